From an optimization exercise on the open Yosys and OpenROAD flow, aimed at small area; shortcuts taken in it are not production practice. RTL that was checked went through simulation tests only; none was proved equivalent to the original. The runs stand in the order in which they began. Some may have run side by side, so a run need not build on the results above it, and the first need not be the original design. The series may have gaps, and a smaller design here may also do less where the tests do not look. For runs 5 to 9, only the layout was checked, not whether the RTL still works. Power and IR drop assume default switching activity.

File: flow/design.v
`default_nettype none
module vfu_ctrl
(
    input  logic       clk,
    input  logic       rst_n,
    input  logic       en,
    input  logic [4:0] opcode,
    input  logic [2:0] funct,
    output logic [3:0] ctrl_sel,
    output logic [1:0] ctrl_perm,
    output logic       ctrl_bcast,
    output logic       ctrl_load,
    output logic       out_valid
);
    logic [3:0] sel;
    logic [1:0] perm;
    always_comb begin
        sel  = 4'd9;
        perm = 2'd2;
        case (opcode)
            5'd0:   sel = 4'd0;
            5'd1:   sel = 4'd1;
            5'd2:    sel = 4'd2;
            5'd3:    sel = 4'd3;
            5'd4:    sel = 4'd4;
            5'd5:  sel = 4'd5;
            5'd6: sel = 4'd6;
            5'd7: sel = 4'd7;
            5'd8: begin
                case (funct)
                    3'd0: begin
                        sel  = 4'd8;
                        perm = 2'd0;
                    end
                    3'd1: begin
                        sel  = 4'd8;
                        perm = 2'd1;
                    end
                    default: sel = 4'd9;
                endcase
            end
            default: sel = 4'd9;
        endcase
    end
    assign ctrl_sel   = sel;
    assign ctrl_perm  = perm;
    assign ctrl_bcast = (funct == 3'd5) && (sel != 4'd8) && (sel != 4'd9);
    assign ctrl_load  = en;
    always_ff @(posedge clk or negedge rst_n) begin
        if (!rst_n) begin
            out_valid <= 1'b0;
        end else begin
            out_valid <= en;
        end
    end
endmodule
`default_nettype wire
`default_nettype none
module vfu_permute
(
    input  logic [16*32-1:0] vec_a,
    input  logic [1:0]               perm,
    output logic [16*32-1:0] perm_vec
);
    logic [31:0] skew  [9];
    logic [31:0] trans [9];
    logic [31:0] a     [16];
    for (genvar i = 0; i < 16; i++) begin : g_split
        assign a[i] = vec_a[32*i +: 32];
    end
    assign skew[0] = '0;
    assign skew[1] = a[2];
    assign skew[2] = {~a[1][31], a[1][30:0]};
    assign skew[3] = {~a[2][31], a[2][30:0]};
    assign skew[4] = '0;
    assign skew[5] = a[0];
    assign skew[6] = a[1];
    assign skew[7] = {~a[0][31], a[0][30:0]};
    assign skew[8] = '0;
    for (genvar i = 0; i < 3; i++) begin : g_row
        for (genvar j = 0; j < 3; j++) begin : g_col
            assign trans[3*i+j] = a[3*j+i];
        end
    end
    always_comb begin
        perm_vec = '0;
        case (perm)
            2'd0: begin
                for (int k = 0; k < 9; k++) perm_vec[32*k +: 32] = skew[k];
            end
            2'd1: begin
                for (int k = 0; k < 9; k++) perm_vec[32*k +: 32] = trans[k];
            end
            default: perm_vec = '0;
        endcase
    end
endmodule
`default_nettype wire
`default_nettype none
module vfu_lane
(
    input  logic        clk,
    input  logic        rst_n,
    input  logic [3:0]  ctrl_sel,
    input  logic        ctrl_load,
    input  logic [31:0] a,
    input  logic [31:0] b,
    input  logic [31:0] perm_word,
    output logic [31:0] result
);
    logic        a_nan;
    logic        b_nan;
    logic        unordered;
    logic        both_zero;
    logic        mag_lt;
    logic        mag_gt;
    logic        aeqb;
    logic        altb;
    logic [31:0] min_w;
    logic [31:0] max_w;
    logic [31:0] sgnj;
    logic [31:0] sgnjn;
    logic [31:0] sgnjx;
    logic [31:0] sel_w;
    assign a_nan     = (a[30:23] == 8'hff) && (a[22:0] != '0);
    assign b_nan     = (b[30:23] == 8'hff) && (b[22:0] != '0);
    assign unordered = a_nan | b_nan;
    assign both_zero = (a[30:0] == '0) && (b[30:0] == '0);
    assign mag_lt = a[30:0] < b[30:0];
    assign mag_gt = a[30:0] > b[30:0];
    assign aeqb = !unordered && ((a == b) || both_zero);
    always_comb begin
        altb = 1'b0;
        if (!unordered && !both_zero) begin
            if (a[31] != b[31]) begin
                altb = a[31];
            end else if (a[31]) begin
                altb = mag_gt;
            end else begin
                altb = mag_lt;
            end
        end
    end
    always_comb begin
        if (a_nan && b_nan) begin
            min_w = 32'h7fc0_0000;
            max_w = 32'h7fc0_0000;
        end else if (a_nan) begin
            min_w = b;
            max_w = b;
        end else if (b_nan) begin
            min_w = a;
            max_w = a;
        end else if (both_zero && (a[31] != b[31])) begin
            min_w = {1'b1, 31'b0};
            max_w = '0;
        end else begin
            min_w = (altb || aeqb) ? a : b;
            max_w = altb ? b : a;
        end
    end
    assign sgnj  = {b[31], a[30:0]};
    assign sgnjn = {~b[31], a[30:0]};
    assign sgnjx = {a[31] ^ b[31], a[30:0]};
    always_comb begin
        case (ctrl_sel)
            4'd0:   sel_w = min_w;
            4'd1:   sel_w = max_w;
            4'd2:    sel_w = {31'b0, aeqb};
            4'd3:    sel_w = {31'b0, altb};
            4'd4:    sel_w = {31'b0, aeqb | altb};
            4'd5:  sel_w = sgnj;
            4'd6: sel_w = sgnjn;
            4'd7: sel_w = sgnjx;
            4'd8:  sel_w = perm_word;
            default:    sel_w = '0;
        endcase
    end
    always_ff @(posedge clk or negedge rst_n) begin
        if (!rst_n) begin
            result <= '0;
        end else if (ctrl_load) begin
            result <= sel_w;
        end
    end
endmodule
`default_nettype wire
`default_nettype none
module vfu_top
(
    input  logic                     clk,
    input  logic                     rst_n,
    input  logic                     en,
    input  logic [16*32-1:0] vec_a,
    input  logic [16*32-1:0] vec_b,
    input  logic [4:0]               opcode,
    input  logic [2:0]               funct,
    output logic [16*32-1:0] vec_out,
    output logic                     out_valid
);
    logic [3:0]               ctrl_sel;
    logic [1:0]               ctrl_perm;
    logic                     ctrl_bcast;
    logic                     ctrl_load;
    logic [16*32-1:0] perm_vec;
    vfu_ctrl u_ctrl (
        .clk        (clk),
        .rst_n      (rst_n),
        .en         (en),
        .opcode     (opcode),
        .funct      (funct),
        .ctrl_sel   (ctrl_sel),
        .ctrl_perm  (ctrl_perm),
        .ctrl_bcast (ctrl_bcast),
        .ctrl_load  (ctrl_load),
        .out_valid  (out_valid)
    );
    vfu_permute u_perm (
        .vec_a    (vec_a),
        .perm     (ctrl_perm),
        .perm_vec (perm_vec)
    );
    for (genvar i = 0; i < 16; i++) begin : g_lane
        vfu_lane u_lane (
            .clk       (clk),
            .rst_n     (rst_n),
            .ctrl_sel  (ctrl_sel),
            .ctrl_load (ctrl_load),
            .a         (ctrl_bcast ? vec_a[31:0] : vec_a[32*i +: 32]),
            .b         (vec_b[32*i +: 32]),
            .perm_word (perm_vec[32*i +: 32]),
            .result    (vec_out[32*i +: 32])
        );
    end
endmodule
`default_nettype wire
File: flow/run.sh
#!/bin/bash
# synth_recipe.tcl (not shown) runs the flow's synth.tcl, then flattens the netlist and writes it again
# the make line also repeats each setting of config.mk as NAME=value (left out here)
make -C /OpenROAD-flow-scripts/flow DESIGN_CONFIG=/design/flow/config.mk WORK_HOME=/design/flow/orfs CLKGATE_MAP_FILE= SYNTH_SCRIPT=/design/flow/synth_recipe.tcl finish
File: flow/config.mk
export PLATFORM = sky130hd
export DESIGN_NAME = vfu_top
export DESIGN_NICKNAME = vfu_top
export VERILOG_FILES = /design/flow/design.v
export SDC_FILE = /design/flow/constraint.sdc
export NUM_CORES = 8
export LEC_CHECK = 0
export CAP_MARGIN = 20
export CORE_AREA = 5 5 555 555
export DIE_AREA = 0 0 560 560
export SLEW_MARGIN = 20
File: flow/constraint.sdc
create_clock -name core_clock -period 6.0 [get_ports {clk}]
set_input_delay 1.2000 -clock core_clock [delete_from_list [all_inputs] [get_ports {clk}]]
set_output_delay 1.2000 -clock core_clock [all_outputs]
set_load 0.01 [all_outputs]
==> results.sh, run 1 <==
export IMPL_status="timing/DRC/antenna clean"
export IMPL_die_y_um=560
export IMPL_synth_seq_area_share_pct=21.9
export IMPL_ys_flop_type="dfrtp_1"
export IMPL_cap_violations=0
export IMPL_arrival_ns=6.50
export IMPL_clock_sinks=513
export IMPL_cp_end_kind="flip-flop"
export IMPL_critPathRequiredTime_ns=6.74
export IMPL_synth_avg_cell_area_sq_um=7.46
export IMPL_cts_tree="built"
export IMPL_cts_htree_levels=3
export IMPL_period_needed_ns=5.76
export IMPL_coreArea_sq_um=302000
export IMPL_tightestPinTransition_ns=1.18
export IMPL_drv_slew=0
export IMPL_ios=1548
export IMPL_final_antenna_net_count=0
export IMPL_die_area_sq_um=314000
export IMPL_via_count=85700
export IMPL_gp_congestion=1.04
export IMPL_finalSetupViolCount=0
export IMPL_hp_class="input pin to asynchronous set/reset pin"
export IMPL_syn_cell_area_sq_um=58600
export IMPL_max_freq_mhz=174
export IMPL_synth_seq_cells=513
export IMPL_mostFrequentLayoutCells="clkdlybuf4s50_1, buf_4, inv_1, a21oi_1, o21ai_0"
export IMPL_crit_fanout=29
export IMPL_detailed_place_hpwl_mm=474
export IMPL_critPathKind="input pin to flip-flop"
export IMPL_areaGrowthSynthToFinish_pct=58.3
export IMPL_routed_wl_mm=579
export IMPL_grt_overflow_total=0
export IMPL_grt_max_degree=101
export IMPL_clock_latency_ns=0.81
export IMPL_crit_path_start_kind="input pin"
export IMPL_crit_slowest_cell="o31ai_1"
export IMPL_synthCells=7848
export IMPL_r2r_end="g_lane[1].u_lane.result[0]"
export IMPL_num_nets_final=11800
export IMPL_async_flop_share_pct=100
export IMPL_synth_edff_count=0
export IMPL_instances_no_fill=14500
export IMPL_io_buffers=1547
export IMPL_netlist_area_leader_share_pct=21.9
export IMPL_synth_area_leaders="dfrtp_1, ha_1, a21oi_1, inv_1, o21ai_0"
export IMPL_wl_per_cell_um=40.1
export IMPL_antenna_found_initial=251
export IMPL_critPathMaxStageDelay_ns=0.63
export IMPL_fin_skew_ns=0
export IMPL_final_period_utilization_pct=96.0
export IMPL_grt_first_pass_wirelength_mm=755
export IMPL_r2r_start="g_lane[1].u_lane.result[0]"
export IMPL_cts_root_buffer_cell="clkbuf_16"
export IMPL_hold_viol=0
export IMPL_final_common_cell="clkdlybuf4s50_1"
export IMPL_synth_nets=9380
export IMPL_fin_tns_setup_ns=0
export IMPL_drtIter0Drc=13700
export IMPL_synth_top_area_cell="dfrtp_1"
export IMPL_yosys_warnings=6
export IMPL_cts_path_max_buffers=4
export IMPL_crit_top_cell="buf_4"
export IMPL_p_leak_nw=40.5
export IMPL_setup_ws_ns=0.240
export IMPL_start_util_pct=19.4
export IMPL_crit_path_cell_trace="clkdlybuf4s50_1 -> nor4b_4 -> buf_12 -> nand2_4 -> buf_4 -> buf_12 -> a21oi_1 -> buf_4 -> inv_1 -> ha_1 -> nand4_1 -> nor3_1 -> a211oi_1 -> nor3b_1 -> buf_4 -> o221ai_1 -> and4b_1 -> a2bb2oi_1 -> buf_4 -> o31ai_1 -> a22oi_1 -> o31ai_1"
export IMPL_die_w_um=560
export IMPL_vdd_ir_drop_max_mv=0.204
export IMPL_dp_slack_ns=-0.630
export IMPL_clk_pin_slew_ns=0.06
export IMPL_synth_cell_types=97
export IMPL_postCtsSetupRepairBufs=0
export IMPL_r2r_setup_slack_ns=4.01
export IMPL_numCtsBuffers=88
export IMPL_post_place_cells=14200
export IMPL_grt_pass1_vias=79400
export IMPL_drc=0
export IMPL_rsz0062_at_grt="no"
export IMPL_track_usage_pct=34.9
export IMPL_first_pass_iters=13
export IMPL_rows=202
export IMPL_vias_per_cell=5.92
export IMPL_ff2ff_path_depth=6
export IMPL_drive_above_1_share_pct=16.7
export IMPL_p_per_area_nw_per_um2=152
export IMPL_hold_ws_ns=0.427
export IMPL_relSlewSlack_pct=21.2
[flip-flops by register name, indices dropped and copies added (netlist names)]
name / flops
g_lane.u_lane.result: 512
u_ctrl.out_valid: 1
[cell families (layout without fill, tap and decap cells)]
logic type / after synthesis / after routing / share of synthesized area [%]
AO/OA/AOI/OAI: 3337 / 3337 / 40.1
AND/OR/NAND/NOR: 2022 / 2022 / 17.4
buffers and inverters: 1450 / 3941 / 9.44
other: 0 / 150 / 0
multiplexers: 13 / 13 / 0.229
flip-flops: 513 / 513 / 21.9
adder cells (fa/ha/maj): 498 / 498 / 10.6
XOR/XNOR: 15 / 15 / 0.224
[synth_stat cells (91+ instances only)]
library cell,n
inv_1,824
a21oi_1,720
o21ai_0,616
nand2_1,523
clkbuf_1,521
dfrtp_1,513
ha_1,497
nor2_1,404
a21o_1,325
nor4_1,232
a222oi_1,202
a22oi_1,200
nand4_1,180
a221o_1,162
nor3_1,144
a221oi_1,136
nand3_1,136
nor2b_1,114
a22o_1,94
o221ai_1,91
[critical path: cells and delay by family]
| kind | cells | cell delay, ns |
|---|---|---|
| AO/OA/AOI/OAI | 7 | 1.74 |
| buffers and inverters | 8 | 1.79 |
| adder cells (fa/ha/maj) | 1 | 0.29 |
| AND/OR/NAND/NOR | 6 | 1.41 |
[report_power, final]
part           switching [mW]  internal, mW  leakage [nW]
clock                    2.39          3.25          1.39
combinational            2.79          2.06          32.0
sequential             0.0849          3.54          7.09
[per-stage QoR]
stage	instance area, sq um	utilization, %	power [mW]
floorplan	58800	-	5.31
global placement	89400	29.6	8.36
detailed placement	89400	29.6	8.35
CTS	92300	30.6	14.0
global route	92500	30.6	14.5
finish	92700	30.7	14.1
[worst max-delay path by stage]
stage / slack, ns / startpoint / end
after global placement: -0.73 / opcode[3] / g_lane[11].u_lane.result[23]
after global routing: 0.01 / funct[1] / g_lane[11].u_lane.result[17]
final: 0.24 / funct[1] / g_lane[10].u_lane.result[24]
after floorplan: -0.02 / opcode[3] / g_lane[12].u_lane.result[22]
after CTS: 0.23 / funct[1] / g_lane[11].u_lane.result[23]
after detailed placement: -0.63 / opcode[3] / g_lane[11].u_lane.result[23]
[timing repair]
item,4_1_cts,5_1_grt
hold buffers,0,0
resized for setup,0,2
setup endpoints to repair,0,28
hold endpoints to repair,0,0
[routing by layer]
metal	GRT usage, %	vias to the layer above	share of wire, %
met5	0	-	0.14
met4	22.4	122	7.6
met3	14.3	1435	13
met2	50.6	6724	41
met1	42.4	42000	38
li1	-	35400	-
[final cells by class]
class / instances / area [sq um]
fill: 32300 / 209000
antenna: 150 / 375
clock buffer: 120 / 2470
multi-input combinational: 5885 / 40600
timing repair buffer: 2967 / 27900
sequential: 513 / 12800
clock inverter: 28 / 413
inverter: 826 / 3110
tap: 3978 / 4980
==> run 2, diff against run 1 <==
==> flow/design.v (replaced) <==
`default_nettype none
module vfu_ctrl
(
    input  logic [4:0] opcode,
    input  logic [2:0] funct,
    output logic       c_min,
    output logic       c_max,
    output logic       c_eq,
    output logic       c_lt,
    output logic       c_le,
    output logic       c_sgnj,
    output logic       c_sgnjn,
    output logic       c_sgnjx,
    output logic       c_skew,
    output logic       c_trans,
    output logic       c_bcast
);
    assign c_min   = opcode == 5'd0;
    assign c_max   = opcode == 5'd1;
    assign c_eq    = opcode == 5'd2;
    assign c_lt    = opcode == 5'd3;
    assign c_le    = opcode == 5'd4;
    assign c_sgnj  = opcode == 5'd5;
    assign c_sgnjn = opcode == 5'd6;
    assign c_sgnjx = opcode == 5'd7;
    assign c_skew  = (opcode == 5'd8) && (funct == 3'd0);
    assign c_trans = (opcode == 5'd8) && (funct == 3'd1);
    assign c_bcast = (funct == 3'd5) && (opcode[4:3] == 2'b00);
endmodule
`default_nettype wire
`default_nettype none
module vfu_magcmp
(
    input  logic [30:0] a,
    input  logic [30:0] b,
    output logic        lt,
    output logic        gt
);
    logic [31:0] l0, g0;
    logic [15:0] l1, g1;
    logic [7:0]  l2, g2;
    logic [3:0]  l3, g3;
    logic [1:0]  l4, g4;
    assign l0 = {1'b0, ~a & b};
    assign g0 = {1'b0, a & ~b};
    for (genvar i = 0; i < 16; i++) begin : g_l1
        assign l1[i] = l0[2*i+1] | (~g0[2*i+1] & l0[2*i]);
        assign g1[i] = g0[2*i+1] | (~l0[2*i+1] & g0[2*i]);
    end
    for (genvar i = 0; i < 8; i++) begin : g_l2
        assign l2[i] = l1[2*i+1] | (~g1[2*i+1] & l1[2*i]);
        assign g2[i] = g1[2*i+1] | (~l1[2*i+1] & g1[2*i]);
    end
    for (genvar i = 0; i < 4; i++) begin : g_l3
        assign l3[i] = l2[2*i+1] | (~g2[2*i+1] & l2[2*i]);
        assign g3[i] = g2[2*i+1] | (~l2[2*i+1] & g2[2*i]);
    end
    for (genvar i = 0; i < 2; i++) begin : g_l4
        assign l4[i] = l3[2*i+1] | (~g3[2*i+1] & l3[2*i]);
        assign g4[i] = g3[2*i+1] | (~l3[2*i+1] & g3[2*i]);
    end
    assign lt = l4[1] | (~g4[1] & l4[0]);
    assign gt = g4[1] | (~l4[1] & g4[0]);
endmodule
`default_nettype wire
`default_nettype none
module vfu_lane
#(
    parameter int K = 0
)
(
    input  logic        en,
    input  logic        c_min,
    input  logic        c_max,
    input  logic        c_eq,
    input  logic        c_lt,
    input  logic        c_le,
    input  logic        c_sgnj,
    input  logic        c_sgnjn,
    input  logic        c_sgnjx,
    input  logic        c_skew,
    input  logic        c_trans,
    input  logic        c_bcast,
    input  logic [31:0] a,       
    input  logic [31:0] a0,      
    input  logic        a0_nan,
    input  logic        a0_zero,
    input  logic [31:0] b,
    input  logic [31:0] ts,      
    input  logic [31:0] ss,      
    input  logic [31:0] q,
    output logic        a_nan_o,
    output logic        a_zero_o,
    output logic [31:0] d
);
    localparam bit DIAG  = (K == 0) || (K == 4) || (K == 8);
    localparam bit TSRC  = (K == 1) || (K == 2) || (K == 3) || (K == 5) || (K == 6) || (K == 7);
    localparam bit SSRC  = (K == 1) || (K == 2) || (K == 3) || (K == 6);
    localparam bit SA0   = (K == 5) || (K == 7);
    localparam bit SNEG  = (K == 2) || (K == 3) || (K == 7);
    logic        use_a0;
    logic [31:0] ae;
    logic        an_raw, az_raw, an, az, bn;
    logic        lt, gt, eq;
    logic        sa, sb, sd;
    logic        ltm, zm, unord, nn;
    logic        f_lt, f_eq, f_le, flag;
    logic        mm, mm_a, mm_b;
    logic        sel_a, sel_b, sel_t, sel_s, nn_mm;
    logic        sign;
    logic [31:0] w;
    assign an_raw   = (a[30:23] == 8'hff) && (a[22:0] != '0);
    assign az_raw   = (a[30:0] == '0);
    assign a_nan_o  = an_raw;
    assign a_zero_o = az_raw;
    if (K == 0) begin : g_l0
        assign use_a0 = 1'b1;
        assign ae     = a;
        assign an     = an_raw;
        assign az     = az_raw;
    end else begin : g_ln
        if (SA0) begin : g_sa0
            assign use_a0 = c_bcast | c_skew;
        end else begin : g_nsa0
            assign use_a0 = c_bcast;
        end
        assign ae = use_a0 ? a0 : a;
        assign an = use_a0 ? a0_nan : an_raw;
        assign az = use_a0 ? a0_zero : az_raw;
    end
    assign bn = (b[30:23] == 8'hff) && (b[22:0] != '0);
    vfu_magcmp u_cmp (.a(ae[30:0]), .b(b[30:0]), .lt(lt), .gt(gt));
    assign eq = ~(lt | gt);
    assign sa = ae[31];
    assign sb = b[31];
    assign sd = sa ^ sb;
    assign ltm   = sd ? sa : (sa ? gt : lt);
    assign zm    = eq & az;
    assign unord = an | bn;
    assign nn    = an & bn;
    assign f_lt = ~unord & ltm & ~zm;
    assign f_eq = ~unord & ((~sd & eq) | zm);
    assign f_le = f_lt | f_eq;
    assign flag = (c_eq & f_eq) | (c_lt & f_lt) | (c_le & f_le);
    assign mm   = c_min | c_max;
    assign mm_a = c_min ? (~an & (bn | ltm)) : (~nn & ~(~bn & (an | ltm)));
    assign mm_b = ~nn & ~mm_a;
    assign nn_mm = mm & nn;
    assign sel_a = (mm & mm_a) | c_sgnj | c_sgnjn | c_sgnjx
                 | (DIAG ? c_trans : 1'b0) | (SA0 ? c_skew : 1'b0);
    assign sel_b = mm & mm_b;
    assign sel_t = TSRC ? c_trans : 1'b0;
    assign sel_s = SSRC ? c_skew : 1'b0;
    assign sign = (mm & mm_a & sa) | (mm & mm_b & sb)
                | (c_sgnj & sb) | (c_sgnjn & ~sb) | (c_sgnjx & sd)
                | (DIAG ? (c_trans & sa) : 1'b0)
                | (SA0 ? (c_skew & (sa ^ SNEG)) : 1'b0)
                | (sel_t & ts[31])
                | (sel_s & (ss[31] ^ SNEG));
    assign w[31]    = sign;
    assign w[30:23] = ({8{sel_a}} & ae[30:23]) | ({8{sel_b}} & b[30:23])
                    | ({8{sel_t}} & ts[30:23]) | ({8{sel_s}} & ss[30:23]) | {8{nn_mm}};
    assign w[22]    = (sel_a & ae[22]) | (sel_b & b[22]) | (sel_t & ts[22]) | (sel_s & ss[22]) | nn_mm;
    assign w[21:1]  = ({21{sel_a}} & ae[21:1]) | ({21{sel_b}} & b[21:1])
                    | ({21{sel_t}} & ts[21:1]) | ({21{sel_s}} & ss[21:1]);
    assign w[0]     = (sel_a & ae[0]) | (sel_b & b[0]) | (sel_t & ts[0]) | (sel_s & ss[0]) | flag;
    assign d = en ? w : q;
endmodule
`default_nettype wire
`default_nettype none
module vfu_top
(
    input  logic                     clk,
    input  logic                     rst_n,
    input  logic                     en,
    input  logic [16*32-1:0] vec_a,
    input  logic [16*32-1:0] vec_b,
    input  logic [4:0]               opcode,
    input  logic [2:0]               funct,
    output logic [16*32-1:0] vec_out,
    output logic                     out_valid
);
    logic c_min, c_max, c_eq, c_lt, c_le, c_sgnj, c_sgnjn, c_sgnjx;
    logic c_skew, c_trans, c_bcast;
    logic [16-1:0]    a_nan, a_zero;
    logic [16*32-1:0] d;
    vfu_ctrl u_ctrl (
        .opcode  (opcode),
        .funct   (funct),
        .c_min   (c_min),
        .c_max   (c_max),
        .c_eq    (c_eq),
        .c_lt    (c_lt),
        .c_le    (c_le),
        .c_sgnj  (c_sgnj),
        .c_sgnjn (c_sgnjn),
        .c_sgnjx (c_sgnjx),
        .c_skew  (c_skew),
        .c_trans (c_trans),
        .c_bcast (c_bcast)
    );
    for (genvar i = 0; i < 16; i++) begin : g_lane
        localparam int TS = (i < 9) ? 3 * (i % 3) + (i / 3) : i;
        localparam int SS = (i == 1 || i == 3) ? 2 : (i == 2 || i == 6) ? 1 : i;
        vfu_lane #(.K(i)) u_lane (
            .en       (en),
            .c_min    (c_min),
            .c_max    (c_max),
            .c_eq     (c_eq),
            .c_lt     (c_lt),
            .c_le     (c_le),
            .c_sgnj   (c_sgnj),
            .c_sgnjn  (c_sgnjn),
            .c_sgnjx  (c_sgnjx),
            .c_skew   (c_skew),
            .c_trans  (c_trans),
            .c_bcast  (c_bcast),
            .a        (vec_a[32*i +: 32]),
            .a0       (vec_a[31:0]),
            .a0_nan   (a_nan[0]),
            .a0_zero  (a_zero[0]),
            .b        (vec_b[32*i +: 32]),
            .ts       (vec_a[32*TS +: 32]),
            .ss       (vec_a[32*SS +: 32]),
            .q        (vec_out[32*i +: 32]),
            .a_nan_o  (a_nan[i]),
            .a_zero_o (a_zero[i]),
            .d        (d[32*i +: 32])
        );
    end
    always_ff @(posedge clk or negedge rst_n) begin
        if (!rst_n) begin
            vec_out   <= '0;
            out_valid <= 1'b0;
        end else begin
            vec_out   <= d;
            out_valid <= en;
        end
    end
endmodule
`default_nettype wire
==> flow/flow/run.sh (new file) <==
#!/bin/bash
# Own layout flow: the standard ORFS flow, with two changes:
#  - synthesis maps with an area-oriented ABC script (synth_area.tcl);
#    registers are untouched since ABC runs on the combinational logic only.
#  - port buffers use sky130_fd_sc_hd__buf_1 instead of the default cell.
set -euo pipefail
W=$(pwd)
F=$W/flow
export MY_ABC_SCRIPT=$F/abc_area.script
bash $W/standard.sh \
  SYNTH_SCRIPT=$F/synth_area.tcl \
  "BUFFER_PORTS_ARGS=-buffer_cell sky130_fd_sc_hd__buf_1" \
  finish > $W/flow_make.log 2>&1
==> flow/flow/abc_area.script (new file) <==
strash
&get -n
&st
&dch
&nf -R 1000
&put
topo
==> flow/flow/synth_area.tcl (new file) <==
# Same as synth_recipe.tcl, but ABC maps with the script named by MY_ABC_SCRIPT.
proc abc {args} {
  set i [lsearch -exact $args -script]
  if { $i >= 0 } { lset args [expr {$i + 1}] $::env(MY_ABC_SCRIPT) }
  yosys abc {*}$args
}
source [file dirname [file normalize [info script]]]/../synth_recipe.tcl
==> flow/standard.sh (new file) <==
#!/bin/bash
# synth_recipe.tcl (not shown) runs the flow's synth.tcl, then flattens the netlist and writes it again
# the make line also repeats each setting of config.mk as NAME=value (left out here)
make -C /OpenROAD-flow-scripts/flow DESIGN_CONFIG=/design/flow/config.mk WORK_HOME=/design/flow/orfs CLKGATE_MAP_FILE= SYNTH_SCRIPT=/design/flow/synth_recipe.tcl "${@:-finish}"
--- a/flow/config.mk
+++ b/flow/config.mk
@@ -6,6 +6,6 @@
 export NUM_CORES = 8
 export LEC_CHECK = 0
 export CAP_MARGIN = 20
-export CORE_AREA = 5 5 555 555
-export DIE_AREA = 0 0 560 560
+export CORE_AREA = 5 5 335 335
+export DIE_AREA = 0 0 340 340
 export SLEW_MARGIN = 20
removed: flow/run.sh
==> results.sh, run 2 <==
export IMPL_status="stopped before the end"
export IMPL_haltStage="I/O pin placement (3_2_place_iop)"
export IMPL_error_line="[ERROR PPL-0024] Number of IO pins (1548) exceeds maximum number of available positions (1228). Increase the die perimeter from 1360.00um to 2105.28um."
export IMPL_yosys_warnings=1
export IMPL_synth_cell_types=51
export IMPL_synth_seq_cells=513
export IMPL_synth_common_cells="nor2_1, o21ai_0, nand2_1, a21oi_1, dfrtp_1"
export IMPL_die_w_um=340
export IMPL_synth_edff_count=0
export IMPL_start_util_pct=36.8
export IMPL_synth_nets=6810
export IMPL_rows=121
export IMPL_netlist_area_leader_share_pct=32.1
export IMPL_synth_seq_area_share_pct=32.1
export IMPL_synth_most_common_cell="nor2_1"
export IMPL_async_flop_share_pct=100
export IMPL_synth_top_area_cell="dfrtp_1"
export IMPL_synthCells=5775
export IMPL_syn_cell_area_sq_um=40000
export IMPL_synth_area_leaders="dfrtp_1, o21ai_0, nor2_1, a21oi_1, nand2_1"
export IMPL_ys_flop_type="dfrtp_1"
export IMPL_synth_avg_cell_area_sq_um=6.92
export IMPL_die_y_um=340
-- run 2: cell types whose count changed after synthesis, sizes merged, moves of 151 or more --
| cell | before | now |
|---|---|---|
| a22oi | 200 | 40 |
| a21o | 325 | 6 |
| nand2b | 22 | 252 |
| ha | 497 | 0 |
| a31oi | 84 | 355 |
| inv | 825 | 0 |
| o21ai | 622 | 847 |
| nand2 | 523 | 846 |
| a221o | 162 | 11 |
| a222oi | 202 | 0 |
| nor2 | 405 | 1097 |
| clkbuf | 525 | 0 |
-- run 2: cells by family after synthesis --
| group | after synthesis | share of synthesized area [%] |
|---|---|---|
| simple gates | 2729 | 30.3 |
| compound gates | 2459 | 36.3 |
| flops | 513 | 32.1 |
| buf+inv | 30 | 0.282 |
| xor+xnor | 28 | 0.614 |
| fa+ha+maj | 14 | 0.351 |
| mux | 2 | 0.0564 |
==> run 3, diff against run 2 <==
--- a/flow/flow/run.sh
+++ b/flow/flow/run.sh
@@ -3,6 +3,7 @@
 #  - synthesis maps with an area-oriented ABC script (synth_area.tcl);
 #    registers are untouched since ABC runs on the combinational logic only.
 #  - port buffers use sky130_fd_sc_hd__buf_1 instead of the default cell.
+#  - pins may sit on adjacent routing tracks, so a smaller die fits them.
 set -euo pipefail
 W=$(pwd)
 F=$W/flow
@@ -10,4 +11,5 @@
 bash $W/standard.sh \
   SYNTH_SCRIPT=$F/synth_area.tcl \
   "BUFFER_PORTS_ARGS=-buffer_cell sky130_fd_sc_hd__buf_1" \
+  "PLACE_PINS_ARGS=-min_distance 1 -min_distance_in_tracks" \
   finish > $W/flow_make.log 2>&1
--- a/flow/config.mk
+++ b/flow/config.mk
@@ -6,6 +6,6 @@
 export NUM_CORES = 8
 export LEC_CHECK = 0
 export CAP_MARGIN = 20
-export CORE_AREA = 5 5 335 335
-export DIE_AREA = 0 0 340 340
+export CORE_AREA = 5 5 395 395
+export DIE_AREA = 0 0 400 400
 export SLEW_MARGIN = 20
==> results.sh, run 3 <==
export IMPL_synthCells=5775
export IMPL_yosys_warnings=1
export IMPL_rows=143
export IMPL_status="stopped before the end"
export IMPL_synth_cell_types=51
export IMPL_haltStage="global routing (5_1_grt)"
export IMPL_synth_avg_cell_area_sq_um=6.92
export IMPL_start_util_pct=26.4
export IMPL_syn_cell_area_sq_um=40000
export IMPL_ys_flop_type="dfrtp_1"
export IMPL_synth_seq_cells=513
export IMPL_cts_hold_buffers=0
export IMPL_grt_max_degree=226
export IMPL_detailed_place_hpwl_mm=261
export IMPL_synth_nets=6810
export IMPL_numCtsBuffers=76
export IMPL_die_w_um=400
export IMPL_post_cts_resized=0
export IMPL_ios=1548
export IMPL_track_usage_pct=40.1
export IMPL_synth_edff_count=0
export IMPL_cts_path_max_buffers=3
export IMPL_synth_top_area_cell="dfrtp_1"
export IMPL_grt_pass1_vias=59400
export IMPL_synth_common_cells="nor2_1, o21ai_0, nand2_1, a21oi_1, dfrtp_1"
export IMPL_synth_most_common_cell="nor2_1"
export IMPL_netlist_area_leader_share_pct=32.1
export IMPL_grt_overflow_total=9
export IMPL_die_y_um=400
export IMPL_clock_sinks=513
export IMPL_io_buffers=1547
export IMPL_async_flop_share_pct=100
export IMPL_synth_area_leaders="dfrtp_1, o21ai_0, nor2_1, a21oi_1, nand2_1"
export IMPL_postCtsSetupRepairBufs=0
export IMPL_error_line="[ERROR GRT-0116] Global routing finished with congestion. Check the congestion regions in the DRC Viewer."
export IMPL_dp_slack_ns=-0.174
export IMPL_grt_first_pass_wirelength_mm=454
export IMPL_gp_congestion=1.09
export IMPL_cts_root_buffer_cell="clkbuf_16"
export IMPL_cts_htree_levels=3
export IMPL_synth_seq_area_share_pct=32.1
[run 3: worst min-delay path by stage]
| stage | startpoint | endpoint |
|---|---|---|
| CTS | vec_out[182] | vec_out[182] |
| detailed placement | vec_out[182] | vec_out[182] |
| global placement | vec_out[442] | vec_out[442] |
| floorplan | vec_out[182] | vec_out[182] |
[run 3: cell families after synthesis]
family / count (synthesis) / synth area share [%]
xor gates and xnor gates: 28 / 0.614
muxes: 2 / 0.0564
buffers and inverters: 30 / 0.282
and+or+nand+nor: 2729 / 30.3
DFF: 513 / 32.1
adders and majority gates: 14 / 0.351
AOI/OAI and AO/OA: 2459 / 36.3
[run 3: per-stage QoR]
step | instances | utilization, % | instance area [sq um]
floorplan | 5775 | - | 40100
global placement | 9665 | 34.1 | 51600
detailed placement | 9665 | 34.1 | 51600
CTS | 9799 | 35.8 | 54200
[run 3: power by group through the flow]
| stage | Sequential, mW | Combinational (mW) | Clock (mW) |
|---|---|---|---|
| 3_5_place_dp | 4.07 | 3.42 | 0 |
| 2_1_floorplan | 4.14 | 1.36 | 0 |
| 3_3_place_gp | 4.07 | 3.40 | 0 |
| 4_1_cts | 4.02 | 3.44 | 4.92 |
[run 3: per-layer routing]
layer,track usage [%],overflow
met1,44.4,0
met4,35.7,4
met5,2.16,0
met3,15.5,0
met2,59.4,5
==> run 4, diff against run 3 <==
--- a/flow/config.mk
+++ b/flow/config.mk
@@ -6,6 +6,6 @@
 export NUM_CORES = 8
 export LEC_CHECK = 0
 export CAP_MARGIN = 20
-export CORE_AREA = 5 5 395 395
-export DIE_AREA = 0 0 400 400
+export CORE_AREA = 5 5 475 475
+export DIE_AREA = 0 0 480 480
 export SLEW_MARGIN = 20
==> results.sh, run 4 <==
export IMPL_status="timing/DRC/antenna clean"
export IMPL_critPathKind="input pin to flip-flop"
export IMPL_final_period_utilization_pct=93.1
export IMPL_stdcell_area_sq_um=56700
export IMPL_final_common_cell="buf_1"
export IMPL_mostFrequentLayoutCells="buf_1, nor2_1, o21ai_0, nand2_1, a21oi_1"
export IMPL_synthMuxAreaShare_pct=0.0564
export IMPL_synth_top_area_cell="dfrtp_1"
export IMPL_ios=1548
export IMPL_rows=172
export IMPL_reg_top3="vec_out x512, out_valid x1"
export IMPL_critPathTopFamily="compound AO/OA/AOI/OAI gates"
export IMPL_synth_common_cells="nor2_1, o21ai_0, nand2_1, a21oi_1, dfrtp_1"
export IMPL_place_area_sq_um=53600
export IMPL_cts_htree_levels=3
export IMPL_io_buffers=1547
export IMPL_netlist_area_leader_share_pct=32.1
export IMPL_gp_congestion=1.08
export IMPL_drtIter0Drc=7832
export IMPL_final_antenna_net_count=0
export IMPL_ys_flop_type="dfrtp_1"
export IMPL_wl_per_cell_um=31.7
export IMPL_grt_max_degree=127
export IMPL_numCtsBuffers=75
export IMPL_detailed_place_hpwl_mm=280
export IMPL_largest_register="vec_out"
export IMPL_largest_reg_flops=512
export IMPL_max_freq_mhz=179
export IMPL_track_usage_pct=28.6
export IMPL_synth_nets=6810
export IMPL_synth_seq_cells=513
export IMPL_synth_seq_area_share_pct=32.1
export IMPL_fin_skew_ns=0
export IMPL_synth_cell_types=51
export IMPL_instances_no_fill=11000
export IMPL_yosys_warnings=1
export IMPL_grt_first_pass_wirelength_mm=463
export IMPL_antenna_found_initial=231
export IMPL_fillCellCount=25000
export IMPL_synth_most_common_cell="nor2_1"
export IMPL_synth_edff_count=0
export IMPL_routed_wl_mm=350
export IMPL_tightestPinTransition_ns=1.14
export IMPL_cp_end_kind="flip-flop"
export IMPL_cap_violations=0
export IMPL_vias_per_cell=5.58
export IMPL_drive_above_1_share_pct=7.84
export IMPL_critPathRequiredTime_ns=6.61
export IMPL_grt_overflow_total=0
export IMPL_p_leak_nw=19.9
export IMPL_synth_fa_ha_area_share_pct=0.351
export IMPL_dp_slack_ns=-0.338
export IMPL_cts_root_buffer_cell="clkbuf_16"
export IMPL_hold_ws_ns=0.445
export IMPL_hold_viol=0
export IMPL_cts_tree="built"
export IMPL_period_needed_ns=5.59
export IMPL_cts_hold_buffers=0
export IMPL_crit_slowest_cell="a2111oi_0"
export IMPL_async_flop_share_pct=100
export IMPL_first_pass_iters=26
export IMPL_synth_avg_cell_area_sq_um=6.92
export IMPL_crit_path_start_kind="input pin"
export IMPL_num_nets_final=8844
export IMPL_synthCells=5775
export IMPL_hp_class="input pin to asynchronous set/reset pin"
export IMPL_rsz0062_at_grt="no"
export IMPL_grt_pass1_vias=55500
export IMPL_arrival_ns=6.20
export IMPL_yosys_area_share_xor_xnor_pct=0.614
export IMPL_via_count=61500
export IMPL_finalSetupViolCount=0
export IMPL_synthSimpleGateAreaFrac_pct=30.3
export IMPL_clk_pin_slew_ns=0.06
export IMPL_start_util_pct=18.2
export IMPL_clock_latency_ns=0.72
export IMPL_crit_fanout=18
export IMPL_die_w_um=480
export IMPL_drc=0
export IMPL_total_power_mw=12.7
export IMPL_critPathMaxStageDelay_ns=0.72
export IMPL_relSlewSlack_pct=22.9
export IMPL_setup_ws_ns=0.414
export IMPL_vdd_ir_drop_max_mv=0.157
export IMPL_areaGrowthSynthToFinish_pct=42.0
export IMPL_cts_path_max_buffers=3
export IMPL_p_per_area_nw_per_um2=223
export IMPL_synth_comb_area_leader="compound AO/OA/AOI/OAI gates"
export IMPL_synth_compound_area_share_pct=36.3
export IMPL_coreArea_sq_um=220000
export IMPL_post_place_cells=10700
export IMPL_die_y_um=480
export IMPL_syn_cell_area_sq_um=40000
export IMPL_cp_buffers_inverters=6
export IMPL_synth_area_leaders="dfrtp_1, o21ai_0, nor2_1, a21oi_1, nand2_1"
export IMPL_die_area_sq_um=230000
export IMPL_drv_slew=0
export IMPL_clock_sinks=513
export IMPL_crit_top_cell="o21ai_0"
## run 4: cell counts after synthesis
No cell type changed its count.
## run 4: per-stage QoR
stage / setup TNS [ns] / util, %
3_3_place_gp: -0.752 / 24.4
5_1_grt: 0 / 25.8
4_1_cts: 0 / 25.6
2_1_floorplan: -594.15 / -
3_5_place_dp: -1.25 / 24.4
6_report: 0 / 25.8
## run 4: cells by family after synthesis
logic type               after synthesis
AND/OR/NAND/NOR                     2729
AO/OA/AOI/OAI                       2459
flip-flops                           513
buffers and inverters                 30
XOR/XNOR                              28
adder cells (fa/ha/maj)               14
multiplexers                           2
## run 4: final cells by class
cell class / count / area (sq um) / area share (%)
Antenna cell: 198 / 495 / 0.873
Sequential cell: 513 / 12800 / 22.6
Timing Repair Buffer: 1957 / 9580 / 16.9
Multi-Input combinational cell: 5232 / 27400 / 48.3
Tap cell: 2958 / 3700 / 6.52
Inverter: 30 / 113 / 0.198
Clock buffer: 97 / 2120 / 3.74
Clock inverter: 36 / 493 / 0.869
## run 4: timing repair
action | 4_1_cts | 5_1_grt
resized for setup | 0 | 1
endpoints found under the setup margin | 0 | 1
setup buffers | 0 | 0
## run 4: worst reg2reg max path: stages (launching register included)
cell	delay [ns]
dfrtp_1	0.78
nor2_1	0.08
a31oi_1	0.15
## run 4: power breakdown
part           switching, mW  internal [mW]
Clock                   2.01           2.97
Sequential             0.267           3.77
Combinational           2.52           1.12
## run 4: final timing paths
check	from	to	slack (ns)	depth (start not counted)
setup / recovery	funct[1]	vec_out[125]	0.41	25
hold / removal	rst_n	vec_out[210]	0.44	1
setup reg to reg	vec_out[100]	vec_out[100]	4.91	2
hold reg to reg	vec_out[439]	vec_out[439]	0.48	1
max in group asynchronous	rst_n	vec_out[330]	4.13	3
min in group core_clock	vec_out[439]	vec_out[439]	0.48	1
## run 4: per-layer routing
layer / vias up / GRT usage [%] / part of all wire (%)
met5: - / 0.849 / 0.090
met4: 48 / 24.7 / 11
met3: 1396 / 9.46 / 11
met2: 4445 / 42.2 / 42
met1: 29200 / 33.2 / 37
li1: 26400 / - / -
==> run 5, diff against run 4 <==
--- a/flow/design.v
+++ b/flow/design.v
@@ -107,8 +107,6 @@
     logic        f_lt, f_eq, f_le, flag;
     logic        mm, mm_a, mm_b;
     logic        sel_a, sel_b, sel_t, sel_s, nn_mm;
-    logic        sign;
-    logic [31:0] w;
     assign an_raw   = (a[30:23] == 8'hff) && (a[22:0] != '0);
     assign az_raw   = (a[30:0] == '0);
     assign a_nan_o  = an_raw;
@@ -151,20 +149,28 @@
     assign sel_b = mm & mm_b;
     assign sel_t = TSRC ? c_trans : 1'b0;
     assign sel_s = SSRC ? c_skew : 1'b0;
-    assign sign = (mm & mm_a & sa) | (mm & mm_b & sb)
-                | (c_sgnj & sb) | (c_sgnjn & ~sb) | (c_sgnjx & sd)
-                | (DIAG ? (c_trans & sa) : 1'b0)
-                | (SA0 ? (c_skew & (sa ^ SNEG)) : 1'b0)
-                | (sel_t & ts[31])
-                | (sel_s & (ss[31] ^ SNEG));
-    assign w[31]    = sign;
-    assign w[30:23] = ({8{sel_a}} & ae[30:23]) | ({8{sel_b}} & b[30:23])
-                    | ({8{sel_t}} & ts[30:23]) | ({8{sel_s}} & ss[30:23]) | {8{nn_mm}};
-    assign w[22]    = (sel_a & ae[22]) | (sel_b & b[22]) | (sel_t & ts[22]) | (sel_s & ss[22]) | nn_mm;
-    assign w[21:1]  = ({21{sel_a}} & ae[21:1]) | ({21{sel_b}} & b[21:1])
-                    | ({21{sel_t}} & ts[21:1]) | ({21{sel_s}} & ss[21:1]);
-    assign w[0]     = (sel_a & ae[0]) | (sel_b & b[0]) | (sel_t & ts[0]) | (sel_s & ss[0]) | flag;
-    assign d = en ? w : q;
+    logic s_a, s_an, s_b, s_bn, s_x;
+    assign s_a  = en & ((mm & mm_a) | (DIAG ? c_trans : 1'b0) | ((SA0 && !SNEG) ? c_skew : 1'b0));
+    assign s_an = en & ((SA0 && SNEG) ? c_skew : 1'b0);
+    assign s_b  = en & ((mm & mm_b) | c_sgnj);
+    assign s_bn = en & c_sgnjn;
+    assign s_x  = en & c_sgnjx;
+    logic ea, eb, et, es, en_n;
+    assign ea   = en & sel_a;
+    assign eb   = en & sel_b;
+    assign et   = en & sel_t;
+    assign es   = en & sel_s;
+    assign en_n = ~en;
+    assign d[31]    = (s_a & sa) | (s_an & ~sa) | (s_b & sb) | (s_bn & ~sb) | (s_x & sd)
+                    | (et & ts[31]) | (es & (ss[31] ^ SNEG)) | (en_n & q[31]);
+    assign d[30:23] = ({8{ea}} & ae[30:23]) | ({8{eb}} & b[30:23]) | ({8{et}} & ts[30:23])
+                    | ({8{es}} & ss[30:23]) | ({8{en_n}} & q[30:23]) | {8{en & nn_mm}};
+    assign d[22]    = (ea & ae[22]) | (eb & b[22]) | (et & ts[22]) | (es & ss[22])
+                    | (en_n & q[22]) | (en & nn_mm);
+    assign d[21:1]  = ({21{ea}} & ae[21:1]) | ({21{eb}} & b[21:1]) | ({21{et}} & ts[21:1])
+                    | ({21{es}} & ss[21:1]) | ({21{en_n}} & q[21:1]);
+    assign d[0]     = (ea & ae[0]) | (eb & b[0]) | (et & ts[0]) | (es & ss[0])
+                    | (en_n & q[0]) | (en & flag);
 endmodule
 `default_nettype wire
 `default_nettype none
--- a/flow/flow/run.sh
+++ b/flow/flow/run.sh
@@ -4,12 +4,16 @@
 #    registers are untouched since ABC runs on the combinational logic only.
 #  - port buffers use sky130_fd_sc_hd__buf_1 instead of the default cell.
 #  - pins may sit on adjacent routing tracks, so a smaller die fits them.
+#  - clock tree: smaller buffers, larger sink clusters, no dummy loads.
 set -euo pipefail
 W=$(pwd)
 F=$W/flow
 export MY_ABC_SCRIPT=$F/abc_area.script
+CTS_ARGS="-sink_clustering_enable -repair_clock_nets -dont_use_dummy_load"
+CTS_ARGS+=" -buf_list sky130_fd_sc_hd__clkbuf_8 -sink_clustering_size 20 -sink_clustering_max_diameter 60"
 bash $W/standard.sh \
   SYNTH_SCRIPT=$F/synth_area.tcl \
   "BUFFER_PORTS_ARGS=-buffer_cell sky130_fd_sc_hd__buf_1" \
   "PLACE_PINS_ARGS=-min_distance 1 -min_distance_in_tracks" \
+  "CTS_ARGS=$CTS_ARGS" \
   finish > $W/flow_make.log 2>&1
==> flow/flow/abc_area.script (replaced) <==
strash
&get -n
&st
&dch
&nf -R 1000
&put
strash
&get -n
&st
&dch
&nf -R 1000
&put
topo
==> results.sh, run 5 <==
export IMPL_ys_flop_type="dfrtp_1"
export IMPL_synth_edff_count=0
export IMPL_async_flop_share_pct=100
export IMPL_rows=172
export IMPL_num_nets_final=7805
export IMPL_synth_most_common_cell="o21ai_0"
export IMPL_hold_viol=0
export IMPL_cap_violations=0
export IMPL_yosys_warnings=1
export IMPL_routed_wl_mm=349
export IMPL_syn_cell_area_sq_um=37500
export IMPL_rsz0062_at_grt="no"
export IMPL_period_needed_ns=5.17
export IMPL_synth_cell_types=57
export IMPL_max_freq_mhz=193
export IMPL_post_place_cells=9635
export IMPL_cts_root_buffer_cell="clkbuf_8"
export IMPL_status="timing/DRC/antenna clean"
export IMPL_synth_common_cells="o21ai_0, nand2_1, dfrtp_1, nor2_1, a21oi_1"
export IMPL_netlist_area_leader_share_pct=34.3
export IMPL_dp_slack_ns=0.115
export IMPL_gp_congestion=1.04
export IMPL_via_count=58400
export IMPL_instances_no_fill=9918
export IMPL_largest_reg_flops=512
export IMPL_synthCells=4803
export IMPL_synth_top_area_cell="dfrtp_1"
export IMPL_wl_per_cell_um=35.2
export IMPL_fin_skew_ns=0
export IMPL_fillCellCount=24800
export IMPL_clock_sinks=513
export IMPL_relSlewSlack_pct=22.0
export IMPL_drive_above_1_share_pct=7.79
export IMPL_drv_slew=0
export IMPL_synth_area_leaders="dfrtp_1, o21ai_0, nand2_1, nor2_1, a22oi_1"
export IMPL_die_y_um=480
export IMPL_track_usage_pct=28.6
export IMPL_hp_class="input pin to asynchronous set/reset pin"
export IMPL_io_buffers=1547
export IMPL_crit_top_cell="buf_12"
export IMPL_grt_overflow_total=0
export IMPL_multi_input_area_sq_um=24900
export IMPL_cts_hold_buffers=0
export IMPL_drtIter0Drc=8992
export IMPL_antenna_found_initial=215
export IMPL_grt_first_pass_wirelength_mm=459
export IMPL_detailed_place_hpwl_mm=268
export IMPL_finalSetupViolCount=0
export IMPL_tightestPinTransition_ns=1.17
export IMPL_postCtsSetupRepairBufs=0
export IMPL_die_area_sq_um=230000
export IMPL_ios=1548
export IMPL_final_antenna_net_count=0
export IMPL_first_pass_iters=12
export IMPL_total_power_mw=10.1
export IMPL_synth_seq_area_share_pct=34.3
export IMPL_crit_slowest_cell="o41ai_1"
export IMPL_cp_end_kind="flip-flop"
export IMPL_die_w_um=480
export IMPL_synth_nets=5838
export IMPL_numCtsBuffers=90
export IMPL_cts_tree="built"
export IMPL_arrival_ns=5.93
export IMPL_final_period_utilization_pct=86.1
export IMPL_vias_per_cell=5.89
export IMPL_vdd_ir_drop_max_mv=0.154
export IMPL_clock_latency_ns=0.84
export IMPL_seqCellArea_sq_um=12800
export IMPL_grt_max_degree=184
export IMPL_synth_avg_cell_area_sq_um=7.80
export IMPL_cts_path_max_buffers=3
export IMPL_cts_htree_levels=3
export IMPL_crit_path_start_kind="input pin"
export IMPL_final_common_cell="buf_1"
export IMPL_largest_register="vec_out"
export IMPL_critPathRequiredTime_ns=6.76
export IMPL_drc=0
export IMPL_critPathMaxStageDelay_ns=0.53
export IMPL_grt_pass1_vias=53300
export IMPL_post_cts_resized=0
export IMPL_setup_ws_ns=0.832
export IMPL_mostFrequentLayoutCells="buf_1, o21ai_0, nand2_1, dfrtp_1, nor2_1"
export IMPL_p_per_area_nw_per_um2=191
export IMPL_crit_fanout=44
export IMPL_critPathKind="input pin to flip-flop"
export IMPL_critPathTopFamily="compound AO/OA/AOI/OAI gates"
export IMPL_synth_seq_cells=513
export IMPL_start_util_pct=17.1
export IMPL_clk_pin_slew_ns=0.07
export IMPL_p_leak_nw=18.7
export IMPL_cp_buffers_inverters=7
export IMPL_fin_tns_setup_ns=0
export IMPL_coreArea_sq_um=220000
export IMPL_areaGrowthSynthToFinish_pct=40.3
export IMPL_final_util_pct=23.9
export IMPL_reg_top3="vec_out x512, out_valid x1"
run 5: cell count changes after synthesis, moves of 30 or more:
| cell | change |
|---|---|
| a221o_1 | +102 |
| clkinv_1 | +36 |
| nand2b_1 | -177 |
| a22oi_1 | +176 |
| nand2_1 | -288 |
| a222oi_1 | +160 |
| a211oi_1 | -40 |
| nor2_1 | -629 |
| a21oi_1 | -338 |
| or2_0 | +30 |
| o21ai_0 | +185 |
| o211ai_1 | +124 |
| a31oi_1 | -298 |
| a221oi_1 | -102 |
run 5: final timing paths:
path,end,slack (ns),startpoint,depth (start not counted)
worst max-delay path,vec_out[120],0.83,opcode[3],25
worst min-delay path,vec_out[489],0.38,rst_n,1
worst max register to register,vec_out[32],4.23,vec_out[32],4
worst min register to register,vec_out[29],0.49,vec_out[29],2
max in group asynchronous,vec_out[87],4.16,rst_n,3
min in group core_clock,vec_out[29],0.49,vec_out[29],2
run 5: metrics by stage:
stage / hold slack (ns) / cell area, sq um
global placement: 0.476 / 50800
global route: 0.404 / 52300
detailed placement: 0.476 / 50800
finish: 0.383 / 52600
floorplan: 0.526 / 37700
CTS: 0.317 / 52100
run 5: routing by layer:
metal	vias up	GRT usage [%]	routed length (um)
met4	72	24.4	36100
met5	-	2.51	978
met3	1603	12.3	44900
met2	4966	41.1	145000
met1	28000	32.2	122000
li1	23800	-	-
run 5: power breakdown:
part | internal (mW) | switching, mW | leakage, nW | total [mW]
logic | 0.989 | 2.20 | 11.0 | 3.19
registers | 3.67 | 0.177 | 7.00 | 3.85
clock network | 1.31 | 1.70 | 0.648 | 3.01
total | 5.97 | 4.08 | 18.7 | 10.1
run 5: logic make-up after synthesis:
| family | Yosys count | share of synthesized area (%) |
|---|---|---|
| AOI/OAI and AO/OA | 2534 | 43.8 |
| and+or+nand+nor | 1667 | 20.7 |
| DFF | 513 | 34.3 |
| buffers and inverters | 66 | 0.661 |
| xor gates and xnor gates | 21 | 0.491 |
| muxes | 1 | 0.0267 |
| adders and majority gates | 1 | 0.0267 |
run 5: final cells by class:
class                   instances  area share, %
well taps                    2958           7.04
flip-flops and latches        513           24.4
repair buffers               1875           17.4
inverters                      66          0.521
diodes                        192          0.914
clock buffers                  90           2.36
multi-input cells            4224           47.3
==> run 6, diff against run 5 <==
--- a/flow/config.mk
+++ b/flow/config.mk
@@ -5,7 +5,7 @@
 export SDC_FILE = /design/flow/constraint.sdc
 export NUM_CORES = 8
 export LEC_CHECK = 0
-export CAP_MARGIN = 20
+export CAP_MARGIN = 0
 export CORE_AREA = 5 5 475 475
 export DIE_AREA = 0 0 480 480
-export SLEW_MARGIN = 20
+export SLEW_MARGIN = 0
==> results.sh, run 6 <==
export IMPL_status="finished with violations"
export IMPL_violatedChecks="max-capacitance violations, max-slew violations"
export IMPL_max_freq_mhz=194
export IMPL_synth_seq_cells=513
export IMPL_gp_congestion=1.04
export IMPL_synth_cell_types=57
export IMPL_ff2ff_path_depth=4
export IMPL_p_per_area_nw_per_um2=191
export IMPL_track_usage_pct=28.6
export IMPL_tightestPinTransition_ns=1.58
export IMPL_start_util_pct=17.1
export IMPL_syn_cell_area_sq_um=37500
export IMPL_crit_path_start_kind="input pin"
export IMPL_rsz0062_at_grt="no"
export IMPL_grt_overflow_total=0
export IMPL_hold_viol=0
export IMPL_grt_pass1_vias=53300
export IMPL_yosys_warnings=1
export IMPL_cap_violations=1
export IMPL_num_nets_final=7805
export IMPL_synth_common_cells="o21ai_0, nand2_1, dfrtp_1, nor2_1, a21oi_1"
export IMPL_cts_hold_buffers=0
export IMPL_fin_skew_ns=0
export IMPL_cts_path_max_buffers=3
export IMPL_final_antenna_net_count=0
export IMPL_grt_max_degree=184
export IMPL_areaGrowthSynthToFinish_pct=40.1
export IMPL_netlist_area_leader_share_pct=34.3
export IMPL_critPathRequiredTime_ns=6.74
export IMPL_wl_per_cell_um=35.2
export IMPL_synth_most_common_cell="o21ai_0"
export IMPL_hp_class="input pin to asynchronous set/reset pin"
export IMPL_largest_reg_flops=512
export IMPL_fillCellCount=24900
export IMPL_final_util_pct=23.9
export IMPL_p_leak_nw=18.7
export IMPL_r2r_start="vec_out[32]"
export IMPL_cts_root_buffer_cell="clkbuf_8"
export IMPL_cp_end_kind="flip-flop"
export IMPL_crit_slowest_cell="o41ai_1"
export IMPL_coreArea_sq_um=220000
export IMPL_mostFrequentLayoutCells="buf_1, o21ai_0, nand2_1, dfrtp_1, nor2_1"
export IMPL_routed_wl_mm=348
export IMPL_clock_latency_ns=0.83
export IMPL_via_count=58300
export IMPL_post_cts_resized=0
export IMPL_io_buffers=1547
export IMPL_drive_above_1_share_pct=7.77
export IMPL_synth_seq_area_share_pct=34.3
export IMPL_synth_avg_cell_area_sq_um=7.80
export IMPL_drtIter0Drc=8972
export IMPL_final_period_utilization_pct=85.8
export IMPL_cp_num_cells=25
export IMPL_final_common_cell="buf_1"
export IMPL_cts_tree="built"
export IMPL_reg_top3="vec_out x512, out_valid x1"
export IMPL_vias_per_cell=5.89
export IMPL_detailed_place_hpwl_mm=268
export IMPL_numCtsBuffers=90
export IMPL_cts_htree_levels=3
export IMPL_synth_nets=5838
export IMPL_first_pass_iters=13
export IMPL_die_w_um=480
export IMPL_clock_sinks=513
export IMPL_cp_buffers_inverters=7
export IMPL_ys_flop_type="dfrtp_1"
export IMPL_hold_ws_ns=0.397
export IMPL_vdd_ir_drop_max_mv=0.154
export IMPL_die_y_um=480
export IMPL_crit_top_cell="buf_12"
export IMPL_postCtsSetupRepairBufs=0
export IMPL_critPathTopFamily="compound AO/OA/AOI/OAI gates"
export IMPL_finalSetupViolCount=0
export IMPL_die_area_sq_um=230000
export IMPL_seqCellArea_sq_um=12800
export IMPL_startpoint="opcode[3]"
export IMPL_critPathKind="input pin to flip-flop"
export IMPL_multi_input_area_sq_um=24900
export IMPL_synth_top_area_cell="dfrtp_1"
export IMPL_rows=172
export IMPL_async_flop_share_pct=100
export IMPL_arrival_ns=5.89
export IMPL_grt_first_pass_wirelength_mm=459
export IMPL_ios=1548
export IMPL_relSlewSlack_pct=-6.10
export IMPL_period_needed_ns=5.15
export IMPL_synth_edff_count=0
export IMPL_antenna_found_initial=214
export IMPL_largest_register="vec_out"
export IMPL_critPathMaxStageDelay_ns=0.52
export IMPL_clk_pin_slew_ns=0.07
export IMPL_crit_fanout=44
export IMPL_drv_slew=2
export IMPL_drc=0
export IMPL_synth_area_leaders="dfrtp_1, o21ai_0, nand2_1, nor2_1, a22oi_1"
export IMPL_synthCells=4803
-- run 6: power by group --
part / internal (mW) / total, mW / switching, mW
Clock: 1.31 / 3.01 / 1.70
Sequential: 3.67 / 3.85 / 0.177
Combinational: 0.989 / 3.19 / 2.20
-- run 6: final cells by class --
type                    count  area share, %
well taps                2958           7.05
clock buffers              90           2.36
repair buffers           1875           17.5
diodes                    177          0.843
flip-flops and latches    513           24.4
inverters                  66          0.522
multi-input cells        4224           47.3
-- run 6: logic make-up after synthesis --
kind of cell / synth area share, %
AND/OR/NAND/NOR: 20.7
adder cells (fa/ha/maj): 0.0267
multiplexers: 0.0267
XOR/XNOR: 0.491
flip-flops: 34.3
AO/OA/AOI/OAI: 43.8
buffers and inverters: 0.661
-- run 6: metrics by stage --
| stage | setup WS (ns) | power [mW] | instances | cell area (sq um) | TNS, ns |
|---|---|---|---|---|---|
| finish | 0.854 | 10.0 | 9903 | 52500 | 0 |
| detailed placement | 0.115 | 6.95 | 9635 | 50800 | 0 |
| floorplan | -2.59 | 5.17 | 4803 | 37700 | -505.58 |
| global placement | 0.0810 | 6.95 | 9635 | 50800 | 0 |
| global route | 0.542 | 10.4 | 9815 | 52300 | 0 |
| CTS | 1.04 | 9.96 | 9725 | 52100 | 0 |
-- run 6: per-layer routing --
metal	global-route usage, %	share of wire (%)	up-vias
met3	12.3	13	1547
met5	2.51	0.28	-
met1	32.2	35	28000
li1	-	-	23800
met4	24.4	10	82
met2	41.1	41	4912
-- run 6: worst reg2reg max path, cell delays in order (launching register included) --
cell	delay [ns]
dfrtp_1	0.37
a222oi_1	0.69
o31ai_1	0.32
a21oi_1	0.19
o21ai_0	0.10
-- run 6: worst paths after layout --
path,to,slack [ns]
max,vec_out[113],0.85
min reg2reg,vec_out[29],0.49
min in group core_clock,vec_out[29],0.49
max reg2reg,vec_out[32],4.18
min,vec_out[489],0.40
max in group asynchronous,vec_out[87],4.16
==> run 7, diff against run 6 <==
--- a/flow/flow/run.sh
+++ b/flow/flow/run.sh
@@ -5,6 +5,7 @@
 #  - port buffers use sky130_fd_sc_hd__buf_1 instead of the default cell.
 #  - pins may sit on adjacent routing tracks, so a smaller die fits them.
 #  - clock tree: smaller buffers, larger sink clusters, no dummy loads.
+#  - after global routing, gates off the critical paths are downsized.
 set -euo pipefail
 W=$(pwd)
 F=$W/flow
@@ -16,4 +17,5 @@
   "BUFFER_PORTS_ARGS=-buffer_cell sky130_fd_sc_hd__buf_1" \
   "PLACE_PINS_ARGS=-min_distance 1 -min_distance_in_tracks" \
   "CTS_ARGS=$CTS_ARGS" \
+  RECOVER_POWER=100 \
   finish > $W/flow_make.log 2>&1
--- a/flow/config.mk
+++ b/flow/config.mk
@@ -5,7 +5,7 @@
 export SDC_FILE = /design/flow/constraint.sdc
 export NUM_CORES = 8
 export LEC_CHECK = 0
-export CAP_MARGIN = 0
+export CAP_MARGIN = 20
 export CORE_AREA = 5 5 475 475
 export DIE_AREA = 0 0 480 480
-export SLEW_MARGIN = 0
+export SLEW_MARGIN = 20
==> results.sh, run 7 <==
export IMPL_tightestPinTransition_ns=3.47
export IMPL_synth_most_common_cell="o21ai_0"
export IMPL_drc=0
export IMPL_clock_sinks=513
export IMPL_largest_register="vec_out"
export IMPL_crit_fanout=64
export IMPL_synth_top_area_cell="dfrtp_1"
export IMPL_wl_per_cell_um=35.0
export IMPL_synth_nets=5838
export IMPL_hold_viol=0
export IMPL_drv_slew=515
export IMPL_cap_violations=10
export IMPL_drive_above_1_share_pct=7.25
export IMPL_clk_pin_slew_ns=0.06
export IMPL_critPathTopFamily="compound AO/OA/AOI/OAI gates"
export IMPL_synth_avg_cell_area_sq_um=7.80
export IMPL_syn_cell_area_sq_um=37500
export IMPL_start_util_pct=17.1
export IMPL_largest_reg_flops=512
export IMPL_synth_seq_cells=513
export IMPL_fin_tns_setup_ns=0
export IMPL_multi_input_area_sq_um=24800
export IMPL_drtIter0Drc=9014
export IMPL_grt_max_degree=184
export IMPL_synth_common_cells="o21ai_0, nand2_1, dfrtp_1, nor2_1, a21oi_1"
export IMPL_max_freq_mhz=182
export IMPL_grt_pass1_vias=53300
export IMPL_final_antenna_net_count=0
export IMPL_dp_slack_ns=0.115
export IMPL_critPathKind="input pin to flip-flop"
export IMPL_rows=172
export IMPL_die_w_um=480
export IMPL_netlist_area_leader_share_pct=34.3
export IMPL_cts_path_max_buffers=3
export IMPL_p_leak_nw=18.5
export IMPL_antenna_found_initial=218
export IMPL_critPathMaxStageDelay_ns=0.61
export IMPL_detailed_place_hpwl_mm=268
export IMPL_cp_buffers_inverters=5
export IMPL_io_buffers=1547
export IMPL_synth_seq_area_share_pct=34.3
export IMPL_gp_congestion=1.04
export IMPL_die_area_sq_um=230000
export IMPL_arrival_ns=6.18
export IMPL_vdd_ir_drop_max_mv=0.141
export IMPL_grt_overflow_total=0
export IMPL_reg_top3="vec_out x512, out_valid x1"
export IMPL_fin_skew_ns=0
export IMPL_crit_slowest_cell="clkbuf_2"
export IMPL_r2r_setup_slack_ns=4.23
export IMPL_synth_cell_types=57
export IMPL_areaGrowthSynthToFinish_pct=39.6
export IMPL_critPathRequiredTime_ns=6.67
export IMPL_via_count=58400
export IMPL_ios=1548
export IMPL_cts_hold_buffers=0
export IMPL_finalSetupViolCount=0
export IMPL_final_common_cell="buf_1"
export IMPL_synth_area_leaders="dfrtp_1, o21ai_0, nand2_1, nor2_1, a22oi_1"
export IMPL_cts_tree="built"
export IMPL_first_pass_iters=13
export IMPL_setup_ws_ns=0.496
export IMPL_crit_top_cell="o21ai_0"
export IMPL_mostFrequentLayoutCells="buf_1, o21ai_0, nand2_1, dfrtp_1, nor2_1"
export IMPL_cp_end_kind="flip-flop"
export IMPL_final_period_utilization_pct=91.7
export IMPL_routed_wl_mm=348
export IMPL_cts_htree_levels=3
export IMPL_vias_per_cell=5.88
export IMPL_clock_latency_ns=0.81
export IMPL_status="finished with violations"
export IMPL_synthCells=4803
export IMPL_period_needed_ns=5.50
export IMPL_post_cts_resized=0
export IMPL_crit_path_cell_trace="clkbuf_1 -> nor2_4 -> and3_4 -> buf_12 -> buf_12 -> clkbuf_2 -> o21ai_0 -> and2_0 -> or3_1 -> o21ai_0 -> nor3_1 -> o21ai_0 -> o22ai_1 -> o21ai_0 -> a21oi_1 -> o22ai_1 -> o211ai_1 -> and3_1 -> nor2_1 -> buf_12 -> nor2_1 -> a21oi_1 -> nand3_1"
export IMPL_relSlewSlack_pct=-131
export IMPL_cts_root_buffer_cell="clkbuf_8"
export IMPL_p_per_area_nw_per_um2=191
export IMPL_async_flop_share_pct=100
export IMPL_hold_ws_ns=0.488
export IMPL_ys_flop_type="dfrtp_1"
export IMPL_hp_class="flip-flop to flip-flop"
export IMPL_track_usage_pct=28.6
export IMPL_die_y_um=480
export IMPL_yosys_warnings=1
export IMPL_crit_path_start_kind="input pin"
export IMPL_coreArea_sq_um=220000
export IMPL_numCtsBuffers=90
export IMPL_rsz0062_at_grt="no"
export IMPL_seqCellArea_sq_um=12800
export IMPL_violatedChecks="max-capacitance violations, max-slew violations"
export IMPL_grt_first_pass_wirelength_mm=459
export IMPL_postCtsSetupRepairBufs=0
export IMPL_num_nets_final=7805
export IMPL_fillCellCount=24900
export IMPL_synth_edff_count=0
-- run 7: cell counts after synthesis --
No cell type changed its count.
-- run 7: logic make-up after synthesis --
group	Yosys count	share of synthesized area [%]
multiplexers	1	0.0267
buffers and inverters	66	0.661
AND/OR/NAND/NOR	1667	20.7
adder cells (fa/ha/maj)	1	0.0267
flip-flops	513	34.3
XOR/XNOR	21	0.491
AO/OA/AOI/OAI	2534	43.8
-- run 7: final timing paths --
kind,cells after the start,to,from
max,23,vec_out[347],opcode[3]
min,2,vec_out[29],vec_out[29]
max reg2reg,4,vec_out[32],vec_out[32]
min reg2reg,2,vec_out[29],vec_out[29]
max in group asynchronous,3,vec_out[37],rst_n
min in group asynchronous,1,vec_out[489],rst_n
-- run 7: metal layers --
| layer | share of wire [%] | GRT usage, % |
|---|---|---|
| met4 | 10 | 24.4 |
| met2 | 41 | 41.1 |
| met3 | 13 | 12.3 |
| met5 | 0.21 | 2.51 |
| met1 | 35 | 32.2 |
-- run 7: layout make-up --
type | count | area share [%]
multi-input cells | 4224 | 47.4
flip-flops and latches | 513 | 24.5
repair buffers | 1875 | 17.1
well taps | 2958 | 7.07
clock buffers | 90 | 2.37
diodes | 211 | 1.01
inverters | 66 | 0.524
-- run 7: tightest hold or removal path, cell delays in order, from the launching register on --
cell	delay, ns
dfrtp_1	0.34
a21oi_1	0.07
nand2_1	0.05
-- run 7: where the power goes --
part / switching [mW] / internal [mW]
logic: 2.19 / 0.970
registers: 0.178 / 3.67
clock network: 1.70 / 1.31
-- run 7: through the flow --
stage / util, % / area (sq um) / power (mW) / std cells
after floorplan: - / 37700 / 5.17 / 4803
after global placement: 23.1 / 50800 / 6.95 / 9635
after detailed placement: 23.1 / 50800 / 6.95 / 9635
after CTS: 23.7 / 52100 / 9.96 / 9725
after global routing: 23.7 / 52000 / 10.4 / 9821
final: 23.8 / 52300 / 10.0 / 9937
==> run 8, diff against run 7 <==
--- a/flow/flow/run.sh
+++ b/flow/flow/run.sh
@@ -5,7 +5,6 @@
 #  - port buffers use sky130_fd_sc_hd__buf_1 instead of the default cell.
 #  - pins may sit on adjacent routing tracks, so a smaller die fits them.
 #  - clock tree: smaller buffers, larger sink clusters, no dummy loads.
-#  - after global routing, gates off the critical paths are downsized.
 set -euo pipefail
 W=$(pwd)
 F=$W/flow
@@ -17,5 +16,4 @@
   "BUFFER_PORTS_ARGS=-buffer_cell sky130_fd_sc_hd__buf_1" \
   "PLACE_PINS_ARGS=-min_distance 1 -min_distance_in_tracks" \
   "CTS_ARGS=$CTS_ARGS" \
-  RECOVER_POWER=100 \
   finish > $W/flow_make.log 2>&1
--- a/flow/config.mk
+++ b/flow/config.mk
@@ -8,4 +8,5 @@
 export CAP_MARGIN = 20
 export CORE_AREA = 5 5 475 475
 export DIE_AREA = 0 0 480 480
+export GPL_TIMING_DRIVEN = 0
 export SLEW_MARGIN = 20
==> results.sh, run 8 <==
export IMPL_cts_path_max_buffers=3
export IMPL_relSlewSlack_pct=19.8
export IMPL_reg_top3="vec_out x512, out_valid x1"
export IMPL_synth_edff_count=0
export IMPL_drive_above_1_share_pct=5.70
export IMPL_top_layer="met5"
export IMPL_cp_end_kind="flip-flop"
export IMPL_antenna_found_initial=201
export IMPL_wl_per_cell_um=34.1
export IMPL_die_y_um=480
export IMPL_ff2ff_path_depth=4
export IMPL_place_area_sq_um=50000
export IMPL_r2r_setup_slack_ns=3.97
export IMPL_via_count=57100
export IMPL_async_flop_share_pct=100
export IMPL_r2r_start="vec_out[32]"
export IMPL_grt_first_pass_wirelength_mm=437
export IMPL_synthCells=4803
export IMPL_track_usage_pct=27.1
export IMPL_largest_register="vec_out"
export IMPL_grt_max_degree=227
export IMPL_seqCellArea_sq_um=12800
export IMPL_synth_cell_types=57
export IMPL_numCtsBuffers=84
export IMPL_fillCellCount=24800
export IMPL_detailed_place_hpwl_mm=258
export IMPL_hp_class="input pin to asynchronous set/reset pin"
export IMPL_arrival_ns=6.45
export IMPL_cts_hold_buffers=0
export IMPL_wl_met3_mm=41.3
export IMPL_die_area_sq_um=230000
export IMPL_max_freq_mhz=172
export IMPL_dp_slack_ns=-1.39
export IMPL_finalSetupViolCount=0
export IMPL_ys_flop_type="dfrtp_1"
export IMPL_wl_met1_mm=116
export IMPL_period_needed_ns=5.83
export IMPL_cts_htree_levels=3
export IMPL_wl_met2_mm=139
export IMPL_status="timing/DRC/antenna clean"
export IMPL_io_buffers=1547
export IMPL_cts_root_buffer_cell="clkbuf_8"
export IMPL_critPathRequiredTime_ns=6.62
export IMPL_first_pass_iters=11
export IMPL_fin_skew_ns=0
export IMPL_ios=1548
export IMPL_cap_violations=0
export IMPL_critPathKind="input pin to flip-flop"
export IMPL_clock_sinks=513
export IMPL_tightestPinTransition_ns=1.20
export IMPL_synth_seq_cells=513
export IMPL_multi_input_area_sq_um=25300
export IMPL_crit_fanout=51
export IMPL_yosys_warnings=1
export IMPL_synth_seq_area_share_pct=34.3
export IMPL_mostFrequentLayoutCells="buf_1, o21ai_0, nand2_1, dfrtp_1, nor2_1"
export IMPL_syn_cell_area_sq_um=37500
export IMPL_clock_latency_ns=0.79
export IMPL_vdd_ir_drop_max_mv=0.154
export IMPL_crit_path_start_kind="input pin"
export IMPL_grt_overflow_total=0
export IMPL_stdcell_area_sq_um=52200
export IMPL_hold_viol=0
export IMPL_synth_avg_cell_area_sq_um=7.80
export IMPL_gp_congestion=1.01
export IMPL_areaGrowthSynthToFinish_pct=39.2
export IMPL_r2r_end="vec_out[32]"
export IMPL_die_w_um=480
export IMPL_setup_ws_ns=0.170
export IMPL_grt_pass1_vias=51400
export IMPL_synth_top_area_cell="dfrtp_1"
export IMPL_num_nets_final=7628
export IMPL_vias_per_cell=5.86
export IMPL_synth_nets=5838
export IMPL_synth_common_cells="o21ai_0, nand2_1, dfrtp_1, nor2_1, a21oi_1"
export IMPL_synth_most_common_cell="o21ai_0"
export IMPL_coreArea_sq_um=220000
export IMPL_drv_slew=0
export IMPL_drc=0
export IMPL_final_antenna_net_count=0
export IMPL_drtIter0Drc=8625
export IMPL_final_period_utilization_pct=97.2
export IMPL_synth_area_leaders="dfrtp_1, o21ai_0, nand2_1, nor2_1, a22oi_1"
export IMPL_rows=172
export IMPL_netlist_area_leader_share_pct=34.3
export IMPL_clk_pin_slew_ns=0.08
export IMPL_final_common_cell="buf_1"
export IMPL_p_leak_nw=18.2
export IMPL_start_util_pct=17.1
export IMPL_p_per_area_nw_per_um2=187
export IMPL_largest_reg_flops=512
export IMPL_cts_tree="built"
export IMPL_routed_wl_mm=333
-- run 8: per-stage QoR --
stage                     total power, mW  setup TNS, ns  util, %  std cells  hold WS, ns
final                                9.77              0     23.7       9747        0.383
after global routing                 10.1        -0.0641     23.6       9640        0.341
after CTS                            9.71              0     23.4       9530        0.238
after detailed placement             6.82        -376.65     22.8       9430        0.477
after global placement               6.72              -     21.5       9308        0.469
after floorplan                      5.17        -505.58        -       4803        0.526
-- run 8: what timing repair did --
item                                   CTS  global route
gates resized for setup                  7            21
endpoints found under the hold margin    0             0
cloned                                   2             5
setup endpoints to repair              124           190
pin swaps                                2            12
setup buffers                           14            13
-- run 8: cell families after synthesis --
group                      Yosys count  share of synthesized area [%]
adders and majority gates            1                         0.0267
and+or+nand+nor                   1667                           20.7
muxes                                1                         0.0267
xor gates and xnor gates            21                          0.491
AOI/OAI and AO/OA                 2534                           43.8
buffers and inverters               66                          0.661
DFF                                513                           34.3
-- run 8: area by class of cell --
type,instances,area share (%)
multi-input cells,4231,48.4
flip-flops and latches,513,24.6
repair buffers,1697,16.2
well taps,2958,7.09
clock buffers,84,2.22
diodes,198,0.950
inverters,66,0.525
-- run 8: worst max path at each step --
stage / startpoint / end / slack (ns) / cells past startpoint
floorplan: funct[0] / vec_out[225] / -2.59 / 19
global placement: rst_n / vec_out[241] / -27.63 / 1
detailed placement: funct[0] / vec_out[333] / -1.39 / 24
CTS: opcode[0] / vec_out[239] / 0.01 / 23
global route: funct[0] / vec_out[334] / -0.02 / 24
finish: funct[0] / vec_out[205] / 0.17 / 22
-- run 8: per-layer routing --
layer | vias to the layer above | track usage (%)
met5 | - | 2.01
met4 | 60 | 22.8
met3 | 1401 | 10.5
met2 | 4776 | 39.7
met1 | 27400 | 30.9
li1 | 23400 | -
-- run 8: power by group --
group          total (mW)  switching, mW  internal (mW)  leakage, nW
Combinational        3.09           2.15          0.936         10.6
Sequential           3.82          0.148           3.67         7.00
Clock                2.87           1.64           1.23        0.605
Total                9.77           3.94           5.83         18.2
-- run 8: critical path, stage by stage --
cell and delay, ns:
buf_1 0.26, nor2b_4 0.25, and3_4 0.26, buf_12 0.24, buf_16 0.29, nand2b_2 0.26, buf_12 0.24, o21ai_0 0.20
a22oi_1 0.15, o21ai_0 0.22, o21ai_0 0.24, o21ai_1 0.32, a21oi_1 0.17, o21ai_1 0.30, nor2b_1 0.08, o22ai_1 0.27
nor2_1 0.07, nor2_1 0.09, a21oi_1 0.13, a21oi_4 0.66, buf_16 0.25, o211ai_1 0.10
==> run 9, diff against run 8 <==
--- a/flow/design.v
+++ b/flow/design.v
@@ -36,31 +36,40 @@
     output logic        lt,
     output logic        gt
 );
-    logic [31:0] l0, g0;
-    logic [15:0] l1, g1;
-    logic [7:0]  l2, g2;
-    logic [3:0]  l3, g3;
-    logic [1:0]  l4, g4;
-    assign l0 = {1'b0, ~a & b};
-    assign g0 = {1'b0, a & ~b};
-    for (genvar i = 0; i < 16; i++) begin : g_l1
-        assign l1[i] = l0[2*i+1] | (~g0[2*i+1] & l0[2*i]);
-        assign g1[i] = g0[2*i+1] | (~l0[2*i+1] & g0[2*i]);
-    end
-    for (genvar i = 0; i < 8; i++) begin : g_l2
-        assign l2[i] = l1[2*i+1] | (~g1[2*i+1] & l1[2*i]);
-        assign g2[i] = g1[2*i+1] | (~l1[2*i+1] & g1[2*i]);
-    end
-    for (genvar i = 0; i < 4; i++) begin : g_l3
-        assign l3[i] = l2[2*i+1] | (~g2[2*i+1] & l2[2*i]);
-        assign g3[i] = g2[2*i+1] | (~l2[2*i+1] & g2[2*i]);
-    end
-    for (genvar i = 0; i < 2; i++) begin : g_l4
-        assign l4[i] = l3[2*i+1] | (~g3[2*i+1] & l3[2*i]);
-        assign g4[i] = g3[2*i+1] | (~l3[2*i+1] & g3[2*i]);
-    end
-    assign lt = l4[1] | (~g4[1] & l4[0]);
-    assign gt = g4[1] | (~l4[1] & g4[0]);
+    localparam int GS = 8;
+    localparam int NG = 4;
+    logic [NG*GS-1:0] aa, bb;
+    logic [NG-1:0]    gl, gg;
+    assign aa = {{(NG*GS-31){1'b0}}, a};
+    assign bb = {{(NG*GS-31){1'b0}}, b};
+    for (genvar k = 0; k < NG; k++) begin : g_grp
+        logic [GS:0] lc, gc;
+        assign lc[0] = 1'b0;
+        assign gc[0] = 1'b0;
+        for (genvar i = 0; i < GS; i++) begin : g_r
+            assign lc[i+1] = (~aa[GS*k+i] & bb[GS*k+i]) | (~(aa[GS*k+i] & ~bb[GS*k+i]) & lc[i]);
+            assign gc[i+1] = (aa[GS*k+i] & ~bb[GS*k+i]) | (~(~aa[GS*k+i] & bb[GS*k+i]) & gc[i]);
+        end
+        assign gl[k] = lc[GS];
+        assign gg[k] = gc[GS];
+    end
+    localparam int NP = (NG <= 1) ? 1 : (NG <= 2) ? 2 : (NG <= 4) ? 4 : (NG <= 8) ? 8 : 16;
+    logic [2*NP-2:0] tl, tg;
+    for (genvar k = 0; k < NP; k++) begin : g_leaf
+        if (k < NG) begin : g_v
+            assign tl[NP-1+k] = gl[k];
+            assign tg[NP-1+k] = gg[k];
+        end else begin : g_z
+            assign tl[NP-1+k] = 1'b0;
+            assign tg[NP-1+k] = 1'b0;
+        end
+    end
+    for (genvar n = 0; n < NP-1; n++) begin : g_node
+        assign tl[n] = tl[2*n+2] | (~tg[2*n+2] & tl[2*n+1]);
+        assign tg[n] = tg[2*n+2] | (~tl[2*n+2] & tg[2*n+1]);
+    end
+    assign lt = tl[0];
+    assign gt = tg[0];
 endmodule
 `default_nettype wire
 `default_nettype none
--- a/flow/flow/run.sh
+++ b/flow/flow/run.sh
@@ -3,7 +3,6 @@
 #  - synthesis maps with an area-oriented ABC script (synth_area.tcl);
 #    registers are untouched since ABC runs on the combinational logic only.
 #  - port buffers use sky130_fd_sc_hd__buf_1 instead of the default cell.
-#  - pins may sit on adjacent routing tracks, so a smaller die fits them.
 #  - clock tree: smaller buffers, larger sink clusters, no dummy loads.
 set -euo pipefail
 W=$(pwd)
@@ -14,6 +13,5 @@
 bash $W/standard.sh \
   SYNTH_SCRIPT=$F/synth_area.tcl \
   "BUFFER_PORTS_ARGS=-buffer_cell sky130_fd_sc_hd__buf_1" \
-  "PLACE_PINS_ARGS=-min_distance 1 -min_distance_in_tracks" \
   "CTS_ARGS=$CTS_ARGS" \
   finish > $W/flow_make.log 2>&1
--- a/flow/config.mk
+++ b/flow/config.mk
@@ -6,7 +6,6 @@
 export NUM_CORES = 8
 export LEC_CHECK = 0
 export CAP_MARGIN = 20
-export CORE_AREA = 5 5 475 475
-export DIE_AREA = 0 0 480 480
-export GPL_TIMING_DRIVEN = 0
+export CORE_AREA = 5 5 555 555
+export DIE_AREA = 0 0 560 560
 export SLEW_MARGIN = 20
==> results.sh, run 9 <==
export IMPL_synth_area_leaders="dfrtp_1, o21ai_0, a21oi_1, a22oi_1, a222oi_1"
export IMPL_num_nets_final=7733
export IMPL_detailed_place_hpwl_mm=369
export IMPL_final_period_utilization_pct=90.0
export IMPL_crit_path_start_kind="input pin"
export IMPL_hold_viol=0
export IMPL_drv_slew=0
export IMPL_largest_register="vec_out"
export IMPL_start_util_pct=12.1
export IMPL_synth_comb_area_leader="compound AO/OA/AOI/OAI gates"
export IMPL_track_usage_pct=26.5
export IMPL_die_y_um=560
export IMPL_yosys_area_share_xor_xnor_pct=0.622
export IMPL_async_flop_share_pct=100
export IMPL_vias_per_cell=5.40
export IMPL_drtIter0Drc=9833
export IMPL_fin_skew_ns=0
export IMPL_cts_htree_levels=3
export IMPL_clock_latency_ns=0.89
export IMPL_coreArea_sq_um=302000
export IMPL_status="timing/DRC/antenna clean"
export IMPL_via_count=58600
export IMPL_cp_end_kind="flip-flop"
export IMPL_p_leak_nw=19.0
export IMPL_rsz0062_at_grt="no"
export IMPL_mostFrequentLayoutCells="buf_1, a21oi_1, o21ai_0, dfrtp_1, nand2_1"
export IMPL_antenna_found_initial=303
export IMPL_reg_top3="vec_out x512, out_valid x1"
export IMPL_cts_root_buffer_cell="clkbuf_8"
export IMPL_period_needed_ns=5.40
export IMPL_fillCellCount=34700
export IMPL_instances_no_fill=10800
export IMPL_drive_above_1_share_pct=10.2
export IMPL_grt_max_degree=197
export IMPL_grt_pass1_vias=52900
export IMPL_syn_cell_area_sq_um=36600
export IMPL_final_common_cell="buf_1"
export IMPL_cap_violations=0
export IMPL_grt_overflow_total=0
export IMPL_seqCellArea_sq_um=12800
export IMPL_p_per_area_nw_per_um2=190
export IMPL_numCtsBuffers=90
export IMPL_cts_hold_buffers=0
export IMPL_critPathKind="input pin to flip-flop"
export IMPL_finalSetupViolCount=0
export IMPL_synthCells=4575
export IMPL_die_w_um=560
export IMPL_clk_pin_slew_ns=0.10
export IMPL_rows=202
export IMPL_synthSimpleGateAreaFrac_pct=17.9
export IMPL_wl_per_cell_um=40.7
export IMPL_largest_reg_flops=512
export IMPL_gp_congestion=1.03
export IMPL_cts_path_max_buffers=4
export IMPL_yosys_warnings=1
export IMPL_synth_cell_types=58
export IMPL_arrival_ns=6.09
export IMPL_ios=1548
export IMPL_synth_nets=5610
export IMPL_synth_avg_cell_area_sq_um=8.00
export IMPL_hp_class="input pin to asynchronous set/reset pin"
export IMPL_synthMuxAreaShare_pct=0.0821
export IMPL_synth_fa_ha_area_share_pct=0.438
export IMPL_grt_first_pass_wirelength_mm=555
export IMPL_hold_ws_ns=0.406
export IMPL_netlist_area_leader_share_pct=35.1
export IMPL_synth_common_cells="o21ai_0, a21oi_1, dfrtp_1, nand2_1, nor2_1"
export IMPL_final_antenna_net_count=0
export IMPL_ys_flop_type="dfrtp_1"
export IMPL_place_area_sq_um=52700
export IMPL_synth_edff_count=0
export IMPL_vdd_ir_drop_max_mv=0.127
export IMPL_fin_tns_setup_ns=0
export IMPL_routed_wl_mm=441
export IMPL_multi_input_area_sq_um=24000
export IMPL_synth_seq_area_share_pct=35.1
export IMPL_crit_fanout=42
export IMPL_relSlewSlack_pct=21.9
export IMPL_synth_most_common_cell="o21ai_0"
export IMPL_tightestPinTransition_ns=1.17
export IMPL_postCtsSetupRepairBufs=0
export IMPL_synth_top_area_cell="dfrtp_1"
export IMPL_cts_tree="built"
export IMPL_synth_seq_cells=513
export IMPL_drc=0
export IMPL_final_util_pct=18.0
export IMPL_io_buffers=1547
export IMPL_die_area_sq_um=314000
export IMPL_post_place_cells=10600
export IMPL_first_pass_iters=13
export IMPL_post_cts_resized=0
export IMPL_clock_sinks=513
export IMPL_stdcell_area_sq_um=54300
export IMPL_areaGrowthSynthToFinish_pct=48.5
export IMPL_synth_compound_area_share_pct=45.1
export IMPL_critPathRequiredTime_ns=6.69
export IMPL_max_freq_mhz=185
[run 9: through the flow]
stage	setup WS, ns	power (mW)
after floorplan	-1.46	5.13
after global placement	-0.312	7.22
after detailed placement	-0.237	7.21
after CTS	0.669	10.3
after global routing	0.253	10.6
final	0.602	10.3
[run 9: path summary, 6_finish.rpt]
kind                               from  depth (start not counted)  slack [ns]            to
hold / removal                    rst_n                          1        0.41  vec_out[273]
max in group asynchronous         rst_n                          2        4.05  vec_out[394]
setup reg to reg            vec_out[64]                          4        4.65   vec_out[64]
setup / recovery               funct[0]                         27        0.60  vec_out[383]
hold reg to reg            vec_out[383]                          2        0.46  vec_out[383]
min in group core_clock    vec_out[383]                          2        0.46  vec_out[383]
[run 9: layer usage]
layer	up-vias	wire length, um	GRT usage, %
met5	-	1080	0
met4	154	34400	16.8
met3	1178	64500	13.3
met2	5293	186000	39.7
met1	28600	155000	29.9
li1	23400	-	-
[run 9: kinds of logic after synthesis]
family,Yosys count
buffers and inverters,77
DFF,513
AOI/OAI and AO/OA,2562
adders and majority gates,16
and+or+nand+nor,1378
xor gates and xnor gates,26
muxes,3
[run 9: area by class of cell]
type                            count  area share, %
Timing Repair Buffer             2031           19.4
Antenna cell                      173          0.797
Sequential cell                   513           23.6
Clock buffer                       90           2.28
Tap cell                         3978           9.16
Multi-Input combinational cell   3985           44.2
Inverter                           77          0.580
[run 9: critical path, cell delays in order]
cell      delay [ns]
buf_1           0.16
nor2b_4         0.21
and3_4          0.29
buf_12          0.33
nand2_4         0.40
buf_4           0.36
o21ai_0         0.11
buf_4           0.18
o22ai_1         0.08
a31oi_1         0.23
o22ai_1         0.11
a21oi_1         0.16
nor2_1          0.06
o21a_1          0.19
o21ai_0         0.24
nand2b_1        0.10
a22oi_1         0.28
nand2_1         0.09
a21oi_1         0.18
nor2_1          0.06
nand2_1         0.13
nand2_1         0.06
nand2_1         0.07
o21ai_0         0.07
a221oi_1        0.40
buf_4           0.23
nand2_1         0.05
[run 9: where the power goes]
part,switching [mW],leakage (nW),total (mW),internal [mW]
registers,0.195,7.01,3.86,3.67
logic,2.35,11.4,3.40,1.05
clock network,1.73,0.648,3.05,1.31
total,4.28,19.0,10.3,6.03
==> run 10, diff against run 9 <==
--- a/flow/design.v
+++ b/flow/design.v
@@ -13,7 +13,8 @@
     output logic       c_sgnjx,
     output logic       c_skew,
     output logic       c_trans,
-    output logic       c_bcast
+    output logic       c_bcast,
+    output logic       c_asel
 );
     assign c_min   = opcode == 5'd0;
     assign c_max   = opcode == 5'd1;
@@ -26,6 +27,7 @@
     assign c_skew  = (opcode == 5'd8) && (funct == 3'd0);
     assign c_trans = (opcode == 5'd8) && (funct == 3'd1);
     assign c_bcast = (funct == 3'd5) && (opcode[4:3] == 2'b00);
+    assign c_asel  = (funct == 3'd5);
 endmodule
 `default_nettype wire
 `default_nettype none
@@ -90,6 +92,9 @@
     input  logic        c_skew,
     input  logic        c_trans,
     input  logic        c_bcast,
+    input  logic        c_asel,
+    input  logic        funct0,
+    input  logic        opcode3,
     input  logic [31:0] a,       
     input  logic [31:0] a0,      
     input  logic        a0_nan,
@@ -127,9 +132,9 @@
         assign az     = az_raw;
     end else begin : g_ln
         if (SA0) begin : g_sa0
-            assign use_a0 = c_bcast | c_skew;
+            assign use_a0 = c_asel | ((funct0) & opcode3);
         end else begin : g_nsa0
-            assign use_a0 = c_bcast;
+            assign use_a0 = c_asel;
         end
         assign ae = use_a0 ? a0 : a;
         assign an = use_a0 ? a0_nan : an_raw;
@@ -196,7 +201,7 @@
     output logic                     out_valid
 );
     logic c_min, c_max, c_eq, c_lt, c_le, c_sgnj, c_sgnjn, c_sgnjx;
-    logic c_skew, c_trans, c_bcast;
+    logic c_skew, c_trans, c_bcast, c_asel;
     logic [16-1:0]    a_nan, a_zero;
     logic [16*32-1:0] d;
     vfu_ctrl u_ctrl (
@@ -212,7 +217,8 @@
         .c_sgnjx (c_sgnjx),
         .c_skew  (c_skew),
         .c_trans (c_trans),
-        .c_bcast (c_bcast)
+        .c_bcast (c_bcast),
+        .c_asel  (c_asel)
     );
     for (genvar i = 0; i < 16; i++) begin : g_lane
         localparam int TS = (i < 9) ? 3 * (i % 3) + (i / 3) : i;
@@ -230,6 +236,9 @@
             .c_skew   (c_skew),
             .c_trans  (c_trans),
             .c_bcast  (c_bcast),
+            .c_asel   (c_asel),
+            .funct0   (funct == 3'd0),
+            .opcode3  (opcode[3]),
             .a        (vec_a[32*i +: 32]),
             .a0       (vec_a[31:0]),
             .a0_nan   (a_nan[0]),
--- a/flow/config.mk
+++ b/flow/config.mk
@@ -6,6 +6,6 @@
 export NUM_CORES = 8
 export LEC_CHECK = 0
 export CAP_MARGIN = 20
-export CORE_AREA = 5 5 555 555
-export DIE_AREA = 0 0 560 560
+export CORE_AREA = 5 5 475 475
+export DIE_AREA = 0 0 480 480
 export SLEW_MARGIN = 20
==> results.sh, run 10 <==
export IMPL_synthCells=4540
export IMPL_fillCellCount=24900
export IMPL_async_flop_share_pct=100
export IMPL_crit_path_start_kind="input pin"
export IMPL_grt_max_degree=122
export IMPL_synth_common_cells="a21oi_1, o21ai_0, dfrtp_1, nand2_1, nor2_1"
export IMPL_drive_above_1_share_pct=7.93
export IMPL_synth_seq_area_share_pct=35.2
export IMPL_grt_pass1_vias=52300
export IMPL_clock_latency_ns=0.80
export IMPL_max_freq_mhz=185
export IMPL_post_cts_resized=0
export IMPL_vias_per_cell=6.05
export IMPL_critPathKind="input pin to flip-flop"
export IMPL_status="timing/DRC/antenna clean"
export IMPL_clock_sinks=513
export IMPL_cap_violations=0
export IMPL_ios=1548
export IMPL_rows=172
export IMPL_areaGrowthSynthToFinish_pct=41.1
export IMPL_ys_flop_type="dfrtp_1"
export IMPL_synth_area_leaders="dfrtp_1, a21oi_1, o21ai_0, a22oi_1, o22ai_1"
export IMPL_coreArea_sq_um=220000
export IMPL_routed_wl_mm=394
export IMPL_cts_root_buffer_cell="clkbuf_8"
export IMPL_cp_end_kind="flip-flop"
export IMPL_synth_nets=5575
export IMPL_cts_htree_levels=3
export IMPL_cts_hold_buffers=0
export IMPL_place_area_sq_um=49800
export IMPL_io_buffers=1547
export IMPL_die_w_um=480
export IMPL_reg_top3="vec_out x512, out_valid x1"
export IMPL_relSlewSlack_pct=26.7
export IMPL_final_common_cell="buf_1"
export IMPL_first_pass_iters=15
export IMPL_drtIter0Drc=10600
export IMPL_syn_cell_area_sq_um=36400
export IMPL_track_usage_pct=32.1
export IMPL_postCtsSetupRepairBufs=0
export IMPL_die_area_sq_um=230000
export IMPL_cts_tree="built"
export IMPL_via_count=58300
export IMPL_finalSetupViolCount=0
export IMPL_num_nets_final=7553
export IMPL_fin_skew_ns=0
export IMPL_drc=0
export IMPL_critPathRequiredTime_ns=6.62
export IMPL_gp_congestion=1.10
export IMPL_synth_cell_types=58
export IMPL_synth_most_common_cell="a21oi_1"
export IMPL_total_power_mw=10.4
export IMPL_grt_first_pass_wirelength_mm=503
export IMPL_rsz0062_at_grt="no"
export IMPL_hp_class="input pin to asynchronous set/reset pin"
export IMPL_synth_avg_cell_area_sq_um=8.02
export IMPL_antenna_found_initial=177
export IMPL_netlist_area_leader_share_pct=35.2
export IMPL_detailed_place_hpwl_mm=329
export IMPL_crit_fanout=43
export IMPL_final_antenna_net_count=0
export IMPL_tightestPinTransition_ns=1.10
export IMPL_synth_top_area_cell="dfrtp_1"
export IMPL_vdd_ir_drop_max_mv=0.144
export IMPL_largest_reg_flops=512
export IMPL_arrival_ns=6.02
export IMPL_clk_pin_slew_ns=0.07
export IMPL_synth_seq_cells=513
export IMPL_grt_overflow_total=0
export IMPL_stdcell_area_sq_um=51400
export IMPL_start_util_pct=16.6
export IMPL_instances_no_fill=9635
export IMPL_numCtsBuffers=85
export IMPL_synth_edff_count=0
export IMPL_p_per_area_nw_per_um2=203
export IMPL_drv_slew=0
export IMPL_hold_viol=0
export IMPL_largest_register="vec_out"
export IMPL_p_leak_nw=18.1
export IMPL_period_needed_ns=5.40
export IMPL_mostFrequentLayoutCells="buf_1, a21oi_1, o21ai_0, dfrtp_1, nand2_1"
export IMPL_cts_path_max_buffers=3
export IMPL_final_period_utilization_pct=90.1
export IMPL_wl_per_cell_um=40.9
export IMPL_post_place_cells=9388
export IMPL_yosys_warnings=1
export IMPL_hold_ws_ns=0.460
export IMPL_die_y_um=480
-- run 10: power breakdown --
part | leakage, nW | total, mW | internal (mW) | switching, mW
sequential | 7.01 | 3.87 | 3.68 | 0.193
clock | 0.612 | 2.89 | 1.24 | 1.65
combinational | 10.5 | 3.66 | 1.08 | 2.59
total | 18.1 | 10.4 | 5.99 | 4.43
-- run 10: stage by stage --
step | setup slack [ns] | utilization, % | TNS, ns
CTS | 0.876 | 23.2 | 0
detailed placement | 0.0193 | 22.7 | 0
floorplan | -3.20 | - | -828.79
finish | 0.597 | 23.4 | 0
global placement | -0.0280 | 22.7 | -0.237
global route | 0.461 | 23.3 | 0
-- run 10: final timing paths --
check                        startpoint      endpoint  slack [ns]  cells past startpoint
setup reg to reg            vec_out[96]   vec_out[96]        4.66                      4
min in group core_clock    vec_out[447]  vec_out[447]        0.48                      2
setup / recovery               funct[2]  vec_out[320]        0.60                     25
max in group asynchronous         rst_n  vec_out[348]        4.11                      3
hold reg to reg            vec_out[447]  vec_out[447]        0.48                      2
hold / removal                    rst_n  vec_out[365]        0.46                      1
-- run 10: kinds of logic (layout without fill, tap and decap cells) --
family,count (synthesis),after routing,share of synthesized area (%)
AOI/OAI and AO/OA,2606,2606,45.9
and+or+nand+nor,1308,1308,17.3
xor gates and xnor gates,25,25,0.601
adders and majority gates,8,8,0.220
DFF,513,513,35.2
other,0,161,0
buffers and inverters,80,2056,0.824
-- run 10: critical path, cell delays in order --
cell and delay (ns):
buf_1 0.29, nand2_8 0.09, or2_4 0.35, buf_12 0.18, buf_12 0.16, buf_12 0.19, a21oi_1 0.84, a22oi_1 0.28
a21oi_1 0.18, o22ai_1 0.09, a21oi_1 0.16, a21o_1 0.10, o21ai_0 0.09, o21ai_0 0.24, a21o_1 0.18, a21oi_1 0.07
nor2_1 0.16, xor2_1 0.16, a21oi_1 0.12, and2_0 0.23, nor2_1 0.10, buf_4 0.13, nor2_1 0.04, a221oi_1 0.23
o21ai_0 0.13
-- run 10: layer usage --
metal	vias up	GRT usage (%)	share of wire, %
li1	23100	-	-
met1	28100	35.6	33
met2	5657	44.8	39
met3	1378	17.6	17
met4	92	25.8	10
met5	-	0.704	0.26
-- run 10: layout make-up --
type	count	area [sq um]	area share, %
Multi-Input combinational cell	3947	23700	46.1
Sequential cell	513	12800	25.0
Timing Repair Buffer	1891	9260	18.0
Tap cell	2958	3700	7.20
Clock buffer	85	1170	2.28
Antenna cell	161	403	0.784
Inverter	80	327	0.635
==> run 11, diff against run 10 <==
--- a/flow/config.mk
+++ b/flow/config.mk
@@ -6,6 +6,6 @@
 export NUM_CORES = 8
 export LEC_CHECK = 0
 export CAP_MARGIN = 20
-export CORE_AREA = 5 5 475 475
-export DIE_AREA = 0 0 480 480
+export CORE_AREA = 5 5 515 515
+export DIE_AREA = 0 0 520 520
 export SLEW_MARGIN = 20
==> results.sh, run 11 <==
export IMPL_grt_pass1_vias=52300
export IMPL_final_antenna_net_count=0
export IMPL_clock_sinks=513
export IMPL_postCtsSetupRepairBufs=0
export IMPL_tightestPinTransition_ns=1.28
export IMPL_ios=1548
export IMPL_cap_violations=0
export IMPL_p_leak_nw=18.0
export IMPL_fin_tns_setup_ns=0
export IMPL_r2r_end="vec_out[95]"
export IMPL_via_count=58900
export IMPL_reg_top3="vec_out x512, out_valid x1"
export IMPL_pwr_share_comb_pct=35.2
export IMPL_largest_reg_flops=512
export IMPL_track_usage_pct=28.7
export IMPL_p_per_area_nw_per_um2=201
export IMPL_netlist_area_leader_share_pct=35.2
export IMPL_ys_flop_type="dfrtp_1"
export IMPL_synth_edff_count=0
export IMPL_final_common_cell="buf_1"
export IMPL_drc=0
export IMPL_synth_common_cells="a21oi_1, o21ai_0, dfrtp_1, nand2_1, nor2_1"
export IMPL_critPathKind="input pin to flip-flop"
export IMPL_relSlewSlack_pct=13.9
export IMPL_min_from="vec_out[447]"
export IMPL_whs_endpoint="vec_out[447]"
export IMPL_crit_fanout=17
export IMPL_synth_area_leaders="dfrtp_1, a21oi_1, o21ai_0, a22oi_1, o22ai_1"
export IMPL_cp_end_kind="flip-flop"
export IMPL_vdd_ir_drop_max_mv=0.146
export IMPL_p_int_mw=5.95
export IMPL_ff2ff_path_depth=4
export IMPL_areaGrowthSynthToFinish_pct=42.3
export IMPL_wl_per_cell_um=41.1
export IMPL_clkPwrFrac_pct=27.7
export IMPL_grt_overflow_total=0
export IMPL_die_w_um=520
export IMPL_mostFrequentLayoutCells="buf_1, a21oi_1, o21ai_0, dfrtp_1, nand2_1"
export IMPL_start_util_pct=14.1
export IMPL_post_place_cells=9813
export IMPL_critPathRequiredTime_ns=6.66
export IMPL_die_y_um=520
export IMPL_period_needed_ns=5.42
export IMPL_final_period_utilization_pct=90.3
export IMPL_antenna_found_initial=240
export IMPL_yosys_warnings=1
export IMPL_numCtsBuffers=84
export IMPL_switching_power_mw=4.46
export IMPL_max_freq_mhz=185
export IMPL_coreArea_sq_um=259000
export IMPL_largest_register="vec_out"
export IMPL_gp_congestion=1.04
export IMPL_hold_depth=2
export IMPL_synth_most_common_cell="a21oi_1"
export IMPL_synth_avg_cell_area_sq_um=8.02
export IMPL_detailed_place_hpwl_mm=348
export IMPL_synth_seq_cells=513
export IMPL_io_buffers=1547
export IMPL_num_nets_final=7532
export IMPL_cts_root_buffer_cell="clkbuf_8"
export IMPL_status="timing/DRC/antenna clean"
export IMPL_synth_nets=5575
export IMPL_synth_seq_area_share_pct=35.2
export IMPL_cts_path_max_buffers=3
export IMPL_synth_top_area_cell="dfrtp_1"
export IMPL_crit_slowest_cell="a21boi_0"
export IMPL_instances_no_fill=10100
export IMPL_synthCells=4540
export IMPL_hold_viol=0
export IMPL_die_area_sq_um=270000
export IMPL_rows=187
export IMPL_drv_slew=0
export IMPL_finalSetupViolCount=0
export IMPL_r2r_start="vec_out[95]"
export IMPL_arrival_ns=6.08
export IMPL_r2r_setup_slack_ns=4.70
export IMPL_clock_latency_ns=0.74
export IMPL_routed_wl_mm=415
export IMPL_critPathMaxStageDelay_ns=0.57
export IMPL_rsz0062_at_grt="no"
export IMPL_cts_htree_levels=3
export IMPL_final_util_pct=20.0
export IMPL_first_pass_iters=14
export IMPL_syn_cell_area_sq_um=36400
export IMPL_grt_max_degree=134
export IMPL_fin_skew_ns=0
export IMPL_cts_tree="built"
export IMPL_crit_path_start_kind="input pin"
export IMPL_post_cts_resized=0
export IMPL_drive_above_1_share_pct=7.58
export IMPL_fillCellCount=29700
export IMPL_drtIter0Drc=10900
export IMPL_synth_cell_types=58
export IMPL_clk_pin_slew_ns=0.06
export IMPL_swShare_pct=42.8
export IMPL_cts_hold_buffers=0
export IMPL_grt_first_pass_wirelength_mm=526
export IMPL_crit_top_cell="nand2_1"
export IMPL_total_power_mw=10.4
export IMPL_hp_class="flip-flop to flip-flop"
export IMPL_pwr_share_seq_pct=37.1
export IMPL_vias_per_cell=5.84
export IMPL_async_flop_share_pct=100
==> run 11: cell types whose count changed in the layout (fill, tap and decap cells not counted), moves of 2 or more <==
cell / delta
a21oi_1: +2
a21oi_2: -2
buf_4: -20
diode_2: +20
==> run 11: worst max-delay path: cells and delay by family <==
family                 cells  cell delay [ns]
AO/OA/AOI/OAI             10             2.00
XOR/XNOR                   1             0.15
buffers and inverters      6             1.28
AND/OR/NAND/NOR           11             1.36
==> run 11: worst max path at each step <==
| stage | start | endpoint | slack, ns | cells after the start |
|---|---|---|---|---|
| 6_report | funct[1] | vec_out[100] | 0.58 | 28 |
| 5_1_grt | funct[1] | vec_out[104] | 0.46 | 26 |
| 4_1_cts | funct[1] | vec_out[102] | 0.99 | 26 |
| 3_5_place_dp | funct[1] | vec_out[101] | 0.10 | 24 |
| 3_3_place_gp | funct[0] | vec_out[172] | 0.11 | 25 |
| 2_1_floorplan | funct[0] | vec_out[161] | -3.20 | 21 |
==> run 11: final cells by class <==
| cell class | count | area, sq um | share of cell area [%] |
|---|---|---|---|
| tap | 3402 | 4260 | 8.21 |
| clock buffer | 84 | 1160 | 2.23 |
| antenna | 181 | 453 | 0.874 |
| sequential | 513 | 12800 | 24.8 |
| inverter | 80 | 317 | 0.611 |
| multi-input combinational | 3947 | 23700 | 45.7 |
| timing repair buffer | 1871 | 9140 | 17.6 |
==> run 11: logic make-up after synthesis <==
kind of cell | after synthesis | synth area share [%]
XOR/XNOR | 25 | 0.601
buffers and inverters | 80 | 0.824
AND/OR/NAND/NOR | 1308 | 17.3
AO/OA/AOI/OAI | 2606 | 45.9
flip-flops | 513 | 35.2
adder cells (fa/ha/maj) | 8 | 0.220
==> run 11: routing by layer <==
metal	wire [um]	track usage (%)	vias to the layer above	share of wire [%]
met2	170000	41.7	5617	41
li1	-	-	23100	-
met3	66700	15.7	1399	16
met4	35400	19.5	160	8.5
met1	141000	32.0	28600	34
met5	1120	0	-	0.27
==> run 11: power groups by stage <==
stage               Combinational, mW  Sequential (mW)  Clock [mW]
global placement                 3.52             3.91           0
detailed placement               3.51             3.91           0
floorplan                        1.32             3.95           0
CTS                              3.53             3.86        2.92
global route                     3.81             3.87        3.00
finish                           3.67             3.86        2.88
==> run 11: metrics by stage <==
stage               area [sq um]  setup WS (ns)  hold WS, ns
CTS                        51400          0.988        0.407
global placement           50200          0.109        0.459
floorplan                  36500          -3.20        0.509
global route               51600          0.457        0.479
detailed placement         50200          0.103        0.463
finish                     51800          0.581        0.482
==> run 12, diff against run 11 <==
==> flow/flow/abc_area.script (replaced) <==
strash
&get -n
&st
&dch
&nf -R 1000
&put
mfs2
strash
&get -n
&st
&dch
&nf -R 1000
&put
topo
==> results.sh, run 12 <==
export IMPL_setup_ws_ns=0.619
export IMPL_cts_root_buffer_cell="clkbuf_8"
export IMPL_p_per_area_nw_per_um2=202
export IMPL_grt_pass1_vias=52600
export IMPL_postCtsSetupRepairBufs=0
export IMPL_startpoint="funct[1]"
export IMPL_final_util_pct=20.3
export IMPL_drc=0
export IMPL_grt_max_degree=168
export IMPL_die_area_sq_um=270000
export IMPL_rows=187
export IMPL_post_cts_resized=0
export IMPL_detailed_place_hpwl_mm=361
export IMPL_arrival_ns=6.04
export IMPL_grt_first_pass_wirelength_mm=543
export IMPL_via_count=58500
export IMPL_final_period_utilization_pct=89.7
export IMPL_routed_wl_mm=428
export IMPL_final_antenna_net_count=0
export IMPL_vias_per_cell=5.74
export IMPL_ys_flop_type="dfrtp_1"
export IMPL_pwr_share_comb_pct=35.6
export IMPL_synth_area_leaders="dfrtp_1, a21oi_1, o21ai_0, a22oi_1, o22ai_1"
export IMPL_cts_htree_levels=3
export IMPL_areaGrowthSynthToFinish_pct=44.6
export IMPL_num_nets_final=7631
export IMPL_clk_pin_slew_ns=0.10
export IMPL_gp_congestion=1.05
export IMPL_ios=1548
export IMPL_finalSetupViolCount=0
export IMPL_rsz0062_at_grt="no"
export IMPL_ff2ff_path_depth=4
export IMPL_hold_viol=0
export IMPL_p_int_mw=6.06
export IMPL_synth_common_cells="a21oi_1, o21ai_0, dfrtp_1, a22oi_1, nand2_1"
export IMPL_r2r_setup_slack_ns=4.73
export IMPL_p_leak_nw=18.3
export IMPL_wl_per_cell_um=42.1
export IMPL_critPathMaxStageDelay_ns=0.76
export IMPL_netlist_area_leader_share_pct=35.3
export IMPL_die_w_um=520
export IMPL_place_area_sq_um=50900
export IMPL_total_power_mw=10.6
export IMPL_first_pass_iters=11
export IMPL_grt_overflow_total=0
export IMPL_drtIter0Drc=10300
export IMPL_pwr_share_seq_pct=36.5
export IMPL_die_y_um=520
export IMPL_clock_latency_ns=0.87
export IMPL_yosys_warnings=1
export IMPL_cap_violations=0
export IMPL_fin_tns_setup_ns=0
export IMPL_start_util_pct=14.0
export IMPL_synth_edff_count=0
export IMPL_post_place_cells=9908
export IMPL_cp_buffers_inverters=5
export IMPL_switching_power_mw=4.54
export IMPL_cp_end_kind="flip-flop"
export IMPL_drive_above_1_share_pct=8.99
export IMPL_reg_top3="vec_out x512, out_valid x1"
export IMPL_tightestPinTransition_ns=1.26
export IMPL_r2r_start="vec_out[95]"
export IMPL_cts_tree="built"
export IMPL_fin_skew_ns=0
export IMPL_drv_slew=0
export IMPL_clkPwrFrac_pct=27.9
export IMPL_dp_slack_ns=-0.0639
export IMPL_crit_slowest_cell="or3_2"
export IMPL_critPathKind="input pin to flip-flop"
export IMPL_fillCellCount=29700
export IMPL_synth_avg_cell_area_sq_um=7.97
export IMPL_max_freq_mhz=186
export IMPL_instances_no_fill=10200
export IMPL_final_common_cell="buf_1"
export IMPL_coreArea_sq_um=259000
export IMPL_synthCells=4559
export IMPL_critPathRequiredTime_ns=6.66
export IMPL_synth_cell_types=52
export IMPL_syn_cell_area_sq_um=36300
export IMPL_clock_sinks=513
export IMPL_vdd_ir_drop_max_mv=0.147
export IMPL_hold_ws_ns=0.469
export IMPL_r2r_end="vec_out[95]"
export IMPL_synth_top_area_cell="dfrtp_1"
export IMPL_largest_register="vec_out"
export IMPL_crit_fanout=16
export IMPL_hp_class="input pin to asynchronous set/reset pin"
export IMPL_cts_hold_buffers=0
export IMPL_relSlewSlack_pct=15.9
export IMPL_io_buffers=1547
export IMPL_synth_most_common_cell="a21oi_1"
export IMPL_largest_reg_flops=512
export IMPL_crit_path_start_kind="input pin"
export IMPL_swShare_pct=42.9
export IMPL_async_flop_share_pct=100
export IMPL_track_usage_pct=29.8
export IMPL_synth_nets=5594
export IMPL_synth_seq_area_share_pct=35.3
export IMPL_mostFrequentLayoutCells="buf_1, a21oi_1, o21ai_0, dfrtp_1, a22oi_1"
export IMPL_critPathTopFamily="compound AO/OA/AOI/OAI gates"
export IMPL_status="timing/DRC/antenna clean"
export IMPL_period_needed_ns=5.38
export IMPL_synth_seq_cells=513
export IMPL_numCtsBuffers=87
export IMPL_stdcell_area_sq_um=52600
export IMPL_cts_path_max_buffers=3
export IMPL_antenna_found_initial=248
## run 12: power by group through the flow
| stage | Combinational [mW] | Clock (mW) | Sequential (mW) |
|---|---|---|---|
| after floorplan | 1.30 | 0 | 3.96 |
| after global placement | 3.64 | 0 | 3.92 |
| after global routing | 3.93 | 3.10 | 3.88 |
| after detailed placement | 3.62 | 0 | 3.92 |
| final | 3.77 | 2.96 | 3.87 |
| after CTS | 3.64 | 3.03 | 3.86 |
## run 12: area by class of cell
| class | instances | area (sq um) | share of cell area (%) |
|---|---|---|---|
| Multi-Input combinational cell | 3930 | 23600 | 44.8 |
| Clock buffer | 87 | 1200 | 2.28 |
| Antenna cell | 187 | 468 | 0.890 |
| Sequential cell | 513 | 12800 | 24.4 |
| Inverter | 116 | 452 | 0.859 |
| Tap cell | 3402 | 4260 | 8.10 |
| Timing Repair Buffer | 1948 | 9780 | 18.6 |
## run 12: cells by family (layout without fill, tap and decap cells)
| kind of cell | Yosys count | after routing | share of synthesized area (%) |
|---|---|---|---|
| adders and majority gates | 11 | 11 | 0.303 |
| AOI/OAI and AO/OA | 2688 | 2688 | 46.4 |
| and+or+nand+nor | 1201 | 1201 | 16.0 |
| DFF | 513 | 513 | 35.3 |
| other | 0 | 187 | 0 |
| buffers and inverters | 116 | 2151 | 1.20 |
| xor gates and xnor gates | 30 | 30 | 0.723 |
## run 12: how the worst max path moves through the flow
| stage | to | slack (ns) | depth (start not counted) |
|---|---|---|---|
| 2_1_floorplan | vec_out[225] | -1.91 | 23 |
| 3_3_place_gp | vec_out[152] | -0.06 | 24 |
| 3_5_place_dp | vec_out[480] | -0.06 | 25 |
| 4_1_cts | vec_out[480] | 0.87 | 25 |
| 5_1_grt | vec_out[480] | 0.27 | 25 |
| 6_report | vec_out[199] | 0.62 | 26 |
## run 12: worst register-to-register path: cells and delay by family, from the launching register on
family | cells | cell delay [ns]
DFF | 1 | 0.39
and+or+nand+nor | 1 | 0.09
AOI/OAI and AO/OA | 3 | 0.68
## run 12: routing by layer
| layer | global-route usage [%] | wire length, um | vias up |
|---|---|---|---|
| li1 | - | - | 23100 |
| met1 | 33.1 | 146000 | 28700 |
| met2 | 42.8 | 177000 | 5271 |
| met3 | 16.7 | 68700 | 1193 |
| met4 | 21.2 | 35400 | 188 |
| met5 | 0.211 | 1360 | - |
==> run 13, diff against run 12 <==
--- a/flow/design.v
+++ b/flow/design.v
@@ -137,8 +137,8 @@
             assign use_a0 = c_asel;
         end
         assign ae = use_a0 ? a0 : a;
-        assign an = use_a0 ? a0_nan : an_raw;
-        assign az = use_a0 ? a0_zero : az_raw;
+        assign an = (ae[30:23] == 8'hff) && (ae[22:0] != '0);
+        assign az = (ae[30:0] == '0);
     end
     assign bn = (b[30:23] == 8'hff) && (b[22:0] != '0);
     vfu_magcmp u_cmp (.a(ae[30:0]), .b(b[30:0]), .lt(lt), .gt(gt));
--- a/flow/flow/run.sh
+++ b/flow/flow/run.sh
@@ -9,7 +9,7 @@
 F=$W/flow
 export MY_ABC_SCRIPT=$F/abc_area.script
 CTS_ARGS="-sink_clustering_enable -repair_clock_nets -dont_use_dummy_load"
-CTS_ARGS+=" -buf_list sky130_fd_sc_hd__clkbuf_8 -sink_clustering_size 20 -sink_clustering_max_diameter 60"
+CTS_ARGS+=" -buf_list sky130_fd_sc_hd__clkbuf_8 -sink_clustering_size 22 -sink_clustering_max_diameter 65"
 bash $W/standard.sh \
   SYNTH_SCRIPT=$F/synth_area.tcl \
   "BUFFER_PORTS_ARGS=-buffer_cell sky130_fd_sc_hd__buf_1" \
==> flow/flow/abc_area.script (replaced) <==
strash
&get -n
&st
&dch
&nf -R 1000
&put
strash
&get -n
&st
&dch
&nf -R 1000
&put
topo
--- a/flow/config.mk
+++ b/flow/config.mk
@@ -8,4 +8,5 @@
 export CAP_MARGIN = 20
 export CORE_AREA = 5 5 515 515
 export DIE_AREA = 0 0 520 520
+export PLACE_DENSITY = 0.75
 export SLEW_MARGIN = 20
==> results.sh, run 13 <==
export IMPL_drive_above_1_share_pct=13.2
export IMPL_fillCellCount=29500
export IMPL_cts_hold_buffers=0
export IMPL_yosys_warnings=1
export IMPL_synth_nets=5493
export IMPL_synthMuxAreaShare_pct=0
export IMPL_final_antenna_net_count=0
export IMPL_dp_slack_ns=-0.449
export IMPL_cp_end_kind="flip-flop"
export IMPL_critPathMaxStageDelay_ns=0.40
export IMPL_netlist_area_leader_share_pct=35.5
export IMPL_r2r_setup_slack_ns=4.39
export IMPL_start_util_pct=14.0
export IMPL_synth_cell_types=53
export IMPL_finalSetupViolCount=0
export IMPL_tightestPinTransition_ns=1.33
export IMPL_drtIter0Drc=9982
export IMPL_largest_register="vec_out"
export IMPL_critPathKind="input pin to flip-flop"
export IMPL_crit_path_start_kind="input pin"
export IMPL_crit_fanout=39
export IMPL_synth_fa_ha_area_share_pct=0.387
export IMPL_p_int_mw=6.18
export IMPL_yosys_area_share_xor_xnor_pct=0.557
export IMPL_arrival_ns=6.26
export IMPL_rsz0062_at_grt="no"
export IMPL_cts_path_max_buffers=3
export IMPL_synth_top_area_cell="dfrtp_1"
export IMPL_p_leak_nw=19.7
export IMPL_relSlewSlack_pct=10.4
export IMPL_crit_slowest_cell="a22oi_1"
export IMPL_fin_skew_ns=0
export IMPL_period_needed_ns=5.61
export IMPL_clock_latency_ns=0.84
export IMPL_synth_avg_cell_area_sq_um=8.11
export IMPL_ios=1548
export IMPL_cts_tree="built"
export IMPL_final_common_cell="buf_1"
export IMPL_setup_ws_ns=0.392
export IMPL_drv_slew=0
export IMPL_switching_power_mw=4.59
export IMPL_ff2ff_path_depth=4
export IMPL_coreArea_sq_um=259000
export IMPL_gp_congestion=1.07
export IMPL_hp_class="input pin to asynchronous set/reset pin"
export IMPL_hold_ws_ns=0.481
export IMPL_final_util_pct=21.1
export IMPL_syn_cell_area_sq_um=36200
export IMPL_crit_top_cell="a21oi_1"
export IMPL_vdd_ir_drop_max_mv=0.144
export IMPL_grt_first_pass_wirelength_mm=537
export IMPL_final_period_utilization_pct=93.5
export IMPL_pwr_share_comb_pct=37.2
export IMPL_die_w_um=520
export IMPL_die_y_um=520
export IMPL_num_nets_final=7847
export IMPL_vias_per_cell=5.71
export IMPL_critPathRequiredTime_ns=6.65
export IMPL_synth_edff_count=0
export IMPL_async_flop_share_pct=100
export IMPL_numCtsBuffers=82
export IMPL_status="timing/DRC/antenna clean"
export IMPL_areaGrowthSynthToFinish_pct=51.4
export IMPL_mostFrequentLayoutCells="buf_1, o21ai_0, buf_4, dfrtp_1, nand2_1"
export IMPL_rows=187
export IMPL_synthCells=4458
export IMPL_largest_reg_flops=512
export IMPL_routed_wl_mm=422
export IMPL_antenna_found_initial=278
export IMPL_clkPwrFrac_pct=26.9
export IMPL_grt_max_degree=174
export IMPL_cts_htree_levels=3
export IMPL_clock_sinks=513
export IMPL_track_usage_pct=29.4
export IMPL_grt_overflow_total=0
export IMPL_io_buffers=1547
export IMPL_via_count=59400
export IMPL_ys_flop_type="dfrtp_1"
export IMPL_swShare_pct=42.6
export IMPL_post_cts_resized=0
export IMPL_clk_pin_slew_ns=0.06
export IMPL_hold_viol=0
export IMPL_cap_violations=0
export IMPL_drc=0
export IMPL_synth_comb_area_leader="compound AO/OA/AOI/OAI gates"
export IMPL_first_pass_iters=15
export IMPL_grt_pass1_vias=53900
export IMPL_synth_most_common_cell="o21ai_0"
export IMPL_die_area_sq_um=270000
export IMPL_max_freq_mhz=178
export IMPL_synth_area_leaders="dfrtp_1, o21ai_0, a21oi_1, a222oi_1, a22oi_1"
export IMPL_synth_seq_cells=513
export IMPL_p_per_area_nw_per_um2=197
export IMPL_reg_top3="vec_out x512, out_valid x1"
export IMPL_post_place_cells=10100
export IMPL_postCtsSetupRepairBufs=0
export IMPL_synth_seq_area_share_pct=35.5
export IMPL_synthSimpleGateAreaFrac_pct=17.1
export IMPL_cts_root_buffer_cell="clkbuf_8"
export IMPL_r2r_end="vec_out[91]"
export IMPL_instances_no_fill=10400
export IMPL_detailed_place_hpwl_mm=354
export IMPL_r2r_start="vec_out[91]"
export IMPL_wl_per_cell_um=40.5
export IMPL_crit_path_cell_trace="buf_1 -> nand2_8 -> nor2_4 -> buf_12 -> buf_12 -> buf_4 -> o21ai_0 -> a22oi_1 -> a21oi_1 -> o22ai_1 -> o21ai_0 -> a21oi_1 -> a21oi_1 -> a21oi_1 -> o21ai_0 -> a21oi_1 -> buf_4 -> nand2_1 -> nand2_1 -> nand2_1 -> buf_4 -> o21ai_0"
export IMPL_synth_compound_area_share_pct=45.8
export IMPL_pwr_share_seq_pct=35.9
export IMPL_synth_common_cells="o21ai_0, dfrtp_1, nand2_1, a21oi_1, nor2_1"
[run 13: changes by cell type after synthesis, moves of 61 or more]
cell and delta:
nand2_1 +116, a21oi_1 -374, a22oi_1 -172, o21ai_0 +205, nor4_1 -61, a222oi_1 +65
[run 13: final cells by class]
cell class	instances	area (sq um)	share of cell area [%]
diodes	190	475	0.868
clock buffers	82	1130	2.06
inverters	63	264	0.482
multi-input cells	3882	23500	42.9
flip-flops and latches	513	12800	23.4
well taps	3402	4260	7.77
repair buffers	2270	12300	22.5
[run 13: worst max path at each step]
stage / start / endpoint / slack (ns) / cells after the start
floorplan: funct[0] / vec_out[225] / -4.69 / 22
global placement: funct[0] / vec_out[191] / -0.40 / 28
detailed placement: funct[2] / vec_out[128] / -0.45 / 24
CTS: funct[2] / vec_out[157] / 0.45 / 24
global route: funct[0] / vec_out[191] / 0.05 / 27
finish: funct[2] / vec_out[148] / 0.39 / 22
[run 13: power groups by stage]
stage               Sequential [mW]  Clock, mW  Combinational [mW]
floorplan                      3.96          0                1.37
global placement               3.92          0                3.88
detailed placement             3.92          0                3.88
CTS                            3.86       2.96                3.89
global route                   3.88       3.04                4.18
finish                         3.87       2.89                4.01
[run 13: routing by layer]
layer	GRT usage (%)	vias to the layer above	share of wire [%]
li1	-	23700	-
met1	34.4	28900	36
met2	43.3	5388	42
met3	12.4	1348	14
met4	20.3	126	8.6
met5	0	-	0.20
[run 13: critical path: cells and delay by family]
| kind | cells | cell delay, ns |
|---|---|---|
| and+or+nand+nor | 5 | 0.73 |
| buffers and inverters | 6 | 1.56 |
| AOI/OAI and AO/OA | 11 | 2.72 |
[run 13: kinds of logic (layout without fill, tap and decap cells)]
family,count (synthesis),in the layout
simple gates,1298,1298
buf+inv,63,2415
compound gates,2547,2547
flops,513,513
other cells,0,190
xor+xnor,23,23
fa+ha+maj,14,14
[run 13: metrics by stage]
stage               instance area (sq um)  total power, mW  setup TNS [ns]
floorplan                           36300             5.33        -1391.67
global placement                    53200             7.80          -44.14
detailed placement                  53200             7.80          -46.32
CTS                                 54300             10.7               0
global route                        54600             11.1               0
finish                              54800             10.8               0
==> run 14, diff against run 13 <==
--- a/flow/flow/run.sh
+++ b/flow/flow/run.sh
@@ -9,7 +9,7 @@
 F=$W/flow
 export MY_ABC_SCRIPT=$F/abc_area.script
 CTS_ARGS="-sink_clustering_enable -repair_clock_nets -dont_use_dummy_load"
-CTS_ARGS+=" -buf_list sky130_fd_sc_hd__clkbuf_8 -sink_clustering_size 22 -sink_clustering_max_diameter 65"
+CTS_ARGS+=" -buf_list sky130_fd_sc_hd__clkbuf_8 -sink_clustering_size 20 -sink_clustering_max_diameter 60"
 bash $W/standard.sh \
   SYNTH_SCRIPT=$F/synth_area.tcl \
   "BUFFER_PORTS_ARGS=-buffer_cell sky130_fd_sc_hd__buf_1" \
==> results.sh, run 14 <==
export IMPL_synth_common_cells="o21ai_0, dfrtp_1, nand2_1, a21oi_1, nor2_1"
export IMPL_vdd_ir_drop_max_mv=0.137
export IMPL_grt_first_pass_wirelength_mm=537
export IMPL_tightestPinTransition_ns=1.33
export IMPL_synth_nets=5493
export IMPL_cp_end_kind="flip-flop"
export IMPL_finalSetupViolCount=0
export IMPL_mostFrequentLayoutCells="buf_1, o21ai_0, buf_4, dfrtp_1, nand2_1"
export IMPL_drtIter0Drc=10300
export IMPL_gp_congestion=1.07
export IMPL_num_nets_final=7856
export IMPL_final_period_utilization_pct=94.4
export IMPL_clock_sinks=513
export IMPL_track_usage_pct=29.4
export IMPL_grt_overflow_total=0
export IMPL_synthCells=4458
export IMPL_antenna_found_initial=276
export IMPL_cts_hold_buffers=0
export IMPL_synth_cell_types=53
export IMPL_coreArea_sq_um=259000
export IMPL_fin_skew_ns=0
export IMPL_first_pass_iters=13
export IMPL_r2r_start="vec_out[91]"
export IMPL_vias_per_cell=5.70
export IMPL_via_count=59400
export IMPL_r2r_end="vec_out[91]"
export IMPL_io_buffers=1547
export IMPL_synth_seq_cells=513
export IMPL_clock_latency_ns=0.84
export IMPL_cts_root_buffer_cell="clkbuf_8"
export IMPL_routed_wl_mm=421
export IMPL_final_util_pct=21.2
export IMPL_synth_avg_cell_area_sq_um=8.11
export IMPL_reg_top3="vec_out x512, out_valid x1"
export IMPL_p_leak_nw=19.8
export IMPL_grt_max_degree=174
export IMPL_r2r_setup_slack_ns=4.37
export IMPL_die_y_um=520
export IMPL_cts_htree_levels=3
export IMPL_areaGrowthSynthToFinish_pct=51.8
export IMPL_final_common_cell="buf_1"
export IMPL_grt_pass1_vias=53800
export IMPL_critPathRequiredTime_ns=6.73
export IMPL_async_flop_share_pct=100
export IMPL_synth_seq_area_share_pct=35.5
export IMPL_cap_violations=0
export IMPL_numCtsBuffers=91
export IMPL_ys_flop_type="dfrtp_1"
export IMPL_synth_edff_count=0
export IMPL_wl_per_cell_um=40.5
export IMPL_post_cts_resized=0
export IMPL_synth_top_area_cell="dfrtp_1"
export IMPL_drive_above_1_share_pct=13.3
export IMPL_arrival_ns=6.39
export IMPL_rsz0062_at_grt="no"
export IMPL_ff2ff_path_depth=4
export IMPL_rows=187
export IMPL_period_needed_ns=5.66
export IMPL_syn_cell_area_sq_um=36200
export IMPL_largest_register="vec_out"
export IMPL_die_w_um=520
export IMPL_die_area_sq_um=270000
export IMPL_ios=1548
export IMPL_drc=0
export IMPL_largest_reg_flops=512
export IMPL_crit_path_start_kind="input pin"
export IMPL_hold_viol=0
export IMPL_yosys_warnings=1
export IMPL_drv_slew=0
export IMPL_critPathKind="input pin to flip-flop"
export IMPL_cts_path_max_buffers=3
export IMPL_synth_most_common_cell="o21ai_0"
export IMPL_netlist_area_leader_share_pct=35.5
export IMPL_synth_area_leaders="dfrtp_1, o21ai_0, a21oi_1, a222oi_1, a22oi_1"
export IMPL_detailed_place_hpwl_mm=354
export IMPL_final_antenna_net_count=0
export IMPL_hp_class="input pin to asynchronous set/reset pin"
export IMPL_cts_tree="built"
export IMPL_status="timing/DRC/antenna clean"
export IMPL_p_per_area_nw_per_um2=199
export IMPL_postCtsSetupRepairBufs=0
export IMPL_max_freq_mhz=177
export IMPL_crit_fanout=27
export IMPL_clk_pin_slew_ns=0.07
export IMPL_start_util_pct=14.0
export IMPL_total_power_mw=10.9
export IMPL_relSlewSlack_pct=11.1
==> run 14: cell count changes in the layout (fill, tap and decap cells not counted), sizes merged <==
cell    previous run  this run
clkbuf            84        93
diode            190       191
==> run 14: worst max path at each step <==
stage	from	endpoint	slack, ns	cells after the start
floorplan	funct[0]	vec_out[225]	-4.69	22
global placement	funct[0]	vec_out[191]	-0.40	28
detailed placement	funct[2]	vec_out[128]	-0.45	24
CTS	funct[2]	vec_out[128]	0.47	24
global route	funct[2]	vec_out[332]	0.06	25
finish	funct[0]	vec_out[191]	0.34	27
==> run 14: cell type report <==
| cell class | count | area, sq um |
|---|---|---|
| sequential | 513 | 12800 |
| antenna | 191 | 478 |
| timing repair buffer | 2270 | 12300 |
| inverter | 63 | 264 |
| multi-input combinational | 3882 | 23500 |
| tap | 3402 | 4260 |
| clock buffer | 91 | 1250 |
| fill | 29500 | 204000 |
==> run 14: kinds of logic after synthesis <==
| group | share of synthesized area, % |
|---|---|
| xor gates and xnor gates | 0.557 |
| buffers and inverters | 0.654 |
| DFF | 35.5 |
| AOI/OAI and AO/OA | 45.8 |
| adders and majority gates | 0.387 |
| and+or+nand+nor | 17.1 |
==> run 14: per-stage QoR <==
| stage | hold slack (ns) | instance area, sq um | setup slack [ns] | instances | setup TNS [ns] |
|---|---|---|---|---|---|
| after detailed placement | 0.483 | 53200 | -0.449 | 10100 | -46.32 |
| final | 0.471 | 54900 | 0.336 | 10400 | 0 |
| after floorplan | 0.519 | 36300 | -4.69 | 4458 | -1391.67 |
| after global routing | 0.400 | 54700 | 0.0649 | 10300 | 0 |
| after global placement | 0.473 | 53200 | -0.402 | 10100 | -44.14 |
| after CTS | 0.355 | 54400 | 0.467 | 10200 | 0 |
==> run 14: critical path, cell delays in order <==
cell      delay [ns]
buf_1           0.19
buf_4           0.20
nor3_1          0.89
nand2_1         0.11
nand2_1         0.16
buf_12          0.20
nand2_1         0.09
o21ai_0         0.19
a22o_1          0.23
a21oi_1         0.06
o21ai_0         0.18
o221ai_1        0.14
a21o_1          0.19
a31oi_1         0.20
buf_4           0.16
nand2_1         0.05
a21oi_1         0.14
or2_1           0.14
nand2b_1        0.07
a22oi_2         0.18
xor2_1          0.11
a21oi_2         0.21
nor3_1          0.08
o21ai_0         0.21
o21ai_0         0.12
a221o_1         0.37
a221o_1         0.27
==> run 14: report_power, final <==
group / switching [mW] / internal [mW] / leakage, nW
Sequential: 0.190 / 3.68 / 7.00
Clock: 1.72 / 1.32 / 0.656
Combinational: 2.71 / 1.30 / 12.1
==> run 14: layer usage <==
metal / share of wire (%) / vias to the layer above / global-route usage (%)
met4: 8.4 / 102 / 19.8
met3: 13 / 1313 / 12.2
met1: 36 / 28900 / 34.5
met2: 42 / 5401 / 43.6
li1: - / 23700 / -
met5: 0.17 / - / 0
==> run 15, diff against run 14 <==
--- a/flow/design.v
+++ b/flow/design.v
@@ -137,8 +137,8 @@
             assign use_a0 = c_asel;
         end
         assign ae = use_a0 ? a0 : a;
-        assign an = (ae[30:23] == 8'hff) && (ae[22:0] != '0);
-        assign az = (ae[30:0] == '0);
+        assign an = use_a0 ? a0_nan : an_raw;
+        assign az = use_a0 ? a0_zero : az_raw;
     end
     assign bn = (b[30:23] == 8'hff) && (b[22:0] != '0);
     vfu_magcmp u_cmp (.a(ae[30:0]), .b(b[30:0]), .lt(lt), .gt(gt));
--- a/flow/flow/run.sh
+++ b/flow/flow/run.sh
@@ -9,7 +9,7 @@
 F=$W/flow
 export MY_ABC_SCRIPT=$F/abc_area.script
 CTS_ARGS="-sink_clustering_enable -repair_clock_nets -dont_use_dummy_load"
-CTS_ARGS+=" -buf_list sky130_fd_sc_hd__clkbuf_8 -sink_clustering_size 20 -sink_clustering_max_diameter 60"
+CTS_ARGS+=" -buf_list sky130_fd_sc_hd__clkbuf_8 -sink_clustering_size 22 -sink_clustering_max_diameter 65"
 bash $W/standard.sh \
   SYNTH_SCRIPT=$F/synth_area.tcl \
   "BUFFER_PORTS_ARGS=-buffer_cell sky130_fd_sc_hd__buf_1" \
==> results.sh, run 15 <==
export IMPL_post_cts_resized=0
export IMPL_drc=0
export IMPL_cp_buffers_inverters=3
export IMPL_io_buffers=1547
export IMPL_cts_path_max_buffers=3
export IMPL_largest_reg_flops=512
export IMPL_numCtsBuffers=76
export IMPL_netlist_area_leader_share_pct=35.2
export IMPL_drtIter0Drc=12400
export IMPL_p_leak_nw=17.9
export IMPL_die_w_um=520
export IMPL_synth_seq_area_share_pct=35.2
export IMPL_final_antenna_net_count=0
export IMPL_synth_edff_count=0
export IMPL_drv_slew=0
export IMPL_cts_hold_buffers=0
export IMPL_fillCellCount=29600
export IMPL_crit_path_start_kind="input pin"
export IMPL_synth_common_cells="a21oi_1, o21ai_0, dfrtp_1, nand2_1, nor2_1"
export IMPL_critPathKind="input pin to flip-flop"
export IMPL_status="timing/DRC/antenna clean"
export IMPL_period_needed_ns=5.64
export IMPL_critPathTopFamily="compound AO/OA/AOI/OAI gates"
export IMPL_antenna_found_initial=275
export IMPL_max_freq_mhz=177
export IMPL_synth_avg_cell_area_sq_um=8.02
export IMPL_cap_violations=0
export IMPL_mostFrequentLayoutCells="buf_1, a21oi_1, o21ai_0, dfrtp_1, nand2_1"
export IMPL_synth_cell_types=58
export IMPL_cts_htree_levels=3
export IMPL_crit_fanout=17
export IMPL_arrival_ns=6.26
export IMPL_reg_top3="vec_out x512, out_valid x1"
export IMPL_r2r_setup_slack_ns=4.61
export IMPL_synth_area_leaders="dfrtp_1, a21oi_1, o21ai_0, a22oi_1, o22ai_1"
export IMPL_track_usage_pct=29.8
export IMPL_hold_ws_ns=0.475
export IMPL_largest_register="vec_out"
export IMPL_die_y_um=520
export IMPL_p_per_area_nw_per_um2=201
export IMPL_vias_per_cell=5.98
export IMPL_synth_most_common_cell="a21oi_1"
export IMPL_final_period_utilization_pct=93.9
export IMPL_hold_depth=2
export IMPL_cp_end_kind="flip-flop"
export IMPL_gp_congestion=1.10
export IMPL_cts_root_buffer_cell="clkbuf_8"
export IMPL_seqCellArea_sq_um=12800
export IMPL_die_area_sq_um=270000
export IMPL_crit_top_cell="a21oi_1"
export IMPL_tightestPinTransition_ns=1.35
export IMPL_critPathRequiredTime_ns=6.62
export IMPL_r2r_start="vec_out[95]"
export IMPL_synthCells=4540
export IMPL_crit_path_cell_trace="buf_1 -> nand2_8 -> nor2_4 -> and2_2 -> a21oi_1 -> a22oi_1 -> a21oi_1 -> o22ai_1 -> a21oi_1 -> a221oi_1 -> o31ai_1 -> nor2_1 -> o21ai_0 -> buf_4 -> and3_1 -> o22ai_1 -> nand2_1 -> a21oi_1 -> nor3_1 -> o21ai_0 -> o21ai_0 -> a221oi_1 -> buf_4 -> nand2_1"
export IMPL_fin_tns_setup_ns=0
export IMPL_grt_max_degree=128
export IMPL_finalSetupViolCount=0
export IMPL_rows=187
export IMPL_ff2ff_path_depth=4
export IMPL_coreArea_sq_um=259000
export IMPL_post_place_cells=9817
export IMPL_routed_wl_mm=430
export IMPL_cts_tree="built"
export IMPL_critPathMaxStageDelay_ns=0.69
export IMPL_wl_per_cell_um=42.7
export IMPL_synth_seq_cells=513
export IMPL_r2r_end="vec_out[95]"
export IMPL_grt_overflow_total=0
export IMPL_final_util_pct=19.9
export IMPL_hp_class="flip-flop to flip-flop"
export IMPL_whs_endpoint="vec_out[447]"
export IMPL_first_pass_iters=14
export IMPL_synth_top_area_cell="dfrtp_1"
export IMPL_fin_skew_ns=0
export IMPL_num_nets_final=7528
export IMPL_min_from="vec_out[447]"
export IMPL_clk_pin_slew_ns=0.05
export IMPL_hold_viol=0
export IMPL_postCtsSetupRepairBufs=0
export IMPL_vdd_ir_drop_max_mv=0.137
export IMPL_crit_slowest_cell="and2_2"
export IMPL_clock_sinks=513
export IMPL_relSlewSlack_pct=9.54
export IMPL_areaGrowthSynthToFinish_pct=41.5
export IMPL_ys_flop_type="dfrtp_1"
export IMPL_start_util_pct=14.1
export IMPL_syn_cell_area_sq_um=36400
export IMPL_detailed_place_hpwl_mm=364
export IMPL_clock_latency_ns=0.73
export IMPL_yosys_warnings=1
export IMPL_multi_input_area_sq_um=23700
export IMPL_rsz0062_at_grt="no"
export IMPL_ios=1548
export IMPL_grt_pass1_vias=52900
export IMPL_async_flop_share_pct=100
export IMPL_instances_no_fill=10100
export IMPL_total_power_mw=10.4
export IMPL_synth_nets=5575
export IMPL_grt_first_pass_wirelength_mm=541
export IMPL_drive_above_1_share_pct=7.55
export IMPL_via_count=60300
export IMPL_final_common_cell="buf_1"
[run 15: cell type report]
type                            count  area share, %
Inverter                           80          0.614
Timing Repair Buffer             1875           17.3
Antenna cell                      193          0.937
Sequential cell                   513           24.9
Tap cell                         3402           8.26
Multi-Input combinational cell   3947           46.0
Clock buffer                       76           2.03
[run 15: metal layers]
layer | GRT usage [%] | routed length (um) | vias to the layer above
met1 | 31.2 | 135000 | 28800
met5 | 0.369 | 1400 | -
met3 | 20.1 | 81300 | 1708
met2 | 41.0 | 168000 | 6578
li1 | - | - | 23000
met4 | 24.1 | 44200 | 182
[run 15: report_power, final]
part           leakage, nW  switching, mW  total, mW  internal (mW)
registers             7.01          0.193       3.87           3.67
logic                 10.3           2.70       3.75           1.05
clock network        0.548           1.63       2.74           1.11
[run 15: logic make-up (layout without fill, tap and decap cells)]
kind of cell | Yosys count | in the layout | share of synthesized area (%)
and+or+nand+nor | 1308 | 1308 | 17.3
other | 0 | 193 | 0
DFF | 513 | 513 | 35.2
buffers and inverters | 80 | 2031 | 0.824
AOI/OAI and AO/OA | 2606 | 2606 | 45.9
xor gates and xnor gates | 25 | 25 | 0.601
adders and majority gates | 8 | 8 | 0.220
[run 15: worst max-delay path by stage]
stage	startpoint	end	slack, ns	cells after the start
after global placement	funct[1]	vec_out[300]	-0.13	22
after floorplan	funct[0]	vec_out[161]	-3.20	21
final	funct[0]	vec_out[447]	0.36	24
after detailed placement	funct[1]	vec_out[300]	-0.07	22
after global routing	funct[0]	vec_out[447]	0.37	24
after CTS	funct[1]	vec_out[300]	0.86	22
[run 15: worst register-to-register path, delay by kind of cell (launching register included)]
kind	cells	cell delay, ns
compound gates	3	0.75
flops	1	0.43
simple gates	1	0.09
[run 15: stage by stage]
stage | setup WS [ns] | instance area [sq um]
2_1_floorplan | -3.20 | 36500
3_3_place_gp | -0.127 | 50000
3_5_place_dp | -0.0714 | 50000
4_1_cts | 0.862 | 51000
5_1_grt | 0.372 | 51300
6_report | 0.363 | 51500
==> run 16, diff against run 15 <==
--- a/flow/flow/run.sh
+++ b/flow/flow/run.sh
@@ -9,7 +9,7 @@
 F=$W/flow
 export MY_ABC_SCRIPT=$F/abc_area.script
 CTS_ARGS="-sink_clustering_enable -repair_clock_nets -dont_use_dummy_load"
-CTS_ARGS+=" -buf_list sky130_fd_sc_hd__clkbuf_8 -sink_clustering_size 22 -sink_clustering_max_diameter 65"
+CTS_ARGS+=" -buf_list sky130_fd_sc_hd__clkbuf_8 -sink_clustering_size 20 -sink_clustering_max_diameter 60"
 bash $W/standard.sh \
   SYNTH_SCRIPT=$F/synth_area.tcl \
   "BUFFER_PORTS_ARGS=-buffer_cell sky130_fd_sc_hd__buf_1" \
==> results.sh, run 16 <==
export IMPL_stdcell_area_sq_um=51600
export IMPL_seqCellArea_sq_um=12800
export IMPL_start_util_pct=14.1
export IMPL_relSlewSlack_pct=15.0
export IMPL_critPathRequiredTime_ns=6.72
export IMPL_cts_tree="built"
export IMPL_p_per_area_nw_per_um2=203
export IMPL_ios=1548
export IMPL_wl_per_cell_um=42.6
export IMPL_clock_latency_ns=0.84
export IMPL_coreArea_sq_um=259000
export IMPL_multi_input_area_sq_um=23700
export IMPL_clock_sinks=513
export IMPL_die_w_um=520
export IMPL_synth_seq_area_share_pct=35.2
export IMPL_cts_root_buffer_cell="clkbuf_8"
export IMPL_io_buffers=1547
export IMPL_fin_skew_ns=0
export IMPL_mostFrequentLayoutCells="buf_1, a21oi_1, o21ai_0, dfrtp_1, nand2_1"
export IMPL_gp_congestion=1.10
export IMPL_first_pass_iters=17
export IMPL_syn_cell_area_sq_um=36400
export IMPL_drtIter0Drc=12200
export IMPL_arrival_ns=6.34
export IMPL_yosys_warnings=1
export IMPL_areaGrowthSynthToFinish_pct=41.6
export IMPL_vias_per_cell=5.97
export IMPL_reg_top3="vec_out x512, out_valid x1"
export IMPL_cts_htree_levels=3
export IMPL_crit_path_start_kind="input pin"
export IMPL_largest_register="vec_out"
export IMPL_fillCellCount=29600
export IMPL_synth_cell_types=58
export IMPL_cp_end_kind="flip-flop"
export IMPL_synth_common_cells="a21oi_1, o21ai_0, dfrtp_1, nand2_1, nor2_1"
export IMPL_synth_avg_cell_area_sq_um=8.02
export IMPL_grt_pass1_vias=53000
export IMPL_final_antenna_net_count=0
export IMPL_detailed_place_hpwl_mm=364
export IMPL_cap_violations=0
export IMPL_final_period_utilization_pct=93.7
export IMPL_cts_path_max_buffers=3
export IMPL_rows=187
export IMPL_place_area_sq_um=50000
export IMPL_rsz0062_at_grt="no"
export IMPL_numCtsBuffers=80
export IMPL_post_cts_resized=0
export IMPL_synth_seq_cells=513
export IMPL_period_needed_ns=5.62
export IMPL_grt_overflow_total=0
export IMPL_final_common_cell="buf_1"
export IMPL_synth_area_leaders="dfrtp_1, a21oi_1, o21ai_0, a22oi_1, o22ai_1"
export IMPL_synth_top_area_cell="dfrtp_1"
export IMPL_hp_class="flip-flop to flip-flop"
export IMPL_antenna_found_initial=265
export IMPL_finalSetupViolCount=0
export IMPL_synth_most_common_cell="a21oi_1"
export IMPL_async_flop_share_pct=100
export IMPL_ys_flop_type="dfrtp_1"
export IMPL_vdd_ir_drop_max_mv=0.135
export IMPL_grt_first_pass_wirelength_mm=541
export IMPL_netlist_area_leader_share_pct=35.2
export IMPL_hold_viol=0
export IMPL_synth_edff_count=0
export IMPL_die_y_um=520
export IMPL_largest_reg_flops=512
export IMPL_total_power_mw=10.5
export IMPL_crit_fanout=24
export IMPL_critPathKind="input pin to flip-flop"
export IMPL_instances_no_fill=10100
export IMPL_final_util_pct=19.9
export IMPL_hold_ws_ns=0.475
export IMPL_drc=0
export IMPL_via_count=60200
export IMPL_synth_nets=5575
export IMPL_grt_max_degree=128
export IMPL_synthCells=4540
export IMPL_cts_hold_buffers=0
export IMPL_p_leak_nw=17.9
export IMPL_die_area_sq_um=270000
export IMPL_clk_pin_slew_ns=0.07
export IMPL_tightestPinTransition_ns=1.26
export IMPL_max_freq_mhz=178
export IMPL_track_usage_pct=29.8
export IMPL_num_nets_final=7532
export IMPL_post_place_cells=9817
export IMPL_postCtsSetupRepairBufs=0
export IMPL_drive_above_1_share_pct=7.61
export IMPL_routed_wl_mm=430
export IMPL_status="timing/DRC/antenna clean"
export IMPL_drv_slew=0
## run 16: cell types whose count changed in the layout (fill, tap and decap cells not counted), sizes merged
cell    change
diode       +2
clkbuf      +4
## run 16: metrics by stage
| stage | setup TNS (ns) | setup slack (ns) |
|---|---|---|
| floorplan | -828.79 | -3.20 |
| global placement | -1.04 | -0.127 |
| detailed placement | -0.484 | -0.0714 |
| CTS | 0 | 0.819 |
| global route | 0 | 0.356 |
| finish | 0 | 0.375 |
## run 16: worst paths after layout
kind / to / from / slack (ns) / depth (start not counted)
max: vec_out[301] / funct[1] / 0.38 / 22
min: vec_out[447] / vec_out[447] / 0.48 / 2
max reg2reg: vec_out[95] / vec_out[95] / 4.63 / 4
min reg2reg: vec_out[447] / vec_out[447] / 0.48 / 2
max in group asynchronous: vec_out[1] / rst_n / 3.88 / 2
min in group asynchronous: vec_out[329] / rst_n / 0.51 / 1
## run 16: worst max-delay path, stage by stage
cell,delay (ns)
buf_1,0.20
buf_4,0.18
nor2_4,0.10
buf_12,0.18
buf_12,0.17
o21ai_0,0.96
o22ai_1,0.22
a21oi_1,0.20
o22ai_1,0.08
a21oi_1,0.17
nor2_1,0.05
o21ai_0,0.20
o21ai_0,0.17
o21ai_0,0.16
o21ai_0,0.16
and2_0,0.19
nor3_1,0.17
or2_0,0.16
nand3_1,0.10
nor2_2,0.84
buf_4,0.30
a221o_1,0.14
## run 16: area by class of cell
class	instances	share of cell area [%]
timing repair buffer	1875	17.3
antenna	195	0.946
clock buffer	80	2.13
sequential	513	24.9
inverter	80	0.613
multi-input combinational	3947	45.9
tap	3402	8.25
## run 16: where the power goes
group          switching (mW)  total [mW]  internal [mW]
sequential              0.192        3.87           3.67
combinational            2.70        3.75           1.05
clock                    1.67        2.84           1.17
## run 16: layer usage
metal | track usage (%) | up-vias | wire, um
li1 | - | 23100 | -
met5 | 0.369 | - | 1140
met2 | 41.6 | 6530 | 170000
met4 | 22.9 | 166 | 42100
met3 | 20.2 | 1683 | 80300
met1 | 31.2 | 28800 | 136000
## run 16: kinds of logic after synthesis
kind of cell | Yosys count | share of synthesized area, %
AOI/OAI and AO/OA | 2606 | 45.9
buffers and inverters | 80 | 0.824
adders and majority gates | 8 | 0.220
and+or+nand+nor | 1308 | 17.3
xor gates and xnor gates | 25 | 0.601
DFF | 513 | 35.2
==> run 17, diff against run 16 <==
--- a/flow/config.mk
+++ b/flow/config.mk
@@ -8,5 +8,5 @@
 export CAP_MARGIN = 20
 export CORE_AREA = 5 5 515 515
 export DIE_AREA = 0 0 520 520
-export PLACE_DENSITY = 0.75
+export PLACE_DENSITY = 0.85
 export SLEW_MARGIN = 20
==> results.sh, run 17 <==
export IMPL_async_flop_share_pct=100
export IMPL_p_per_area_nw_per_um2=204
export IMPL_seqCellArea_sq_um=12800
export IMPL_synth_cell_types=58
export IMPL_grt_pass1_vias=52400
export IMPL_fillCellCount=29700
export IMPL_synth_comb_area_leader="compound AO/OA/AOI/OAI gates"
export IMPL_grt_overflow_total=0
export IMPL_crit_slowest_cell="a21oi_1"
export IMPL_synth_nets=5575
export IMPL_ys_flop_type="dfrtp_1"
export IMPL_drtIter0Drc=11800
export IMPL_mostFrequentLayoutCells="buf_1, a21oi_1, o21ai_0, dfrtp_1, nand2_1"
export IMPL_synth_most_common_cell="a21oi_1"
export IMPL_track_usage_pct=30.4
export IMPL_synth_edff_count=0
export IMPL_pwr_share_seq_pct=36.6
export IMPL_synth_compound_area_share_pct=45.9
export IMPL_synth_top_area_cell="dfrtp_1"
export IMPL_synthSimpleGateAreaFrac_pct=17.3
export IMPL_fin_skew_ns=0
export IMPL_synth_seq_area_share_pct=35.2
export IMPL_post_cts_resized=0
export IMPL_yosys_area_share_xor_xnor_pct=0.601
export IMPL_rows=187
export IMPL_hold_viol=0
export IMPL_p_leak_nw=17.9
export IMPL_cap_violations=0
export IMPL_wl_per_cell_um=43.4
export IMPL_cts_hold_buffers=0
export IMPL_largest_reg_flops=512
export IMPL_crit_top_cell="a21oi_1"
export IMPL_dp_slack_ns=-0.0122
export IMPL_first_pass_iters=15
export IMPL_r2r_setup_slack_ns=4.59
export IMPL_routed_wl_mm=438
export IMPL_vias_per_cell=5.92
export IMPL_pwr_share_comb_pct=35.3
export IMPL_final_antenna_net_count=0
export IMPL_synth_common_cells="a21oi_1, o21ai_0, dfrtp_1, nand2_1, nor2_1"
export IMPL_via_count=59700
export IMPL_die_area_sq_um=270000
export IMPL_final_common_cell="buf_1"
export IMPL_cts_htree_levels=3
export IMPL_final_period_utilization_pct=91.1
export IMPL_fin_tns_setup_ns=0
export IMPL_period_needed_ns=5.47
export IMPL_syn_cell_area_sq_um=36400
export IMPL_rsz0062_at_grt="no"
export IMPL_setup_ws_ns=0.535
export IMPL_cts_tree="built"
export IMPL_detailed_place_hpwl_mm=370
export IMPL_critPathMaxStageDelay_ns=0.75
export IMPL_finalSetupViolCount=0
export IMPL_synth_seq_cells=513
export IMPL_num_nets_final=7503
export IMPL_critPathKind="input pin to flip-flop"
export IMPL_clock_latency_ns=0.83
export IMPL_synth_fa_ha_area_share_pct=0.220
export IMPL_final_util_pct=20.0
export IMPL_clk_pin_slew_ns=0.07
export IMPL_cp_buffers_inverters=6
export IMPL_antenna_found_initial=303
export IMPL_hp_class="flip-flop to flip-flop"
export IMPL_ff2ff_path_depth=4
export IMPL_relSlewSlack_pct=15.6
export IMPL_cts_root_buffer_cell="clkbuf_8"
export IMPL_switching_power_mw=4.57
export IMPL_cts_path_max_buffers=3
export IMPL_status="timing/DRC/antenna clean"
export IMPL_synth_area_leaders="dfrtp_1, a21oi_1, o21ai_0, a22oi_1, o22ai_1"
export IMPL_die_y_um=520
export IMPL_grt_max_degree=164
export IMPL_largest_register="vec_out"
export IMPL_max_freq_mhz=183
export IMPL_critPathRequiredTime_ns=6.66
export IMPL_reg_top3="vec_out x512, out_valid x1"
export IMPL_cp_num_cells=24
export IMPL_cp_end_kind="flip-flop"
export IMPL_crit_path_cell_trace="buf_1 -> buf_4 -> nor2_4 -> buf_4 -> and2_2 -> buf_4 -> a21oi_1 -> a22oi_1 -> a21oi_1 -> o22ai_1 -> a21oi_1 -> a21oi_1 -> o21ai_0 -> o21ai_0 -> o21ai_0 -> a21oi_1 -> buf_4 -> o21ai_0 -> nand2_1 -> a21oi_1 -> nor4_2 -> buf_12 -> a221oi_1 -> o21ai_0"
export IMPL_hold_ws_ns=0.484
export IMPL_startpoint="funct[1]"
export IMPL_postCtsSetupRepairBufs=0
export IMPL_drv_slew=0
export IMPL_die_w_um=520
export IMPL_arrival_ns=6.13
export IMPL_crit_fanout=31
export IMPL_p_int_mw=5.98
export IMPL_vdd_ir_drop_max_mv=0.150
export IMPL_clock_sinks=513
export IMPL_numCtsBuffers=86
export IMPL_start_util_pct=14.1
export IMPL_crit_path_start_kind="input pin"
export IMPL_areaGrowthSynthToFinish_pct=42.1
export IMPL_critPathTopFamily="compound AO/OA/AOI/OAI gates"
export IMPL_stdcell_area_sq_um=51800
export IMPL_tightestPinTransition_ns=1.26
export IMPL_swShare_pct=43.3
export IMPL_r2r_start="vec_out[95]"
export IMPL_yosys_warnings=1
export IMPL_crit_end="vec_out[384]"
export IMPL_gp_congestion=1.06
export IMPL_netlist_area_leader_share_pct=35.2
export IMPL_place_area_sq_um=50000
export IMPL_synthMuxAreaShare_pct=0
export IMPL_multi_input_area_sq_um=23700
export IMPL_synthCells=4540
export IMPL_ios=1548
export IMPL_grt_first_pass_wirelength_mm=550
export IMPL_drc=0
export IMPL_synth_avg_cell_area_sq_um=8.02
export IMPL_clkPwrFrac_pct=28.0
export IMPL_r2r_end="vec_out[95]"
export IMPL_drive_above_1_share_pct=7.16
export IMPL_coreArea_sq_um=259000
export IMPL_io_buffers=1547
-- run 17: changes by cell type in the layout (fill, tap and decap cells not counted), sizes merged --
cell | before | now
buf | 1873 | 1838
diode | 195 | 222
clkbuf | 82 | 88
-- run 17: power by group through the flow --
stage               Sequential, mW  Clock, mW  Combinational [mW]
finish                        3.87       2.96                3.72
global route                  3.87       3.05                3.85
CTS                           3.86       2.96                3.57
detailed placement            3.92          0                3.55
global placement              3.91          0                3.56
floorplan                     3.95          0                1.32
-- run 17: cells by family (layout without fill, tap and decap cells) --
kind of cell,count (synthesis),count (layout)
AOI/OAI and AO/OA,2606,2606
and+or+nand+nor,1308,1308
DFF,513,513
buffers and inverters,80,2006
xor gates and xnor gates,25,25
adders and majority gates,8,8
other,0,222
-- run 17: worst min-delay path by stage --
| stage | from | end | slack, ns | depth (start not counted) |
|---|---|---|---|---|
| 2_1_floorplan | vec_out[447] | vec_out[447] | 0.51 | 2 |
| 3_3_place_gp | vec_out[447] | vec_out[447] | 0.46 | 2 |
| 3_5_place_dp | vec_out[447] | vec_out[447] | 0.46 | 2 |
| 4_1_cts | rst_n | vec_out[320] | 0.42 | 1 |
| 5_1_grt | rst_n | vec_out[320] | 0.49 | 1 |
| 6_report | vec_out[447] | vec_out[447] | 0.48 | 2 |
-- run 17: metrics by stage --
stage | power (mW) | cells
after global routing | 10.8 | 9989
after CTS | 10.4 | 9868
after global placement | 7.47 | 9781
after floorplan | 5.27 | 4540
after detailed placement | 7.47 | 9782
final | 10.5 | 10100
-- run 17: area by class of cell --
type / count / area share [%]
Antenna cell: 222 / 1.07
Multi-Input combinational cell: 3947 / 45.7
Tap cell: 3402 / 8.22
Timing Repair Buffer: 1840 / 17.3
Inverter: 80 / 0.612
Clock buffer: 86 / 2.29
Sequential cell: 513 / 24.8
-- run 17: metal layers --
layer / share of wire (%) / global-route usage [%]
met1: 33 / 33.2
met2: 40 / 42.3
met3: 17 / 18.2
met4: 9.8 / 24.1
met5: 0.26 / 0
-- run 17: tightest hold or removal path, cell delays in order (launching register included) --
cell,delay [ns]
dfrtp_1,0.35
nand2_1,0.06
nand2_1,0.05
==> run 18, diff against run 17 <==
--- a/flow/flow/run.sh
+++ b/flow/flow/run.sh
@@ -9,7 +9,7 @@
 F=$W/flow
 export MY_ABC_SCRIPT=$F/abc_area.script
 CTS_ARGS="-sink_clustering_enable -repair_clock_nets -dont_use_dummy_load"
-CTS_ARGS+=" -buf_list sky130_fd_sc_hd__clkbuf_8 -sink_clustering_size 20 -sink_clustering_max_diameter 60"
+CTS_ARGS+=" -buf_list sky130_fd_sc_hd__clkbuf_8 -sink_clustering_size 22 -sink_clustering_max_diameter 65"
 bash $W/standard.sh \
   SYNTH_SCRIPT=$F/synth_area.tcl \
   "BUFFER_PORTS_ARGS=-buffer_cell sky130_fd_sc_hd__buf_1" \
--- a/flow/config.mk
+++ b/flow/config.mk
@@ -8,5 +8,5 @@
 export CAP_MARGIN = 20
 export CORE_AREA = 5 5 515 515
 export DIE_AREA = 0 0 520 520
-export PLACE_DENSITY = 0.85
+export PLACE_DENSITY = 0.68
 export SLEW_MARGIN = 20
==> results.sh, run 18 <==
export IMPL_status="timing/DRC/antenna clean"
export IMPL_largest_reg_flops=512
export IMPL_reg_top3="vec_out x512, out_valid x1"
export IMPL_cts_tree="built"
export IMPL_relSlewSlack_pct=17.2
export IMPL_via_count=58700
export IMPL_period_needed_ns=5.78
export IMPL_critPathKind="input pin to flip-flop"
export IMPL_hold_viol=0
export IMPL_final_period_utilization_pct=96.3
export IMPL_rsz0062_at_grt="no"
export IMPL_clock_latency_ns=0.86
export IMPL_crit_fanout=64
export IMPL_post_cts_resized=0
export IMPL_dp_slack_ns=-0.224
export IMPL_vias_per_cell=5.80
export IMPL_switching_power_mw=4.51
export IMPL_cts_htree_levels=3
export IMPL_synth_seq_cells=513
export IMPL_mostFrequentLayoutCells="buf_1, a21oi_1, o21ai_0, dfrtp_1, nand2_1"
export IMPL_fin_skew_ns=0
export IMPL_drc=0
export IMPL_r2r_start="vec_out[96]"
export IMPL_die_area_sq_um=270000
export IMPL_drtIter0Drc=10400
export IMPL_startpoint="funct[0]"
export IMPL_grt_overflow_total=0
export IMPL_final_common_cell="buf_1"
export IMPL_gp_congestion=1.08
export IMPL_yosys_warnings=1
export IMPL_final_util_pct=20.1
export IMPL_largest_register="vec_out"
export IMPL_num_nets_final=7588
export IMPL_grt_first_pass_wirelength_mm=541
export IMPL_critPathRequiredTime_ns=6.70
export IMPL_final_antenna_net_count=0
export IMPL_cap_violations=0
export IMPL_io_buffers=1547
export IMPL_tightestPinTransition_ns=1.23
export IMPL_ys_flop_type="dfrtp_1"
export IMPL_cp_end_kind="flip-flop"
export IMPL_arrival_ns=6.48
export IMPL_die_y_um=520
export IMPL_total_power_mw=10.4
export IMPL_cts_hold_buffers=0
export IMPL_routed_wl_mm=426
export IMPL_crit_path_start_kind="input pin"
export IMPL_clock_sinks=513
export IMPL_wl_per_cell_um=42.2
export IMPL_detailed_place_hpwl_mm=363
export IMPL_die_w_um=520
export IMPL_pwr_share_seq_pct=37.2
export IMPL_crit_end="vec_out[125]"
export IMPL_setup_ws_ns=0.224
export IMPL_p_per_area_nw_per_um2=200
export IMPL_async_flop_share_pct=100
export IMPL_antenna_found_initial=218
export IMPL_numCtsBuffers=77
export IMPL_track_usage_pct=29.7
export IMPL_drive_above_1_share_pct=8.35
export IMPL_grt_pass1_vias=52800
export IMPL_areaGrowthSynthToFinish_pct=43.0
export IMPL_r2r_setup_slack_ns=4.66
export IMPL_ff2ff_path_depth=4
export IMPL_vdd_ir_drop_max_mv=0.153
export IMPL_max_freq_mhz=173
export IMPL_drv_slew=0
export IMPL_first_pass_iters=17
export IMPL_synth_common_cells="a21oi_1, o21ai_0, dfrtp_1, nand2_1, nor2_1"
export IMPL_fin_tns_setup_ns=0
export IMPL_place_area_sq_um=50600
export IMPL_postCtsSetupRepairBufs=0
export IMPL_p_int_mw=5.89
export IMPL_hp_class="input pin to asynchronous set/reset pin"
export IMPL_synthCells=4540
export IMPL_cts_path_max_buffers=3
export IMPL_ios=1548
export IMPL_grt_max_degree=122
export IMPL_r2r_end="vec_out[96]"
export IMPL_cts_root_buffer_cell="clkbuf_8"
export IMPL_synth_edff_count=0
export IMPL_coreArea_sq_um=259000
export IMPL_netlist_area_leader_share_pct=35.2
export IMPL_rows=187
export IMPL_synth_seq_area_share_pct=35.2
export IMPL_synth_top_area_cell="dfrtp_1"
export IMPL_synth_nets=5575
export IMPL_synth_cell_types=58
export IMPL_stdcell_area_sq_um=52100
export IMPL_synth_area_leaders="dfrtp_1, a21oi_1, o21ai_0, a22oi_1, o22ai_1"
export IMPL_finalSetupViolCount=0
export IMPL_swShare_pct=43.4
export IMPL_clk_pin_slew_ns=0.06
export IMPL_pwr_share_comb_pct=36.3
export IMPL_synth_avg_cell_area_sq_um=8.02
export IMPL_syn_cell_area_sq_um=36400
export IMPL_clkPwrFrac_pct=26.5
export IMPL_p_leak_nw=18.3
export IMPL_synth_most_common_cell="a21oi_1"
export IMPL_start_util_pct=14.1
run 18: cell counts after synthesis:
No cell type changed its count.
run 18: layer usage:
layer	track usage (%)	vias to the layer above	wire, um
li1	-	23200	-
met1	32.8	28400	145000
met2	42.3	5569	173000
met3	16.9	1345	68600
met4	21.9	160	38600
met5	0	-	1150
run 18: area by class of cell:
type,instances,area (sq um)
Sequential cell,513,12800
Antenna cell,159,398
Multi-Input combinational cell,3947,23700
Timing Repair Buffer,1934,9550
Tap cell,3402,4260
Inverter,80,317
Fill cell,29700,207000
Clock buffer,77,1060
run 18: worst min-delay path by stage:
stage,slack [ns],cells after the start,end
2_1_floorplan,0.51,2,vec_out[447]
3_3_place_gp,0.46,2,vec_out[447]
3_5_place_dp,0.47,2,vec_out[447]
4_1_cts,0.39,1,vec_out[34]
5_1_grt,0.44,1,vec_out[34]
6_report,0.48,1,vec_out[34]
run 18: cell families after synthesis:
| family | Yosys count | share of synthesized area, % |
|---|---|---|
| flops | 513 | 35.2 |
| fa+ha+maj | 8 | 0.220 |
| simple gates | 1308 | 17.3 |
| xor+xnor | 25 | 0.601 |
| buf+inv | 80 | 0.824 |
| compound gates | 2606 | 45.9 |
run 18: power by group through the flow:
stage	registers, mW	clock network (mW)	logic [mW]
after CTS	3.86	2.80	3.64
after detailed placement	3.92	0	3.62
after global routing	3.88	2.90	3.93
after floorplan	3.95	0	1.32
final	3.87	2.76	3.77
after global placement	3.92	0	3.63
run 18: per-stage QoR:
stage	hold slack, ns	std cells
after floorplan	0.509	4540
final	0.480	10100
after global placement	0.462	9876
after CTS	0.394	9953
after global routing	0.445	10000
after detailed placement	0.469	9876
run 18: critical path: stages:
cell	delay [ns]
buf_1	0.27
nand2_8	0.09
or2_4	0.30
buf_12	0.17
buf_12	0.20
a21oi_1	0.35
nand2_1	0.12
nand2_1	0.07
o21ai_0	0.07
a21oi_1	0.17
a21oi_1	0.06
o311a_1	0.31
o21ai_0	0.53
o221ai_1	0.51
nand3_1	0.20
o21ai_0	0.12
o2bb2ai_1	0.27
xnor2_1	0.16
nand2_1	0.10
nand2_1	0.10
nand2_1	0.09
nor3_2	0.36
buf_4	0.33
nand2_1	0.09
o2111ai_1	0.12

[afterwards: timing with drivers on the ports]
Ports are ideal in the flow. The routed layouts listed here were re-timed in OpenROAD.
Step 1 sets driving cells, clkbuf_16 on the clock port and buf_2 on the other inputs (assumed; they add their load-dependent delay and slew).
Step 2 also shifts input and output timing later by t, the mid clock arrival at the registers, as if the neighbouring blocks saw the same clock.
Slacks: no drivers / after step 1 / after step 2; pairs: no drivers / after step 1.
run | t, ns | slack for setup (ns) | worst register clock-pin slew, ns | worst slew at a driven data input, ns
run 1 | 0.928 | 0.240 / 0.298 / -0.630 | 0.07 / 0.07 | 0.31
run 4 | 0.797 | 0.414 / 0.169 / -0.628 | 0.07 / 0.07 | 0.41
run 5 | 0.928 | 0.832 / 0.847 / -0.082 | 0.10 / 0.10 | 0.42
run 6 | 0.928 | 0.854 / 0.868 / -0.061 | 0.10 / 0.10 | 0.41
run 7 | 0.897 | 0.496 / 0.522 / -0.376 | 0.10 / 0.10 | 0.42
run 8 | 0.871 | 0.170 / 0.158 / -0.713 | 0.09 / 0.09 | 0.41
run 9 | 0.988 | 0.602 / 0.673 / -0.315 | 0.11 / 0.11 | 0.41
run 10 | 0.888 | 0.597 / 0.659 / -0.229 | 0.11 / 0.11 | 0.43
run 11 | 0.875 | 0.581 / 0.633 / -0.242 | 0.10 / 0.10 | 0.45
run 12 | 0.885 | 0.619 / 0.668 / -0.217 | 0.11 / 0.11 | 0.37
run 13 | 0.891 | 0.392 / 0.440 / -0.452 | 0.12 / 0.12 | 0.41
run 14 | 0.891 | 0.336 / 0.397 / -0.495 | 0.11 / 0.11 | 0.38
run 15 | 0.852 | 0.363 / 0.415 / -0.437 | 0.11 / 0.11 | 0.41
run 16 | 0.901 | 0.375 / 0.431 / -0.471 | 0.11 / 0.11 | 0.45
run 17 | 0.912 | 0.535 / 0.583 / -0.329 | 0.10 / 0.10 | 0.63
run 18 | 0.922 | 0.224 / 0.289 / -0.634 | 0.12 / 0.12 | 0.34
The setup slack of run 4, which loses most, moves by -0.245 ns with the drivers and by -1.042 ns with both steps.
